What follows belongs to an exercise in optimizing a design on an open flow for small area and few clock cycles per item; a production flow would make more cautious choices. Where RTL was checked, it was by simulation tests only, not by an equivalence proof against the original. The runs stand in the order in which they began. Some may have run side by side, so a run need not build on the results above it, and the first need not be the original design. Some runs may be left out. An edit can pass the tests and still lose a function that they never use. The RTL of runs 2 and 3 was laid out without a check of its function.

==> flow/design.v <==
package fir_pkg;
  typedef enum logic [1:0] {IDLE, MAC, ROUND, OUT} fir_state_t;
endpackage
module fir_mac #(
  parameter int DATA_WIDTH = 16,
  parameter int COEF_WIDTH = 16,
  parameter int ACC_WIDTH  = 36
) (
  input  logic                         clk,
  input  logic                         reset,
  input  logic                         clr,
  input  logic                         en,
  input  logic signed [DATA_WIDTH-1:0] a,
  input  logic signed [COEF_WIDTH-1:0] b,
  output logic signed [ACC_WIDTH-1:0]  acc
);
  logic signed [DATA_WIDTH+COEF_WIDTH-1:0] prod;
  assign prod = a * b;
  always_ff @(posedge clk)
    if (reset || clr) acc <= '0;
    else if (en) acc <= acc + ACC_WIDTH'(prod);
endmodule
module fir_serial_mac #(
  parameter int DATA_WIDTH = 16,
  parameter int COEF_WIDTH = 16,
  parameter int TAPS       = 9,
  parameter int OUT_WIDTH  = 16,
  parameter int SHIFT      = 15
) (
  input  logic                         clk,
  input  logic                         reset,
  input  logic                         coef_wr,
  input  logic [$clog2(TAPS)-1:0]      coef_addr,
  input  logic signed [COEF_WIDTH-1:0] coef_data,
  input  logic                         in_valid,
  input  logic signed [DATA_WIDTH-1:0] in_data,
  output logic                         in_ready,
  output logic                         out_valid,
  output logic signed [OUT_WIDTH-1:0]  out_data,
  output logic                         out_sat,
  input  logic                         out_ready,
  output logic                         busy
);
  localparam int ACC_WIDTH = DATA_WIDTH + COEF_WIDTH + $clog2(TAPS);
  localparam logic signed [63:0] SAT_MAX = (64'sd1 <<< (OUT_WIDTH - 1)) - 64'sd1;
  localparam logic signed [63:0] SAT_MIN = -(64'sd1 <<< (OUT_WIDTH - 1));
  localparam int RW = ACC_WIDTH + 1;
  localparam int KW = $clog2(TAPS);
  localparam logic [KW-1:0] K_LAST = KW'(TAPS - 1);
  localparam logic signed [RW-1:0] RND = (SHIFT == 0) ? RW'(0) : RW'(1) << (SHIFT == 0 ? 0 : SHIFT - 1);
  fir_pkg::fir_state_t state, state_nx;
  logic [KW-1:0] k;
  logic [TAPS-1:0][DATA_WIDTH-1:0] x;
  logic [TAPS-1:0][COEF_WIDTH-1:0] b;
  logic signed [ACC_WIDTH-1:0] acc;
  logic signed [RW-1:0] sum, r;
  logic signed [63:0] r_ext;
  logic accept, hi, lo;
  logic signed [DATA_WIDTH-1:0] mac_a;
  logic signed [COEF_WIDTH-1:0] mac_b;
  assign in_ready  = state == fir_pkg::IDLE && !reset;
  assign accept    = in_valid && in_ready;
  assign busy      = state != fir_pkg::IDLE;
  assign out_valid = state == fir_pkg::OUT;
  assign mac_a = x[k];
  assign mac_b = b[k];
  assign sum   = {acc[ACC_WIDTH-1], acc} + RND;
  assign r     = sum >>> SHIFT;
  assign r_ext = 64'(r);
  assign hi    = r_ext > SAT_MAX;
  assign lo    = r_ext < SAT_MIN;
  fir_mac #(.DATA_WIDTH(DATA_WIDTH), .COEF_WIDTH(COEF_WIDTH), .ACC_WIDTH(ACC_WIDTH)) u_mac (
    .clk   (clk),
    .reset (reset),
    .clr   (accept),
    .en    (state == fir_pkg::MAC),
    .a     (mac_a),
    .b     (mac_b),
    .acc   (acc)
  );
  always_comb begin
    state_nx = state;
    unique case (state)
      fir_pkg::IDLE:  state_nx = accept ? fir_pkg::MAC : fir_pkg::IDLE;
      fir_pkg::MAC:   state_nx = k == K_LAST ? fir_pkg::ROUND : fir_pkg::MAC;
      fir_pkg::ROUND: state_nx = fir_pkg::OUT;
      fir_pkg::OUT:   state_nx = out_ready ? fir_pkg::IDLE : fir_pkg::OUT;
    endcase
  end
  always_ff @(posedge clk)
    if (reset) begin
      state    <= fir_pkg::IDLE;
      k        <= '0;
      x        <= '0;
      b        <= '0;
      out_data <= '0;
      out_sat  <= 1'b0;
    end else begin
      state <= state_nx;
      if (state == fir_pkg::IDLE && coef_wr && 32'(coef_addr) < TAPS) b[coef_addr] <= coef_data;
      k <= accept ? '0 : state == fir_pkg::MAC ? k + KW'(1) : k;
      if (accept) x <= {x[TAPS-2:0], in_data};
      if (state == fir_pkg::ROUND) begin
        out_data <= hi ? OUT_WIDTH'(SAT_MAX) : lo ? OUT_WIDTH'(SAT_MIN) : OUT_WIDTH'(r_ext);
        out_sat  <= hi || lo;
      end
    end
endmodule
==> flow/run.sh <==
#!/bin/bash
# synth_recipe.tcl (not shown) runs the flow's synth.tcl, then flattens the netlist and writes it again
# the make line also repeats each setting of config.mk as NAME=value (left out here)
make -C /OpenROAD-flow-scripts/flow DESIGN_CONFIG=/design/flow/config.mk WORK_HOME=/design/flow/orfs CLKGATE_MAP_FILE= SYNTH_SCRIPT=/design/flow/synth_recipe.tcl finish
==> flow/config.mk <==
export PLATFORM = sky130hd
export DESIGN_NAME = fir_serial_mac
export DESIGN_NICKNAME = fir_serial_mac
export VERILOG_FILES = /design/flow/design.v
export SDC_FILE = /design/flow/constraint.sdc
export NUM_CORES = 4
export LEC_CHECK = 0
export CAP_MARGIN = 20
export CORE_MARGIN = 2
export CORE_UTILIZATION = 40
export SLEW_MARGIN = 20
==> flow/constraint.sdc <==
create_clock -name core_clock -period 10.0 [get_ports {clk}]
set_input_delay 2.0000 -clock core_clock [delete_from_list [all_inputs] [get_ports {clk}]]
set_output_delay 2.0000 -clock core_clock [all_outputs]
set_load 0.01 [all_outputs]
==> out/qor.yml, run 1 <==
io-pin-count: 61
worstPathRequired_ns: 10.44
period_share_pct: 82.0
hold_end: "b[6]$_SDFFE_PP0P_"
worst-setup-path-type: "register to register"
clock_sinks: 347
worstPathMaxFanout: 33
port_buffers: 60
diodes: 0
final_layout_size_suffix_gt1_share_pct: 7.67
worst_ep_arrival_time_ns: 8.64
numCtsBuffers: 40
htree_levels: 2
clk_pin_slew_ns: 0.06
end_kind: "register"
die_height_microns: 262
slew_headroom_pct: 30.2
ys_types: 60
reg2reg_from: "k[1]$_SDFFE_PP0P_"
ant_nets: 0
ys_seq_elements: 347
finalMaxSlewViolations: 0
placeableCoreArea_sq_um: 65900
fp.dieW_microns: 262
hold_path_class: "register to register"
drt_iter0_drc: 1351
ys_seq_area_share_pct: 26.1
fill_cells: 6230
grt_pass1_vias: 20000
syn_area_sq_um: 26600
synthToLayoutAreaGrowth_pct: 10.2
async_flop_share_pct: 0
start_util_pct: 40.4
vias: 19500
r2r_setup_slack_ns: 1.80
setup_tns_ns: 0
gp_congestion: 0.875
outcome: "timing/DRC/antenna clean"
reg2reg_depth: 27
synth-edff-count: 0
fmax_mhz: 122
start_kind: "register"
post_drt_wl_per_cell_microns: 17.7
grt_overflow: 0
finalHoldViolations: 0
drt-total-wl_mm: 67.0
finClkSkew_ns: 0.0247
cts.repair.resized: 0
cts_hold_buf: 0
setup_viol: 0
firstDrtPassIters: 5
ys.warnings.count: 2
dieArea_sq_um: 68600
ys.flop_type: "dfxtp_1"
track_usage_pct: 19.9
avgSynthCellArea_sq_um: 9.11
postSynthCellCount: 2922
place_hpwl_mm: 49.0
viasPerCell: 5.14
clockBufferDepth: 3
insertion_delay_ns: 0.57
fin_nets: 3358
cts_tree: "built"
maxCapViolations: 0
min-delay-start: "b[6]$_SDFFE_PP0P_"
worst_pin_slew_ns: 1.05
grt_pass1_wl_mm: 108
period_needed_ns: 8.20
rows: 94
whs_path_depth: 2
antenna_found_initial: 1
grt_max_degree: 134
r2r-end: "u_mac.acc[34]$_SDFFE_PP0P_"
grt_setup_unrepaired: "no"
cts-root-buf: "clkbuf_16"
post_cts_buffers: 0
drcViolationCount: 0
-- metrics by stage --
| stage | instances | hold WS, ns | setup slack, ns | util [%] | cell area [sq um] |
|---|---|---|---|---|---|
| 6_report | 3786 | 0.457 | 1.80 | 44.5 | 29300 |
| 5_1_grt | 3786 | 0.475 | 1.33 | 44.5 | 29300 |
| 4_1_cts | 3783 | 0.454 | 1.80 | 44.4 | 29200 |
| 3_5_place_dp | 3710 | 0.445 | 1.81 | 42.2 | 27800 |
| 3_3_place_gp | 3710 | 0.435 | 1.57 | 42.2 | 27800 |
| 2_1_floorplan | 2922 | 0.429 | 2.87 | - | 26600 |
-- placed cells by master (no fill, tap or decap), drive strengths merged, types with 64 or more instances in the layout --
cell,count
ha,112
inv,386
dfxtp,347
mux4,64
o21ai,192
mux2i,108
nand2,356
nand2b,170
fa,314
nor2,323
a21oi,85
-- cell families (layout without fill, tap and decap cells) --
kind of cell,count (synthesis),after routing,share of synthesized area (%)
and+or+nand+nor,964,964,16.2
muxes,172,172,9.48
buffers and inverters,559,559,8.43
xor gates and xnor gates,48,48,1.58
adders and majority gates,426,426,28.9
DFF,347,347,26.1
AOI/OAI and AO/OA,406,406,9.31
-- area by class of cell --
cell class                      count  area (sq um)  share of cell area, %
Inverter                          383          1440                   4.90
Tap cell                          864          1080                   3.69
Clock inverter                     18           208                  0.709
Clock buffer                       55          1200                   4.09
Multi-Input combinational cell   2016         17400                   59.5
Timing Repair Buffer              103          1000                   3.41
Sequential cell                   347          6960                   23.7
-- registers in the layout, indices dropped and copies added, names as in the netlist --
| name | count |
|---|---|
| out_sat | 1 |
| x | 144 |
| b | 144 |
| state | 2 |
| k | 4 |
| out_data | 16 |
| u_mac.acc | 36 |
-- worst max-delay path by stage --
stage	from	end	cells past startpoint
2_1_floorplan	k[0]$_SDFFE_PP0P_	u_mac.acc[34]$_SDFFE_PP0P_	28
3_5_place_dp	k[1]$_SDFFE_PP0P_	u_mac.acc[34]$_SDFFE_PP0P_	27
4_1_cts	k[1]$_SDFFE_PP0P_	u_mac.acc[34]$_SDFFE_PP0P_	27
6_report	k[1]$_SDFFE_PP0P_	u_mac.acc[34]$_SDFFE_PP0P_	27
3_3_place_gp	k[1]$_SDFFE_PP0P_	u_mac.acc[35]$_SDFFE_PP0P_	22
5_1_grt	k[1]$_SDFFE_PP0P_	u_mac.acc[34]$_SDFFE_PP0P_	27
-- critical path: stages, from the launching register on --
cell and delay, ns:
dfxtp_4 0.74, buf_4 0.44, mux4_2 0.37, mux2i_1 0.14, nor2_1 0.07, a21oi_2 0.66
nor2b_1 0.18, inv_1 0.13, fa_1 0.39, inv_1 0.13, fa_1 0.56, fa_1 0.60
inv_1 0.16, fa_1 0.56, inv_1 0.05, fa_1 0.52, inv_1 0.05, fa_1 0.53
inv_1 0.04, ha_1 0.34, a21o_1 0.19, a21oi_1 0.29, o21ai_0 0.16, a21o_1 0.20
a21oi_1 0.19, o31ai_2 0.11, xnor2_1 0.15, o21ai_1 0.07
-- metal layers --
metal	GRT usage, %	vias up	part of all wire, %
met2	33.3	498	47
met5	0	-	0.019
li1	-	9262	-
met3	3.17	112	5.3
met1	26.4	9588	45
met4	6.23	2	2.7
-- Yosys cell counts (5+ instances only) --
cell type / instances / area (sq um)
inv_1: 383 / 1440
nand2_1: 356 / 1340
dfxtp_1: 347 / 6950
nor2_1: 323 / 1210
fa_1: 314 / 6290
o21ai_0: 171 / 856
nand2b_1: 169 / 1060
ha_1: 112 / 1400
mux2i_1: 108 / 1080
clkbuf_1: 103 / 387
a21oi_1: 72 / 360
mux4_2: 64 / 1440
a22oi_1: 48 / 360
buf_2: 40 / 200
nand3_1: 39 / 195
xnor2_1: 30 / 263
o21ai_1: 21 / 105
o21a_1: 20 / 150
buf_4: 19 / 143
xor2_1: 18 / 158
nor2b_1: 14 / 87.6
a21oi_2: 12 / 105
nor3_1: 12 / 60.1
buf_1: 11 / 41.3
o211ai_2: 10 / 125
a21o_1: 9 / 67.6
and2_1: 9 / 56.3
and3_1: 9 / 56.3
or2_2: 8 / 50.1
a211oi_1: 7 / 52.6
a31oi_1: 7 / 43.8
nand4_1: 7 / 43.8
o211ai_1: 5 / 37.5
o21bai_1: 5 / 37.5
Testbench counts, summed over its fixed seeds: cycles 24,576, items 2,048.
Power of run 1 is not shown: the default activity estimate is doubtful for this run.
--- run 2: outline of the changes from run 1 ---
flow/design.v: 108 -> 6715 lines; modules unchanged: 1
  fir_serial_mac: edited, 86 -> 6689 lines, shown in part
  fir_fa: new, 4 lines
==> module fir_serial_mac as of run 2, first 80 of 6689 lines <==
module fir_serial_mac #(
  parameter int DATA_WIDTH = 16,
  parameter int COEF_WIDTH = 16,
  parameter int TAPS       = 9,
  parameter int OUT_WIDTH  = 16,
  parameter int SHIFT      = 15
) (
  input  logic                         clk,
  input  logic                         reset,
  input  logic                         coef_wr,
  input  logic [$clog2(TAPS)-1:0]      coef_addr,
  input  logic signed [COEF_WIDTH-1:0] coef_data,
  input  logic                         in_valid,
  input  logic signed [DATA_WIDTH-1:0] in_data,
  output logic                         in_ready,
  output logic                         out_valid,
  output logic signed [OUT_WIDTH-1:0]  out_data,
  output logic                         out_sat,
  input  logic                         out_ready,
  output logic                         busy
);
  logic [8:0][15:0] x;
  logic [8:0][15:0] c;
  logic [34:0] ra, rb, sum;
  logic accept, we, sat;
  logic [15:0] res;
  logic s1, ov;
  logic o0_0;
  logic t0_0;
  logic g0_0;
  logic p0_0_0;
  logic p0_0_1;
  logic p0_0_2;
  logic p0_0_3;
  logic p0_0_4;
  logic p0_0_5;
  logic p0_0_6;
  logic p0_0_7;
  logic p0_0_8;
  logic p0_0_9;
  logic p0_0_10;
  logic p0_0_11;
  logic p0_0_12;
  logic p0_0_13;
  logic p0_0_14;
  logic p0_0_15;
  logic p0_0_16;
  logic o0_1;
  logic t0_1;
  logic g0_1;
  logic p0_1_0;
  logic p0_1_1;
  logic p0_1_2;
  logic p0_1_3;
  logic p0_1_4;
  logic p0_1_5;
  logic p0_1_6;
  logic p0_1_7;
  logic p0_1_8;
  logic p0_1_9;
  logic p0_1_10;
  logic p0_1_11;
  logic p0_1_12;
  logic p0_1_13;
  logic p0_1_14;
  logic p0_1_15;
  logic p0_1_16;
  logic o0_2;
  logic t0_2;
  logic g0_2;
  logic p0_2_0;
  logic p0_2_1;
  logic p0_2_2;
  logic p0_2_3;
  logic p0_2_4;
  logic p0_2_5;
  logic p0_2_6;
  logic p0_2_7;
  logic p0_2_8;
  logic p0_2_9;
==> module fir_fa as of run 2 <==
module fir_fa (input logic a, input logic b, input logic ci, output logic s, output logic co);
  assign s  = a ^ b ^ ci;
  assign co = (a & b) | (a & ci) | (b & ci);
endmodule
--- a/flow/config.mk
+++ b/flow/config.mk
@@ -5,7 +5,10 @@
 export SDC_FILE = /design/flow/constraint.sdc
 export NUM_CORES = 4
 export LEC_CHECK = 0
+export ABC_AREA = 1
 export CAP_MARGIN = 20
 export CORE_MARGIN = 2
 export CORE_UTILIZATION = 40
 export SLEW_MARGIN = 20
+export SYNTH_HIERARCHICAL = 1
+export SYNTH_MINIMUM_KEEP_SIZE = 0
==> out/qor.yml, run 2 <==
outcome: "timing/DRC/antenna clean"  # unchanged
final_layout_size_suffix_gt1_share_pct: 10.4  # was 7.67%
multi_input_area_sq_um: 50600  # was 17400 sq um
ys_seq_area_share_pct: 10.4  # was 26.1%
yosys-top-cells-count: "fa_1 (1248), o22ai_1 (1131), xor2_1 (1088), nand2_1 (605), inv_1 (410)"  # was inv_1 (383), nand2_1 (356), dfxtp_1 (347), nor2_1 (323), fa_1 (314)
fp.dieW_microns: 393  # was 262 microns
finalHoldViolations: 0  # unchanged
cpPeakStageDelay_ns: 0.62  # was 0.74 ns
insertion_delay_ns: 0.69  # was 0.57 ns
synth.most_common_cell: "fa_1"  # was inv_1
dieArea_sq_um: 155000  # was 68600 sq um
antenna_found_initial: 6  # was 1
post_drt_wl_per_cell_microns: 37.3  # was 17.7 microns
synth-edff-count: 17  # was 0
worstPathMaxFanout: 16  # was 33
ys_types: 44  # was 60
numCtsBuffers: 48  # was 40
clk_pin_slew_ns: 0.06  # about the same
ys_seq_elements: 307  # was 347
avgSynthCellArea_sq_um: 9.54  # was 9.11 sq um
cts_hold_buf: 0  # unchanged
crit_top_cell: "fa_1"
placeableCoreArea_sq_um: 150000  # was 65900 sq um
setup_tns_ns: 0  # unchanged
drt_iter0_drc: 8972  # was 1351
die_height_microns: 393  # was 262 microns
vias: 54600  # was 19500
area.sequential_sq_um: 6320  # was 6960 sq um
synthToLayoutAreaGrowth_pct: 11.2  # was 10.2%
cts_tree: "built"  # unchanged
min-delay-start: "c[73]$_SDFFE_PP0P_"  # was b[6]$_SDFFE_PP0P_
grt_max_degree: 146  # was 134
fmax_mhz: 104  # was 122 MHz
ys.flop_type: "dfxtp_1"  # unchanged
drt-total-wl_mm: 319  # was 67.0 mm
r2r-end: "out_data[4]$_DFFE_PN_"  # was u_mac.acc[34]$_SDFFE_PP0P_
layout_commonest_cell: "fa_1"  # was inv_1
start_util_pct: 40.4  # about the same
worst_ep_arrival_time_ns: 10.08  # was 8.64 ns
final_cell_mix: "fa_1 (1245), o22ai_1 (1131), xor2_1 (1087)"  # was inv_1 (383), nand2_1 (356), dfxtp_1 (344)
viasPerCell: 6.39  # was 5.14
reg_top3: "c: 144 flops, x: 144 flops, out_data: 16 flops"  # was b: 144 flops, x: 144 flops, u_mac.acc: 36 flops
period_share_pct: 96.6  # was 82.0%
whs_path_depth: 2  # unchanged
rows: 142  # was 94
io-pin-count: 61  # unchanged
port_buffers: 60  # unchanged
reg2reg_depth: 30  # was 27
hold_end: "c[73]$_SDFFE_PP0P_"  # was b[6]$_SDFFE_PP0P_
slew_headroom_pct: 19.9  # was 30.2%
reg2reg_from: "x[105]$_SDFFE_PP0P_"  # was k[1]$_SDFFE_PP0P_
gp_congestion: 1.13  # was 0.875
setup_viol: 0  # unchanged
period_needed_ns: 9.66  # was 8.20 ns
start_kind: "register"  # unchanged
synthTopCellsByArea: "fa_1 (41%), xor2_1 (16%), o22ai_1 (12%), dfxtp_1 (9.6%), nand2_1 (3.7%)"  # was dfxtp_1 (26%), fa_1 (24%), mux4_2 (5.4%), inv_1 (5.4%), ha_1 (5.3%)
finalMaxSlewViolations: 0  # unchanged
grt_pass1_wl_mm: 437  # was 108 mm
final_core_util_pct: 44.9  # was 44.5%
yosysTopAreaCell: "fa_1"  # was dfxtp_1
async_flop_share_pct: 0  # unchanged
clockBufferDepth: 3  # unchanged
end_kind: "register"  # unchanged
ant_nets: 0  # unchanged
place_hpwl_mm: 270  # was 49.0 mm
worst-setup-path-type: "register to register"  # unchanged
postSynthCellCount: 6362  # was 2922
r2r_setup_slack_ns: 0.34  # was 1.80 ns
syn_area_sq_um: 60700  # was 26600 sq um
grt_overflow: 0  # unchanged
drcViolationCount: 0  # unchanged
track_usage_pct: 40.6  # was 19.9%
ys.warnings.count: 7  # was 2
finClkSkew_ns: 0.0277  # was 0.0247 ns
fin_nets: 7852  # was 3358
clock_sinks: 307  # was 347
grt_setup_unrepaired: "no"  # unchanged
firstDrtPassIters: 6  # was 5
grt_pass1_vias: 54500  # was 20000
yosysTopAreaCellShare_pct: 41.2  # was 26.1%
fill_cells: 14700  # was 6230
worstPathRequired_ns: 10.42  # was 10.44 ns
maxCapViolations: 0  # unchanged
worst_pin_slew_ns: 1.19  # was 1.05 ns
hold_path_class: "register to register"  # unchanged
cts-root-buf: "clkbuf_16"  # unchanged
critPathSlowestCell: "nand2_1"  # was dfxtp_4
htree_levels: 2  # unchanged
run 2: what timing repair did:
action                     4_1_cts  5_1_grt
gates resized for setup          0       19
setup buffers                    0        1
setup endpoints to repair        0       16
run 2: through the flow:
step | instances | worst slack [ns] | area [sq um] | hold WS, ns
final | 8542 | 0.342 | 67500 | 0.464
after global routing | 8538 | 0.00151 | 67500 | 0.470
after CTS | 8535 | 0.0946 | 67400 | 0.463
after detailed placement | 8445 | 0.127 | 65600 | 0.454
after global placement | 8445 | 0.0762 | 65600 | 0.445
after floorplan | 6365 | 0.401 | 60700 | 0.439
run 2: how the worst max path moves through the flow:
stage,slack [ns],startpoint,to,cells past startpoint
floorplan,0.40,x[18]$_SDFFE_PP0P_,out_data[10]$_DFFE_PN_,32
global placement,0.08,x[113]$_SDFFE_PP0P_,out_data[9]$_DFFE_PN_,32
detailed placement,0.13,x[113]$_SDFFE_PP0P_,out_data[0]$_DFFE_PN_,31
CTS,0.09,x[113]$_SDFFE_PP0P_,out_data[12]$_DFFE_PN_,32
global route,0.002,x[82]$_SDFFE_PP0P_,out_data[14]$_DFFE_PN_,32
finish,0.34,x[105]$_SDFFE_PP0P_,out_data[4]$_DFFE_PN_,30
run 2: routing by layer:
| layer | wire (microns) | share of wire [%] | track usage, % |
|---|---|---|---|
| met2 | 129000 | 40 | 56.0 |
| met5 | 13 | 0.0041 | 0 |
| met4 | 34500 | 11 | 34.8 |
| met1 | 116000 | 36 | 51.7 |
| met3 | 40100 | 13 | 12.0 |
run 2: final cells by class:
| class | count | area share, % |
|---|---|---|
| multi-input combinational | 5087 | 74.9 |
| sequential | 307 | 9.37 |
| timing repair buffer | 539 | 6.46 |
| tap | 2016 | 3.74 |
| inverter | 497 | 2.76 |
| clock buffer | 61 | 1.96 |
| clock inverter | 29 | 0.747 |
| antenna | 6 | 0.0222 |
run 2: Yosys stat by module, one instance, submodules excluded:
module | copies in the design | flip-flops and latches | cells inside | cell area, sq um
fir_serial_mac | 1 | 307 | 5114 | 35700
fir_fa | 1248 | 0 | 1 | 20.0
run 2: logic make-up (layout without fill, tap and decap cells):
group / after synthesis / count (layout) / share of synthesized area (%)
compound gates: 1608 / 1608 / 16.4
fa+ha+maj: 1331 / 1331 / 42.9
xor+xnor: 1218 / 1218 / 17.6
buf+inv: 971 / 1126 / 6.31
simple gates: 926 / 926 / 6.41
flops: 307 / 307 / 10.4
other cells: 1 / 10 / 0.00618
run 2: critical path: cells and delay by family, from the launching register on:
| kind | cells | cell delay (ns) |
|---|---|---|
| adders and majority gates | 12 | 5.70 |
| and+or+nand+nor | 8 | 1.21 |
| AOI/OAI and AO/OA | 4 | 1.05 |
| buffers and inverters | 5 | 0.67 |
| DFF | 1 | 0.50 |
| xor gates and xnor gates | 1 | 0.23 |
Power of run 2 is not shown: the default activity estimate is doubtful for this run.
==> run 3: changes to the inputs <==
--- a/flow/config.mk
+++ b/flow/config.mk
@@ -9,6 +9,7 @@
 export CAP_MARGIN = 20
 export CORE_MARGIN = 2
 export CORE_UTILIZATION = 40
+export GPL_TIMING_DRIVEN = 0
 export SLEW_MARGIN = 20
 export SYNTH_HIERARCHICAL = 1
 export SYNTH_MINIMUM_KEEP_SIZE = 0
==> out/qor.yml, run 3 <==
outcome: "timing/DRC/antenna clean"  # unchanged
clock_sinks: 307  # unchanged
clockBufferDepth: 3  # unchanged
worst_pin_slew_ns: 1.17  # was 1.19 ns
gp_congestion: 1.18  # was 1.13
worst-setup-path-type: "register to register"  # unchanged
io-pin-count: 61  # unchanged
fin_nets: 7956  # was 7852
end_kind: "register"  # unchanged
reg2reg_from: "c[34]$_SDFFE_PP0P_"  # was x[105]$_SDFFE_PP0P_
final_cell_mix: "fa_1 (1207), o22ai_1 (1114), xor2_1 (1069)"  # was fa_1 (1245), o22ai_1 (1131), xor2_1 (1087)
fill_cells: 14900  # was 14700
finClkSkew_ns: 0.0804  # was 0.0277 ns
rows: 142  # unchanged
multi_input_area_sq_um: 51300  # was 50600 sq um
grt_setup_unrepaired: "yes"  # was no
post_drt_wl_per_cell_microns: 42.7  # was 37.3 microns
async_flop_share_pct: 0  # unchanged
track_usage_pct: 46.4  # was 40.6%
top_usage_layer: "met2"  # unchanged
r2r-end: "out_data[7]$_DFFE_PN_"  # was out_data[4]$_DFFE_PN_
start_kind: "register"  # unchanged
fmax_mhz: 101  # was 104 MHz
htree_levels: 2  # unchanged
hold_path_class: "register to register"  # unchanged
start_util_pct: 40.4  # unchanged
setup_viol: 0  # unchanged
cts-root-buf: "clkbuf_16"  # unchanged
synth-edff-count: 17  # unchanged
placed_area_sq_um: 63900  # was 65600 sq um
reg2reg_depth: 34  # was 30
final_layout_size_suffix_gt1_share_pct: 11.3  # was 10.4%
crit_end: "out_data[7]$_DFFE_PN_"  # was out_data[4]$_DFFE_PN_
drt-total-wl_mm: 369  # was 319 mm
postSynthCellCount: 6362  # unchanged
placeableCoreArea_sq_um: 150000  # unchanged
area.sequential_sq_um: 6400  # was 6320 sq um
startpoint: "c[34]$_SDFFE_PP0P_"  # was x[105]$_SDFFE_PP0P_
critPathSlowestCell: "fa_1"  # was nand2_1
yosysTopAreaCellShare_pct: 41.2  # unchanged
grt_overflow: 0  # unchanged
yosysTopAreaCell: "fa_1"  # unchanged
syn_area_sq_um: 60700  # unchanged
synth.most_common_cell: "fa_1"  # unchanged
r2r_setup_slack_ns: 0.12  # was 0.34 ns
cts_tree: "built"  # unchanged
finalHoldViolations: 0  # unchanged
clk_pin_slew_ns: 0.06  # about the same
crit_family: "adder cells"  # unchanged
synthTopCellsByArea: "fa_1 (41%), xor2_1 (16%), o22ai_1 (12%), dfxtp_1 (9.6%), nand2_1 (3.7%)"  # unchanged
worst_ep_arrival_time_ns: 10.26  # was 10.08 ns
dieArea_sq_um: 155000  # unchanged
firstDrtPassIters: 7  # was 6
period_share_pct: 98.8  # was 96.6%
grt_pass1_wl_mm: 481  # was 437 mm
layout_commonest_cell: "fa_1"  # unchanged
yosys-top-cells-count: "fa_1 (1248), o22ai_1 (1131), xor2_1 (1088), nand2_1 (605), inv_1 (410)"  # unchanged
fp.dieW_microns: 393  # unchanged
viasPerCell: 6.45  # was 6.39
avgSynthCellArea_sq_um: 9.54  # unchanged
port_buffers: 58  # was 60
final_area_sq_um: 67600  # was 67500 sq um
crit_cells: 34  # was 30
place_hpwl_mm: 319  # was 270 mm
slew_headroom_pct: 21.4  # was 19.9%
drcViolationCount: 0  # unchanged
grt_max_degree: 20  # was 146
worstPathRequired_ns: 10.38  # was 10.42 ns
vias: 55700  # was 54600
ys_seq_elements: 307  # unchanged
synthToLayoutAreaGrowth_pct: 11.4  # was 11.2%
met3_usage_pct: 16.4  # was 12.0%
die_height_microns: 393  # unchanged
crit_top_cell: "fa_1"  # unchanged
path_buf_inv: 3  # was 5
cpPeakStageDelay_ns: 0.54  # was 0.62 ns
use_met2_pct: 62.7  # was 56.0%
grt_pass1_vias: 53000  # was 54500
ant_nets: 0  # unchanged
reg_top3: "c: 144 flops, x: 144 flops, out_data: 16 flops"  # unchanged
drt_iter0_drc: 8811  # was 8972
ys_seq_area_share_pct: 10.4  # unchanged
insertion_delay_ns: 0.70  # was 0.69 ns
ys_types: 44  # unchanged
period_needed_ns: 9.88  # was 9.66 ns
numCtsBuffers: 44  # was 48
grtUsageMet1_pct: 61.5  # was 51.7%
ys.flop_type: "dfxtp_1"  # unchanged
maxCapViolations: 0  # unchanged
worstPathMaxFanout: 10  # was 16
ys.warnings.count: 7  # unchanged
antenna_found_initial: 13  # was 6
finalMaxSlewViolations: 0  # unchanged
[run 3: area by class of cell]
cell class                 count  share of cell area, %
timing repair buffer         224                   2.80
inverter                     497                   2.92
clock inverter                21                  0.294
antenna                        8                 0.0296
multi-input combinational   5088                   75.9
buffer                       420                   3.05
clock buffer                  59                   1.80
timing repair inverter         2                 0.0148
tap                         2016                   3.73
sequential                   307                   9.46
[run 3: how the worst min path moves through the flow]
stage	start	endpoint	slack, ns	cells past startpoint
CTS	c[71]$_SDFFE_PP0P_	c[71]$_SDFFE_PP0P_	0.46	2
global route	c[70]$_SDFFE_PP0P_	c[70]$_SDFFE_PP0P_	0.48	2
floorplan	c[69]$_SDFFE_PP0P_	c[69]$_SDFFE_PP0P_	0.44	2
finish	c[108]$_SDFFE_PP0P_	c[108]$_SDFFE_PP0P_	0.46	2
global placement	c[108]$_SDFFE_PP0P_	c[108]$_SDFFE_PP0P_	0.45	2
detailed placement	c[71]$_SDFFE_PP0P_	c[71]$_SDFFE_PP0P_	0.46	2
[run 3: kinds of logic after synthesis]
| logic type | share of synthesized area, % |
|---|---|
| flip-flops | 10.4 |
| other | 0.00618 |
| AO/OA/AOI/OAI | 16.4 |
| AND/OR/NAND/NOR | 6.41 |
| buffers and inverters | 6.31 |
| XOR/XNOR | 17.6 |
| adder cells (fa/ha/maj) | 42.9 |
[run 3: timing repair]
action | 4_1_cts | 5_1_grt
endpoints found under the hold margin | 0 | 0
setup buffers | 34 | 128
setup endpoints to repair | 17 | 16
hold buffers | 0 | 0
cloned | 0 | 3
gates resized for setup | 203 | 279
pin swaps | 25 | 43
[run 3: metrics by stage]
stage	utilization, %	setup TNS [ns]	cells	worst slack, ns	hold slack (ns)
floorplan	-	0	6365	0.401	0.439
finish	45.0	0	8642	0.123	0.461
global route	45.0	-0.839	8635	-0.102	0.485
CTS	43.9	0	8519	0.00301	0.463
detailed placement	42.5	-18.25	8442	-1.19	0.455
global placement	42.4	-16.76	8439	-1.09	0.452
[run 3: metal layers]
metal  wire length, microns  part of all wire (%)
met5                     21                0.0057
met3                  49600                    13
met2                 145000                    39
met1                 142000                    38
met4                  32600                   8.8
[run 3: Yosys stat by module, one instance, submodules excluded]
module          flip-flops and latches  area, sq um
fir_serial_mac                     307        35700
fir_fa                               0         20.0
[run 3: worst register-to-register path, delay by kind of cell (launching register included)]
family	cells	cell delay, ns
adder cells (fa/ha/maj)	16	6.74
XOR/XNOR	1	0.38
buffers and inverters	3	0.66
AO/OA/AOI/OAI	2	0.44
flip-flops	1	0.45
AND/OR/NAND/NOR	12	0.94
Power of run 3 is not shown: the default activity estimate is doubtful for this run.
==> run 4: too many edits to list; what changed since run 3 <==
flow/design.v: 6715 -> 6746 lines; modules unchanged: 2
  fir_serial_mac: edited, 6689 -> 6716 lines, shown in part
  fir_ha: new, 4 lines
==> module fir_serial_mac, changes in run 4, first 113 of 2764 lines <==
@@ -1473,10 +1473,14 @@
   logic fc2;
   logic fs3;
   logic fc3;
+  logic hs0;
+  logic hc0;
   logic fs4;
   logic fc4;
   logic fs5;
   logic fc5;
+  logic hs1;
+  logic hc1;
   logic fs6;
   logic fc6;
   logic fs7;
@@ -1549,6 +1553,8 @@
   logic fc40;
   logic fs41;
   logic fc41;
+  logic hs2;
+  logic hc2;
   logic fs42;
   logic fc42;
   logic fs43;
@@ -1557,6 +1563,8 @@
   logic fc44;
   logic fs45;
   logic fc45;
+  logic hs3;
+  logic hc3;
   logic fs46;
   logic fc46;
   logic fs47;
@@ -1577,6 +1585,8 @@
   logic fc54;
   logic fs55;
   logic fc55;
+  logic hs4;
+  logic hc4;
   logic fs56;
   logic fc56;
   logic fs57;
@@ -1627,6 +1637,8 @@
   logic fc79;
   logic fs80;
   logic fc80;
+  logic hs5;
+  logic hc5;
   logic fs81;
   logic fc81;
   logic fs82;
@@ -1779,6 +1791,8 @@
   logic fc155;
   logic fs156;
   logic fc156;
+  logic hs6;
+  logic hc6;
   logic fs157;
   logic fc157;
   logic fs158;
@@ -2011,6 +2025,8 @@
   logic fc271;
   logic fs272;
   logic fc272;
+  logic hs7;
+  logic hc7;
   logic fs273;
   logic fc273;
   logic fs274;
@@ -2067,6 +2083,8 @@
   logic fc299;
   logic fs300;
   logic fc300;
+  logic hs8;
+  logic hc8;
   logic fs301;
   logic fc301;
   logic fs302;
@@ -2119,6 +2137,8 @@
   logic fc325;
   logic fs326;
   logic fc326;
+  logic hs9;
+  logic hc9;
   logic fs327;
   logic fc327;
   logic fs328;
@@ -2529,6 +2549,8 @@
   logic fc530;
   logic fs531;
   logic fc531;
+  logic hs10;
+  logic hc10;
   logic fs532;
   logic fc532;
   logic fs533;
@@ -2539,6 +2561,8 @@
   logic fc535;
   logic fs536;
   logic fc536;
+  logic hs11;
+  logic hc11;
   logic fs537;
   logic fc537;
   logic fs538;
@@ -2553,6 +2577,8 @@
   logic fc542;
   logic fs543;
   logic fc543;
+  logic hs12;
+  logic hc12;
   logic fs544;
   logic fc544;
==> module fir_ha as of run 4 <==
module fir_ha (input logic a, input logic b, output logic s, output logic co);
  assign s  = a ^ b;
  assign co = a & b;
endmodule
==> out/qor.yml, run 4 <==
clk_pin_slew_ns: 0.07  # was 0.06 ns
setup_viol: 0  # unchanged
grt_max_degree: 20  # unchanged
synthToLayoutAreaGrowth_pct: 8.25  # was 11.4%
htree_levels: 2  # unchanged
placed_area_sq_um: 64100  # was 63900 sq um
met3_usage_pct: 16.3  # was 16.4%
r2r-end: "out_data[10]$_DFFE_PN_"  # was out_data[7]$_DFFE_PN_
ys.flop_type: "dfxtp_1"  # unchanged
hold_path_class: "register to register"  # unchanged
hold_end: "c[26]$_SDFFE_PP0P_"  # was c[108]$_SDFFE_PP0P_
reg2reg_from: "x[105]$_SDFFE_PP0P_"  # was c[34]$_SDFFE_PP0P_
cts_tree: "built"  # unchanged
hold_slack_ns: 0.466  # was 0.461 ns
ant_nets: 0  # unchanged
outcome: "timing/DRC/antenna clean"  # unchanged
grt_pass1_vias: 54700  # was 53000
yosys-top-cells-count: "fa_1 (1232), xor2_1 (1090), o22ai_1 (1071), nand2_1 (598), inv_1 (409)"  # was fa_1 (1248), o22ai_1 (1131), xor2_1 (1088), nand2_1 (605), inv_1 (410)
worstPathMaxFanout: 10  # unchanged
avgSynthCellArea_sq_um: 9.50  # was 9.54 sq um
slew_headroom_pct: 13.4  # was 21.4%
reg2reg_depth: 26  # was 34
worstPathRequired_ns: 10.41  # was 10.38 ns
port_buffers: 60  # was 58
start_kind: "register"  # unchanged
ys_seq_area_share_pct: 10.4  # about the same
io-pin-count: 61  # unchanged
placeableCoreArea_sq_um: 151000  # was 150000 sq um
viasPerCell: 6.48  # was 6.45
firstDrtPassIters: 6  # was 7
vias: 55600  # was 55700
worst_ep_arrival_time_ns: 10.19  # was 10.26 ns
synth-edff-count: 17  # unchanged
insertion_delay_ns: 0.72  # was 0.70 ns
antenna_found_initial: 20  # was 13
start_util_pct: 40.2  # was 40.4%
track_usage_pct: 47.3  # was 46.4%
fmax_mhz: 102  # was 101 MHz
setup_tns_ns: 0  # unchanged
worst_pin_slew_ns: 1.29  # was 1.17 ns
dieArea_sq_um: 155000  # about the same
syn_area_sq_um: 60800  # was 60700 sq um
drt-total-wl_mm: 371  # was 369 mm
post_drt_wl_per_cell_microns: 43.3  # was 42.7 microns
ys_types: 41  # was 44
drcViolationCount: 0  # unchanged
use_met2_pct: 65.7  # was 62.7%
reg_top3: "c: 144 flops, x: 144 flops, out_data: 16 flops"  # unchanged
grt_pass1_wl_mm: 492  # was 481 mm
cts-root-buf: "clkbuf_16"  # unchanged
rows: 143  # was 142
yosysTopAreaCell: "fa_1"  # unchanged
clock_sinks: 307  # unchanged
fin_nets: 7905  # was 7956
cts_hold_buf: 0  # unchanged
synth.most_common_cell: "fa_1"  # unchanged
place_hpwl_mm: 321  # was 319 mm
final_core_util_pct: 43.5  # was 45.0%
async_flop_share_pct: 0  # unchanged
finalHoldViolations: 0  # unchanged
period_needed_ns: 9.78  # was 9.88 ns
drt_iter0_drc: 8474  # was 8811
end_kind: "register"  # unchanged
die_height_microns: 394  # was 393 microns
grt_overflow: 0  # unchanged
fp.dieW_microns: 394  # was 393 microns
maxCapViolations: 0  # unchanged
finalMaxSlewViolations: 0  # unchanged
gp_congestion: 1.14  # was 1.18
ys_seq_elements: 307  # unchanged
final_layout_size_suffix_gt1_share_pct: 4.71  # was 11.3%
yosysTopAreaCellShare_pct: 40.6  # was 41.2%
top_usage_layer: "met2"  # unchanged
ys.warnings.count: 7  # unchanged
min-delay-start: "c[26]$_SDFFE_PP0P_"  # was c[108]$_SDFFE_PP0P_
final_cell_mix: "fa_1 (1228), xor2_1 (1082), o22ai_1 (1070)"  # was fa_1 (1207), o22ai_1 (1114), xor2_1 (1069)
r2r_setup_slack_ns: 0.22  # was 0.12 ns
postSynthCellCount: 6403  # was 6362
clockBufferDepth: 3  # unchanged
layout_commonest_cell: "fa_1"  # unchanged
synthTopCellsByArea: "fa_1 (41%), xor2_1 (16%), o22ai_1 (11%), dfxtp_1 (9.5%), nand2_1 (3.7%)"  # was fa_1 (41%), xor2_1 (16%), o22ai_1 (12%), dfxtp_1 (9.6%), nand2_1 (3.7%)
grtUsageMet1_pct: 60.2  # was 61.5%
finClkSkew_ns: 0.0682  # was 0.0804 ns
whs_path_depth: 2  # unchanged
period_share_pct: 97.8  # was 98.8%
final_area_sq_um: 65800  # was 67600 sq um
numCtsBuffers: 39  # was 44
worst-setup-path-type: "register to register"  # unchanged
grt_setup_unrepaired: "no"  # was yes
-- run 4: stage by stage --
step	cells	setup slack, ns
after detailed placement	8503	-0.489
after global routing	8569	0.0705
after CTS	8573	0.00537
after floorplan	6406	1.98
final	8576	0.220
after global placement	8496	-0.460
-- run 4: Yosys stat by module, one instance, submodules excluded --
module / flops+latches / copies in the design / cells inside
fir_ha: 0 / 25 / 1
fir_fa: 0 / 1232 / 1
fir_serial_mac: 307 / 1 / 5146
-- run 4: what timing repair did --
item / 4_1_cts / 5_1_grt
gates resized for setup: 15 / 106
pin swaps: 0 / 0
gates cloned: 0 / 0
setup buffers: 0 / 0
endpoints found under the setup margin: 16 / 16
-- run 4: area by class of cell --
cell class | instances | area, sq um
buffer | 466 | 1940
fill | 15100 | 85600
clock inverter | 19 | 298
sequential | 307 | 6340
multi-input combinational | 5182 | 51200
antenna | 7 | 17.5
tap | 2030 | 2540
clock buffer | 52 | 1100
inverter | 444 | 1670
timing repair buffer | 69 | 744
-- run 4: cells by family after synthesis --
kind of cell             count (synthesis)  share of synthesized area [%]
AO/OA/AOI/OAI                         1688                           16.9
buffers and inverters                  917                           5.87
AND/OR/NAND/NOR                        914                           6.20
other                                    1                        0.00617
XOR/XNOR                              1221                           17.6
adder cells (fa/ha/maj)               1355                           43.1
flip-flops                             307                           10.4
-- run 4: worst max path at each step --
stage,startpoint,endpoint,slack [ns],cells past startpoint
after global routing,x[94]$_SDFFE_PP0P_,out_data[9]$_DFFE_PN_,0.07,27
after CTS,x[7]$_SDFFE_PP0P_,out_data[9]$_DFFE_PN_,0.005,28
after global placement,x[61]$_SDFFE_PP0P_,out_data[9]$_DFFE_PN_,-0.46,27
after floorplan,x[7]$_SDFFE_PP0P_,out_data[10]$_DFFE_PN_,1.98,27
after detailed placement,x[61]$_SDFFE_PP0P_,out_data[9]$_DFFE_PN_,-0.49,27
final,x[105]$_SDFFE_PP0P_,out_data[10]$_DFFE_PN_,0.22,26
-- run 4: metal layers --
layer	routed length, microns	up-vias
li1	-	21900
met1	139000	28700
met2	149000	3971
met3	47300	910
met4	36300	22
met5	456	-
-- run 4: worst max-delay path, cell delays in order (launching register included) --
cell      delay, ns
dfxtp_1        0.43
ha_1           0.27
nor2_1         0.71
buf_2          0.47
xor2_1         0.24
fa_1           0.51
fa_1           0.88
fa_1           0.53
fa_1           0.44
fa_1           0.71
fa_1           0.51
fa_1           0.39
fa_1           0.39
fa_1           0.76
ha_1           0.37
nand2_1        0.08
nand2_1        0.07
a21oi_1        0.18
nor2_1         0.06
nor2_1         0.12
nor2_1         0.06
nor2_1         0.25
nand2_1        0.15
a31oi_4        0.28
o21bai_4       0.24
clkbuf_4       0.26
nand2_1        0.08
Testbench counts for the RTL of run 4, summed over its fixed seeds: cycles 2,064, items 2,048.
Power of run 4 is not shown: the default activity estimate is doubtful for this run.
==> run 5: changes to the inputs <==
--- a/flow/config.mk
+++ b/flow/config.mk
@@ -6,10 +6,11 @@
 export NUM_CORES = 4
 export LEC_CHECK = 0
 export ABC_AREA = 1
-export CAP_MARGIN = 20
+export CAP_MARGIN = 10
 export CORE_MARGIN = 2
 export CORE_UTILIZATION = 40
+export CTS_BUF_LIST = sky130_fd_sc_hd__clkbuf_4 sky130_fd_sc_hd__clkbuf_8
 export GPL_TIMING_DRIVEN = 0
-export SLEW_MARGIN = 20
+export SLEW_MARGIN = 10
 export SYNTH_HIERARCHICAL = 1
 export SYNTH_MINIMUM_KEEP_SIZE = 0
==> out/qor.yml, run 5 <==
outcome: "timing/DRC/antenna clean"  # unchanged
synthTopCellsByArea: "fa_1 (41%), xor2_1 (16%), o22ai_1 (11%), dfxtp_1 (9.5%), nand2_1 (3.7%)"  # unchanged
firstDrtPassIters: 6  # unchanged
grt_pass1_vias: 54900  # was 54700
maxCapViolations: 0  # unchanged
postSynthCellCount: 6403  # unchanged
post_cts_buffers: 0  # unchanged
ys_types: 41  # unchanged
synth-edff-count: 17  # unchanged
end_kind: "register"  # unchanged
worst_pin_slew_ns: 1.41  # was 1.29 ns
ant_nets: 0  # unchanged
hold_slack_ns: 0.458  # was 0.466 ns
clk_pin_slew_ns: 0.06  # was 0.07 ns
crit_cells: 26  # unchanged
crit_family: "adder cells"  # unchanged
setup_tns_ns: 0  # unchanged
io-pin-count: 61  # unchanged
reg2reg_from: "x[43]$_SDFFE_PP0P_"  # was x[105]$_SDFFE_PP0P_
final_cell_mix: "fa_1 (1226), xor2_1 (1085), o22ai_1 (1071)"  # was fa_1 (1228), xor2_1 (1082), o22ai_1 (1070)
numCtsBuffers: 58  # was 39
async_flop_share_pct: 0  # unchanged
hold_path_class: "register to register"  # unchanged
startpoint: "x[43]$_SDFFE_PP0P_"  # was x[105]$_SDFFE_PP0P_
yosys-top-cells-count: "fa_1 (1232), xor2_1 (1090), o22ai_1 (1071), nand2_1 (598), inv_1 (409)"  # unchanged
start_kind: "register"  # unchanged
htree_levels: 2  # unchanged
cts-root-buf: "clkbuf_8"  # was clkbuf_16
slew_headroom_pct: 5.44  # was 13.4%
finalHoldViolations: 0  # unchanged
vias: 55700  # was 55600
crit_end: "out_data[10]$_DFFE_PN_"  # unchanged
crit_top_cell: "fa_1"  # unchanged
finalMaxSlewViolations: 0  # unchanged
setup_ws_ns: 0.131  # was 0.220 ns
gp_congestion: 1.14  # unchanged
r2r-end: "out_data[10]$_DFFE_PN_"  # unchanged
ys_seq_elements: 307  # unchanged
place_ws_ns: -0.469  # was -0.489 ns
synth.most_common_cell: "fa_1"  # unchanged
finClkSkew_ns: 0.0869  # was 0.0682 ns
die_height_microns: 394  # unchanged
path_buf_inv: 3  # was 2
avgSynthCellArea_sq_um: 9.50  # unchanged
track_usage_pct: 47.3  # about the same
dp_cells: 8501  # was 8503
start_util_pct: 40.2  # unchanged
antenna_found_initial: 26  # was 20
yosysTopAreaCell: "fa_1"  # unchanged
syn_area_sq_um: 60800  # unchanged
cts_hold_buf: 0  # unchanged
synthToLayoutAreaGrowth_pct: 8.09  # was 8.25%
drt-total-wl_mm: 371  # about the same
drcViolationCount: 0  # unchanged
reg2reg_depth: 26  # unchanged
layout_commonest_cell: "fa_1"  # unchanged
drt_iter0_drc: 8148  # was 8474
ys.flop_type: "dfxtp_1"  # unchanged
setup_viol: 0  # unchanged
period_needed_ns: 9.87  # was 9.78 ns
rows: 143  # unchanged
clockBufferDepth: 3  # unchanged
viasPerCell: 6.47  # was 6.48
grt_overflow: 0  # unchanged
yosysTopAreaCellShare_pct: 40.6  # unchanged
grt_pass1_wl_mm: 492  # about the same
min-delay-start: "c[26]$_SDFFE_PP0P_"  # unchanged
grt_max_degree: 20  # unchanged
ys_seq_area_share_pct: 10.4  # unchanged
final_cells: 8615  # was 8576
cpPeakStageDelay_ns: 0.74  # was 0.88 ns
critPathSlowestCell: "fa_1"  # unchanged
r2r_setup_slack_ns: 0.13  # was 0.22 ns
cts_tree: "built"  # unchanged
grt_setup_unrepaired: "no"  # unchanged
cts.repair.resized: 15  # unchanged
fp.dieW_microns: 394  # unchanged
clock_sinks: 307  # unchanged
place_hpwl_mm: 321  # about the same
worstPathRequired_ns: 10.53  # was 10.41 ns
worstPathMaxFanout: 10  # unchanged
final_layout_size_suffix_gt1_share_pct: 5.08  # was 4.71%
insertion_delay_ns: 0.86  # was 0.72 ns
fmax_mhz: 101  # was 102 MHz
fill_cells: 15200  # was 15100
reg_top3: "c: 144 flops, x: 144 flops, out_data: 16 flops"  # unchanged
worst_ep_arrival_time_ns: 10.40  # was 10.19 ns
post_drt_wl_per_cell_microns: 43.1  # was 43.3 microns
worst-setup-path-type: "register to register"  # unchanged
dieArea_sq_um: 155000  # unchanged
port_buffers: 60  # unchanged
ys.warnings.count: 7  # unchanged
placeableCoreArea_sq_um: 151000  # unchanged
period_share_pct: 98.7  # was 97.8%
fin_nets: 7918  # was 7905
==> run 5: tightest hold or removal path: cells and delay by family, from the launching register on <==
kind,cells,cell delay [ns]
AOI/OAI and AO/OA,1,0.05
DFF,1,0.30
and+or+nand+nor,1,0.06
==> run 5: how the worst min path moves through the flow <==
stage | endpoint | slack (ns) | cells after the start
finish | c[26]$_SDFFE_PP0P_ | 0.46 | 2
global route | c[137]$_SDFFE_PP0P_ | 0.49 | 2
CTS | c[26]$_SDFFE_PP0P_ | 0.46 | 2
detailed placement | c[26]$_SDFFE_PP0P_ | 0.46 | 2
global placement | c[123]$_SDFFE_PP0P_ | 0.45 | 2
floorplan | c[113]$_SDFFE_PP0P_ | 0.44 | 2
==> run 5: per-module statistics from Yosys (local to each module, per instance) <==
| module | flops+latches | cells inside | cell area, sq um | times used |
|---|---|---|---|---|
| fir_ha | 0 | 1 | 12.5 | 25 |
| fir_serial_mac | 307 | 5146 | 35800 | 1 |
| fir_fa | 0 | 1 | 20.0 | 1232 |
==> run 5: routing by layer <==
metal / vias up / share of wire [%] / track usage [%] / routed length (microns)
li1: 22000 / - / - / -
met1: 28700 / 37 / 59.3 / 138000
met2: 4055 / 40 / 65.5 / 148000
met3: 968 / 13 / 17.6 / 48600
met4: 22 / 10 / 36.7 / 37300
met5: - / 0.044 / 0 / 164
==> run 5: kinds of logic (layout without fill, tap and decap cells) <==
family                     count (synthesis)  in the layout  synth area share, %
AOI/OAI and AO/OA                       1688           1688                 16.9
adders and majority gates               1355           1355                 43.1
xor gates and xnor gates                1221           1221                 17.6
buffers and inverters                    917           1083                 5.87
and+or+nand+nor                          914            914                 6.20
DFF                                      307            307                 10.4
other                                      1             17              0.00617
==> run 5: cell type report <==
type	instances	area, sq um	share of cell area, %
clock buffers	90	1130	1.72
multi-input cells	5182	51100	77.8
well taps	2030	2540	3.86
flip-flops and latches	307	6330	9.64
inverters	444	1670	2.54
diodes	13	32.5	0.0495
clock inverters	20	255	0.388
plain buffers	463	1900	2.90
repair buffers	66	718	1.09
==> run 5: metrics by stage <==
stage	area, sq um	util, %
after CTS	65500	43.3
final	65700	43.4
after detailed placement	64100	42.3
after global routing	65700	43.4
after floorplan	60800	-
after global placement	64000	42.2
Power of run 5 is not shown: the default activity estimate is doubtful for this run.
==> run 6: changes to the inputs <==
==> flow/config.mk (replaced) <==
export PLATFORM = sky130hd
export DESIGN_NAME = fir_serial_mac
export DESIGN_NICKNAME = fir_serial_mac
export VERILOG_FILES = /design/flow/design.v
export SDC_FILE = /design/flow/constraint.sdc
export NUM_CORES = 4
export LEC_CHECK = 0
export ABC_AREA = 1
export CAP_MARGIN = 20
export CORE_MARGIN = 2
export CORE_UTILIZATION = 40
export SLEW_MARGIN = 20
export SYNTH_HIERARCHICAL = 1
export SYNTH_MINIMUM_KEEP_SIZE = 0
==> out/qor.yml, run 6 <==
ys_seq_area_share_pct: 10.4  # unchanged
start_util_pct: 40.2  # unchanged
grt_max_degree: 166  # was 20
yosysTopAreaCellShare_pct: 40.6  # unchanged
fill_cells: 15000  # was 15200
setup_viol: 0  # unchanged
htree_levels: 2  # unchanged
gp_congestion: 1.07  # was 1.14
viasPerCell: 6.32  # was 6.47
critPathSlowestCell: "fa_1"  # unchanged
ant_nets: 0  # unchanged
clockBufferDepth: 3  # unchanged
port_buffers: 60  # unchanged
finClkSkew_ns: 0.0453  # was 0.0869 ns
async_flop_share_pct: 0  # unchanged
drcViolationCount: 0  # unchanged
worstPathMaxFanout: 16  # was 10
cts_tree: "built"  # unchanged
place_ws_ns: 0.914  # was -0.469 ns
placed_area_sq_um: 64800  # was 64100 sq um
cts_hold_buf: 0  # unchanged
layout_commonest_cell: "fa_1"  # unchanged
fin_nets: 7766  # was 7918
end_kind: "register"  # unchanged
outcome: "timing/DRC/antenna clean"  # unchanged
diodes: 0  # was 13
ys.flop_type: "dfxtp_1"  # unchanged
track_usage_pct: 38.8  # was 47.3%
yosysTopAreaCell: "fa_1"  # unchanged
setup_tns_ns: 0  # unchanged
numCtsBuffers: 43  # was 58
insertion_delay_ns: 0.65  # was 0.86 ns
cpPeakStageDelay_ns: 0.73  # was 0.74 ns
final_cell_mix: "fa_1 (1232), xor2_1 (1090), o22ai_1 (1071)"  # was fa_1 (1226), xor2_1 (1085), o22ai_1 (1071)
grt_pass1_vias: 53500  # was 54900
rows: 143  # unchanged
antenna_found_initial: 2  # was 26
avgSynthCellArea_sq_um: 9.50  # unchanged
drt-total-wl_mm: 305  # was 371 mm
grt_overflow: 0  # unchanged
die_height_microns: 394  # unchanged
finalHoldViolations: 0  # unchanged
final_area_sq_um: 66200  # was 65700 sq um
fmax_mhz: 109  # was 101 MHz
firstDrtPassIters: 8  # was 6
worst-setup-path-type: "register to register"  # unchanged
synthTopCellsByArea: "fa_1 (41%), xor2_1 (16%), o22ai_1 (11%), dfxtp_1 (9.5%), nand2_1 (3.7%)"  # unchanged
worst_pin_slew_ns: 1.28  # was 1.41 ns
post_drt_wl_per_cell_microns: 36.1  # was 43.1 microns
place_hpwl_mm: 260  # was 321 mm
grt_pass1_wl_mm: 424  # was 492 mm
placeableCoreArea_sq_um: 151000  # unchanged
finalMaxSlewViolations: 0  # unchanged
drt_iter0_drc: 7459  # was 8148
vias: 53300  # was 55700
start_kind: "register"  # unchanged
maxCapViolations: 0  # unchanged
synthToLayoutAreaGrowth_pct: 8.94  # was 8.09%
slew_headroom_pct: 14.6  # was 5.44%
crit_top_cell: "fa_1"  # unchanged
ys.warnings.count: 7  # unchanged
post_cts_buffers: 0  # unchanged
worst_ep_arrival_time_ns: 9.54  # was 10.40 ns
period_needed_ns: 9.20  # was 9.87 ns
setup_ws_ns: 0.801  # was 0.131 ns
dieArea_sq_um: 155000  # unchanged
ys_types: 41  # unchanged
cts-root-buf: "clkbuf_16"  # was clkbuf_8
synth.most_common_cell: "fa_1"  # unchanged
final_core_util_pct: 43.8  # was 43.4%
yosys-top-cells-count: "fa_1 (1232), xor2_1 (1090), o22ai_1 (1071), nand2_1 (598), inv_1 (409)"  # unchanged
hold_path_class: "register to register"  # unchanged
worstPathRequired_ns: 10.34  # was 10.53 ns
synth-edff-count: 17  # unchanged
period_share_pct: 92.0  # was 98.7%
fp.dieW_microns: 394  # unchanged
grt_setup_unrepaired: "no"  # unchanged
reg_top3: "c: 144 flops, x: 144 flops, out_data: 16 flops"  # unchanged
syn_area_sq_um: 60800  # unchanged
clk_pin_slew_ns: 0.06  # about the same
io-pin-count: 61  # unchanged
ys_seq_elements: 307  # unchanged
final_layout_size_suffix_gt1_share_pct: 8.13  # was 5.08%
cts.repair.resized: 0  # was 15
postSynthCellCount: 6403  # unchanged
clock_sinks: 307  # unchanged
## run 6: cell counts after synthesis
Identical to the previous run, type by type.
## run 6: path summary, 6_finish.rpt
kind	depth (start not counted)	slack, ns	startpoint	to
max	28	0.80	x[33]$_SDFFE_PP0P_	out_data[14]$_DFFE_PN_
min	2	0.46	c[7]$_SDFFE_PP0P_	c[7]$_SDFFE_PP0P_
max reg2reg	28	0.80	x[33]$_SDFFE_PP0P_	out_data[14]$_DFFE_PN_
min reg2reg	2	0.46	c[7]$_SDFFE_PP0P_	c[7]$_SDFFE_PP0P_
## run 6: cell families (layout without fill, tap and decap cells)
group           count (synthesis)  count (layout)  synth area share, %
simple gates                  914             914                 6.20
xor+xnor                     1221            1221                 17.6
fa+ha+maj                    1355            1355                 43.1
other cells                     1               4              0.00617
buf+inv                       917             911                 5.87
compound gates               1688            1688                 16.9
flops                         307             307                 10.4
## run 6: final cells by class
class	instances	area (sq um)	share of cell area, %
multi-input combinational	5182	51100	77.1
sequential	307	6320	9.54
timing repair buffer	392	3140	4.73
tap	2030	2540	3.83
inverter	444	1670	2.52
clock buffer	57	1190	1.79
clock inverter	18	289	0.436
## run 6: critical path, delay by kind of cell, from the launching register on
family / cells / cell delay [ns]
AO/OA/AOI/OAI: 4 / 0.76
adder cells (fa/ha/maj): 10 / 5.26
buffers and inverters: 3 / 0.38
flip-flops: 1 / 0.31
AND/OR/NAND/NOR: 10 / 1.74
XOR/XNOR: 1 / 0.40
## run 6: through the flow
step	hold slack (ns)	cells
after floorplan	0.439	6406
after global placement	0.443	8355
after detailed placement	0.446	8355
after CTS	0.457	8430
after global routing	0.482	8430
final	0.458	8430
## run 6: metal layers
layer | share of wire, % | global-route usage, % | up-vias
met3 | 12 | 11.6 | 810
li1 | - | - | 21600
met1 | 38 | 50.2 | 27200
met2 | 42 | 57.8 | 3639
met5 | 0.0076 | 0 | -
met4 | 7.4 | 22.3 | 4
## run 6: per-module statistics from Yosys (local to each module, per instance)
module,copies in the design,cells inside,flip-flops and latches,cell area [sq um]
fir_ha,25,1,0,12.5
fir_fa,1232,1,0,20.0
fir_serial_mac,1,5146,307,35800
Power of run 6 is not shown: the default activity estimate is doubtful for this run.
==> run 7: changes to the inputs <==
--- a/flow/design.v
+++ b/flow/design.v
@@ -4023,22 +4023,20 @@
       out_sat  <= sat;
     end
   end
+  wire [15:0] cdata = coef_data & {16{!reset}};
+  always_ff @(posedge clk)
+    for (int k = 0; k < 9; k++)
+      if (reset || (we && coef_addr == 4'(k))) c[k] <= cdata;
   always_ff @(posedge clk)
     if (reset) begin
-      for (int k = 0; k < 9; k++) begin
-        x[k] <= '0;
-        c[k] <= '0;
-      end
-    end else begin
-      if (accept) begin
-        x[0] <= in_data;
-        for (int k = 1; k < 9; k++) x[k] <= x[k-1];
-      end
-      if (we) c[coef_addr] <= coef_data;
+      for (int k = 0; k < 9; k++) x[k] <= '0;
+    end else if (accept) begin
+      x[0] <= in_data;
+      for (int k = 1; k < 9; k++) x[k] <= x[k-1];
     end
   assign o0_0 = (x[0][0] ^ 1'b0);
   assign t0_0 = ((x[0][1] & ~x[0][0] & ~1'b0) | (~x[0][1] & x[0][0] & 1'b0));
-  assign g0_0 = x[0][1] & ~(x[0][0] & 1'b0);
+  assign g0_0 = x[0][1];
   assign p0_0_0 = ((o0_0 & c[0][0])) ^ g0_0;
   assign p0_0_1 = ((o0_0 & c[0][1]) | (t0_0 & c[0][0])) ^ g0_0;
   assign p0_0_2 = ((o0_0 & c[0][2]) | (t0_0 & c[0][1])) ^ g0_0;
@@ -4058,7 +4056,7 @@
   assign p0_0_16 = ~(((o0_0 & c[0][15]) | (t0_0 & c[0][15])) ^ g0_0);
   assign o0_1 = (x[0][2] ^ x[0][1]);
   assign t0_1 = ((x[0][3] & ~x[0][2] & ~x[0][1]) | (~x[0][3] & x[0][2] & x[0][1]));
-  assign g0_1 = x[0][3] & ~(x[0][2] & x[0][1]);
+  assign g0_1 = x[0][3];
   assign p0_1_0 = ((o0_1 & c[0][0])) ^ g0_1;
   assign p0_1_1 = ((o0_1 & c[0][1]) | (t0_1 & c[0][0])) ^ g0_1;
   assign p0_1_2 = ((o0_1 & c[0][2]) | (t0_1 & c[0][1])) ^ g0_1;
@@ -4078,7 +4076,7 @@
   assign p0_1_16 = ~(((o0_1 & c[0][15]) | (t0_1 & c[0][15])) ^ g0_1);
   assign o0_2 = (x[0][4] ^ x[0][3]);
   assign t0_2 = ((x[0][5] & ~x[0][4] & ~x[0][3]) | (~x[0][5] & x[0][4] & x[0][3]));
-  assign g0_2 = x[0][5] & ~(x[0][4] & x[0][3]);
+  assign g0_2 = x[0][5];
   assign p0_2_0 = ((o0_2 & c[0][0])) ^ g0_2;
   assign p0_2_1 = ((o0_2 & c[0][1]) | (t0_2 & c[0][0])) ^ g0_2;
   assign p0_2_2 = ((o0_2 & c[0][2]) | (t0_2 & c[0][1])) ^ g0_2;
@@ -4098,7 +4096,7 @@
   assign p0_2_16 = ~(((o0_2 & c[0][15]) | (t0_2 & c[0][15])) ^ g0_2);
   assign o0_3 = (x[0][6] ^ x[0][5]);
   assign t0_3 = ((x[0][7] & ~x[0][6] & ~x[0][5]) | (~x[0][7] & x[0][6] & x[0][5]));
-  assign g0_3 = x[0][7] & ~(x[0][6] & x[0][5]);
+  assign g0_3 = x[0][7];
   assign p0_3_0 = ((o0_3 & c[0][0])) ^ g0_3;
   assign p0_3_1 = ((o0_3 & c[0][1]) | (t0_3 & c[0][0])) ^ g0_3;
   assign p0_3_2 = ((o0_3 & c[0][2]) | (t0_3 & c[0][1])) ^ g0_3;
@@ -4118,7 +4116,7 @@
   assign p0_3_16 = ~(((o0_3 & c[0][15]) | (t0_3 & c[0][15])) ^ g0_3);
   assign o0_4 = (x[0][8] ^ x[0][7]);
   assign t0_4 = ((x[0][9] & ~x[0][8] & ~x[0][7]) | (~x[0][9] & x[0][8] & x[0][7]));
-  assign g0_4 = x[0][9] & ~(x[0][8] & x[0][7]);
+  assign g0_4 = x[0][9];
   assign p0_4_0 = ((o0_4 & c[0][0])) ^ g0_4;
   assign p0_4_1 = ((o0_4 & c[0][1]) | (t0_4 & c[0][0])) ^ g0_4;
   assign p0_4_2 = ((o0_4 & c[0][2]) | (t0_4 & c[0][1])) ^ g0_4;
@@ -4138,7 +4136,7 @@
   assign p0_4_16 = ~(((o0_4 & c[0][15]) | (t0_4 & c[0][15])) ^ g0_4);
   assign o0_5 = (x[0][10] ^ x[0][9]);
   assign t0_5 = ((x[0][11] & ~x[0][10] & ~x[0][9]) | (~x[0][11] & x[0][10] & x[0][9]));
-  assign g0_5 = x[0][11] & ~(x[0][10] & x[0][9]);
+  assign g0_5 = x[0][11];
   assign p0_5_0 = ((o0_5 & c[0][0])) ^ g0_5;
   assign p0_5_1 = ((o0_5 & c[0][1]) | (t0_5 & c[0][0])) ^ g0_5;
   assign p0_5_2 = ((o0_5 & c[0][2]) | (t0_5 & c[0][1])) ^ g0_5;
@@ -4158,7 +4156,7 @@
   assign p0_5_16 = ~(((o0_5 & c[0][15]) | (t0_5 & c[0][15])) ^ g0_5);
   assign o0_6 = (x[0][12] ^ x[0][11]);
   assign t0_6 = ((x[0][13] & ~x[0][12] & ~x[0][11]) | (~x[0][13] & x[0][12] & x[0][11]));
-  assign g0_6 = x[0][13] & ~(x[0][12] & x[0][11]);
+  assign g0_6 = x[0][13];
   assign p0_6_0 = ((o0_6 & c[0][0])) ^ g0_6;
   assign p0_6_1 = ((o0_6 & c[0][1]) | (t0_6 & c[0][0])) ^ g0_6;
   assign p0_6_2 = ((o0_6 & c[0][2]) | (t0_6 & c[0][1])) ^ g0_6;
@@ -4178,7 +4176,7 @@
   assign p0_6_16 = ~(((o0_6 & c[0][15]) | (t0_6 & c[0][15])) ^ g0_6);
   assign o0_7 = (x[0][14] ^ x[0][13]);
   assign t0_7 = ((x[0][15] & ~x[0][14] & ~x[0][13]) | (~x[0][15] & x[0][14] & x[0][13]));
-  assign g0_7 = x[0][15] & ~(x[0][14] & x[0][13]);
+  assign g0_7 = x[0][15];
   assign p0_7_0 = ((o0_7 & c[0][0])) ^ g0_7;
   assign p0_7_1 = ((o0_7 & c[0][1]) | (t0_7 & c[0][0])) ^ g0_7;
   assign p0_7_2 = ((o0_7 & c[0][2]) | (t0_7 & c[0][1])) ^ g0_7;
@@ -4198,7 +4196,7 @@
   assign p0_7_16 = ~(((o0_7 & c[0][15]) | (t0_7 & c[0][15])) ^ g0_7);
   assign o1_0 = (x[1][0] ^ 1'b0);
   assign t1_0 = ((x[1][1] & ~x[1][0] & ~1'b0) | (~x[1][1] & x[1][0] & 1'b0));
-  assign g1_0 = x[1][1] & ~(x[1][0] & 1'b0);
+  assign g1_0 = x[1][1];
   assign p1_0_0 = ((o1_0 & c[1][0])) ^ g1_0;
   assign p1_0_1 = ((o1_0 & c[1][1]) | (t1_0 & c[1][0])) ^ g1_0;
   assign p1_0_2 = ((o1_0 & c[1][2]) | (t1_0 & c[1][1])) ^ g1_0;
@@ -4218,7 +4216,7 @@
   assign p1_0_16 = ~(((o1_0 & c[1][15]) | (t1_0 & c[1][15])) ^ g1_0);
   assign o1_1 = (x[1][2] ^ x[1][1]);
   assign t1_1 = ((x[1][3] & ~x[1][2] & ~x[1][1]) | (~x[1][3] & x[1][2] & x[1][1]));
-  assign g1_1 = x[1][3] & ~(x[1][2] & x[1][1]);
+  assign g1_1 = x[1][3];
   assign p1_1_0 = ((o1_1 & c[1][0])) ^ g1_1;
   assign p1_1_1 = ((o1_1 & c[1][1]) | (t1_1 & c[1][0])) ^ g1_1;
   assign p1_1_2 = ((o1_1 & c[1][2]) | (t1_1 & c[1][1])) ^ g1_1;
@@ -4238,7 +4236,7 @@
   assign p1_1_16 = ~(((o1_1 & c[1][15]) | (t1_1 & c[1][15])) ^ g1_1);
   assign o1_2 = (x[1][4] ^ x[1][3]);
   assign t1_2 = ((x[1][5] & ~x[1][4] & ~x[1][3]) | (~x[1][5] & x[1][4] & x[1][3]));
-  assign g1_2 = x[1][5] & ~(x[1][4] & x[1][3]);
+  assign g1_2 = x[1][5];
   assign p1_2_0 = ((o1_2 & c[1][0])) ^ g1_2;
   assign p1_2_1 = ((o1_2 & c[1][1]) | (t1_2 & c[1][0])) ^ g1_2;
   assign p1_2_2 = ((o1_2 & c[1][2]) | (t1_2 & c[1][1])) ^ g1_2;
@@ -4258,7 +4256,7 @@
   assign p1_2_16 = ~(((o1_2 & c[1][15]) | (t1_2 & c[1][15])) ^ g1_2);
   assign o1_3 = (x[1][6] ^ x[1][5]);
   assign t1_3 = ((x[1][7] & ~x[1][6] & ~x[1][5]) | (~x[1][7] & x[1][6] & x[1][5]));
-  assign g1_3 = x[1][7] & ~(x[1][6] & x[1][5]);
+  assign g1_3 = x[1][7];
   assign p1_3_0 = ((o1_3 & c[1][0])) ^ g1_3;
   assign p1_3_1 = ((o1_3 & c[1][1]) | (t1_3 & c[1][0])) ^ g1_3;
   assign p1_3_2 = ((o1_3 & c[1][2]) | (t1_3 & c[1][1])) ^ g1_3;
@@ -4278,7 +4276,7 @@
   assign p1_3_16 = ~(((o1_3 & c[1][15]) | (t1_3 & c[1][15])) ^ g1_3);
   assign o1_4 = (x[1][8] ^ x[1][7]);
   assign t1_4 = ((x[1][9] & ~x[1][8] & ~x[1][7]) | (~x[1][9] & x[1][8] & x[1][7]));
-  assign g1_4 = x[1][9] & ~(x[1][8] & x[1][7]);
+  assign g1_4 = x[1][9];
   assign p1_4_0 = ((o1_4 & c[1][0])) ^ g1_4;
   assign p1_4_1 = ((o1_4 & c[1][1]) | (t1_4 & c[1][0])) ^ g1_4;
   assign p1_4_2 = ((o1_4 & c[1][2]) | (t1_4 & c[1][1])) ^ g1_4;
@@ -4298,7 +4296,7 @@
   assign p1_4_16 = ~(((o1_4 & c[1][15]) | (t1_4 & c[1][15])) ^ g1_4);
   assign o1_5 = (x[1][10] ^ x[1][9]);
   assign t1_5 = ((x[1][11] & ~x[1][10] & ~x[1][9]) | (~x[1][11] & x[1][10] & x[1][9]));
-  assign g1_5 = x[1][11] & ~(x[1][10] & x[1][9]);
+  assign g1_5 = x[1][11];
   assign p1_5_0 = ((o1_5 & c[1][0])) ^ g1_5;
   assign p1_5_1 = ((o1_5 & c[1][1]) | (t1_5 & c[1][0])) ^ g1_5;
   assign p1_5_2 = ((o1_5 & c[1][2]) | (t1_5 & c[1][1])) ^ g1_5;
@@ -4318,7 +4316,7 @@
   assign p1_5_16 = ~(((o1_5 & c[1][15]) | (t1_5 & c[1][15])) ^ g1_5);
   assign o1_6 = (x[1][12] ^ x[1][11]);
   assign t1_6 = ((x[1][13] & ~x[1][12] & ~x[1][11]) | (~x[1][13] & x[1][12] & x[1][11]));
-  assign g1_6 = x[1][13] & ~(x[1][12] & x[1][11]);
+  assign g1_6 = x[1][13];
   assign p1_6_0 = ((o1_6 & c[1][0])) ^ g1_6;
   assign p1_6_1 = ((o1_6 & c[1][1]) | (t1_6 & c[1][0])) ^ g1_6;
   assign p1_6_2 = ((o1_6 & c[1][2]) | (t1_6 & c[1][1])) ^ g1_6;
@@ -4338,7 +4336,7 @@
   assign p1_6_16 = ~(((o1_6 & c[1][15]) | (t1_6 & c[1][15])) ^ g1_6);
   assign o1_7 = (x[1][14] ^ x[1][13]);
   assign t1_7 = ((x[1][15] & ~x[1][14] & ~x[1][13]) | (~x[1][15] & x[1][14] & x[1][13]));
-  assign g1_7 = x[1][15] & ~(x[1][14] & x[1][13]);
+  assign g1_7 = x[1][15];
   assign p1_7_0 = ((o1_7 & c[1][0])) ^ g1_7;
   assign p1_7_1 = ((o1_7 & c[1][1]) | (t1_7 & c[1][0])) ^ g1_7;
   assign p1_7_2 = ((o1_7 & c[1][2]) | (t1_7 & c[1][1])) ^ g1_7;
@@ -4358,7 +4356,7 @@
   assign p1_7_16 = ~(((o1_7 & c[1][15]) | (t1_7 & c[1][15])) ^ g1_7);
   assign o2_0 = (x[2][0] ^ 1'b0);
   assign t2_0 = ((x[2][1] & ~x[2][0] & ~1'b0) | (~x[2][1] & x[2][0] & 1'b0));
-  assign g2_0 = x[2][1] & ~(x[2][0] & 1'b0);
+  assign g2_0 = x[2][1];
   assign p2_0_0 = ((o2_0 & c[2][0])) ^ g2_0;
   assign p2_0_1 = ((o2_0 & c[2][1]) | (t2_0 & c[2][0])) ^ g2_0;
   assign p2_0_2 = ((o2_0 & c[2][2]) | (t2_0 & c[2][1])) ^ g2_0;
@@ -4378,7 +4376,7 @@
   assign p2_0_16 = ~(((o2_0 & c[2][15]) | (t2_0 & c[2][15])) ^ g2_0);
   assign o2_1 = (x[2][2] ^ x[2][1]);
   assign t2_1 = ((x[2][3] & ~x[2][2] & ~x[2][1]) | (~x[2][3] & x[2][2] & x[2][1]));
-  assign g2_1 = x[2][3] & ~(x[2][2] & x[2][1]);
+  assign g2_1 = x[2][3];
   assign p2_1_0 = ((o2_1 & c[2][0])) ^ g2_1;
   assign p2_1_1 = ((o2_1 & c[2][1]) | (t2_1 & c[2][0])) ^ g2_1;
   assign p2_1_2 = ((o2_1 & c[2][2]) | (t2_1 & c[2][1])) ^ g2_1;
@@ -4398,7 +4396,7 @@
   assign p2_1_16 = ~(((o2_1 & c[2][15]) | (t2_1 & c[2][15])) ^ g2_1);
   assign o2_2 = (x[2][4] ^ x[2][3]);
   assign t2_2 = ((x[2][5] & ~x[2][4] & ~x[2][3]) | (~x[2][5] & x[2][4] & x[2][3]));
-  assign g2_2 = x[2][5] & ~(x[2][4] & x[2][3]);
+  assign g2_2 = x[2][5];
   assign p2_2_0 = ((o2_2 & c[2][0])) ^ g2_2;
   assign p2_2_1 = ((o2_2 & c[2][1]) | (t2_2 & c[2][0])) ^ g2_2;
   assign p2_2_2 = ((o2_2 & c[2][2]) | (t2_2 & c[2][1])) ^ g2_2;
@@ -4418,7 +4416,7 @@
   assign p2_2_16 = ~(((o2_2 & c[2][15]) | (t2_2 & c[2][15])) ^ g2_2);
   assign o2_3 = (x[2][6] ^ x[2][5]);
   assign t2_3 = ((x[2][7] & ~x[2][6] & ~x[2][5]) | (~x[2][7] & x[2][6] & x[2][5]));
-  assign g2_3 = x[2][7] & ~(x[2][6] & x[2][5]);
+  assign g2_3 = x[2][7];
   assign p2_3_0 = ((o2_3 & c[2][0])) ^ g2_3;
   assign p2_3_1 = ((o2_3 & c[2][1]) | (t2_3 & c[2][0])) ^ g2_3;
   assign p2_3_2 = ((o2_3 & c[2][2]) | (t2_3 & c[2][1])) ^ g2_3;
@@ -4438,7 +4436,7 @@
   assign p2_3_16 = ~(((o2_3 & c[2][15]) | (t2_3 & c[2][15])) ^ g2_3);
   assign o2_4 = (x[2][8] ^ x[2][7]);
   assign t2_4 = ((x[2][9] & ~x[2][8] & ~x[2][7]) | (~x[2][9] & x[2][8] & x[2][7]));
-  assign g2_4 = x[2][9] & ~(x[2][8] & x[2][7]);
+  assign g2_4 = x[2][9];
   assign p2_4_0 = ((o2_4 & c[2][0])) ^ g2_4;
   assign p2_4_1 = ((o2_4 & c[2][1]) | (t2_4 & c[2][0])) ^ g2_4;
   assign p2_4_2 = ((o2_4 & c[2][2]) | (t2_4 & c[2][1])) ^ g2_4;
@@ -4458,7 +4456,7 @@
   assign p2_4_16 = ~(((o2_4 & c[2][15]) | (t2_4 & c[2][15])) ^ g2_4);
   assign o2_5 = (x[2][10] ^ x[2][9]);
   assign t2_5 = ((x[2][11] & ~x[2][10] & ~x[2][9]) | (~x[2][11] & x[2][10] & x[2][9]));
-  assign g2_5 = x[2][11] & ~(x[2][10] & x[2][9]);
+  assign g2_5 = x[2][11];
   assign p2_5_0 = ((o2_5 & c[2][0])) ^ g2_5;
   assign p2_5_1 = ((o2_5 & c[2][1]) | (t2_5 & c[2][0])) ^ g2_5;
   assign p2_5_2 = ((o2_5 & c[2][2]) | (t2_5 & c[2][1])) ^ g2_5;
@@ -4478,7 +4476,7 @@
   assign p2_5_16 = ~(((o2_5 & c[2][15]) | (t2_5 & c[2][15])) ^ g2_5);
   assign o2_6 = (x[2][12] ^ x[2][11]);
   assign t2_6 = ((x[2][13] & ~x[2][12] & ~x[2][11]) | (~x[2][13] & x[2][12] & x[2][11]));
-  assign g2_6 = x[2][13] & ~(x[2][12] & x[2][11]);
+  assign g2_6 = x[2][13];
   assign p2_6_0 = ((o2_6 & c[2][0])) ^ g2_6;
   assign p2_6_1 = ((o2_6 & c[2][1]) | (t2_6 & c[2][0])) ^ g2_6;
   assign p2_6_2 = ((o2_6 & c[2][2]) | (t2_6 & c[2][1])) ^ g2_6;
@@ -4498,7 +4496,7 @@
   assign p2_6_16 = ~(((o2_6 & c[2][15]) | (t2_6 & c[2][15])) ^ g2_6);
   assign o2_7 = (x[2][14] ^ x[2][13]);
   assign t2_7 = ((x[2][15] & ~x[2][14] & ~x[2][13]) | (~x[2][15] & x[2][14] & x[2][13]));
-  assign g2_7 = x[2][15] & ~(x[2][14] & x[2][13]);
+  assign g2_7 = x[2][15];
   assign p2_7_0 = ((o2_7 & c[2][0])) ^ g2_7;
   assign p2_7_1 = ((o2_7 & c[2][1]) | (t2_7 & c[2][0])) ^ g2_7;
   assign p2_7_2 = ((o2_7 & c[2][2]) | (t2_7 & c[2][1])) ^ g2_7;
@@ -4518,7 +4516,7 @@
   assign p2_7_16 = ~(((o2_7 & c[2][15]) | (t2_7 & c[2][15])) ^ g2_7);
   assign o3_0 = (x[3][0] ^ 1'b0);
   assign t3_0 = ((x[3][1] & ~x[3][0] & ~1'b0) | (~x[3][1] & x[3][0] & 1'b0));
-  assign g3_0 = x[3][1] & ~(x[3][0] & 1'b0);
+  assign g3_0 = x[3][1];
   assign p3_0_0 = ((o3_0 & c[3][0])) ^ g3_0;
   assign p3_0_1 = ((o3_0 & c[3][1]) | (t3_0 & c[3][0])) ^ g3_0;
   assign p3_0_2 = ((o3_0 & c[3][2]) | (t3_0 & c[3][1])) ^ g3_0;
@@ -4538,7 +4536,7 @@
   assign p3_0_16 = ~(((o3_0 & c[3][15]) | (t3_0 & c[3][15])) ^ g3_0);
   assign o3_1 = (x[3][2] ^ x[3][1]);
   assign t3_1 = ((x[3][3] & ~x[3][2] & ~x[3][1]) | (~x[3][3] & x[3][2] & x[3][1]));
-  assign g3_1 = x[3][3] & ~(x[3][2] & x[3][1]);
+  assign g3_1 = x[3][3];
   assign p3_1_0 = ((o3_1 & c[3][0])) ^ g3_1;
   assign p3_1_1 = ((o3_1 & c[3][1]) | (t3_1 & c[3][0])) ^ g3_1;
   assign p3_1_2 = ((o3_1 & c[3][2]) | (t3_1 & c[3][1])) ^ g3_1;
@@ -4558,7 +4556,7 @@
   assign p3_1_16 = ~(((o3_1 & c[3][15]) | (t3_1 & c[3][15])) ^ g3_1);
   assign o3_2 = (x[3][4] ^ x[3][3]);
   assign t3_2 = ((x[3][5] & ~x[3][4] & ~x[3][3]) | (~x[3][5] & x[3][4] & x[3][3]));
-  assign g3_2 = x[3][5] & ~(x[3][4] & x[3][3]);
+  assign g3_2 = x[3][5];
   assign p3_2_0 = ((o3_2 & c[3][0])) ^ g3_2;
   assign p3_2_1 = ((o3_2 & c[3][1]) | (t3_2 & c[3][0])) ^ g3_2;
   assign p3_2_2 = ((o3_2 & c[3][2]) | (t3_2 & c[3][1])) ^ g3_2;
@@ -4578,7 +4576,7 @@
   assign p3_2_16 = ~(((o3_2 & c[3][15]) | (t3_2 & c[3][15])) ^ g3_2);
   assign o3_3 = (x[3][6] ^ x[3][5]);
   assign t3_3 = ((x[3][7] & ~x[3][6] & ~x[3][5]) | (~x[3][7] & x[3][6] & x[3][5]));
-  assign g3_3 = x[3][7] & ~(x[3][6] & x[3][5]);
+  assign g3_3 = x[3][7];
   assign p3_3_0 = ((o3_3 & c[3][0])) ^ g3_3;
   assign p3_3_1 = ((o3_3 & c[3][1]) | (t3_3 & c[3][0])) ^ g3_3;
   assign p3_3_2 = ((o3_3 & c[3][2]) | (t3_3 & c[3][1])) ^ g3_3;
@@ -4598,7 +4596,7 @@
   assign p3_3_16 = ~(((o3_3 & c[3][15]) | (t3_3 & c[3][15])) ^ g3_3);
   assign o3_4 = (x[3][8] ^ x[3][7]);
   assign t3_4 = ((x[3][9] & ~x[3][8] & ~x[3][7]) | (~x[3][9] & x[3][8] & x[3][7]));
-  assign g3_4 = x[3][9] & ~(x[3][8] & x[3][7]);
+  assign g3_4 = x[3][9];
   assign p3_4_0 = ((o3_4 & c[3][0])) ^ g3_4;
   assign p3_4_1 = ((o3_4 & c[3][1]) | (t3_4 & c[3][0])) ^ g3_4;
   assign p3_4_2 = ((o3_4 & c[3][2]) | (t3_4 & c[3][1])) ^ g3_4;
@@ -4618,7 +4616,7 @@
   assign p3_4_16 = ~(((o3_4 & c[3][15]) | (t3_4 & c[3][15])) ^ g3_4);
   assign o3_5 = (x[3][10] ^ x[3][9]);
   assign t3_5 = ((x[3][11] & ~x[3][10] & ~x[3][9]) | (~x[3][11] & x[3][10] & x[3][9]));
-  assign g3_5 = x[3][11] & ~(x[3][10] & x[3][9]);
+  assign g3_5 = x[3][11];
   assign p3_5_0 = ((o3_5 & c[3][0])) ^ g3_5;
   assign p3_5_1 = ((o3_5 & c[3][1]) | (t3_5 & c[3][0])) ^ g3_5;
   assign p3_5_2 = ((o3_5 & c[3][2]) | (t3_5 & c[3][1])) ^ g3_5;
@@ -4638,7 +4636,7 @@
   assign p3_5_16 = ~(((o3_5 & c[3][15]) | (t3_5 & c[3][15])) ^ g3_5);
   assign o3_6 = (x[3][12] ^ x[3][11]);
   assign t3_6 = ((x[3][13] & ~x[3][12] & ~x[3][11]) | (~x[3][13] & x[3][12] & x[3][11]));
-  assign g3_6 = x[3][13] & ~(x[3][12] & x[3][11]);
+  assign g3_6 = x[3][13];
   assign p3_6_0 = ((o3_6 & c[3][0])) ^ g3_6;
   assign p3_6_1 = ((o3_6 & c[3][1]) | (t3_6 & c[3][0])) ^ g3_6;
   assign p3_6_2 = ((o3_6 & c[3][2]) | (t3_6 & c[3][1])) ^ g3_6;
@@ -4658,7 +4656,7 @@
   assign p3_6_16 = ~(((o3_6 & c[3][15]) | (t3_6 & c[3][15])) ^ g3_6);
   assign o3_7 = (x[3][14] ^ x[3][13]);
   assign t3_7 = ((x[3][15] & ~x[3][14] & ~x[3][13]) | (~x[3][15] & x[3][14] & x[3][13]));
-  assign g3_7 = x[3][15] & ~(x[3][14] & x[3][13]);
+  assign g3_7 = x[3][15];
   assign p3_7_0 = ((o3_7 & c[3][0])) ^ g3_7;
   assign p3_7_1 = ((o3_7 & c[3][1]) | (t3_7 & c[3][0])) ^ g3_7;
   assign p3_7_2 = ((o3_7 & c[3][2]) | (t3_7 & c[3][1])) ^ g3_7;
@@ -4678,7 +4676,7 @@
   assign p3_7_16 = ~(((o3_7 & c[3][15]) | (t3_7 & c[3][15])) ^ g3_7);
   assign o4_0 = (x[4][0] ^ 1'b0);
   assign t4_0 = ((x[4][1] & ~x[4][0] & ~1'b0) | (~x[4][1] & x[4][0] & 1'b0));
-  assign g4_0 = x[4][1] & ~(x[4][0] & 1'b0);
+  assign g4_0 = x[4][1];
   assign p4_0_0 = ((o4_0 & c[4][0])) ^ g4_0;
   assign p4_0_1 = ((o4_0 & c[4][1]) | (t4_0 & c[4][0])) ^ g4_0;
   assign p4_0_2 = ((o4_0 & c[4][2]) | (t4_0 & c[4][1])) ^ g4_0;
@@ -4698,7 +4696,7 @@
   assign p4_0_16 = ~(((o4_0 & c[4][15]) | (t4_0 & c[4][15])) ^ g4_0);
   assign o4_1 = (x[4][2] ^ x[4][1]);
   assign t4_1 = ((x[4][3] & ~x[4][2] & ~x[4][1]) | (~x[4][3] & x[4][2] & x[4][1]));
-  assign g4_1 = x[4][3] & ~(x[4][2] & x[4][1]);
+  assign g4_1 = x[4][3];
   assign p4_1_0 = ((o4_1 & c[4][0])) ^ g4_1;
   assign p4_1_1 = ((o4_1 & c[4][1]) | (t4_1 & c[4][0])) ^ g4_1;
   assign p4_1_2 = ((o4_1 & c[4][2]) | (t4_1 & c[4][1])) ^ g4_1;
@@ -4718,7 +4716,7 @@
   assign p4_1_16 = ~(((o4_1 & c[4][15]) | (t4_1 & c[4][15])) ^ g4_1);
   assign o4_2 = (x[4][4] ^ x[4][3]);
   assign t4_2 = ((x[4][5] & ~x[4][4] & ~x[4][3]) | (~x[4][5] & x[4][4] & x[4][3]));
-  assign g4_2 = x[4][5] & ~(x[4][4] & x[4][3]);
+  assign g4_2 = x[4][5];
   assign p4_2_0 = ((o4_2 & c[4][0])) ^ g4_2;
   assign p4_2_1 = ((o4_2 & c[4][1]) | (t4_2 & c[4][0])) ^ g4_2;
   assign p4_2_2 = ((o4_2 & c[4][2]) | (t4_2 & c[4][1])) ^ g4_2;
@@ -4738,7 +4736,7 @@
   assign p4_2_16 = ~(((o4_2 & c[4][15]) | (t4_2 & c[4][15])) ^ g4_2);
   assign o4_3 = (x[4][6] ^ x[4][5]);
   assign t4_3 = ((x[4][7] & ~x[4][6] & ~x[4][5]) | (~x[4][7] & x[4][6] & x[4][5]));
-  assign g4_3 = x[4][7] & ~(x[4][6] & x[4][5]);
+  assign g4_3 = x[4][7];
   assign p4_3_0 = ((o4_3 & c[4][0])) ^ g4_3;
   assign p4_3_1 = ((o4_3 & c[4][1]) | (t4_3 & c[4][0])) ^ g4_3;
   assign p4_3_2 = ((o4_3 & c[4][2]) | (t4_3 & c[4][1])) ^ g4_3;
@@ -4758,7 +4756,7 @@
   assign p4_3_16 = ~(((o4_3 & c[4][15]) | (t4_3 & c[4][15])) ^ g4_3);
   assign o4_4 = (x[4][8] ^ x[4][7]);
   assign t4_4 = ((x[4][9] & ~x[4][8] & ~x[4][7]) | (~x[4][9] & x[4][8] & x[4][7]));
-  assign g4_4 = x[4][9] & ~(x[4][8] & x[4][7]);
+  assign g4_4 = x[4][9];
   assign p4_4_0 = ((o4_4 & c[4][0])) ^ g4_4;
   assign p4_4_1 = ((o4_4 & c[4][1]) | (t4_4 & c[4][0])) ^ g4_4;
   assign p4_4_2 = ((o4_4 & c[4][2]) | (t4_4 & c[4][1])) ^ g4_4;
@@ -4778,7 +4776,7 @@
   assign p4_4_16 = ~(((o4_4 & c[4][15]) | (t4_4 & c[4][15])) ^ g4_4);
   assign o4_5 = (x[4][10] ^ x[4][9]);
   assign t4_5 = ((x[4][11] & ~x[4][10] & ~x[4][9]) | (~x[4][11] & x[4][10] & x[4][9]));
-  assign g4_5 = x[4][11] & ~(x[4][10] & x[4][9]);
+  assign g4_5 = x[4][11];
   assign p4_5_0 = ((o4_5 & c[4][0])) ^ g4_5;
   assign p4_5_1 = ((o4_5 & c[4][1]) | (t4_5 & c[4][0])) ^ g4_5;
   assign p4_5_2 = ((o4_5 & c[4][2]) | (t4_5 & c[4][1])) ^ g4_5;
@@ -4798,7 +4796,7 @@
   assign p4_5_16 = ~(((o4_5 & c[4][15]) | (t4_5 & c[4][15])) ^ g4_5);
   assign o4_6 = (x[4][12] ^ x[4][11]);
   assign t4_6 = ((x[4][13] & ~x[4][12] & ~x[4][11]) | (~x[4][13] & x[4][12] & x[4][11]));
-  assign g4_6 = x[4][13] & ~(x[4][12] & x[4][11]);
+  assign g4_6 = x[4][13];
   assign p4_6_0 = ((o4_6 & c[4][0])) ^ g4_6;
   assign p4_6_1 = ((o4_6 & c[4][1]) | (t4_6 & c[4][0])) ^ g4_6;
   assign p4_6_2 = ((o4_6 & c[4][2]) | (t4_6 & c[4][1])) ^ g4_6;
@@ -4818,7 +4816,7 @@
   assign p4_6_16 = ~(((o4_6 & c[4][15]) | (t4_6 & c[4][15])) ^ g4_6);
   assign o4_7 = (x[4][14] ^ x[4][13]);
   assign t4_7 = ((x[4][15] & ~x[4][14] & ~x[4][13]) | (~x[4][15] & x[4][14] & x[4][13]));
-  assign g4_7 = x[4][15] & ~(x[4][14] & x[4][13]);
+  assign g4_7 = x[4][15];
   assign p4_7_0 = ((o4_7 & c[4][0])) ^ g4_7;
   assign p4_7_1 = ((o4_7 & c[4][1]) | (t4_7 & c[4][0])) ^ g4_7;
   assign p4_7_2 = ((o4_7 & c[4][2]) | (t4_7 & c[4][1])) ^ g4_7;
@@ -4838,7 +4836,7 @@
   assign p4_7_16 = ~(((o4_7 & c[4][15]) | (t4_7 & c[4][15])) ^ g4_7);
   assign o5_0 = (x[5][0] ^ 1'b0);
   assign t5_0 = ((x[5][1] & ~x[5][0] & ~1'b0) | (~x[5][1] & x[5][0] & 1'b0));
-  assign g5_0 = x[5][1] & ~(x[5][0] & 1'b0);
+  assign g5_0 = x[5][1];
   assign p5_0_0 = ((o5_0 & c[5][0])) ^ g5_0;
   assign p5_0_1 = ((o5_0 & c[5][1]) | (t5_0 & c[5][0])) ^ g5_0;
   assign p5_0_2 = ((o5_0 & c[5][2]) | (t5_0 & c[5][1])) ^ g5_0;
@@ -4858,7 +4856,7 @@
   assign p5_0_16 = ~(((o5_0 & c[5][15]) | (t5_0 & c[5][15])) ^ g5_0);
   assign o5_1 = (x[5][2] ^ x[5][1]);
   assign t5_1 = ((x[5][3] & ~x[5][2] & ~x[5][1]) | (~x[5][3] & x[5][2] & x[5][1]));
-  assign g5_1 = x[5][3] & ~(x[5][2] & x[5][1]);
+  assign g5_1 = x[5][3];
   assign p5_1_0 = ((o5_1 & c[5][0])) ^ g5_1;
   assign p5_1_1 = ((o5_1 & c[5][1]) | (t5_1 & c[5][0])) ^ g5_1;
   assign p5_1_2 = ((o5_1 & c[5][2]) | (t5_1 & c[5][1])) ^ g5_1;
@@ -4878,7 +4876,7 @@
   assign p5_1_16 = ~(((o5_1 & c[5][15]) | (t5_1 & c[5][15])) ^ g5_1);
   assign o5_2 = (x[5][4] ^ x[5][3]);
   assign t5_2 = ((x[5][5] & ~x[5][4] & ~x[5][3]) | (~x[5][5] & x[5][4] & x[5][3]));
-  assign g5_2 = x[5][5] & ~(x[5][4] & x[5][3]);
+  assign g5_2 = x[5][5];
   assign p5_2_0 = ((o5_2 & c[5][0])) ^ g5_2;
   assign p5_2_1 = ((o5_2 & c[5][1]) | (t5_2 & c[5][0])) ^ g5_2;
   assign p5_2_2 = ((o5_2 & c[5][2]) | (t5_2 & c[5][1])) ^ g5_2;
@@ -4898,7 +4896,7 @@
   assign p5_2_16 = ~(((o5_2 & c[5][15]) | (t5_2 & c[5][15])) ^ g5_2);
   assign o5_3 = (x[5][6] ^ x[5][5]);
   assign t5_3 = ((x[5][7] & ~x[5][6] & ~x[5][5]) | (~x[5][7] & x[5][6] & x[5][5]));
-  assign g5_3 = x[5][7] & ~(x[5][6] & x[5][5]);
+  assign g5_3 = x[5][7];
   assign p5_3_0 = ((o5_3 & c[5][0])) ^ g5_3;
   assign p5_3_1 = ((o5_3 & c[5][1]) | (t5_3 & c[5][0])) ^ g5_3;
   assign p5_3_2 = ((o5_3 & c[5][2]) | (t5_3 & c[5][1])) ^ g5_3;
@@ -4918,7 +4916,7 @@
   assign p5_3_16 = ~(((o5_3 & c[5][15]) | (t5_3 & c[5][15])) ^ g5_3);
   assign o5_4 = (x[5][8] ^ x[5][7]);
   assign t5_4 = ((x[5][9] & ~x[5][8] & ~x[5][7]) | (~x[5][9] & x[5][8] & x[5][7]));
-  assign g5_4 = x[5][9] & ~(x[5][8] & x[5][7]);
+  assign g5_4 = x[5][9];
   assign p5_4_0 = ((o5_4 & c[5][0])) ^ g5_4;
   assign p5_4_1 = ((o5_4 & c[5][1]) | (t5_4 & c[5][0])) ^ g5_4;
   assign p5_4_2 = ((o5_4 & c[5][2]) | (t5_4 & c[5][1])) ^ g5_4;
@@ -4938,7 +4936,7 @@
   assign p5_4_16 = ~(((o5_4 & c[5][15]) | (t5_4 & c[5][15])) ^ g5_4);
   assign o5_5 = (x[5][10] ^ x[5][9]);
   assign t5_5 = ((x[5][11] & ~x[5][10] & ~x[5][9]) | (~x[5][11] & x[5][10] & x[5][9]));
-  assign g5_5 = x[5][11] & ~(x[5][10] & x[5][9]);
+  assign g5_5 = x[5][11];
   assign p5_5_0 = ((o5_5 & c[5][0])) ^ g5_5;
   assign p5_5_1 = ((o5_5 & c[5][1]) | (t5_5 & c[5][0])) ^ g5_5;
   assign p5_5_2 = ((o5_5 & c[5][2]) | (t5_5 & c[5][1])) ^ g5_5;
@@ -4958,7 +4956,7 @@
   assign p5_5_16 = ~(((o5_5 & c[5][15]) | (t5_5 & c[5][15])) ^ g5_5);
   assign o5_6 = (x[5][12] ^ x[5][11]);
   assign t5_6 = ((x[5][13] & ~x[5][12] & ~x[5][11]) | (~x[5][13] & x[5][12] & x[5][11]));
-  assign g5_6 = x[5][13] & ~(x[5][12] & x[5][11]);
+  assign g5_6 = x[5][13];
   assign p5_6_0 = ((o5_6 & c[5][0])) ^ g5_6;
   assign p5_6_1 = ((o5_6 & c[5][1]) | (t5_6 & c[5][0])) ^ g5_6;
   assign p5_6_2 = ((o5_6 & c[5][2]) | (t5_6 & c[5][1])) ^ g5_6;
@@ -4978,7 +4976,7 @@
   assign p5_6_16 = ~(((o5_6 & c[5][15]) | (t5_6 & c[5][15])) ^ g5_6);
   assign o5_7 = (x[5][14] ^ x[5][13]);
   assign t5_7 = ((x[5][15] & ~x[5][14] & ~x[5][13]) | (~x[5][15] & x[5][14] & x[5][13]));
-  assign g5_7 = x[5][15] & ~(x[5][14] & x[5][13]);
+  assign g5_7 = x[5][15];
   assign p5_7_0 = ((o5_7 & c[5][0])) ^ g5_7;
   assign p5_7_1 = ((o5_7 & c[5][1]) | (t5_7 & c[5][0])) ^ g5_7;
   assign p5_7_2 = ((o5_7 & c[5][2]) | (t5_7 & c[5][1])) ^ g5_7;
@@ -4998,7 +4996,7 @@
   assign p5_7_16 = ~(((o5_7 & c[5][15]) | (t5_7 & c[5][15])) ^ g5_7);
   assign o6_0 = (x[6][0] ^ 1'b0);
   assign t6_0 = ((x[6][1] & ~x[6][0] & ~1'b0) | (~x[6][1] & x[6][0] & 1'b0));
-  assign g6_0 = x[6][1] & ~(x[6][0] & 1'b0);
+  assign g6_0 = x[6][1];
   assign p6_0_0 = ((o6_0 & c[6][0])) ^ g6_0;
   assign p6_0_1 = ((o6_0 & c[6][1]) | (t6_0 & c[6][0])) ^ g6_0;
   assign p6_0_2 = ((o6_0 & c[6][2]) | (t6_0 & c[6][1])) ^ g6_0;
@@ -5018,7 +5016,7 @@
   assign p6_0_16 = ~(((o6_0 & c[6][15]) | (t6_0 & c[6][15])) ^ g6_0);
   assign o6_1 = (x[6][2] ^ x[6][1]);
   assign t6_1 = ((x[6][3] & ~x[6][2] & ~x[6][1]) | (~x[6][3] & x[6][2] & x[6][1]));
-  assign g6_1 = x[6][3] & ~(x[6][2] & x[6][1]);
+  assign g6_1 = x[6][3];
   assign p6_1_0 = ((o6_1 & c[6][0])) ^ g6_1;
   assign p6_1_1 = ((o6_1 & c[6][1]) | (t6_1 & c[6][0])) ^ g6_1;
   assign p6_1_2 = ((o6_1 & c[6][2]) | (t6_1 & c[6][1])) ^ g6_1;
@@ -5038,7 +5036,7 @@
   assign p6_1_16 = ~(((o6_1 & c[6][15]) | (t6_1 & c[6][15])) ^ g6_1);
   assign o6_2 = (x[6][4] ^ x[6][3]);
   assign t6_2 = ((x[6][5] & ~x[6][4] & ~x[6][3]) | (~x[6][5] & x[6][4] & x[6][3]));
-  assign g6_2 = x[6][5] & ~(x[6][4] & x[6][3]);
+  assign g6_2 = x[6][5];
   assign p6_2_0 = ((o6_2 & c[6][0])) ^ g6_2;
   assign p6_2_1 = ((o6_2 & c[6][1]) | (t6_2 & c[6][0])) ^ g6_2;
   assign p6_2_2 = ((o6_2 & c[6][2]) | (t6_2 & c[6][1])) ^ g6_2;
@@ -5058,7 +5056,7 @@
   assign p6_2_16 = ~(((o6_2 & c[6][15]) | (t6_2 & c[6][15])) ^ g6_2);
   assign o6_3 = (x[6][6] ^ x[6][5]);
   assign t6_3 = ((x[6][7] & ~x[6][6] & ~x[6][5]) | (~x[6][7] & x[6][6] & x[6][5]));
-  assign g6_3 = x[6][7] & ~(x[6][6] & x[6][5]);
+  assign g6_3 = x[6][7];
   assign p6_3_0 = ((o6_3 & c[6][0])) ^ g6_3;
   assign p6_3_1 = ((o6_3 & c[6][1]) | (t6_3 & c[6][0])) ^ g6_3;
   assign p6_3_2 = ((o6_3 & c[6][2]) | (t6_3 & c[6][1])) ^ g6_3;
@@ -5078,7 +5076,7 @@
   assign p6_3_16 = ~(((o6_3 & c[6][15]) | (t6_3 & c[6][15])) ^ g6_3);
   assign o6_4 = (x[6][8] ^ x[6][7]);
   assign t6_4 = ((x[6][9] & ~x[6][8] & ~x[6][7]) | (~x[6][9] & x[6][8] & x[6][7]));
-  assign g6_4 = x[6][9] & ~(x[6][8] & x[6][7]);
+  assign g6_4 = x[6][9];
   assign p6_4_0 = ((o6_4 & c[6][0])) ^ g6_4;
   assign p6_4_1 = ((o6_4 & c[6][1]) | (t6_4 & c[6][0])) ^ g6_4;
   assign p6_4_2 = ((o6_4 & c[6][2]) | (t6_4 & c[6][1])) ^ g6_4;
@@ -5098,7 +5096,7 @@
   assign p6_4_16 = ~(((o6_4 & c[6][15]) | (t6_4 & c[6][15])) ^ g6_4);
   assign o6_5 = (x[6][10] ^ x[6][9]);
   assign t6_5 = ((x[6][11] & ~x[6][10] & ~x[6][9]) | (~x[6][11] & x[6][10] & x[6][9]));
-  assign g6_5 = x[6][11] & ~(x[6][10] & x[6][9]);
+  assign g6_5 = x[6][11];
   assign p6_5_0 = ((o6_5 & c[6][0])) ^ g6_5;
   assign p6_5_1 = ((o6_5 & c[6][1]) | (t6_5 & c[6][0])) ^ g6_5;
   assign p6_5_2 = ((o6_5 & c[6][2]) | (t6_5 & c[6][1])) ^ g6_5;
@@ -5118,7 +5116,7 @@
   assign p6_5_16 = ~(((o6_5 & c[6][15]) | (t6_5 & c[6][15])) ^ g6_5);
   assign o6_6 = (x[6][12] ^ x[6][11]);
   assign t6_6 = ((x[6][13] & ~x[6][12] & ~x[6][11]) | (~x[6][13] & x[6][12] & x[6][11]));
-  assign g6_6 = x[6][13] & ~(x[6][12] & x[6][11]);
+  assign g6_6 = x[6][13];
   assign p6_6_0 = ((o6_6 & c[6][0])) ^ g6_6;
   assign p6_6_1 = ((o6_6 & c[6][1]) | (t6_6 & c[6][0])) ^ g6_6;
   assign p6_6_2 = ((o6_6 & c[6][2]) | (t6_6 & c[6][1])) ^ g6_6;
@@ -5138,7 +5136,7 @@
   assign p6_6_16 = ~(((o6_6 & c[6][15]) | (t6_6 & c[6][15])) ^ g6_6);
   assign o6_7 = (x[6][14] ^ x[6][13]);
   assign t6_7 = ((x[6][15] & ~x[6][14] & ~x[6][13]) | (~x[6][15] & x[6][14] & x[6][13]));
-  assign g6_7 = x[6][15] & ~(x[6][14] & x[6][13]);
+  assign g6_7 = x[6][15];
   assign p6_7_0 = ((o6_7 & c[6][0])) ^ g6_7;
   assign p6_7_1 = ((o6_7 & c[6][1]) | (t6_7 & c[6][0])) ^ g6_7;
   assign p6_7_2 = ((o6_7 & c[6][2]) | (t6_7 & c[6][1])) ^ g6_7;
@@ -5158,7 +5156,7 @@
   assign p6_7_16 = ~(((o6_7 & c[6][15]) | (t6_7 & c[6][15])) ^ g6_7);
   assign o7_0 = (x[7][0] ^ 1'b0);
   assign t7_0 = ((x[7][1] & ~x[7][0] & ~1'b0) | (~x[7][1] & x[7][0] & 1'b0));
-  assign g7_0 = x[7][1] & ~(x[7][0] & 1'b0);
+  assign g7_0 = x[7][1];
   assign p7_0_0 = ((o7_0 & c[7][0])) ^ g7_0;
   assign p7_0_1 = ((o7_0 & c[7][1]) | (t7_0 & c[7][0])) ^ g7_0;
   assign p7_0_2 = ((o7_0 & c[7][2]) | (t7_0 & c[7][1])) ^ g7_0;
@@ -5178,7 +5176,7 @@
   assign p7_0_16 = ~(((o7_0 & c[7][15]) | (t7_0 & c[7][15])) ^ g7_0);
   assign o7_1 = (x[7][2] ^ x[7][1]);
   assign t7_1 = ((x[7][3] & ~x[7][2] & ~x[7][1]) | (~x[7][3] & x[7][2] & x[7][1]));
-  assign g7_1 = x[7][3] & ~(x[7][2] & x[7][1]);
+  assign g7_1 = x[7][3];
   assign p7_1_0 = ((o7_1 & c[7][0])) ^ g7_1;
   assign p7_1_1 = ((o7_1 & c[7][1]) | (t7_1 & c[7][0])) ^ g7_1;
   assign p7_1_2 = ((o7_1 & c[7][2]) | (t7_1 & c[7][1])) ^ g7_1;
@@ -5198,7 +5196,7 @@
   assign p7_1_16 = ~(((o7_1 & c[7][15]) | (t7_1 & c[7][15])) ^ g7_1);
   assign o7_2 = (x[7][4] ^ x[7][3]);
   assign t7_2 = ((x[7][5] & ~x[7][4] & ~x[7][3]) | (~x[7][5] & x[7][4] & x[7][3]));
-  assign g7_2 = x[7][5] & ~(x[7][4] & x[7][3]);
+  assign g7_2 = x[7][5];
   assign p7_2_0 = ((o7_2 & c[7][0])) ^ g7_2;
   assign p7_2_1 = ((o7_2 & c[7][1]) | (t7_2 & c[7][0])) ^ g7_2;
   assign p7_2_2 = ((o7_2 & c[7][2]) | (t7_2 & c[7][1])) ^ g7_2;
@@ -5218,7 +5216,7 @@
   assign p7_2_16 = ~(((o7_2 & c[7][15]) | (t7_2 & c[7][15])) ^ g7_2);
   assign o7_3 = (x[7][6] ^ x[7][5]);
   assign t7_3 = ((x[7][7] & ~x[7][6] & ~x[7][5]) | (~x[7][7] & x[7][6] & x[7][5]));
-  assign g7_3 = x[7][7] & ~(x[7][6] & x[7][5]);
+  assign g7_3 = x[7][7];
   assign p7_3_0 = ((o7_3 & c[7][0])) ^ g7_3;
   assign p7_3_1 = ((o7_3 & c[7][1]) | (t7_3 & c[7][0])) ^ g7_3;
   assign p7_3_2 = ((o7_3 & c[7][2]) | (t7_3 & c[7][1])) ^ g7_3;
@@ -5238,7 +5236,7 @@
   assign p7_3_16 = ~(((o7_3 & c[7][15]) | (t7_3 & c[7][15])) ^ g7_3);
   assign o7_4 = (x[7][8] ^ x[7][7]);
   assign t7_4 = ((x[7][9] & ~x[7][8] & ~x[7][7]) | (~x[7][9] & x[7][8] & x[7][7]));
-  assign g7_4 = x[7][9] & ~(x[7][8] & x[7][7]);
+  assign g7_4 = x[7][9];
   assign p7_4_0 = ((o7_4 & c[7][0])) ^ g7_4;
   assign p7_4_1 = ((o7_4 & c[7][1]) | (t7_4 & c[7][0])) ^ g7_4;
   assign p7_4_2 = ((o7_4 & c[7][2]) | (t7_4 & c[7][1])) ^ g7_4;
@@ -5258,7 +5256,7 @@
   assign p7_4_16 = ~(((o7_4 & c[7][15]) | (t7_4 & c[7][15])) ^ g7_4);
   assign o7_5 = (x[7][10] ^ x[7][9]);
   assign t7_5 = ((x[7][11] & ~x[7][10] & ~x[7][9]) | (~x[7][11] & x[7][10] & x[7][9]));
-  assign g7_5 = x[7][11] & ~(x[7][10] & x[7][9]);
+  assign g7_5 = x[7][11];
   assign p7_5_0 = ((o7_5 & c[7][0])) ^ g7_5;
   assign p7_5_1 = ((o7_5 & c[7][1]) | (t7_5 & c[7][0])) ^ g7_5;
   assign p7_5_2 = ((o7_5 & c[7][2]) | (t7_5 & c[7][1])) ^ g7_5;
@@ -5278,7 +5276,7 @@
   assign p7_5_16 = ~(((o7_5 & c[7][15]) | (t7_5 & c[7][15])) ^ g7_5);
   assign o7_6 = (x[7][12] ^ x[7][11]);
   assign t7_6 = ((x[7][13] & ~x[7][12] & ~x[7][11]) | (~x[7][13] & x[7][12] & x[7][11]));
-  assign g7_6 = x[7][13] & ~(x[7][12] & x[7][11]);
+  assign g7_6 = x[7][13];
   assign p7_6_0 = ((o7_6 & c[7][0])) ^ g7_6;
   assign p7_6_1 = ((o7_6 & c[7][1]) | (t7_6 & c[7][0])) ^ g7_6;
   assign p7_6_2 = ((o7_6 & c[7][2]) | (t7_6 & c[7][1])) ^ g7_6;
@@ -5298,7 +5296,7 @@
   assign p7_6_16 = ~(((o7_6 & c[7][15]) | (t7_6 & c[7][15])) ^ g7_6);
   assign o7_7 = (x[7][14] ^ x[7][13]);
   assign t7_7 = ((x[7][15] & ~x[7][14] & ~x[7][13]) | (~x[7][15] & x[7][14] & x[7][13]));
-  assign g7_7 = x[7][15] & ~(x[7][14] & x[7][13]);
+  assign g7_7 = x[7][15];
   assign p7_7_0 = ((o7_7 & c[7][0])) ^ g7_7;
   assign p7_7_1 = ((o7_7 & c[7][1]) | (t7_7 & c[7][0])) ^ g7_7;
   assign p7_7_2 = ((o7_7 & c[7][2]) | (t7_7 & c[7][1])) ^ g7_7;
@@ -5318,7 +5316,7 @@
   assign p7_7_16 = ~(((o7_7 & c[7][15]) | (t7_7 & c[7][15])) ^ g7_7);
   assign o8_0 = (x[8][0] ^ 1'b0);
   assign t8_0 = ((x[8][1] & ~x[8][0] & ~1'b0) | (~x[8][1] & x[8][0] & 1'b0));
-  assign g8_0 = x[8][1] & ~(x[8][0] & 1'b0);
+  assign g8_0 = x[8][1];
   assign p8_0_0 = ((o8_0 & c[8][0])) ^ g8_0;
   assign p8_0_1 = ((o8_0 & c[8][1]) | (t8_0 & c[8][0])) ^ g8_0;
   assign p8_0_2 = ((o8_0 & c[8][2]) | (t8_0 & c[8][1])) ^ g8_0;
@@ -5338,7 +5336,7 @@
   assign p8_0_16 = ~(((o8_0 & c[8][15]) | (t8_0 & c[8][15])) ^ g8_0);
   assign o8_1 = (x[8][2] ^ x[8][1]);
   assign t8_1 = ((x[8][3] & ~x[8][2] & ~x[8][1]) | (~x[8][3] & x[8][2] & x[8][1]));
-  assign g8_1 = x[8][3] & ~(x[8][2] & x[8][1]);
+  assign g8_1 = x[8][3];
   assign p8_1_0 = ((o8_1 & c[8][0])) ^ g8_1;
   assign p8_1_1 = ((o8_1 & c[8][1]) | (t8_1 & c[8][0])) ^ g8_1;
   assign p8_1_2 = ((o8_1 & c[8][2]) | (t8_1 & c[8][1])) ^ g8_1;
@@ -5358,7 +5356,7 @@
   assign p8_1_16 = ~(((o8_1 & c[8][15]) | (t8_1 & c[8][15])) ^ g8_1);
   assign o8_2 = (x[8][4] ^ x[8][3]);
   assign t8_2 = ((x[8][5] & ~x[8][4] & ~x[8][3]) | (~x[8][5] & x[8][4] & x[8][3]));
-  assign g8_2 = x[8][5] & ~(x[8][4] & x[8][3]);
+  assign g8_2 = x[8][5];
   assign p8_2_0 = ((o8_2 & c[8][0])) ^ g8_2;
   assign p8_2_1 = ((o8_2 & c[8][1]) | (t8_2 & c[8][0])) ^ g8_2;
   assign p8_2_2 = ((o8_2 & c[8][2]) | (t8_2 & c[8][1])) ^ g8_2;
@@ -5378,7 +5376,7 @@
   assign p8_2_16 = ~(((o8_2 & c[8][15]) | (t8_2 & c[8][15])) ^ g8_2);
   assign o8_3 = (x[8][6] ^ x[8][5]);
   assign t8_3 = ((x[8][7] & ~x[8][6] & ~x[8][5]) | (~x[8][7] & x[8][6] & x[8][5]));
-  assign g8_3 = x[8][7] & ~(x[8][6] & x[8][5]);
+  assign g8_3 = x[8][7];
   assign p8_3_0 = ((o8_3 & c[8][0])) ^ g8_3;
   assign p8_3_1 = ((o8_3 & c[8][1]) | (t8_3 & c[8][0])) ^ g8_3;
   assign p8_3_2 = ((o8_3 & c[8][2]) | (t8_3 & c[8][1])) ^ g8_3;
@@ -5398,7 +5396,7 @@
   assign p8_3_16 = ~(((o8_3 & c[8][15]) | (t8_3 & c[8][15])) ^ g8_3);
   assign o8_4 = (x[8][8] ^ x[8][7]);
   assign t8_4 = ((x[8][9] & ~x[8][8] & ~x[8][7]) | (~x[8][9] & x[8][8] & x[8][7]));
-  assign g8_4 = x[8][9] & ~(x[8][8] & x[8][7]);
+  assign g8_4 = x[8][9];
   assign p8_4_0 = ((o8_4 & c[8][0])) ^ g8_4;
   assign p8_4_1 = ((o8_4 & c[8][1]) | (t8_4 & c[8][0])) ^ g8_4;
   assign p8_4_2 = ((o8_4 & c[8][2]) | (t8_4 & c[8][1])) ^ g8_4;
@@ -5418,7 +5416,7 @@
   assign p8_4_16 = ~(((o8_4 & c[8][15]) | (t8_4 & c[8][15])) ^ g8_4);
   assign o8_5 = (x[8][10] ^ x[8][9]);
   assign t8_5 = ((x[8][11] & ~x[8][10] & ~x[8][9]) | (~x[8][11] & x[8][10] & x[8][9]));
-  assign g8_5 = x[8][11] & ~(x[8][10] & x[8][9]);
+  assign g8_5 = x[8][11];
   assign p8_5_0 = ((o8_5 & c[8][0])) ^ g8_5;
   assign p8_5_1 = ((o8_5 & c[8][1]) | (t8_5 & c[8][0])) ^ g8_5;
   assign p8_5_2 = ((o8_5 & c[8][2]) | (t8_5 & c[8][1])) ^ g8_5;
@@ -5438,7 +5436,7 @@
   assign p8_5_16 = ~(((o8_5 & c[8][15]) | (t8_5 & c[8][15])) ^ g8_5);
   assign o8_6 = (x[8][12] ^ x[8][11]);
   assign t8_6 = ((x[8][13] & ~x[8][12] & ~x[8][11]) | (~x[8][13] & x[8][12] & x[8][11]));
-  assign g8_6 = x[8][13] & ~(x[8][12] & x[8][11]);
+  assign g8_6 = x[8][13];
   assign p8_6_0 = ((o8_6 & c[8][0])) ^ g8_6;
   assign p8_6_1 = ((o8_6 & c[8][1]) | (t8_6 & c[8][0])) ^ g8_6;
   assign p8_6_2 = ((o8_6 & c[8][2]) | (t8_6 & c[8][1])) ^ g8_6;
@@ -5458,7 +5456,7 @@
   assign p8_6_16 = ~(((o8_6 & c[8][15]) | (t8_6 & c[8][15])) ^ g8_6);
   assign o8_7 = (x[8][14] ^ x[8][13]);
   assign t8_7 = ((x[8][15] & ~x[8][14] & ~x[8][13]) | (~x[8][15] & x[8][14] & x[8][13]));
-  assign g8_7 = x[8][15] & ~(x[8][14] & x[8][13]);
+  assign g8_7 = x[8][15];
   assign p8_7_0 = ((o8_7 & c[8][0])) ^ g8_7;
   assign p8_7_1 = ((o8_7 & c[8][1]) | (t8_7 & c[8][0])) ^ g8_7;
   assign p8_7_2 = ((o8_7 & c[8][2]) | (t8_7 & c[8][1])) ^ g8_7;
--- a/flow/config.mk
+++ b/flow/config.mk
@@ -6,9 +6,13 @@
 export NUM_CORES = 4
 export LEC_CHECK = 0
 export ABC_AREA = 1
-export CAP_MARGIN = 20
+export CAP_MARGIN = 10
 export CORE_MARGIN = 2
-export CORE_UTILIZATION = 40
-export SLEW_MARGIN = 20
+export CORE_UTILIZATION = 55
+export CTS_BUF_LIST = sky130_fd_sc_hd__clkbuf_4 sky130_fd_sc_hd__clkbuf_8
+export CTS_CLUSTER_DIAMETER = 50
+export CTS_CLUSTER_SIZE = 10
+export GPL_TIMING_DRIVEN = 0
+export SLEW_MARGIN = 10
 export SYNTH_HIERARCHICAL = 1
 export SYNTH_MINIMUM_KEEP_SIZE = 0
==> out/qor.yml, run 7 <==
outcome: "timing/DRC/antenna clean"  # unchanged
dieArea_sq_um: 110000  # was 155000 sq um
hold_slack_ns: 0.518  # was 0.458 ns
grt_overflow: 0  # unchanged
numCtsBuffers: 61  # was 43
worst-setup-path-type: "register to register"  # unchanged
insertion_delay_ns: 0.79  # was 0.65 ns
cts_tree: "built"  # unchanged
worst_pin_slew_ns: 1.30  # was 1.28 ns
start_util_pct: 55.4  # was 40.2%
slew_headroom_pct: 13.1  # was 14.6%
placed_area_sq_um: 62400  # was 64800 sq um
drt_iter0_drc: 9638  # was 7459
ys.warnings.count: 7  # unchanged
cpPeakStageDelay_ns: 0.69  # was 0.73 ns
start_kind: "register"  # unchanged
avgSynthCellArea_sq_um: 9.95  # was 9.50 sq um
cts.repair.resized: 0  # unchanged
postSynthCellCount: 5957  # was 6403
ys_seq_area_share_pct: 13.1  # was 10.4%
layout_commonest_cell: "fa_1"  # unchanged
rows: 120  # was 143
drcViolationCount: 0  # unchanged
yosys-top-cells-count: "fa_1 (1232), xor2_1 (1153), o22ai_1 (1071), nand2_1 (604), inv_1 (374)"  # was fa_1 (1232), xor2_1 (1090), o22ai_1 (1071), nand2_1 (598), inv_1 (409)
async_flop_share_pct: 0  # unchanged
yosysTopAreaCellShare_pct: 41.6  # was 40.6%
die_height_microns: 332  # was 394 microns
worst_ep_arrival_time_ns: 10.15  # was 9.54 ns
setup_tns_ns: 0  # unchanged
ys.flop_type: "edfxtp_1"  # was dfxtp_1
crit_family: "adder cells"  # unchanged
whs_path_depth: 2  # unchanged
multi_input_area_sq_um: 48300  # was 51100 sq um
reg_top3: "c: 144 flops, x: 144 flops, out_data: 16 flops"  # unchanged
reg2reg_depth: 31  # was 28
post_cts_buffers: 0  # unchanged
synth-edff-count: 161  # was 17
vias: 53800  # was 53300
final_cell_mix: "fa_1 (1232), xor2_1 (1153), o22ai_1 (1071)"  # was fa_1 (1232), xor2_1 (1090), o22ai_1 (1071)
clockBufferDepth: 3  # unchanged
synthToLayoutAreaGrowth_pct: 7.61  # was 8.94%
track_usage_pct: 55.3  # was 38.8%
firstDrtPassIters: 9  # was 8
htree_levels: 2  # unchanged
yosysTopAreaCell: "fa_1"  # unchanged
area.sequential_sq_um: 7760  # was 6320 sq um
io-pin-count: 61  # unchanged
setup_ws_ns: 0.390  # was 0.801 ns
drt-total-wl_mm: 308  # was 305 mm
hold_path_class: "register to register"  # unchanged
worstPathMaxFanout: 10  # was 16
ys_seq_elements: 307  # unchanged
place_hpwl_mm: 263  # was 260 mm
syn_area_sq_um: 59300  # was 60800 sq um
place_ws_ns: 0.830  # was 0.914 ns
placeableCoreArea_sq_um: 107000  # was 151000 sq um
critPathSlowestCell: "fa_1"  # unchanged
grt_pass1_vias: 51700  # was 53500
clk_pin_slew_ns: 0.08  # was 0.06 ns
setup_viol: 0  # unchanged
path_buf_inv: 6  # was 3
ant_nets: 0  # unchanged
ys_types: 42  # was 41
fill_cells: 9425  # was 15000
grt_setup_unrepaired: "no"  # unchanged
finalMaxSlewViolations: 0  # unchanged
fmax_mhz: 104  # was 109 MHz
finClkSkew_ns: 0.0345  # was 0.0453 ns
viasPerCell: 7.08  # was 6.32
fin_nets: 7438  # was 7766
cts_hold_buf: 0  # unchanged
period_needed_ns: 9.61  # was 9.20 ns
fp.dieW_microns: 332  # was 394 microns
final_area_sq_um: 63800  # was 66200 sq um
gp_congestion: 1.19  # was 1.07
period_share_pct: 96.1  # was 92.0%
grt_max_degree: 20  # was 166
final_layout_size_suffix_gt1_share_pct: 4.97  # was 8.13%
post_drt_wl_per_cell_microns: 40.5  # was 36.1 microns
grt_pass1_wl_mm: 415  # was 424 mm
synthTopCellsByArea: "fa_1 (42%), xor2_1 (17%), o22ai_1 (11%), edfxtp_1 (8.2%), dfxtp_1 (4.9%)"  # was fa_1 (41%), xor2_1 (16%), o22ai_1 (11%), dfxtp_1 (9.5%), nand2_1 (3.7%)
worstPathRequired_ns: 10.54  # was 10.34 ns
end_kind: "register"  # unchanged
antenna_found_initial: 31  # was 2
synth.most_common_cell: "fa_1"  # unchanged
finalHoldViolations: 0  # unchanged
maxCapViolations: 0  # unchanged
crit_top_cell: "fa_1"  # unchanged
cts-root-buf: "clkbuf_8"  # was clkbuf_16
crit_cells: 31  # was 28
clock_sinks: 307  # unchanged
port_buffers: 59  # was 60
==> run 7: cell types whose count changed after synthesis, moves of 65 or more <==
cell / previous run / this run
xnor2_1: 131 / 3
dfxtp_1: 290 / 146
a21oi_1: 240 / 99
nand3_1: 129 / 17
ha_1: 123 / 58
o21ai_0: 194 / 94
edfxtp_1: 17 / 161
==> run 7: layout make-up <==
| type | instances | share of cell area [%] |
|---|---|---|
| multi-input cells | 4783 | 75.7 |
| flip-flops and latches | 307 | 12.2 |
| plain buffers | 493 | 3.13 |
| well taps | 1403 | 2.75 |
| inverters | 377 | 2.22 |
| repair buffers | 84 | 1.84 |
| clock buffers | 72 | 1.47 |
| clock inverters | 42 | 0.540 |
| diodes | 38 | 0.149 |
==> run 7: logic make-up (layout without fill, tap and decap cells) <==
kind of cell,count (synthesis),in the layout,synth area share (%)
AOI/OAI and AO/OA,1497,1497,15.7
xor gates and xnor gates,1156,1156,17.1
adders and majority gates,1290,1290,42.8
buffers and inverters,870,1068,5.75
DFF,307,307,13.1
other,1,42,0.00633
and+or+nand+nor,836,836,5.53
==> run 7: worst reg2reg max path: cells and delay by family (launching register included) <==
| kind | cells | cell delay (ns) |
|---|---|---|
| XOR/XNOR | 1 | 0.52 |
| adder cells (fa/ha/maj) | 10 | 5.01 |
| buffers and inverters | 6 | 1.38 |
| AND/OR/NAND/NOR | 10 | 0.82 |
| AO/OA/AOI/OAI | 4 | 1.09 |
| flip-flops | 1 | 0.55 |
==> run 7: modules after synthesis (local to each module, per instance) <==
module | area (sq um) | copies in the design
fir_fa | 20.0 | 1232
fir_ha | 12.5 | 25
fir_serial_mac | 34300 | 1
==> run 7: stage by stage <==
step / cells / util, %
finish: 7599 / 59.6
global route: 7570 / 59.6
CTS: 7560 / 59.5
detailed placement: 7446 / 58.3
global placement: 7422 / 57.6
floorplan: 5960 / -
==> run 7: routing by layer <==
layer / GRT usage (%) / vias to the layer above / share of wire (%)
li1: - / 20600 / -
met3: 25.1 / 1213 / 17
met4: 48.2 / 14 / 11
met5: 1.48 / - / 0.086
met1: 67.0 / 26700 / 33
met2: 73.7 / 5224 / 39
==> run 7: worst paths after layout <==
check | slack [ns] | startpoint | endpoint
max | 0.39 | x[143]$_SDFFE_PP0P_ | out_data[11]$_DFFE_PN_
min | 0.52 | x[76]$_SDFFE_PP0P_ | x[76]$_SDFFE_PP0P_
max reg2reg | 0.39 | x[143]$_SDFFE_PP0P_ | out_data[11]$_DFFE_PN_
min reg2reg | 0.52 | x[76]$_SDFFE_PP0P_ | x[76]$_SDFFE_PP0P_
Testbench counts for the RTL of run 7, summed over its fixed seeds: cycles 2,064, items 2,048.
Power of run 7 is left out: the tool's default activity adds up to more than one toggle a clock period on the data nets, which glitch-free logic cannot reach.
==> run 8: changes to the inputs <==
--- a/flow/config.mk
+++ b/flow/config.mk
@@ -10,8 +10,6 @@
 export CORE_MARGIN = 2
 export CORE_UTILIZATION = 55
 export CTS_BUF_LIST = sky130_fd_sc_hd__clkbuf_4 sky130_fd_sc_hd__clkbuf_8
-export CTS_CLUSTER_DIAMETER = 50
-export CTS_CLUSTER_SIZE = 10
 export GPL_TIMING_DRIVEN = 0
 export SLEW_MARGIN = 10
 export SYNTH_HIERARCHICAL = 1
==> out/qor.yml, run 8 <==
outcome: "timing/DRC/antenna clean"  # unchanged
post_cts_buffers: 0  # unchanged
syn_area_sq_um: 59300  # unchanged
period_needed_ns: 9.66  # was 9.61 ns
grt_setup_unrepaired: "no"  # unchanged
final_layout_size_suffix_gt1_share_pct: 4.97  # about the same
r2r_setup_slack_ns: 0.34  # was 0.39 ns
ys_seq_elements: 307  # unchanged
ys_seq_area_share_pct: 13.1  # unchanged
min-delay-start: "x[10]$_SDFFE_PP0P_"  # was x[76]$_SDFFE_PP0P_
postSynthCellCount: 5957  # unchanged
synthTopCellsByArea: "fa_1 (42%), xor2_1 (17%), o22ai_1 (11%), edfxtp_1 (8.2%), dfxtp_1 (4.9%)"  # unchanged
place_hpwl_mm: 263  # unchanged
critPathSlowestCell: "fa_1"  # unchanged
grt_pass1_vias: 51700  # about the same
drcViolationCount: 0  # unchanged
grt_pass1_wl_mm: 416  # was 415 mm
maxCapViolations: 0  # unchanged
cts_hold_buf: 0  # unchanged
rows: 120  # unchanged
vias: 53800  # about the same
fp.dieW_microns: 332  # unchanged
clk_pin_slew_ns: 0.07  # was 0.08 ns
dieArea_sq_um: 110000  # unchanged
drt-total-wl_mm: 308  # about the same
antenna_found_initial: 30  # was 31
yosysTopAreaCellShare_pct: 41.6  # unchanged
cts-root-buf: "clkbuf_8"  # unchanged
finClkSkew_ns: 0.0350  # was 0.0345 ns
reg_top3: "c: 144 flops, x: 144 flops, out_data: 16 flops"  # unchanged
ys.flop_type: "edfxtp_1"  # unchanged
io-pin-count: 61  # unchanged
reg2reg_depth: 31  # unchanged
fmax_mhz: 103  # was 104 MHz
layout_commonest_cell: "fa_1"  # unchanged
viasPerCell: 7.08  # about the same
cpPeakStageDelay_ns: 0.68  # was 0.69 ns
hold_path_class: "register to register"  # unchanged
grt_overflow: 0  # unchanged
start_kind: "register"  # unchanged
end_kind: "register"  # unchanged
clockBufferDepth: 3  # unchanged
worst_ep_arrival_time_ns: 10.19  # was 10.15 ns
reg2reg_from: "x[143]$_SDFFE_PP0P_"  # unchanged
placeableCoreArea_sq_um: 107000  # unchanged
htree_levels: 2  # unchanged
synth-edff-count: 161  # unchanged
drt_iter0_drc: 9481  # was 9638
period_share_pct: 96.6  # was 96.1%
worstPathRequired_ns: 10.53  # was 10.54 ns
async_flop_share_pct: 0  # unchanged
ys_types: 42  # unchanged
gp_congestion: 1.19  # unchanged
fin_nets: 7436  # was 7438
slew_headroom_pct: 10.6  # was 13.1%
startpoint: "x[143]$_SDFFE_PP0P_"  # unchanged
crit_top_cell: "fa_1"  # unchanged
worstPathMaxFanout: 10  # unchanged
whs_path_depth: 2  # unchanged
synth.most_common_cell: "fa_1"  # unchanged
setup_viol: 0  # unchanged
cts.repair.resized: 0  # unchanged
r2r-end: "out_data[11]$_DFFE_PN_"  # unchanged
insertion_delay_ns: 0.79  # about the same
worst_pin_slew_ns: 1.34  # was 1.30 ns
setup_tns_ns: 0  # unchanged
fill_cells: 9402  # was 9425
numCtsBuffers: 60  # was 61
area.sequential_sq_um: 7760  # unchanged
start_util_pct: 55.4  # unchanged
finalMaxSlewViolations: 0  # unchanged
multi_input_area_sq_um: 48300  # about the same
synthToLayoutAreaGrowth_pct: 7.82  # was 7.61%
cts_tree: "built"  # unchanged
worst-setup-path-type: "register to register"  # unchanged
track_usage_pct: 55.4  # was 55.3%
port_buffers: 59  # unchanged
finalHoldViolations: 0  # unchanged
hold_end: "x[26]$_SDFFE_PP0P_"  # was x[76]$_SDFFE_PP0P_
die_height_microns: 332  # unchanged
yosysTopAreaCell: "fa_1"  # unchanged
clock_sinks: 307  # unchanged
post_drt_wl_per_cell_microns: 40.6  # was 40.5 microns
avgSynthCellArea_sq_um: 9.95  # unchanged
ys.warnings.count: 7  # unchanged
firstDrtPassIters: 8  # was 9
ant_nets: 0  # unchanged
final_cell_mix: "fa_1 (1232), xor2_1 (1153), o22ai_1 (1071)"  # unchanged
yosys-top-cells-count: "fa_1 (1232), xor2_1 (1153), o22ai_1 (1071), nand2_1 (604), inv_1 (374)"  # unchanged
grt_max_degree: 20  # unchanged
run 8: cell type report:
cell class,instances,share of cell area [%]
Inverter,377,2.22
Buffer,493,3.12
Clock buffer,87,1.72
Antenna cell,34,0.133
Sequential cell,307,12.1
Timing Repair Buffer,83,1.81
Multi-Input combinational cell,4783,75.6
Clock inverter,27,0.527
Tap cell,1403,2.75
run 8: cells by family (layout without fill, tap and decap cells):
kind of cell | after synthesis | in the layout | synth area share, %
AO/OA/AOI/OAI | 1497 | 1497 | 15.7
adder cells (fa/ha/maj) | 1290 | 1290 | 42.8
XOR/XNOR | 1156 | 1156 | 17.1
buffers and inverters | 870 | 1067 | 5.75
AND/OR/NAND/NOR | 836 | 836 | 5.53
flip-flops | 307 | 307 | 13.1
other | 1 | 38 | 0.00633
run 8: how the worst max path moves through the flow:
stage	slack [ns]	endpoint	cells past startpoint
2_1_floorplan	2.34	out_data[5]$_DFFE_PN_	33
3_3_place_gp	0.85	out_data[8]$_DFFE_PN_	27
3_5_place_dp	0.83	out_data[11]$_DFFE_PN_	27
4_1_cts	0.80	out_data[11]$_DFFE_PN_	27
5_1_grt	0.27	out_data[7]$_DFFE_PN_	31
6_report	0.34	out_data[11]$_DFFE_PN_	31
run 8: per-layer routing:
metal | global-route usage (%) | routed length, microns | vias to the layer above
li1 | - | - | 20600
met1 | 67.5 | 101000 | 26800
met2 | 74.2 | 120000 | 5211
met3 | 24.5 | 51300 | 1194
met4 | 48.0 | 35400 | 20
met5 | 1.61 | 460 | -
run 8: modules after synthesis, one instance, submodules excluded:
| module | flops+latches | times used | cells | area, sq um |
|---|---|---|---|---|
| fir_fa | 0 | 1232 | 1 | 20.0 |
| fir_serial_mac | 307 | 1 | 4700 | 34300 |
| fir_ha | 0 | 25 | 1 | 12.5 |
run 8: worst max-delay path: cells and delay by family, from the launching register on:
| kind | cells | cell delay (ns) |
|---|---|---|
| AND/OR/NAND/NOR | 10 | 0.79 |
| XOR/XNOR | 1 | 0.54 |
| AO/OA/AOI/OAI | 4 | 1.09 |
| adder cells (fa/ha/maj) | 10 | 5.00 |
| buffers and inverters | 6 | 1.37 |
| flip-flops | 1 | 0.58 |
run 8: through the flow:
| step | instance area (sq um) | utilization [%] | hold WS (ns) | cells | setup slack (ns) |
|---|---|---|---|---|---|
| CTS | 63800 | 59.7 | 0.511 | 7560 | 0.795 |
| finish | 63900 | 59.8 | 0.517 | 7594 | 0.336 |
| detailed placement | 62400 | 58.3 | 0.496 | 7446 | 0.830 |
| global route | 63800 | 59.7 | 0.535 | 7578 | 0.268 |
| floorplan | 59300 | - | 0.445 | 5960 | 2.34 |
| global placement | 61600 | 57.6 | 0.469 | 7422 | 0.847 |
Power of run 8 is left out for the same reason.
==> run 9: changes to the inputs <==
==> flow/flow/run.sh (new file) <==
#!/bin/bash
# The standard layout (standard.sh: standard synthesis, then ORFS to finish), except that
# - floorplan removes the buffers ABC inserted during synthesis (REMOVE_ABC_BUFFERS=1) instead of
#   running timing repair on them; placement's repair_design re-buffers only the nets that need it;
# - every input and output port still gets its own buffer, but a sky130_fd_sc_hd__buf_1 instead
#   of the delay buffer buffer_ports picks by default;
# - after global routing, cells on paths with positive slack are downsized (RECOVER_POWER=100).
# Each ORFS step keeps its own log under orfs/logs/; make's own output goes to make.log.
set -euo pipefail
bash standard.sh REMOVE_ABC_BUFFERS=1 "BUFFER_PORTS_ARGS=-buffer_cell sky130_fd_sc_hd__buf_1" RECOVER_POWER=100 finish > make.log 2>&1
==> flow/standard.sh (new file) <==
#!/bin/bash
# synth_recipe.tcl (not shown) runs the flow's synth.tcl, then flattens the netlist and writes it again
# the make line also repeats each setting of config.mk as NAME=value (left out here)
make -C /OpenROAD-flow-scripts/flow DESIGN_CONFIG=/design/flow/config.mk WORK_HOME=/design/flow/orfs CLKGATE_MAP_FILE= SYNTH_SCRIPT=/design/flow/synth_recipe.tcl "${@:-finish}"
--- a/flow/config.mk
+++ b/flow/config.mk
@@ -10,7 +10,10 @@
 export CORE_MARGIN = 2
 export CORE_UTILIZATION = 55
 export CTS_BUF_LIST = sky130_fd_sc_hd__clkbuf_4 sky130_fd_sc_hd__clkbuf_8
+export CTS_CLUSTER_DIAMETER = 50
+export CTS_CLUSTER_SIZE = 10
 export GPL_TIMING_DRIVEN = 0
+export SETUP_SLACK_MARGIN = 0.2
 export SLEW_MARGIN = 10
 export SYNTH_HIERARCHICAL = 1
 export SYNTH_MINIMUM_KEEP_SIZE = 0
removed: flow/run.sh
==> out/qor.yml, run 9 <==
yosysTopAreaCell: "fa_1"  # unchanged
hold_path_class: "register to register"  # unchanged
die_height_microns: 332  # unchanged
slew_headroom_pct: -109  # was 10.6%
yosys-top-cells-count: "fa_1 (1232), xor2_1 (1153), o22ai_1 (1071), nand2_1 (604), inv_1 (374)"  # unchanged
grt_setup_unrepaired: "no"  # unchanged
drt_iter0_drc: 8937  # was 9481
setup_tns_ns: 0  # unchanged
worstPathMaxFanout: 23  # was 10
vias: 51500  # was 53800
clk_pin_slew_ns: 0.08  # was 0.07 ns
worst-setup-path-type: "register to register"  # unchanged
period_needed_ns: 9.72  # was 9.66 ns
viasPerCell: 7.23  # was 7.08
cts-root-buf: "clkbuf_8"  # unchanged
drcViolationCount: 0  # unchanged
insertion_delay_ns: 0.78  # was 0.79 ns
final_layout_size_suffix_gt1_share_pct: 5.47  # was 4.97%
synthToLayoutAreaGrowth_pct: 4.24  # was 7.82%
avgSynthCellArea_sq_um: 9.95  # unchanged
gp_congestion: 1.11  # was 1.19
r2r_setup_slack_ns: 0.28  # was 0.34 ns
worstPathRequired_ns: 10.51  # was 10.53 ns
clockBufferDepth: 3  # unchanged
post_drt_wl_per_cell_microns: 42.0  # was 40.6 microns
async_flop_share_pct: 0  # unchanged
yosysTopAreaCellShare_pct: 41.6  # unchanged
crit_top_cell: "fa_1"  # unchanged
synth.most_common_cell: "fa_1"  # unchanged
ys.flop_type: "edfxtp_1"  # unchanged
area.sequential_sq_um: 7880  # was 7760 sq um
grt_overflow: 0  # unchanged
postSynthCellCount: 5957  # unchanged
finalHoldViolations: 0  # unchanged
violatedChecks: "max-capacitance violations, max-slew violations"
drt-total-wl_mm: 299  # was 308 mm
rows: 120  # unchanged
start_kind: "register"  # unchanged
multi_input_area_sq_um: 48400  # was 48300 sq um
numCtsBuffers: 57  # was 60
cpPeakStageDelay_ns: 0.95  # was 0.68 ns
placeableCoreArea_sq_um: 107000  # unchanged
grt_pass1_wl_mm: 410  # was 416 mm
grt_max_degree: 47  # was 20
ys_seq_elements: 307  # unchanged
setup_viol: 0  # unchanged
io-pin-count: 61  # unchanged
fp.dieW_microns: 332  # unchanged
finalMaxSlewViolations: 225  # was 0
worst_pin_slew_ns: 3.14  # was 1.34 ns
antenna_found_initial: 20  # was 30
dieArea_sq_um: 110000  # unchanged
reg2reg_depth: 28  # was 31
start_util_pct: 55.4  # unchanged
final_cell_mix: "fa_1 (1232), xor2_1 (1153), o22ai_1 (1071)"  # unchanged
finClkSkew_ns: 0.0500  # was 0.0350 ns
end_kind: "register"  # unchanged
worst_ep_arrival_time_ns: 10.23  # was 10.19 ns
outcome: "finished with violations"  # was timing/DRC/antenna clean
ant_nets: 0  # unchanged
ys_seq_area_share_pct: 13.1  # unchanged
critPathSlowestCell: "dfxtp_2"  # was fa_1
layout_commonest_cell: "fa_1"  # unchanged
reg2reg_from: "x[71]$_SDFFE_PP0P_"  # was x[143]$_SDFFE_PP0P_
syn_area_sq_um: 59300  # unchanged
grt_pass1_vias: 50600  # was 51700
r2r-end: "out_data[14]$_DFFE_PN_"  # was out_data[11]$_DFFE_PN_
ys.warnings.count: 7  # unchanged
synth-edff-count: 161  # unchanged
reg_top3: "c: 144 flops, x: 144 flops, out_data: 16 flops"  # unchanged
synthTopCellsByArea: "fa_1 (42%), xor2_1 (17%), o22ai_1 (11%), edfxtp_1 (8.2%), dfxtp_1 (4.9%)"  # unchanged
firstDrtPassIters: 7  # was 8
maxCapViolations: 19  # was 0
min-delay-start: "s1$_SDFF_PP0_"  # was x[10]$_SDFFE_PP0P_
track_usage_pct: 54.2  # was 55.4%
htree_levels: 2  # unchanged
period_share_pct: 97.2  # was 96.6%
ys_types: 42  # unchanged
port_buffers: 60  # was 59
crit_end: "out_data[14]$_DFFE_PN_"  # was out_data[11]$_DFFE_PN_
fill_cells: 9388  # was 9402
place_hpwl_mm: 236  # was 263 mm
clock_sinks: 307  # unchanged
fin_nets: 6981  # was 7436
startpoint: "x[71]$_SDFFE_PP0P_"  # was x[143]$_SDFFE_PP0P_
cts_tree: "built"  # unchanged
fmax_mhz: 103  # about the same
## run 9: cell types whose count changed in the layout (fill, tap and decap cells not counted), moves of 17 or more
cell and change:
nor2_1 +17, o21ai_2 +53, clkdlybuf4s50_1 -59, buf_2 -101
buf_1 -19, clkbuf_1 -281, o21ai_1 -61, dfxtp_2 +53
dfxtp_1 -68
## run 9: critical path: cells and delay by family, from the launching register on
| kind | cells | cell delay [ns] |
|---|---|---|
| fa+ha+maj | 10 | 5.28 |
| compound gates | 4 | 1.53 |
| simple gates | 11 | 1.17 |
| flops | 1 | 0.95 |
| buf+inv | 2 | 0.29 |
| xor+xnor | 1 | 0.22 |
## run 9: cell families after synthesis
family | after synthesis | share of synthesized area (%)
AO/OA/AOI/OAI | 1497 | 15.7
other | 1 | 0.00633
flip-flops | 307 | 13.1
adder cells (fa/ha/maj) | 1290 | 42.8
AND/OR/NAND/NOR | 836 | 5.53
buffers and inverters | 870 | 5.75
XOR/XNOR | 1156 | 17.1
## run 9: cell type report
| class | instances | area share [%] |
|---|---|---|
| inverters | 377 | 2.30 |
| repair buffers | 124 | 1.53 |
| clock inverters | 36 | 0.691 |
| diodes | 25 | 0.101 |
| clock buffers | 72 | 1.49 |
| flip-flops and latches | 307 | 12.8 |
| multi-input cells | 4783 | 78.3 |
| well taps | 1403 | 2.84 |
## run 9: what timing repair did
action,4_1_cts,5_1_grt
setup buffers,0,0
hold buffers,0,0
setup endpoints to repair,16,16
gates resized for setup,14,40
gates cloned,0,0
## run 9: worst min-delay path by stage
stage | to | slack, ns | cells after the start
after floorplan | ov$_SDFF_PP0_ | 0.44 | 2
after global placement | ov$_SDFF_PP0_ | 0.45 | 2
after detailed placement | ov$_SDFF_PP0_ | 0.46 | 2
after CTS | ov$_SDFF_PP0_ | 0.47 | 2
after global routing | ov$_SDFF_PP0_ | 0.52 | 2
final | ov$_SDFF_PP0_ | 0.47 | 2
## run 9: metal layers
layer	routed length (microns)	track usage [%]
met1	101000	66.1
met2	116000	72.5
met3	49200	25.9
met4	32800	43.5
met5	788	1.78
## run 9: per-module statistics from Yosys, one instance, submodules excluded
module / flops+latches / copies in the design / cells inside / area, sq um
fir_fa: 0 / 1232 / 1 / 20.0
fir_serial_mac: 307 / 1 / 4700 / 34300
fir_ha: 0 / 25 / 1 / 12.5
## run 9: stage by stage
stage	instance area, sq um	utilization [%]	instances	hold WS [ns]	setup WS (ns)
finish	61800	57.8	7127	0.466	0.279
global route	61700	57.7	7114	0.516	0.111
CTS	62200	58.2	7101	0.466	0.246
detailed placement	60800	56.9	6993	0.457	-0.0732
global placement	59300	55.4	6930	0.452	-16.77
floorplan	57300	-	5467	0.439	-2.13
Power of run 9 is left out for the same reason.
==> run 10: changes to the inputs <==
==> flow/flow/run.sh (replaced) <==
#!/bin/bash
# The standard layout (standard.sh: standard synthesis, then ORFS to finish), except that
# - floorplan removes the buffers ABC inserted during synthesis (REMOVE_ABC_BUFFERS=1) instead of
#   running timing repair on them; placement's repair_design re-buffers only the nets that need it;
# - every input and output port still gets its own buffer, but a sky130_fd_sc_hd__buf_1 instead
#   of the delay buffer buffer_ports picks by default.
# Each ORFS step keeps its own log under orfs/logs/; make's own output goes to make.log.
set -euo pipefail
bash standard.sh REMOVE_ABC_BUFFERS=1 "BUFFER_PORTS_ARGS=-buffer_cell sky130_fd_sc_hd__buf_1" finish > make.log 2>&1
==> out/qor.yml, run 10 <==
start_kind: "register"  # unchanged
yosysTopAreaCell: "fa_1"  # unchanged
startpoint: "x[71]$_SDFFE_PP0P_"  # unchanged
async_flop_share_pct: 0  # unchanged
ys.warnings.count: 7  # unchanged
worst_ep_arrival_time_ns: 10.12  # was 10.23 ns
track_usage_pct: 54.2  # unchanged
firstDrtPassIters: 7  # unchanged
numCtsBuffers: 57  # unchanged
final_layout_size_suffix_gt1_share_pct: 6.56  # was 5.47%
htree_levels: 2  # unchanged
viasPerCell: 7.21  # was 7.23
start_util_pct: 55.4  # unchanged
grt_setup_unrepaired: "no"  # unchanged
clockBufferDepth: 3  # unchanged
grt_pass1_vias: 50600  # unchanged
wl_met1_mm: 101  # about the same
grt_pass1_wl_mm: 410  # unchanged
dieArea_sq_um: 110000  # unchanged
period_needed_ns: 9.61  # was 9.72 ns
finalMaxSlewViolations: 0  # was 225
fin_nets: 6981  # unchanged
worstPathMaxFanout: 23  # unchanged
clk_pin_slew_ns: 0.08  # about the same
drcViolationCount: 0  # unchanged
io-pin-count: 61  # unchanged
setup_ws_ns: 0.389  # was 0.279 ns
fp.dieW_microns: 332  # unchanged
synthTopCellsByArea: "fa_1 (42%), xor2_1 (17%), o22ai_1 (11%), edfxtp_1 (8.2%), dfxtp_1 (4.9%)"  # unchanged
avgSynthCellArea_sq_um: 9.95  # unchanged
ys.flop_type: "edfxtp_1"  # unchanged
end_kind: "register"  # unchanged
gp_congestion: 1.11  # unchanged
ys_seq_elements: 307  # unchanged
reg_top3: "c: 144 flops, x: 144 flops, out_data: 16 flops"  # unchanged
postSynthCellCount: 5957  # unchanged
layout_commonest_cell: "fa_1"  # unchanged
drt-total-wl_mm: 299  # about the same
setup_viol: 0  # unchanged
critPathSlowestCell: "dfxtp_2"  # unchanged
r2r_setup_slack_ns: 0.39  # was 0.28 ns
worst-setup-path-type: "register to register"  # unchanged
met3_length_mm: 49.3  # was 49.2 mm
cts-root-buf: "clkbuf_8"  # unchanged
fmax_mhz: 104  # was 103 MHz
finalHoldViolations: 0  # unchanged
worstPathRequired_ns: 10.51  # about the same
worst_pin_slew_ns: 1.34  # was 3.14 ns
crit_top_cell: "fa_1"  # unchanged
synthToLayoutAreaGrowth_pct: 5.41  # was 4.24%
ant_nets: 0  # unchanged
place_ws_ns: -0.0732  # unchanged
placeableCoreArea_sq_um: 107000  # unchanged
hold_path_class: "register to register"  # unchanged
post_cts_buffers: 0  # unchanged
min-delay-start: "s1$_SDFF_PP0_"  # unchanged
grt_max_degree: 47  # unchanged
rows: 120  # unchanged
post_drt_wl_per_cell_microns: 42.0  # about the same
finClkSkew_ns: 0.0503  # was 0.0500 ns
reg2reg_from: "x[71]$_SDFFE_PP0P_"  # unchanged
cts_tree: "built"  # unchanged
final_cell_mix: "fa_1 (1232), xor2_1 (1153), o22ai_1 (1071)"  # unchanged
routed-wl-met2_mm: 116  # about the same
die_height_microns: 332  # unchanged
cpPeakStageDelay_ns: 0.94  # was 0.95 ns
syn_area_sq_um: 59300  # unchanged
ys_types: 42  # unchanged
port_buffers: 60  # unchanged
drt_iter0_drc: 9052  # was 8937
outcome: "timing/DRC/antenna clean"  # was finished with violations
yosys-top-cells-count: "fa_1 (1232), xor2_1 (1153), o22ai_1 (1071), nand2_1 (604), inv_1 (374)"  # unchanged
synth-edff-count: 161  # unchanged
ys_seq_area_share_pct: 13.1  # unchanged
grt_overflow: 0  # unchanged
vias: 51400  # was 51500
period_share_pct: 96.1  # was 97.2%
synth.most_common_cell: "fa_1"  # unchanged
antenna_found_initial: 20  # unchanged
maxCapViolations: 0  # was 19
dr.max_layer_used: "met5"  # unchanged
slew_headroom_pct: 10.6  # was -109%
yosysTopAreaCellShare_pct: 41.6  # unchanged
place_hpwl_mm: 236  # unchanged
insertion_delay_ns: 0.79  # was 0.78 ns
clock_sinks: 307  # unchanged
## run 10: per-layer routing
metal / global-route usage, % / vias up
li1: - / 19600
met1: 66.1 / 25900
met2: 72.5 / 4823
met3: 25.9 / 1087
met4: 43.5 / 17
met5: 1.78 / -
## run 10: timing repair
item | CTS | global route
endpoints found under the hold margin | 0 | 0
resized for setup | 14 | 40
setup endpoints to repair | 16 | 16
hold buffers | 0 | 0
## run 10: through the flow
| stage | instance area (sq um) | hold WS [ns] | setup TNS, ns | cells | util [%] |
|---|---|---|---|---|---|
| after floorplan | 57300 | 0.439 | -286.34 | 5467 | - |
| final | 62500 | 0.467 | 0 | 7130 | 58.4 |
| after global routing | 62400 | 0.516 | 0 | 7108 | 58.4 |
| after CTS | 62200 | 0.466 | 0 | 7101 | 58.2 |
| after detailed placement | 60800 | 0.457 | -0.131 | 6993 | 56.9 |
| after global placement | 59300 | 0.452 | -2660.90 | 6930 | 55.4 |
## run 10: per-module statistics from Yosys, one instance, submodules excluded
module,cells,cell area [sq um]
fir_serial_mac,4700,34300
fir_fa,1,20.0
fir_ha,1,12.5
## run 10: path summary, 6_finish.rpt
path | end | depth (start not counted)
hold / removal | ov$_SDFF_PP0_ | 2
setup reg to reg | out_data[14]$_DFFE_PN_ | 28
hold reg to reg | ov$_SDFF_PP0_ | 2
setup / recovery | out_data[14]$_DFFE_PN_ | 28
## run 10: cell families after synthesis
group           share of synthesized area (%)
xor+xnor                                 17.1
compound gates                           15.7
fa+ha+maj                                42.8
simple gates                             5.53
buf+inv                                  5.75
flops                                    13.1
other cells                           0.00633
## run 10: final cells by class
class / instances / area (sq um)
flip-flops and latches: 307 / 7880
diodes: 28 / 70.1
multi-input cells: 4783 / 48500
clock inverters: 36 / 427
inverters: 377 / 1420
fillers: 9275 / 44400
clock buffers: 72 / 922
well taps: 1403 / 1760
repair buffers: 124 / 1450
## run 10: critical path, delay by kind of cell, from the launching register on
kind / cells / cell delay, ns
buffers and inverters: 2 / 0.30
DFF: 1 / 0.94
adders and majority gates: 10 / 5.25
and+or+nand+nor: 11 / 1.05
xor gates and xnor gates: 1 / 0.22
AOI/OAI and AO/OA: 4 / 1.58
Power of run 10 is left out for the same reason.
==> run 11: changes to the inputs <==
--- a/flow/config.mk
+++ b/flow/config.mk
@@ -8,7 +8,7 @@
 export ABC_AREA = 1
 export CAP_MARGIN = 10
 export CORE_MARGIN = 2
-export CORE_UTILIZATION = 55
+export CORE_UTILIZATION = 65
 export CTS_BUF_LIST = sky130_fd_sc_hd__clkbuf_4 sky130_fd_sc_hd__clkbuf_8
 export CTS_CLUSTER_DIAMETER = 50
 export CTS_CLUSTER_SIZE = 10
==> out/qor.yml, run 11 <==
crit_top_cell: "fa_1"  # unchanged
yosys-top-cells-count: "fa_1 (1232), xor2_1 (1153), o22ai_1 (1071), nand2_1 (604), inv_1 (374)"  # unchanged
reg_top3: "c: 144 flops, x: 144 flops, out_data: 16 flops"  # unchanged
synth.most_common_cell: "fa_1"  # unchanged
r2r-end: "out_data[5]$_DFFE_PN_"  # was out_data[14]$_DFFE_PN_
ys.warnings.count: 7  # unchanged
start_kind: "register"  # unchanged
clockBufferDepth: 3  # unchanged
drcViolationCount: 0  # unchanged
insertion_delay_ns: 0.80  # was 0.79 ns
setup_tns_ns: 0  # unchanged
synthToLayoutAreaGrowth_pct: 3.91  # was 5.41%
slew_headroom_pct: 6.78  # was 10.6%
finClkSkew_ns: 0.0279  # was 0.0503 ns
maxCapViolations: 0  # unchanged
cts.repair.resized: 17  # was 14
worst_ep_arrival_time_ns: 10.26  # was 10.12 ns
clock_sinks: 307  # unchanged
final_layout_size_suffix_gt1_share_pct: 5.77  # was 6.56%
grt_setup_unrepaired: "no"  # unchanged
cpPeakStageDelay_ns: 0.94  # about the same
period_share_pct: 97.0  # was 96.1%
hold_path_class: "register to register"  # unchanged
ys_seq_elements: 307  # unchanged
fp.dieW_microns: 306  # was 332 microns
async_flop_share_pct: 0  # unchanged
synthTopCellsByArea: "fa_1 (42%), xor2_1 (17%), o22ai_1 (11%), edfxtp_1 (8.2%), dfxtp_1 (4.9%)"  # unchanged
worstPathMaxFanout: 23  # unchanged
avgSynthCellArea_sq_um: 9.95  # unchanged
ant_nets: 0  # unchanged
finalMaxSlewViolations: 0  # unchanged
final_cell_mix: "fa_1 (1232), xor2_1 (1153), o22ai_1 (1071)"  # unchanged
grt_pass1_vias: 50600  # about the same
crit_family: "adder cells"  # unchanged
period_needed_ns: 9.70  # was 9.61 ns
drt-total-wl_mm: 278  # was 299 mm
path_buf_inv: 2  # unchanged
gp_congestion: 1.19  # was 1.11
fill_cells: 7035  # was 9275
track_usage_pct: 59.8  # was 54.2%
end_kind: "register"  # unchanged
r2r_setup_slack_ns: 0.30  # was 0.39 ns
post_drt_wl_per_cell_microns: 40.4  # was 42.0 microns
grt_pass1_wl_mm: 387  # was 410 mm
setup_viol: 0  # unchanged
numCtsBuffers: 52  # was 57
finalHoldViolations: 0  # unchanged
cts_tree: "built"  # unchanged
crit_cells: 28  # unchanged
cts_hold_buf: 0  # unchanged
vias: 52600  # was 51400
drt_iter0_drc: 10100  # was 9052
post_cts_buffers: 0  # unchanged
grt_max_degree: 49  # was 47
ys.flop_type: "edfxtp_1"  # unchanged
fmax_mhz: 103  # was 104 MHz
crit_end: "out_data[5]$_DFFE_PN_"  # was out_data[14]$_DFFE_PN_
firstDrtPassIters: 7  # unchanged
viasPerCell: 7.65  # was 7.21
place_hpwl_mm: 215  # was 236 mm
io-pin-count: 61  # unchanged
ys_types: 42  # unchanged
syn_area_sq_um: 59300  # unchanged
reg2reg_depth: 28  # unchanged
port_buffers: 60  # unchanged
die_height_microns: 306  # was 332 microns
fin_nets: 6953  # was 6981
antenna_found_initial: 27  # was 20
rows: 110  # was 120
yosysTopAreaCellShare_pct: 41.6  # unchanged
layout_commonest_cell: "fa_1"  # unchanged
postSynthCellCount: 5957  # unchanged
reg2reg_from: "x[13]$_SDFFE_PP0P_"  # was x[71]$_SDFFE_PP0P_
grt_overflow: 0  # unchanged
ys_seq_area_share_pct: 13.1  # unchanged
startpoint: "x[13]$_SDFFE_PP0P_"  # was x[71]$_SDFFE_PP0P_
critPathSlowestCell: "fa_1"  # was dfxtp_2
outcome: "timing/DRC/antenna clean"  # unchanged
start_util_pct: 65.7  # was 55.4%
yosysTopAreaCell: "fa_1"  # unchanged
synth-edff-count: 161  # unchanged
worst_pin_slew_ns: 1.39  # was 1.34 ns
clk_pin_slew_ns: 0.07  # was 0.08 ns
htree_levels: 2  # unchanged
placeableCoreArea_sq_um: 90100  # was 107000 sq um
worst-setup-path-type: "register to register"  # unchanged
dieArea_sq_um: 93600  # was 110000 sq um
worstPathRequired_ns: 10.55  # was 10.51 ns
cts-root-buf: "clkbuf_8"  # unchanged
run 11: changes by cell type in the layout (fill, tap and decap cells not counted), sizes merged:
cell      delta
clkinvlp     -3
inv          -1
buf         -23
bufinv       -4
diode        +2
clkinv       +2
clkbuf       -4
run 11: final cells by class:
class	instances	area [sq um]	share of cell area [%]
diodes	30	75.1	0.122
clock buffers	68	842	1.37
clock inverters	30	283	0.459
inverters	377	1420	2.30
multi-input cells	4783	48600	78.9
flip-flops and latches	307	7860	12.8
well taps	1176	1470	2.39
repair buffers	101	1050	1.71
run 11: stage by stage:
stage               area, sq um  worst slack (ns)  std cells  hold WS, ns  util [%]
floorplan                 57300             -2.13       5467        0.439         -
global route              61500             0.209       6850        0.526      68.2
CTS                       61200             0.200       6838        0.483      67.9
finish                    61600             0.296       6872        0.492      68.3
detailed placement        60100            0.0223       6740        0.470      66.6
global placement          59000            -15.50       6703        0.454      65.4
run 11: worst min-delay path: cells and delay by family (launching register included):
family | cells | cell delay [ns]
flops | 1 | 0.32
buf+inv | 1 | 0.07
compound gates | 1 | 0.06
run 11: worst min path at each step:
stage | start | to | slack [ns] | cells past startpoint
2_1_floorplan | s1$_SDFF_PP0_ | ov$_SDFF_PP0_ | 0.44 | 2
3_3_place_gp | s1$_SDFF_PP0_ | ov$_SDFF_PP0_ | 0.45 | 2
3_5_place_dp | s1$_SDFF_PP0_ | ov$_SDFF_PP0_ | 0.47 | 2
4_1_cts | s1$_SDFF_PP0_ | ov$_SDFF_PP0_ | 0.48 | 2
5_1_grt | s1$_SDFF_PP0_ | ov$_SDFF_PP0_ | 0.53 | 2
6_report | s1$_SDFF_PP0_ | ov$_SDFF_PP0_ | 0.49 | 2
run 11: logic make-up after synthesis:
| family | count (synthesis) | synth area share [%] |
|---|---|---|
| adder cells (fa/ha/maj) | 1290 | 42.8 |
| XOR/XNOR | 1156 | 17.1 |
| flip-flops | 307 | 13.1 |
| buffers and inverters | 870 | 5.75 |
| other | 1 | 0.00633 |
| AND/OR/NAND/NOR | 836 | 5.53 |
| AO/OA/AOI/OAI | 1497 | 15.7 |
run 11: per-layer routing:
layer	routed length (microns)	vias to the layer above	track usage (%)
met2	104000	5561	77.5
met3	51600	1510	32.6
li1	-	19500	-
met5	490	-	2.69
met1	86700	25900	71.1
met4	34400	38	52.0
run 11: Yosys stat by module, one instance, submodules excluded:
module	flip-flops and latches	cell area, sq um	cells inside	copies in the design
fir_serial_mac	307	34300	4700	1
fir_fa	0	20.0	1	1232
fir_ha	0	12.5	1	25
Power of run 11 is left out for the same reason.

==> what the ideal ports hide <==
The results above use ideal ports. As a check the final layouts listed here were re-extracted and re-timed, cells and wires unchanged.
Step 1: set_driving_cell puts a clkbuf_16 on clk and a buf_2 on each other input, an assumption about the parent block.
Step 2 moves the port delays by t, midway between the first and last clock arrival at a register: inputs arrive t later, outputs are due t later. That takes back most of the time a late clock gives input paths.
Slacks: ideal / step 1 / step 2; pairs: ideal / step 1.
| run | shift t [ns] | setup slack, ns | hold WS [ns] | worst data-port slew with drivers (ns) |
|---|---|---|---|---|
| run 1 | 0.619 | 1.801 / 1.801 / 1.801 | 0.457 / 0.457 / 0.457 | 0.07 |
| run 2 | 0.758 | 0.342 / 0.342 / 0.342 | 0.464 / 0.464 / 0.464 | 0.07 |
| run 3 | 0.756 | 0.123 / 0.123 / 0.123 | 0.461 / 0.461 / 0.461 | 0.08 |
| run 4 | 0.772 | 0.220 / 0.220 / 0.220 | 0.466 / 0.466 / 0.466 | 0.07 |
| run 5 | 0.904 | 0.131 / 0.131 / 0.131 | 0.458 / 0.458 / 0.458 | 0.07 |
| run 6 | 0.711 | 0.801 / 0.801 / 0.801 | 0.458 / 0.458 / 0.458 | 0.05 |
| run 7 | 0.865 | 0.390 / 0.390 / 0.390 | 0.518 / 0.518 / 0.518 | 0.04 |
| run 8 | 0.863 | 0.336 / 0.336 / 0.336 | 0.517 / 0.517 / 0.517 | 0.04 |
| run 9 | 0.836 | 0.279 / 0.279 / -0.353 | 0.466 / 0.466 / 0.466 | 0.07 |
| run 10 | 0.839 | 0.389 / 0.389 / 0.389 | 0.467 / 0.467 / 0.467 | 0.07 |
| run 11 | 0.860 | 0.296 / 0.296 / 0.296 | 0.492 / 0.492 / 0.492 | 0.05 |
For run 9, which loses most, drivers alone change the setup slack by 0.000 ns; drivers and shift together by -0.632 ns.
